Source: an optimization exercise on an open RTL-to-GDS flow (aim: small area). Production flows keep margins and buffers that such runs may drop.
In this exercise RTL edits were held to simulation tests only and were not proved equivalent to the original.
The runs stand in the order in which they began. Some may have run side by side, so a run need not build on the results above it, and the first need not be the original design.
Some runs may be left out. An edit can pass the tests and still lose a function that they never use.
No activity file was given, so power comes from the tool's default toggle rates.

$ cat design.v
`timescale 1ns/1ps
package rv_isa_pkg;
  localparam int XLEN = 32;
  typedef logic [XLEN-1:0] word_t;
  typedef logic [4:0]      reg_addr_t;
  typedef enum logic [6:0] {
    OPC_OP_IMM = 7'b0010011,
    OPC_OP     = 7'b0110011,
    OPC_LUI    = 7'b0110111,
    OPC_AUIPC  = 7'b0010111,
    OPC_JAL    = 7'b1101111,
    OPC_JALR   = 7'b1100111,
    OPC_BRANCH = 7'b1100011,
    OPC_SYSTEM = 7'b1110011
  } opcode_e;
  localparam logic [6:0] FUNCT7_ALT = 7'b0100000;
  localparam logic [2:0] F3_ADD_SUB = 3'b000;
  localparam logic [2:0] F3_SLL     = 3'b001;
  localparam logic [2:0] F3_SR      = 3'b101;
  typedef struct packed {
    logic [6:0] funct7;
    reg_addr_t  rs2;
    reg_addr_t  rs1;
    logic [2:0] funct3;
    reg_addr_t  rd;
    opcode_e    opcode;
  } r_fmt_t;
  typedef struct packed {
    logic [11:0] imm_11_0;
    reg_addr_t   rs1;
    logic [2:0]  funct3;
    reg_addr_t   rd;
    opcode_e     opcode;
  } i_fmt_t;
  typedef struct packed {
    logic [6:0] imm_11_5;
    reg_addr_t  rs2;
    reg_addr_t  rs1;
    logic [2:0] funct3;
    logic [4:0] imm_4_0;
    opcode_e    opcode;
  } s_fmt_t;
  typedef struct packed {
    logic       imm_12;
    logic [5:0] imm_10_5;
    reg_addr_t  rs2;
    reg_addr_t  rs1;
    logic [2:0] funct3;
    logic [3:0] imm_4_1;
    logic       imm_11;
    opcode_e    opcode;
  } b_fmt_t;
  typedef struct packed {
    logic [19:0] imm_31_12;
    reg_addr_t   rd;
    opcode_e     opcode;
  } u_fmt_t;
  typedef struct packed {
    logic       imm_20;
    logic [9:0] imm_10_1;
    logic       imm_11;
    logic [7:0] imm_19_12;
    reg_addr_t  rd;
    opcode_e    opcode;
  } j_fmt_t;
  typedef union packed {
    r_fmt_t r;
    i_fmt_t i;
    s_fmt_t s;
    b_fmt_t b;
    u_fmt_t u;
    j_fmt_t j;
  } rv_insn_u;
endpackage
`timescale 1ns/1ps
package core_pkg;
  localparam int          NUM_REGS = 32;
  localparam logic [31:0] RESET_PC = 32'h0000_0000;
  localparam logic [31:0] PC_STEP  = 32'd4;
  typedef enum logic [3:0] {
    ALU_ADD  = 4'b0000,
    ALU_SLL  = 4'b0001,
    ALU_SLT  = 4'b0010,
    ALU_SLTU = 4'b0011,
    ALU_XOR  = 4'b0100,
    ALU_SRL  = 4'b0101,
    ALU_OR   = 4'b0110,
    ALU_AND  = 4'b0111,
    ALU_SUB  = 4'b1000,
    ALU_SRA  = 4'b1101
  } alu_op_e;
  typedef enum logic [1:0] {
    SRC_A_RS1  = 2'd0,
    SRC_A_PC   = 2'd1,
    SRC_A_ZERO = 2'd2
  } src_a_e;
  typedef enum logic [1:0] {
    SRC_B_RS2  = 2'd0,
    SRC_B_IMM  = 2'd1,
    SRC_B_STEP = 2'd2
  } src_b_e;
  typedef enum logic [1:0] {
    FLOW_SEQ    = 2'd0,
    FLOW_BRANCH = 2'd1,
    FLOW_JAL    = 2'd2,
    FLOW_JALR   = 2'd3
  } flow_e;
  typedef enum logic [2:0] {
    BR_EQ  = 3'b000,
    BR_NE  = 3'b001,
    BR_LT  = 3'b100,
    BR_GE  = 3'b101,
    BR_LTU = 3'b110,
    BR_GEU = 3'b111
  } branch_cond_e;
endpackage
`timescale 1ns/1ps
module rv_decoder (
  input  rv_isa_pkg::word_t        insn,
  output core_pkg::alu_op_e      dec_alu_op,
  output core_pkg::src_a_e       dec_src_a,
  output core_pkg::src_b_e       dec_src_b,
  output rv_isa_pkg::word_t        dec_imm,
  output rv_isa_pkg::reg_addr_t    dec_rs1,
  output rv_isa_pkg::reg_addr_t    dec_rs2,
  output rv_isa_pkg::reg_addr_t    dec_rd,
  output logic         dec_wb_en,
  output core_pkg::flow_e        dec_flow,
  output core_pkg::branch_cond_e dec_branch_cond,
  output logic         dec_halt
);
  rv_isa_pkg::rv_insn_u   iw;
  rv_isa_pkg::word_t      imm_i;
  rv_isa_pkg::word_t      imm_b;
  rv_isa_pkg::word_t      imm_u;
  rv_isa_pkg::word_t      imm_j;
  logic [2:0] funct3;
  logic       is_reg;
  logic       f7_zero;
  logic       f7_alt;
  logic       alt_sel;
  logic       alu_ok;
  assign iw     = insn;
  assign funct3 = iw.r.funct3;
  assign imm_i = {{20{iw.i.imm_11_0[11]}}, iw.i.imm_11_0};
  assign imm_b = {{19{iw.b.imm_12}}, iw.b.imm_12, iw.b.imm_11, iw.b.imm_10_5,
                  iw.b.imm_4_1, 1'b0};
  assign imm_u = {iw.u.imm_31_12, 12'b0};
  assign imm_j = {{11{iw.j.imm_20}}, iw.j.imm_20, iw.j.imm_19_12, iw.j.imm_11,
                  iw.j.imm_10_1, 1'b0};
  assign is_reg  = (iw.r.opcode == rv_isa_pkg::OPC_OP);
  assign f7_zero = (iw.r.funct7 == '0);
  assign f7_alt  = (iw.r.funct7 == rv_isa_pkg::FUNCT7_ALT);
  assign alt_sel = f7_alt && ((funct3 == rv_isa_pkg::F3_SR) || (is_reg && funct3 == rv_isa_pkg::F3_ADD_SUB));
  always_comb begin
    if (is_reg) begin
      alu_ok = f7_zero || alt_sel;
    end else if (funct3 == rv_isa_pkg::F3_SLL) begin
      alu_ok = f7_zero;
    end else if (funct3 == rv_isa_pkg::F3_SR) begin
      alu_ok = f7_zero || f7_alt;
    end else begin
      alu_ok = 1'b1;
    end
  end
  assign dec_rs1 = iw.r.rs1;
  assign dec_rs2 = iw.r.rs2;
  assign dec_rd  = iw.r.rd;
  assign dec_branch_cond = core_pkg::branch_cond_e'(funct3);
  always_comb begin
    dec_alu_op = core_pkg::ALU_ADD;
    dec_src_a  = core_pkg::SRC_A_RS1;
    dec_src_b  = core_pkg::SRC_B_IMM;
    dec_imm    = imm_i;
    dec_wb_en  = 1'b0;
    dec_flow   = core_pkg::FLOW_SEQ;
    dec_halt   = 1'b0;
    case (iw.r.opcode)
      rv_isa_pkg::OPC_LUI: begin
        dec_src_a = core_pkg::SRC_A_ZERO;
        dec_imm   = imm_u;
        dec_wb_en = 1'b1;
      end
      rv_isa_pkg::OPC_AUIPC: begin
        dec_src_a = core_pkg::SRC_A_PC;
        dec_imm   = imm_u;
        dec_wb_en = 1'b1;
      end
      rv_isa_pkg::OPC_JAL: begin
        dec_src_a = core_pkg::SRC_A_PC;
        dec_src_b = core_pkg::SRC_B_STEP;
        dec_imm   = imm_j;
        dec_wb_en = 1'b1;
        dec_flow  = core_pkg::FLOW_JAL;
      end
      rv_isa_pkg::OPC_JALR: begin
        if (funct3 == 3'b000) begin
          dec_src_a = core_pkg::SRC_A_PC;
          dec_src_b = core_pkg::SRC_B_STEP;
          dec_wb_en = 1'b1;
          dec_flow  = core_pkg::FLOW_JALR;
        end
      end
      rv_isa_pkg::OPC_BRANCH: begin
        if (funct3[2:1] != 2'b01) begin
          dec_imm  = imm_b;
          dec_flow = core_pkg::FLOW_BRANCH;
        end
      end
      rv_isa_pkg::OPC_OP_IMM, rv_isa_pkg::OPC_OP: begin
        dec_alu_op = core_pkg::alu_op_e'({alt_sel, funct3});
        dec_src_b  = is_reg ? core_pkg::SRC_B_RS2 : core_pkg::SRC_B_IMM;
        dec_wb_en  = alu_ok;
      end
      rv_isa_pkg::OPC_SYSTEM: begin
        dec_halt = (iw.i.imm_11_0 == '0) && (iw.i.rs1 == '0) &&
                   (funct3 == 3'b000) && (iw.i.rd == '0);
      end
      default: begin
      end
    endcase
  end
endmodule
`timescale 1ns/1ps
module rv_regfile (
  input  logic      clk,
  input  logic      rst,
  input  rv_isa_pkg::reg_addr_t dec_rs1,
  input  rv_isa_pkg::reg_addr_t dec_rs2,
  input  rv_isa_pkg::reg_addr_t dec_rd,
  input  logic      dec_wb_en,
  input  rv_isa_pkg::word_t     rd_data,
  output rv_isa_pkg::word_t     rs1_data,
  output rv_isa_pkg::word_t     rs2_data,
  output logic      write_done
);
  rv_isa_pkg::word_t regs [core_pkg::NUM_REGS];
  assign write_done = dec_wb_en && !rst && (dec_rd != '0);
  always_ff @(posedge clk) begin
    if (rst) begin
      for (int i = 0; i < core_pkg::NUM_REGS; i++) begin
        regs[i] <= '0;
      end
    end else if (write_done) begin
      regs[dec_rd] <= rd_data;
    end
  end
  assign rs1_data = (dec_rs1 == '0) ? '0 : regs[dec_rs1];
  assign rs2_data = (dec_rs2 == '0) ? '0 : regs[dec_rs2];
endmodule
`timescale 1ns/1ps
module rv_alu (
  input  core_pkg::alu_op_e      dec_alu_op,
  input  core_pkg::src_a_e       dec_src_a,
  input  core_pkg::src_b_e       dec_src_b,
  input  rv_isa_pkg::word_t        dec_imm,
  input  core_pkg::branch_cond_e dec_branch_cond,
  input  rv_isa_pkg::word_t pc,
  input  rv_isa_pkg::word_t rs1_data,
  input  rv_isa_pkg::word_t rs2_data,
  output rv_isa_pkg::word_t result,
  output logic  branch_taken
);
  rv_isa_pkg::word_t      op_a;
  rv_isa_pkg::word_t      op_b;
  logic [4:0] shamt;
  always_comb begin
    case (dec_src_a)
      core_pkg::SRC_A_PC:   op_a = pc;
      core_pkg::SRC_A_ZERO: op_a = '0;
      default:    op_a = rs1_data;
    endcase
  end
  always_comb begin
    case (dec_src_b)
      core_pkg::SRC_B_IMM:  op_b = dec_imm;
      core_pkg::SRC_B_STEP: op_b = core_pkg::PC_STEP;
      default:    op_b = rs2_data;
    endcase
  end
  assign shamt = op_b[4:0];
  always_comb begin
    case (dec_alu_op)
      core_pkg::ALU_SUB:  result = op_a - op_b;
      core_pkg::ALU_SLL:  result = op_a << shamt;
      core_pkg::ALU_SLT:  result = rv_isa_pkg::word_t'($signed(op_a) < $signed(op_b));
      core_pkg::ALU_SLTU: result = rv_isa_pkg::word_t'(op_a < op_b);
      core_pkg::ALU_XOR:  result = op_a ^ op_b;
      core_pkg::ALU_SRL:  result = op_a >> shamt;
      core_pkg::ALU_SRA:  result = $signed(op_a) >>> shamt;
      core_pkg::ALU_OR:   result = op_a | op_b;
      core_pkg::ALU_AND:  result = op_a & op_b;
      default:  result = op_a + op_b;
    endcase
  end
  always_comb begin
    case (dec_branch_cond)
      core_pkg::BR_EQ:   branch_taken = (rs1_data == rs2_data);
      core_pkg::BR_NE:   branch_taken = (rs1_data != rs2_data);
      core_pkg::BR_LT:   branch_taken = ($signed(rs1_data) < $signed(rs2_data));
      core_pkg::BR_GE:   branch_taken = ($signed(rs1_data) >= $signed(rs2_data));
      core_pkg::BR_LTU:  branch_taken = (rs1_data < rs2_data);
      core_pkg::BR_GEU:  branch_taken = (rs1_data >= rs2_data);
      default: branch_taken = 1'b0;
    endcase
  end
endmodule
`timescale 1ns/1ps
module rv_pc_unit (
  input  logic      clk,
  input  logic      rst,
  input  core_pkg::flow_e     dec_flow,
  input  rv_isa_pkg::word_t     dec_imm,
  input  rv_isa_pkg::word_t     rs1_data,
  input  logic      branch_taken,
  output rv_isa_pkg::word_t     pc
);
  rv_isa_pkg::word_t pc_seq;
  rv_isa_pkg::word_t pc_rel;
  rv_isa_pkg::word_t pc_next;
  assign pc_seq = pc + core_pkg::PC_STEP;
  assign pc_rel = pc + dec_imm;
  always_comb begin
    case (dec_flow)
      core_pkg::FLOW_BRANCH: pc_next = branch_taken ? pc_rel : pc_seq;
      core_pkg::FLOW_JAL:    pc_next = pc_rel;
      core_pkg::FLOW_JALR:   pc_next = (rs1_data + dec_imm) & ~rv_isa_pkg::word_t'(1);
      default:     pc_next = pc_seq;
    endcase
  end
  always_ff @(posedge clk) begin
    if (rst) begin
      pc <= core_pkg::RESET_PC;
    end else begin
      pc <= pc_next;
    end
  end
endmodule
`timescale 1ns/1ps
module rv_core_top (
  input  logic      clk,
  input  logic      rst,
  input  rv_isa_pkg::word_t     insn_from_imem,
  output rv_isa_pkg::word_t     pc_to_imem,
  output logic      halt,
  output rv_isa_pkg::word_t     trace_completed_pc,
  output rv_isa_pkg::word_t     trace_completed_insn,
  output logic      trace_rd_we,
  output rv_isa_pkg::reg_addr_t trace_rd,
  output rv_isa_pkg::word_t     trace_rd_data
);
  core_pkg::alu_op_e      dec_alu_op;
  core_pkg::src_a_e       dec_src_a;
  core_pkg::src_b_e       dec_src_b;
  rv_isa_pkg::word_t        dec_imm;
  rv_isa_pkg::reg_addr_t    dec_rs1;
  rv_isa_pkg::reg_addr_t    dec_rs2;
  rv_isa_pkg::reg_addr_t    dec_rd;
  logic         dec_wb_en;
  core_pkg::flow_e        dec_flow;
  core_pkg::branch_cond_e dec_branch_cond;
  logic         dec_halt;
  rv_isa_pkg::word_t rs1_data;
  rv_isa_pkg::word_t rs2_data;
  rv_isa_pkg::word_t alu_result;
  logic  branch_taken;
  rv_decoder u_decoder (
    .insn            (insn_from_imem),
    .dec_alu_op      (dec_alu_op),
    .dec_src_a       (dec_src_a),
    .dec_src_b       (dec_src_b),
    .dec_imm         (dec_imm),
    .dec_rs1         (dec_rs1),
    .dec_rs2         (dec_rs2),
    .dec_rd          (dec_rd),
    .dec_wb_en       (dec_wb_en),
    .dec_flow        (dec_flow),
    .dec_branch_cond (dec_branch_cond),
    .dec_halt        (dec_halt)
  );
  rv_regfile u_regfile (
    .clk        (clk),
    .rst        (rst),
    .dec_rs1    (dec_rs1),
    .dec_rs2    (dec_rs2),
    .dec_rd     (dec_rd),
    .dec_wb_en  (dec_wb_en),
    .rd_data    (alu_result),
    .rs1_data   (rs1_data),
    .rs2_data   (rs2_data),
    .write_done (trace_rd_we)
  );
  rv_alu u_alu (
    .dec_alu_op      (dec_alu_op),
    .dec_src_a       (dec_src_a),
    .dec_src_b       (dec_src_b),
    .dec_imm         (dec_imm),
    .dec_branch_cond (dec_branch_cond),
    .pc              (pc_to_imem),
    .rs1_data        (rs1_data),
    .rs2_data        (rs2_data),
    .result          (alu_result),
    .branch_taken    (branch_taken)
  );
  rv_pc_unit u_pc_unit (
    .clk          (clk),
    .rst          (rst),
    .dec_flow     (dec_flow),
    .dec_imm      (dec_imm),
    .rs1_data     (rs1_data),
    .branch_taken (branch_taken),
    .pc           (pc_to_imem)
  );
  assign halt = dec_halt && !rst;
  assign trace_completed_pc   = pc_to_imem;
  assign trace_completed_insn = insn_from_imem;
  assign trace_rd             = dec_rd;
  assign trace_rd_data        = alu_result;
endmodule
$ cat run.sh
#!/bin/bash
# synth_recipe.tcl (not shown) runs the flow's synth.tcl, then flattens the netlist and writes it again
# the make line also repeats each setting of config.mk as NAME=value (left out here)
make -C /OpenROAD-flow-scripts/flow DESIGN_CONFIG=/design/flow/config.mk WORK_HOME=/design/flow/orfs CLKGATE_MAP_FILE= SYNTH_SCRIPT=/design/flow/synth_recipe.tcl finish
$ cat constraint.sdc
create_clock -name core_clock -period 12.0 [get_ports {clk}]
set_input_delay 2.4000 -clock core_clock [delete_from_list [all_inputs] [get_ports {clk}]]
set_output_delay 2.4000 -clock core_clock [all_outputs]
set_load 0.01 [all_outputs]
$ cat config.mk
export PLATFORM = sky130hd
export DESIGN_NAME = rv_core_top
export DESIGN_NICKNAME = rv_core_top
export VERILOG_FILES = /design/flow/design.v
export SDC_FILE = /design/flow/constraint.sdc
export NUM_CORES = 4
export LEC_CHECK = 0
export CAP_MARGIN = 20
export CORE_MARGIN = 2
export CORE_UTILIZATION = 40
export SETUP_SLACK_MARGIN = 0.3
export SLEW_MARGIN = 20
==> qor.yml, run 1 <==
power_density_nw_per_um2: 140
grt_pass1_wl_um: 475000
drv_cap: 0
final_net_count: 6756
overflow: 0
p_int_mw: 7.26
report.final.slew_viol_count: 0
syn_inst: 6273
synthFlopType: "edfxtp_1"
max_slew_margin_pct: 19.6
yosys_warnings: 4
arrival_ns: 9.21
wirelength_um: 349000
synth_area_leaders: "edfxtp_1, mux4_2, nor2_1"
whs_path_depth: 4
tightest_slew_ns: 1.20
fillers: 16100
crit_path_end_kind: "output pin"
drc: 0
viasPerCell: 6.73
wl_met1_um: 127000
reg2reg_depth: 16
switching_share_pct: 35.5
power_switching_mw: 4.01
power_frac_comb_pct: 30.6
initial_core_util_pct: 40.2
hpwlAfterDp_um: 253000
cts_tree: "done"
ys_async_sr_fraction_pct: 0
rsz0062_at_grt: "no"
highest_layer: "met5"
fin_crit_ns: 11.61
critPathKind: "in2out"
clock-sinks: 1056
routedWlPerCell_um: 39.0
setup_violations: 0
ys_seq_area_share_pct: 44.9
clkPwrFrac_pct: 31.8
vdd_drop_max_mv: 0.125
synth_edf_count: 1024
boundaryPins: 169
cts_root_buf: "clkbuf_16"
max_freq_ghz: 0.0861
synth_cell_types: 116
vias: 60200
min_path_type: "reg2reg"
synth_top_area_cell: "edfxtp_1"
grt_max_degree: 89
finClkSkew_ns: 0.0523
worst_hold_slack_ns: 0.717
synth_most_common_cell: "edfxtp_1"
die_area_sq_um: 178000
antenna_found_initial: 17
syn_area_sq_um: 69900
ys_top_cells_by_count: "edfxtp_1, nor2_1, mux4_2, nand2_1, a21oi_1"
power.leakage_nw: 30.9
setup_slack_ns: 0.391
synth_top_area_share_pct: 44.0
drive_above_1_share_pct: 22.8
drt-initial-drc-count: 8968
clockBufferDepth: 3
seqPwrFrac_pct: 37.6
r2r_slack_ns: 4.85
crit_fanout: 24
synth_area_per_cell_sq_um: 11.1
grt_pass1_vias: 57400
ant_nets: 0
cts_max_level: 3
numPortBuffers: 168
routed-wl-met2_um: 156000
fin_tns_setup_ns: 0
drtPass1Iterations: 6
dp_slack_ns: -0.0214
clk_pin_slew_worst_paths_ns: 0.06
place_congestion: 1.07
period_share_pct: 96.7
syn_to_final_growth_pct: 15.3
ys_ff_latch: 1056
hold_viol: 0
die_w_um: 422
fin_util_pct: 46.4
dieHeight_um: 422
dr_wl_met3_um: 40400
core_area_sq_um: 174000
start_kind: "primary input"
track_usage_pct: 38.3
numCtsBuffers: 113
rows: 153
insertion_delay_ns: 0.78
status: "complete, no violations"
postCtsHoldBufs: 0
required_ns: 9.60
-- registers in the layout, summed over array words and instances (netlist names) --
name,count
u_pc_unit.pc,32
u_regfile.regs,1024
-- cells in the final DEF, fill, tap and decap left out, drive strengths merged, types with 36 or more instances in the layout --
cell type,instances
nor3,137
a21oi,308
inv,204
a31oi,46
o22ai,73
a21o,57
nand3,199
ha,194
mux2i,235
o211ai,81
nor2,1076
o21ai,193
xnor2,56
and3,53
clkbuf,134
buf,583
clkinv,53
o221ai,54
xor2,38
o22a,36
edfxtp,1024
clkdlybuf4s50,154
a32oi,41
mux4,425
a221oi,55
a22oi,63
a22o,38
a211oi,44
nand4,63
nand2,398
-- critical path, stage by stage --
cell	delay, ns
buf_4	0.42
buf_4	0.42
mux4_2	0.39
a22o_1	0.29
a311oi_4	0.47
buf_4	0.25
or3b_2	0.14
nand2_1	0.09
buf_4	0.18
ha_1	0.20
buf_4	0.15
fa_1	0.46
a21oi_1	0.18
o21bai_1	0.13
a31oi_2	0.27
o41ai_1	0.11
buf_4	0.15
a31o_4	0.28
buf_4	0.15
a21oi_1	0.34
o31ai_1	0.15
xor2_1	0.20
o22ai_1	0.14
a211oi_4	0.50
buf_12	0.17
inv_2	0.05
clkdlybuf4s50_1	0.48
-- kinds of logic (layout without fill, tap and decap cells) --
logic type               count (synthesis)  after routing  share of synthesized area, %
flip-flops                            1056           1056                          44.9
buffers and inverters                  834           1148                          5.73
multiplexers                           677            677                          17.3
adder cells (fa/ha/maj)                198            198                          3.59
AND/OR/NAND/NOR                       2085           2085                          13.4
XOR/XNOR                                94             94                          1.18
other                                    1             39                       0.00537
AO/OA/AOI/OAI                         1328           1328                          13.8
-- final cells by class --
class	count	area, sq um	share of cell area (%)
Antenna cell	7	17.5	0.0217
Clock buffer	134	2930	3.63
Clock inverter	75	753	0.935
Inverter	200	756	0.938
Multi-Input combinational cell	4414	35200	43.7
Sequential cell	1056	31400	39.0
Tap cell	2325	2910	3.61
Timing Repair Buffer	739	6610	8.20
-- metrics by stage --
stage | power (mW) | cells | instance area (sq um)
3_3_place_gp | 7.62 | 8725 | 76600
3_5_place_dp | 7.61 | 8725 | 76700
5_1_grt | 11.5 | 8943 | 80500
2_1_floorplan | 6.08 | 6304 | 70000
6_report | 11.3 | 8950 | 80600
4_1_cts | 11.1 | 8935 | 80400
-- power by group through the flow --
| stage | registers, mW | clock network, mW | logic (mW) |
|---|---|---|---|
| floorplan | 4.28 | 0 | 1.79 |
| CTS | 4.23 | 3.59 | 3.32 |
| finish | 4.24 | 3.59 | 3.45 |
| global placement | 4.30 | 0 | 3.32 |
| global route | 4.25 | 3.73 | 3.55 |
| detailed placement | 4.31 | 0 | 3.30 |
-- repair_timing --
item | 4_1_cts | 5_1_grt
endpoints found under the hold margin | 0 | 0
endpoints found under the setup margin | 16 | 21
gates cloned | 0 | 0
gates resized for setup | 16 | 22
pin swaps | 2 | 17
setup buffers | 1 | 8
-- metal layers --
metal | vias up | GRT usage, %
met1 | 30600 | 48.4
met3 | 872 | 9.82
met2 | 4381 | 59.1
met5 | - | 0
li1 | 24400 | -
met4 | 16 | 22.9
-- final timing paths --
kind,to,from
worst max-delay path,trace_rd_data[20],insn_from_imem[22]
worst min-delay path,u_pc_unit.pc[30]$_SDFF_PP0_,u_pc_unit.pc[29]$_SDFF_PP0_
worst max register to register,u_pc_unit.pc[17]$_SDFF_PP0_,u_regfile.regs[29][31]$_SDFFCE_PN0P_
worst min register to register,u_pc_unit.pc[30]$_SDFF_PP0_,u_pc_unit.pc[29]$_SDFF_PP0_
==> run 2, diff against run 1 <==
==> design.v (replaced) <==
`timescale 1ns/1ps
package rv_isa_pkg;
  localparam int XLEN = 32;
  typedef logic [XLEN-1:0] word_t;
  typedef logic [4:0]      reg_addr_t;
  typedef enum logic [6:0] {
    OPC_OP_IMM = 7'b0010011,
    OPC_OP     = 7'b0110011,
    OPC_LUI    = 7'b0110111,
    OPC_AUIPC  = 7'b0010111,
    OPC_JAL    = 7'b1101111,
    OPC_JALR   = 7'b1100111,
    OPC_BRANCH = 7'b1100011,
    OPC_SYSTEM = 7'b1110011
  } opcode_e;
  localparam logic [6:0] FUNCT7_ALT = 7'b0100000;
  localparam logic [2:0] F3_ADD_SUB = 3'b000;
  localparam logic [2:0] F3_SLL     = 3'b001;
  localparam logic [2:0] F3_SR      = 3'b101;
  typedef struct packed {
    logic [6:0] funct7;
    reg_addr_t  rs2;
    reg_addr_t  rs1;
    logic [2:0] funct3;
    reg_addr_t  rd;
    opcode_e    opcode;
  } r_fmt_t;
  typedef struct packed {
    logic [11:0] imm_11_0;
    reg_addr_t   rs1;
    logic [2:0]  funct3;
    reg_addr_t   rd;
    opcode_e     opcode;
  } i_fmt_t;
  typedef struct packed {
    logic [6:0] imm_11_5;
    reg_addr_t  rs2;
    reg_addr_t  rs1;
    logic [2:0] funct3;
    logic [4:0] imm_4_0;
    opcode_e    opcode;
  } s_fmt_t;
  typedef struct packed {
    logic       imm_12;
    logic [5:0] imm_10_5;
    reg_addr_t  rs2;
    reg_addr_t  rs1;
    logic [2:0] funct3;
    logic [3:0] imm_4_1;
    logic       imm_11;
    opcode_e    opcode;
  } b_fmt_t;
  typedef struct packed {
    logic [19:0] imm_31_12;
    reg_addr_t   rd;
    opcode_e     opcode;
  } u_fmt_t;
  typedef struct packed {
    logic       imm_20;
    logic [9:0] imm_10_1;
    logic       imm_11;
    logic [7:0] imm_19_12;
    reg_addr_t  rd;
    opcode_e    opcode;
  } j_fmt_t;
  typedef union packed {
    r_fmt_t r;
    i_fmt_t i;
    s_fmt_t s;
    b_fmt_t b;
    u_fmt_t u;
    j_fmt_t j;
  } rv_insn_u;
endpackage
`timescale 1ns/1ps
package core_pkg;
  localparam int          NUM_REGS = 32;
  localparam logic [31:0] RESET_PC = 32'h0000_0000;
  localparam logic [31:0] PC_STEP  = 32'd4;
  typedef enum logic [3:0] {
    ALU_ADD  = 4'b0000,
    ALU_SLL  = 4'b0001,
    ALU_SLT  = 4'b0010,
    ALU_SLTU = 4'b0011,
    ALU_XOR  = 4'b0100,
    ALU_SRL  = 4'b0101,
    ALU_OR   = 4'b0110,
    ALU_AND  = 4'b0111,
    ALU_SUB  = 4'b1000,
    ALU_SRA  = 4'b1101
  } alu_op_e;
  typedef enum logic [1:0] {
    SRC_A_RS1  = 2'd0,
    SRC_A_PC   = 2'd1,
    SRC_A_ZERO = 2'd2
  } src_a_e;
  typedef enum logic [1:0] {
    SRC_B_RS2  = 2'd0,
    SRC_B_IMM  = 2'd1,
    SRC_B_STEP = 2'd2
  } src_b_e;
  typedef enum logic [1:0] {
    FLOW_SEQ    = 2'd0,
    FLOW_BRANCH = 2'd1,
    FLOW_JAL    = 2'd2,
    FLOW_JALR   = 2'd3
  } flow_e;
  typedef enum logic [2:0] {
    BR_EQ  = 3'b000,
    BR_NE  = 3'b001,
    BR_LT  = 3'b100,
    BR_GE  = 3'b101,
    BR_LTU = 3'b110,
    BR_GEU = 3'b111
  } branch_cond_e;
endpackage
`timescale 1ns/1ps
`timescale 1ns/1ps
module rv_aoi222 (
  input  logic [2:0] a,
  input  logic [2:0] b,
  output logic       y
);
  assign y = ~|(a & b);
endmodule
module rv_rf_mux_bit (
  input  logic [31:1] sel,
  input  logic [31:1] d,
  output logic        q
);
  logic [10:0] t;
  for (genvar g = 0; g < 10; g++) begin : g_aoi
    rv_aoi222 u_aoi (.a(sel[3*g+3 -: 3]), .b(d[3*g+3 -: 3]), .y(t[g]));
  end
  assign t[10] = ~(sel[31] & d[31]);
  assign q = ~&t;
endmodule
module rv_rf_read (
  input  logic [4:0]        addr,
  input  logic [32*32-1:0]  regs,
  output logic [31:0]       data
);
  logic [31:1] sel;
  for (genvar i = 1; i < 32; i++) begin : g_sel
    assign sel[i] = (addr == 5'(i));
  end
  for (genvar b = 0; b < 32; b++) begin : g_bit
    logic [31:1] d;
    for (genvar i = 1; i < 32; i++) begin : g_d
      assign d[i] = regs[i*32 + b];
    end
    rv_rf_mux_bit u_mux (.sel(sel), .d(d), .q(data[b]));
  end
endmodule
`timescale 1ns/1ps
module rv_alu (
  input  logic [31:0] op_a,        
  input  logic [31:0] op_b,        
  input  logic        inv_b,
  input  logic [2:0]  f3,
  input  logic        alt,
  input  logic [31:0] imm_u,
  input  logic [31:1] pc_imm,
  input  logic [31:1] pc_plus4,
  input  logic        sel_alu,
  input  logic        sel_lui,
  input  logic        sel_auipc,
  input  logic        sel_link,
  output logic [31:0] sum,
  output logic [31:0] result,
  output logic        taken        
);
  logic [31:0] op_bx, p, g;
  logic        cout;
  assign op_bx = op_b ^ {32{inv_b}};
  rv_add32 u_add (.a(op_a), .b(op_bx), .cin(inv_b), .sum(sum), .cout(cout), .p(p), .g(g));
  logic lt_s, lt_u, eq;
  assign lt_u = ~cout;
  assign lt_s = (op_a[31] ^ op_b[31]) ? op_a[31] : sum[31];
  assign eq   = &p;
  always_comb begin
    case (f3[2:1])
      2'b00:   taken = eq;
      2'b10:   taken = lt_s;
      default: taken = lt_u;
    endcase
    taken = taken ^ f3[0];
  end
  logic [31:0] sh_in, sh_out;
  logic        sh_left, sh_fill;
  assign sh_left = ~f3[2];
  assign sh_fill = alt & op_a[31];
  always_comb begin
    for (int k = 0; k < 32; k++) sh_in[k] = sh_left ? op_a[31-k] : op_a[k];
  end
  assign sh_out = 32'($signed({sh_fill, sh_in}) >>> op_b[4:0]);
  logic s_sum, s_sll, s_sr, s_p, s_g, s_lt;
  assign s_sum = sel_alu & (f3 == 3'b000);
  assign s_sll = sel_alu & (f3 == 3'b001);
  assign s_lt  = sel_alu & (f3[2:1] == 2'b01);
  assign s_sr  = sel_alu & (f3 == 3'b101);
  assign s_p   = sel_alu & ((f3 == 3'b100) | (f3 == 3'b110));
  assign s_g   = sel_alu & ((f3 == 3'b110) | (f3 == 3'b111));
  always_comb begin
    for (int k = 0; k < 32; k++) begin
      result[k] = (s_sum & sum[k]) | (s_sll & sh_out[31-k]) | (s_sr & sh_out[k]) |
                  (s_p & p[k]) | (s_g & g[k]) | (sel_lui & imm_u[k]) |
                  (sel_auipc & ((k == 0) ? 1'b0 : pc_imm[k])) |
                  (sel_link & ((k == 0) ? 1'b0 : pc_plus4[k]));
    end
    result[0] = result[0] | (s_lt & (f3[0] ? lt_u : lt_s));
  end
endmodule
module rv_add32 (
  input  logic [31:0] a,
  input  logic [31:0] b,
  input  logic        cin,
  output logic [31:0] sum,
  output logic        cout,
  output logic [31:0] p,
  output logic [31:0] g
);
  assign p = a ^ b;
  assign g = a & b;
  logic g0c;
  assign g0c = g[0] | (p[0] & cin);
  logic gn0;
  assign gn0 = g[1] | (p[1] & g0c);
  logic gn1;
  assign gn1 = g[3] | (p[3] & g[2]);
  logic pn1;
  assign pn1 = p[3] & p[2];
  logic gn2;
  assign gn2 = g[5] | (p[5] & g[4]);
  logic pn2;
  assign pn2 = p[5] & p[4];
  logic gn3;
  assign gn3 = g[7] | (p[7] & g[6]);
  logic pn3;
  assign pn3 = p[7] & p[6];
  logic gn4;
  assign gn4 = g[9] | (p[9] & g[8]);
  logic pn4;
  assign pn4 = p[9] & p[8];
  logic gn5;
  assign gn5 = g[11] | (p[11] & g[10]);
  logic pn5;
  assign pn5 = p[11] & p[10];
  logic gn6;
  assign gn6 = g[13] | (p[13] & g[12]);
  logic pn6;
  assign pn6 = p[13] & p[12];
  logic gn7;
  assign gn7 = g[15] | (p[15] & g[14]);
  logic pn7;
  assign pn7 = p[15] & p[14];
  logic gn8;
  assign gn8 = g[17] | (p[17] & g[16]);
  logic pn8;
  assign pn8 = p[17] & p[16];
  logic gn9;
  assign gn9 = g[19] | (p[19] & g[18]);
  logic pn9;
  assign pn9 = p[19] & p[18];
  logic gn10;
  assign gn10 = g[21] | (p[21] & g[20]);
  logic pn10;
  assign pn10 = p[21] & p[20];
  logic gn11;
  assign gn11 = g[23] | (p[23] & g[22]);
  logic pn11;
  assign pn11 = p[23] & p[22];
  logic gn12;
  assign gn12 = g[25] | (p[25] & g[24]);
  logic pn12;
  assign pn12 = p[25] & p[24];
  logic gn13;
  assign gn13 = g[27] | (p[27] & g[26]);
  logic pn13;
  assign pn13 = p[27] & p[26];
  logic gn14;
  assign gn14 = g[29] | (p[29] & g[28]);
  logic pn14;
  assign pn14 = p[29] & p[28];
  logic gn15;
  assign gn15 = g[31] | (p[31] & g[30]);
  logic pn15;
  assign pn15 = p[31] & p[30];
  logic gn16;
  assign gn16 = gn1 | (pn1 & gn0);
  logic gn17;
  assign gn17 = gn3 | (pn3 & gn2);
  logic pn17;
  assign pn17 = pn3 & pn2;
  logic gn18;
  assign gn18 = gn5 | (pn5 & gn4);
  logic pn18;
  assign pn18 = pn5 & pn4;
  logic gn19;
  assign gn19 = gn7 | (pn7 & gn6);
  logic pn19;
  assign pn19 = pn7 & pn6;
  logic gn20;
  assign gn20 = gn9 | (pn9 & gn8);
  logic pn20;
  assign pn20 = pn9 & pn8;
  logic gn21;
  assign gn21 = gn11 | (pn11 & gn10);
  logic pn21;
  assign pn21 = pn11 & pn10;
  logic gn22;
  assign gn22 = gn13 | (pn13 & gn12);
  logic pn22;
  assign pn22 = pn13 & pn12;
  logic gn23;
  assign gn23 = gn15 | (pn15 & gn14);
  logic pn23;
  assign pn23 = pn15 & pn14;
  logic gn24;
  assign gn24 = gn17 | (pn17 & gn16);
  logic gn25;
  assign gn25 = gn19 | (pn19 & gn18);
  logic pn25;
  assign pn25 = pn19 & pn18;
  logic gn26;
  assign gn26 = gn21 | (pn21 & gn20);
  logic pn26;
  assign pn26 = pn21 & pn20;
  logic gn27;
  assign gn27 = gn23 | (pn23 & gn22);
  logic pn27;
  assign pn27 = pn23 & pn22;
  logic gn28;
  assign gn28 = gn25 | (pn25 & gn24);
  logic gn29;
  assign gn29 = gn27 | (pn27 & gn26);
  logic pn29;
  assign pn29 = pn27 & pn26;
  logic gn30;
  assign gn30 = gn29 | (pn29 & gn28);
  logic gn31;
  assign gn31 = gn26 | (pn26 & gn28);
  logic gn32;
  assign gn32 = gn18 | (pn18 & gn24);
  logic gn33;
  assign gn33 = gn20 | (pn20 & gn28);
  logic gn34;
  assign gn34 = gn22 | (pn22 & gn31);
  logic gn35;
  assign gn35 = gn2 | (pn2 & gn16);
  logic gn36;
  assign gn36 = gn4 | (pn4 & gn24);
  logic gn37;
  assign gn37 = gn6 | (pn6 & gn32);
  logic gn38;
  assign gn38 = gn8 | (pn8 & gn28);
  logic gn39;
  assign gn39 = gn10 | (pn10 & gn33);
  logic gn40;
  assign gn40 = gn12 | (pn12 & gn31);
  logic gn41;
  assign gn41 = gn14 | (pn14 & gn34);
  logic gn42;
  assign gn42 = g[2] | (p[2] & gn0);
  logic gn43;
  assign gn43 = g[4] | (p[4] & gn16);
  logic gn44;
  assign gn44 = g[6] | (p[6] & gn35);
  logic gn45;
  assign gn45 = g[8] | (p[8] & gn24);
  logic gn46;
  assign gn46 = g[10] | (p[10] & gn36);
  logic gn47;
  assign gn47 = g[12] | (p[12] & gn32);
  logic gn48;
  assign gn48 = g[14] | (p[14] & gn37);
  logic gn49;
  assign gn49 = g[16] | (p[16] & gn28);
  logic gn50;
  assign gn50 = g[18] | (p[18] & gn38);
  logic gn51;
  assign gn51 = g[20] | (p[20] & gn33);
  logic gn52;
  assign gn52 = g[22] | (p[22] & gn39);
  logic gn53;
  assign gn53 = g[24] | (p[24] & gn31);
  logic gn54;
  assign gn54 = g[26] | (p[26] & gn40);
  logic gn55;
  assign gn55 = g[28] | (p[28] & gn34);
  logic gn56;
  assign gn56 = g[30] | (p[30] & gn41);
  logic [32:0] c;
  assign c[0] = cin;
  assign c[1] = g0c;
  assign c[2] = gn0;
  assign c[3] = gn42;
  assign c[4] = gn16;
  assign c[5] = gn43;
  assign c[6] = gn35;
  assign c[7] = gn44;
  assign c[8] = gn24;
  assign c[9] = gn45;
  assign c[10] = gn36;
  assign c[11] = gn46;
  assign c[12] = gn32;
  assign c[13] = gn47;
  assign c[14] = gn37;
  assign c[15] = gn48;
  assign c[16] = gn28;
  assign c[17] = gn49;
  assign c[18] = gn38;
  assign c[19] = gn50;
  assign c[20] = gn33;
  assign c[21] = gn51;
  assign c[22] = gn39;
  assign c[23] = gn52;
  assign c[24] = gn31;
  assign c[25] = gn53;
  assign c[26] = gn40;
  assign c[27] = gn54;
  assign c[28] = gn34;
  assign c[29] = gn55;
  assign c[30] = gn41;
  assign c[31] = gn56;
  assign c[32] = gn30;
  assign sum = p ^ c[31:0];
  assign cout = c[32];
endmodule
`timescale 1ns/1ps
module rv_pc_unit (
  input  logic [31:1] pc,
  input  logic [31:1] imm,
  input  logic [31:1] jalr_target,
  input  logic        take_imm,
  input  logic        take_jalr,
  input  logic        rst,
  output logic [31:1] pc_plus4,
  output logic [31:1] pc_imm,
  output logic [31:1] pc_next
);
  logic [31:2] c;
  assign c[2] = 1'b1;
  for (genvar i = 2; i < 31; i++) begin : g_inc
    assign c[i+1] = c[i] & pc[i];
  end
  assign pc_plus4 = {pc[31:2] ^ c[31:2], pc[1]};
  logic unused_cout;
  logic [31:1] unused_p, unused_g;
  rv_add31 u_add (.a(pc), .b(imm), .cin(1'b0), .sum(pc_imm), .cout(unused_cout), .p(unused_p), .g(unused_g));
  logic s_jalr, s_imm, s_seq;
  assign s_jalr = take_jalr & ~rst;
  assign s_imm  = take_imm & ~take_jalr & ~rst;
  assign s_seq  = ~take_imm & ~take_jalr & ~rst;
  assign pc_next = ({31{s_jalr}} & jalr_target) | ({31{s_imm}} & pc_imm) | ({31{s_seq}} & pc_plus4);
endmodule
module rv_add31 (
  input  logic [30:0] a,
  input  logic [30:0] b,
  input  logic        cin,
  output logic [30:0] sum,
  output logic        cout,
  output logic [30:0] p,
  output logic [30:0] g
);
  assign p = a ^ b;
  assign g = a & b;
  logic g0c;
  assign g0c = g[0] | (p[0] & cin);
  logic gn0;
  assign gn0 = g[1] | (p[1] & g0c);
  logic gn1;
  assign gn1 = g[3] | (p[3] & g[2]);
  logic pn1;
  assign pn1 = p[3] & p[2];
  logic gn2;
  assign gn2 = g[5] | (p[5] & g[4]);
  logic pn2;
  assign pn2 = p[5] & p[4];
  logic gn3;
  assign gn3 = g[7] | (p[7] & g[6]);
  logic pn3;
  assign pn3 = p[7] & p[6];
  logic gn4;
  assign gn4 = g[9] | (p[9] & g[8]);
  logic pn4;
  assign pn4 = p[9] & p[8];
  logic gn5;
  assign gn5 = g[11] | (p[11] & g[10]);
  logic pn5;
  assign pn5 = p[11] & p[10];
  logic gn6;
  assign gn6 = g[13] | (p[13] & g[12]);
  logic pn6;
  assign pn6 = p[13] & p[12];
  logic gn7;
  assign gn7 = g[15] | (p[15] & g[14]);
  logic pn7;
  assign pn7 = p[15] & p[14];
  logic gn8;
  assign gn8 = g[17] | (p[17] & g[16]);
  logic pn8;
  assign pn8 = p[17] & p[16];
  logic gn9;
  assign gn9 = g[19] | (p[19] & g[18]);
  logic pn9;
  assign pn9 = p[19] & p[18];
  logic gn10;
  assign gn10 = g[21] | (p[21] & g[20]);
  logic pn10;
  assign pn10 = p[21] & p[20];
  logic gn11;
  assign gn11 = g[23] | (p[23] & g[22]);
  logic pn11;
  assign pn11 = p[23] & p[22];
  logic gn12;
  assign gn12 = g[25] | (p[25] & g[24]);
  logic pn12;
  assign pn12 = p[25] & p[24];
  logic gn13;
  assign gn13 = g[27] | (p[27] & g[26]);
  logic pn13;
  assign pn13 = p[27] & p[26];
  logic gn14;
  assign gn14 = g[29] | (p[29] & g[28]);
  logic pn14;
  assign pn14 = p[29] & p[28];
  logic gn15;
  assign gn15 = gn1 | (pn1 & gn0);
  logic gn16;
  assign gn16 = gn3 | (pn3 & gn2);
  logic pn16;
  assign pn16 = pn3 & pn2;
  logic gn17;
  assign gn17 = gn5 | (pn5 & gn4);
  logic pn17;
  assign pn17 = pn5 & pn4;
  logic gn18;
  assign gn18 = gn7 | (pn7 & gn6);
  logic pn18;
  assign pn18 = pn7 & pn6;
  logic gn19;
  assign gn19 = gn9 | (pn9 & gn8);
  logic pn19;
  assign pn19 = pn9 & pn8;
  logic gn20;
  assign gn20 = gn11 | (pn11 & gn10);
  logic pn20;
  assign pn20 = pn11 & pn10;
  logic gn21;
  assign gn21 = gn13 | (pn13 & gn12);
  logic pn21;
  assign pn21 = pn13 & pn12;
  logic gn22;
  assign gn22 = gn16 | (pn16 & gn15);
  logic gn23;
  assign gn23 = gn18 | (pn18 & gn17);
  logic pn23;
  assign pn23 = pn18 & pn17;
  logic gn24;
  assign gn24 = gn20 | (pn20 & gn19);
  logic pn24;
  assign pn24 = pn20 & pn19;
  logic gn25;
  assign gn25 = gn23 | (pn23 & gn22);
  logic gn26;
  assign gn26 = gn24 | (pn24 & gn25);
  logic gn27;
  assign gn27 = gn17 | (pn17 & gn22);
  logic gn28;
  assign gn28 = gn19 | (pn19 & gn25);
  logic gn29;
  assign gn29 = gn21 | (pn21 & gn26);
  logic gn30;
  assign gn30 = gn2 | (pn2 & gn15);
  logic gn31;
  assign gn31 = gn4 | (pn4 & gn22);
  logic gn32;
  assign gn32 = gn6 | (pn6 & gn27);
  logic gn33;
  assign gn33 = gn8 | (pn8 & gn25);
  logic gn34;
  assign gn34 = gn10 | (pn10 & gn28);
  logic gn35;
  assign gn35 = gn12 | (pn12 & gn26);
  logic gn36;
  assign gn36 = gn14 | (pn14 & gn29);
  logic gn37;
  assign gn37 = g[2] | (p[2] & gn0);
  logic gn38;
  assign gn38 = g[4] | (p[4] & gn15);
  logic gn39;
  assign gn39 = g[6] | (p[6] & gn30);
  logic gn40;
  assign gn40 = g[8] | (p[8] & gn22);
  logic gn41;
  assign gn41 = g[10] | (p[10] & gn31);
  logic gn42;
  assign gn42 = g[12] | (p[12] & gn27);
  logic gn43;
  assign gn43 = g[14] | (p[14] & gn32);
  logic gn44;
  assign gn44 = g[16] | (p[16] & gn25);
  logic gn45;
  assign gn45 = g[18] | (p[18] & gn33);
  logic gn46;
  assign gn46 = g[20] | (p[20] & gn28);
  logic gn47;
  assign gn47 = g[22] | (p[22] & gn34);
  logic gn48;
  assign gn48 = g[24] | (p[24] & gn26);
  logic gn49;
  assign gn49 = g[26] | (p[26] & gn35);
  logic gn50;
  assign gn50 = g[28] | (p[28] & gn29);
  logic gn51;
  assign gn51 = g[30] | (p[30] & gn36);
  logic [31:0] c;
  assign c[0] = cin;
  assign c[1] = g0c;
  assign c[2] = gn0;
  assign c[3] = gn37;
  assign c[4] = gn15;
  assign c[5] = gn38;
  assign c[6] = gn30;
  assign c[7] = gn39;
  assign c[8] = gn22;
  assign c[9] = gn40;
  assign c[10] = gn31;
  assign c[11] = gn41;
  assign c[12] = gn27;
  assign c[13] = gn42;
  assign c[14] = gn32;
  assign c[15] = gn43;
  assign c[16] = gn25;
  assign c[17] = gn44;
  assign c[18] = gn33;
  assign c[19] = gn45;
  assign c[20] = gn28;
  assign c[21] = gn46;
  assign c[22] = gn34;
  assign c[23] = gn47;
  assign c[24] = gn26;
  assign c[25] = gn48;
  assign c[26] = gn35;
  assign c[27] = gn49;
  assign c[28] = gn29;
  assign c[29] = gn50;
  assign c[30] = gn36;
  assign c[31] = gn51;
  assign sum = p ^ c[30:0];
  assign cout = c[31];
endmodule
`timescale 1ns/1ps
module rv_core_top (
  input  logic        clk,
  input  logic        rst,
  input  logic [31:0] insn_from_imem,
  output logic [31:0] pc_to_imem,
  output logic        halt,
  output logic [31:0] trace_completed_pc,
  output logic [31:0] trace_completed_insn,
  output logic        trace_rd_we,
  output logic [4:0]  trace_rd,
  output logic [31:0] trace_rd_data
);
  logic [31:0] insn;
  assign insn = insn_from_imem;
  logic [6:0] opc;
  logic [2:0] f3;
  logic [6:0] f7;
  logic [4:0] rs1, rs2, rd;
  assign opc = insn[6:0];
  assign f3  = insn[14:12];
  assign f7  = insn[31:25];
  assign rd  = insn[11:7];
  assign rs1 = insn[19:15];
  assign rs2 = insn[24:20];
  logic is_op, is_opimm, is_lui, is_auipc, is_jal, is_jalr, is_br, is_sys, is_alu;
  assign is_op    = (opc == 7'b0110011);
  assign is_opimm = (opc == 7'b0010011);
  assign is_lui   = (opc == 7'b0110111);
  assign is_auipc = (opc == 7'b0010111);
  assign is_jal   = (opc == 7'b1101111);
  assign is_jalr  = (opc == 7'b1100111) && (f3 == 3'b000);
  assign is_br    = (opc == 7'b1100011) && (f3[2:1] != 2'b01);
  assign is_sys   = (opc == 7'b1110011);
  assign is_alu   = is_op | is_opimm;
  logic f7_zero, f7_alt, alu_ok;
  assign f7_zero = (f7 == 7'b0000000);
  assign f7_alt  = (f7 == 7'b0100000);
  always_comb begin
    if (is_op)               alu_ok = f7_zero | (f7_alt & ((f3 == 3'b000) | (f3 == 3'b101)));
    else if (f3 == 3'b001)   alu_ok = f7_zero;
    else if (f3 == 3'b101)   alu_ok = f7_zero | f7_alt;
    else                     alu_ok = 1'b1;
  end
  logic wen;
  assign wen = is_lui | is_auipc | is_jal | is_jalr | (is_alu & alu_ok);
  assign trace_rd_we = wen && !rst && (rd != 5'd0);
  assign halt        = is_sys && (insn[31:7] == 25'd0) && !rst;
  logic [31:0] imm_i, imm_b, imm_u, imm_j;
  assign imm_i = {{20{insn[31]}}, insn[31:20]};
  assign imm_b = {{19{insn[31]}}, insn[31], insn[7], insn[30:25], insn[11:8], 1'b0};
  assign imm_u = {insn[31:12], 12'b0};
  assign imm_j = {{11{insn[31]}}, insn[31], insn[19:12], insn[20], insn[30:21], 1'b0};
  logic [31:0] result;
  logic [31:0] wdata;
  logic [32*32-1:0] rf;
  assign rf[31:0] = 32'd0;
  assign wdata = result;
  for (genvar i = 1; i < 32; i++) begin : g_reg
    logic [31:0] q;
    always_ff @(posedge clk) begin
      if (rst || (wen && (rd == 5'(i)))) q <= wdata;
    end
    assign rf[i*32 +: 32] = q;
  end
  logic [31:0] rs1_data, rs2_data;
  rv_rf_read u_rd1 (.addr(rs1), .regs(rf), .data(rs1_data));
  rv_rf_read u_rd2 (.addr(rs2), .regs(rf), .data(rs2_data));
  logic [31:0] op_b, sum;
  logic        inv_b, taken;
  assign op_b  = (is_op | is_br) ? rs2_data : imm_i;
  assign inv_b = is_br | (is_alu & (f3[2:1] == 2'b01)) | (is_op & (f3 == 3'b000) & f7[5]);
  logic [31:1] pc_q, pc_imm, pc_plus4, pc_next;
  logic [31:0] imm_pc;
  always_comb begin
    if (is_jal)        imm_pc = imm_j;
    else if (is_auipc) imm_pc = imm_u;
    else               imm_pc = imm_b;
  end
  rv_pc_unit u_pc_unit (
    .pc          (pc_q),
    .imm         (imm_pc[31:1]),
    .jalr_target (sum[31:1]),
    .take_imm    (is_jal | (is_br & taken)),
    .take_jalr   (is_jalr),
    .rst         (rst),
    .pc_plus4    (pc_plus4),
    .pc_imm      (pc_imm),
    .pc_next     (pc_next)
  );
  always_ff @(posedge clk) begin
    pc_q <= pc_next;
  end
  rv_alu u_alu (
    .op_a      (rs1_data),
    .op_b      (op_b),
    .inv_b     (inv_b),
    .f3        (f3),
    .alt       (f7[5]),
    .imm_u     (imm_u),
    .pc_imm    (pc_imm),
    .pc_plus4  (pc_plus4),
    .sel_alu   (is_alu & !rst),
    .sel_lui   (is_lui & !rst),
    .sel_auipc (is_auipc & !rst),
    .sel_link  ((is_jal | is_jalr) & !rst),
    .sum       (sum),
    .result    (result),
    .taken     (taken)
  );
  assign pc_to_imem           = {pc_q, 1'b0};
  assign trace_completed_pc   = {pc_q, 1'b0};
  assign trace_completed_insn = insn;
  assign trace_rd             = rd;
  assign trace_rd_data        = result;
endmodule
==> flow/run.sh (new file) <==
#!/bin/bash
set -euo pipefail
export BUFFER_PORTS_ARGS="-buffer_cell sky130_fd_sc_hd__buf_1"
export CTS_ARGS="-sink_clustering_enable -repair_clock_nets -dont_use_dummy_load -buf_list sky130_fd_sc_hd__clkbuf_16 -sink_clustering_size 24 -sink_clustering_max_diameter 80"
bash standard.sh > flow_make.log 2>&1
==> standard.sh (new file) <==
#!/bin/bash
# synth_recipe.tcl (not shown) runs the flow's synth.tcl, then flattens the netlist and writes it again
# the make line also repeats each setting of config.mk as NAME=value (left out here)
make -C /OpenROAD-flow-scripts/flow DESIGN_CONFIG=/design/flow/config.mk WORK_HOME=/design/flow/orfs CLKGATE_MAP_FILE= SYNTH_SCRIPT=/design/flow/synth_recipe.tcl "${@:-finish}"
--- a/config.mk
+++ b/config.mk
@@ -9,4 +9,5 @@
 export CORE_MARGIN = 2
 export CORE_UTILIZATION = 40
-export SETUP_SLACK_MARGIN = 0.3
+export SETUP_SLACK_MARGIN = 0.1
 export SLEW_MARGIN = 20
+export SYNTH_HIERARCHICAL = 1
removed: run.sh
==> run 2 against run 1 <==
Largest power group unchanged. First-iteration DRC count is 11% higher. Sequential share of layout area is 16 points higher. Non-clock buffer count is 350 lower. Highest routed layer unchanged. Hold slack worse by 0.054 ns. Clock-buffer cell count is 80 lower. Global-route usage is 6.6 points lower. Total power is 37% lower. Worst setup slack worse by 0.024 ns. Sequential power is 3% lower. Clock skew is 0.064 ns higher. Synthesized cell count is 46% lower.
==> qor.yml, run 2 <==
hpwlAfterDp_um: 141000  # -44%
reg_top3: "g.q (992), pc_q (31)"
critPathSlowestCell: "nor2_4"
rsz0062_at_grt: "no"
cts_max_level: 2  # -1
numCtsBuffers: 54  # -52%
finClkSkew_ns: 0.116  # +0.0637 ns
crit_chain: "buf_1 > nand3b_1 > nor2_4 > buf_4 > a222oi_1 > nand4_1 > a2111o_1 > a21o_1 > xor2_1 > ha_1 > a21oi_1 > o21ai_0 > a32o_2 > o21ai_1 > nand2b_1 > fa_1 > xor2_1 > a22oi_1 > o21ai_0 > nand2_1 > o211ai_1 > or4_1 > buf_1"
antenna_found_initial: 9  # -8
switching_share_pct: 26.9  # -8.6 points
report.final.slew_viol_count: 0  # unchanged
cts_setup_buffers: 0  # -1
die_w_um: 356  # -16%
vias: 39700  # -34%
largest-register: "g.q"
max_slew_margin_pct: 21.9  # +2.3 points
dr_wl_met3_um: 31000  # -23%
power_frac_comb_pct: 14.8  # -16 points
start_kind: "primary input"
syn_to_final_growth_pct: 11.4
fin_crit_ns: 11.63  # +0.0245 ns
place_congestion: 1.10  # +3.2%
cts_root_buf: "clkbuf_16"
wirelength_um: 209000  # -40%
hold_viol: 0  # unchanged
arrival_ns: 9.23  # +0.02 ns
insertion_delay_ns: 0.71  # -0.07 ns
initial_core_util_pct: 40.2  # about the same
fin_util_pct: 44.8  # -1.6 points
power_density_nw_per_um2: 127  # -9.0%
final_net_count: 3812  # -44%
post_cts_resized: 0  # -16
clock-sinks: 1023  # -3.1%
drive_above_1_share_pct: 14.0  # -8.8 points
overflow: 0  # unchanged
clk_pin_slew_worst_paths_ns: 0.07  # about the same
track_usage_pct: 31.7  # -6.6 points
postCtsHoldBufs: 0  # unchanged
power.leakage_nw: 19.4  # -37%
clkPwrFrac_pct: 26.8  # -5.0 points
power_switching_mw: 1.90  # -53%
highest_layer: "met5"
cts_tree: "done"
min_path_type: "reg2reg"
drt-initial-drc-count: 9936  # +11%
syn_area_sq_um: 49700  # -29%
worst_hold_slack_ns: 0.663  # -0.0542 ns
wl_met1_um: 75500  # -41%
numPortBuffers: 166  # -1.2%
crit_fanout: 20  # -17%
layout_commonest_cell: "edfxtp_1"
period_share_pct: 96.9  # +0.20 points
tightest_slew_ns: 1.17  # -0.0354 ns
core_area_sq_um: 123000  # -29%
setup_violations: 0  # unchanged
drc: 0  # unchanged
fin_tns_setup_ns: 0  # unchanged
seqPwrFrac_pct: 58.4  # +21 points
critPathKind: "in2out"
cp_slowest_stage_delay_ns: 0.98  # +0.48 ns
grt_pass1_wl_um: 286000  # -40%
synth_area_per_cell_sq_um: 14.7  # +32%
p_int_mw: 5.15  # -29%
final_cell_mix: "edfxtp_1, a222oi_1, buf_4"
grt_pass1_vias: 36700  # -36%
syn_inst: 3371  # -46%
required_ns: 9.60  # about the same
yosys_warnings: 8  # +4
crit_path_end_kind: "output pin"
rows: 129  # -16%
boundaryPins: 169  # unchanged
clockBufferDepth: 3  # unchanged
status: "complete, no violations"
die_area_sq_um: 127000  # -29%
routed-wl-met2_um: 87700  # -44%
drtPass1Iterations: 14  # +8
largest_register_ffs: 992  # -3.1%
power_mw: 7.05  # -37%
routedWlPerCell_um: 39.4  # +1.2%
ant_nets: 0  # unchanged
viasPerCell: 7.49  # +11%
fillers: 10900  # -32%
max_freq_ghz: 0.0860  # -0.21%
vdd_drop_max_mv: 0.122  # -2.2%
grt_max_degree: 70  # -21%
drv_cap: 0  # unchanged
dieHeight_um: 356  # -16%
## run 2: final timing paths
| kind | start | endpoint | slack (ns) | depth (start not counted) |
|---|---|---|---|---|
| worst max register to register | pc_q[2]$_DFF_P_ | g_reg[9].q[29]$_DFFE_PP_ | 4.17 | 34 |
| worst min-delay path | pc_q[1]$_DFF_P_ | pc_q[1]$_DFF_P_ | 0.66 | 2 |
| worst max-delay path | insn_from_imem[21] | trace_rd_data[25] | 0.37 | 23 |
| worst min register to register | pc_q[1]$_DFF_P_ | pc_q[1]$_DFF_P_ | 0.66 | 2 |
## run 2: power groups by stage
stage | Combinational [mW] | Sequential, mW | Clock, mW
final | 1.05 | 4.12 | 1.89
after global routing | 1.07 | 4.13 | 2.02
after CTS | 0.999 | 4.11 | 1.91
after detailed placement | 0.994 | 4.19 | 0
after global placement | 1.00 | 4.19 | 0
after floorplan | 0.562 | 4.18 | 0
## run 2: area by class of cell
type / instances / area, sq um / share of cell area, %
Clock buffer: 54 / 1350 / 2.44
Multi-Input combinational cell: 2129 / 18800 / 34.0
Timing Repair Buffer: 389 / 2490 / 4.50
Inverter: 59 / 221 / 0.400
Tap cell: 1637 / 2050 / 3.70
Sequential cell: 1023 / 30400 / 54.9
Antenna cell: 4 / 10.0 / 0.0181
## run 2: layer usage
metal,global-route usage [%],vias up
met5,0,-
met4,18.7,8
met3,8.59,569
met2,45.9,3599
met1,42.7,19800
li1,-,15700
## run 2: worst max-delay path, delay by kind of cell
kind | cells | cell delay [ns]
buffers and inverters | 3 | 1.10
xor gates and xnor gates | 2 | 0.39
and+or+nand+nor | 6 | 2.76
adders and majority gates | 2 | 0.75
AOI/OAI and AO/OA | 10 | 1.78
## run 2: stage by stage
step | setup WS (ns) | std cells | cell area, sq um
6_report | 0.367 | 5295 | 55400
5_1_grt | 0.235 | 5291 | 55400
4_1_cts | 0.696 | 5291 | 55400
3_5_place_dp | 0.723 | 5237 | 54000
3_3_place_gp | 0.695 | 5237 | 54000
2_1_floorplan | 0.730 | 3384 | 49700
==> run 3, diff against run 2 <==
--- a/design.v
+++ b/design.v
@@ -187,12 +187,6 @@
     taken = taken ^ f3[0];
   end
-  logic [31:0] sh_in, sh_out;
-  logic        sh_left, sh_fill;
-  assign sh_left = ~f3[2];
-  assign sh_fill = alt & op_a[31];
-  always_comb begin
-    for (int k = 0; k < 32; k++) sh_in[k] = sh_left ? op_a[31-k] : op_a[k];
-  end
-  assign sh_out = 32'($signed({sh_fill, sh_in}) >>> op_b[4:0]);
+  logic [31:0] sh_out;
+  rv_shift u_shift (.a(op_a), .amt(op_b[4:0]), .left(~f3[2]), .fill(alt & op_a[31]), .y(sh_out));
   logic s_sum, s_sll, s_sr, s_p, s_g, s_lt;
   assign s_sum = sel_alu & (f3 == 3'b000);
@@ -212,4 +206,57 @@
   end
 endmodule
+module rv_mux2i (
+  input  logic a,
+  input  logic b,
+  input  logic s,
+  output logic y
+);
+  assign y = ~(s ? b : a);
+endmodule
+module rv_shift (
+  input  logic [31:0] a,
+  input  logic [4:0]  amt,
+  input  logic        left,
+  input  logic        fill,
+  output logic [31:0] y
+);
+  logic [31:0] x0, x1, x2, x3, x4, x5;
+  for (genvar k = 0; k < 32; k++) begin : g_rev
+    rv_mux2i u_mux (.a(a[k]), .b(a[31-k]), .s(left), .y(x0[k]));
+  end
+  logic [4:0] f;
+  assign f = {~fill, fill, ~fill, fill, ~fill};
+  for (genvar k = 0; k < 32; k++) begin : g_s0
+    rv_mux2i u_mux (.a(x0[k]), .b((k + 1 < 32) ? x0[(k + 1) % 32] : f[0]), .s(amt[0]), .y(x1[k]));
+  end
+  for (genvar k = 0; k < 32; k++) begin : g_s1
+    rv_mux2i u_mux (.a(x1[k]), .b((k + 2 < 32) ? x1[(k + 2) % 32] : f[1]), .s(amt[1]), .y(x2[k]));
+  end
+  for (genvar k = 0; k < 32; k++) begin : g_s2
+    rv_mux2i u_mux (.a(x2[k]), .b((k + 4 < 32) ? x2[(k + 4) % 32] : f[2]), .s(amt[2]), .y(x3[k]));
+  end
+  for (genvar k = 0; k < 32; k++) begin : g_s3
+    rv_mux2i u_mux (.a(x3[k]), .b((k + 8 < 32) ? x3[(k + 8) % 32] : f[3]), .s(amt[3]), .y(x4[k]));
+  end
+  for (genvar k = 0; k < 32; k++) begin : g_s4
+    rv_mux2i u_mux (.a(x4[k]), .b((k + 16 < 32) ? x4[(k + 16) % 32] : f[4]), .s(amt[4]), .y(x5[k]));
+  end
+  assign y = x5;
+endmodule
+module rv_c_inv (input logic a, output logic y);
+  assign y = ~a;
+endmodule
+module rv_c_nand2 (input logic a, input logic b, output logic y);
+  assign y = ~(a & b);
+endmodule
+module rv_c_nor2 (input logic a, input logic b, output logic y);
+  assign y = ~(a | b);
+endmodule
+module rv_c_aoi21 (input logic a1, input logic a2, input logic b, output logic y);
+  assign y = ~((a1 & a2) | b);
+endmodule
+module rv_c_oai21 (input logic a1, input logic a2, input logic b, output logic y);
+  assign y = ~((a1 | a2) & b);
+endmodule
 module rv_add32 (
   input  logic [31:0] a,
@@ -223,208 +270,221 @@
   assign p = a ^ b;
   assign g = a & b;
-  logic g0c;
-  assign g0c = g[0] | (p[0] & cin);
-  logic gn0;
-  assign gn0 = g[1] | (p[1] & g0c);
+  logic g0c0;
+  assign g0c0 = g[0] | (p[0] & cin);
   logic gn1;
-  assign gn1 = g[3] | (p[3] & g[2]);
-  logic pn1;
-  assign pn1 = p[3] & p[2];
+  rv_c_aoi21 u_gn1 (.a1(p[1]), .a2(g0c0), .b(g[1]), .y(gn1));
   logic gn2;
-  assign gn2 = g[5] | (p[5] & g[4]);
-  logic pn2;
-  assign pn2 = p[5] & p[4];
-  logic gn3;
-  assign gn3 = g[7] | (p[7] & g[6]);
+  rv_c_aoi21 u_gn2 (.a1(p[3]), .a2(g[2]), .b(g[3]), .y(gn2));
   logic pn3;
-  assign pn3 = p[7] & p[6];
+  rv_c_nand2 u_pn3 (.a(p[3]), .b(p[2]), .y(pn3));
   logic gn4;
-  assign gn4 = g[9] | (p[9] & g[8]);
-  logic pn4;
-  assign pn4 = p[9] & p[8];
-  logic gn5;
-  assign gn5 = g[11] | (p[11] & g[10]);
+  rv_c_aoi21 u_gn4 (.a1(p[5]), .a2(g[4]), .b(g[5]), .y(gn4));
   logic pn5;
-  assign pn5 = p[11] & p[10];
+  rv_c_nand2 u_pn5 (.a(p[5]), .b(p[4]), .y(pn5));
   logic gn6;
-  assign gn6 = g[13] | (p[13] & g[12]);
-  logic pn6;
-  assign pn6 = p[13] & p[12];
-  logic gn7;
-  assign gn7 = g[15] | (p[15] & g[14]);
+  rv_c_aoi21 u_gn6 (.a1(p[7]), .a2(g[6]), .b(g[7]), .y(gn6));
   logic pn7;
-  assign pn7 = p[15] & p[14];
+  rv_c_nand2 u_pn7 (.a(p[7]), .b(p[6]), .y(pn7));
   logic gn8;
-  assign gn8 = g[17] | (p[17] & g[16]);
-  logic pn8;
-  assign pn8 = p[17] & p[16];
-  logic gn9;
-  assign gn9 = g[19] | (p[19] & g[18]);
+  rv_c_aoi21 u_gn8 (.a1(p[9]), .a2(g[8]), .b(g[9]), .y(gn8));
   logic pn9;
-  assign pn9 = p[19] & p[18];
+  rv_c_nand2 u_pn9 (.a(p[9]), .b(p[8]), .y(pn9));
   logic gn10;
-  assign gn10 = g[21] | (p[21] & g[20]);
-  logic pn10;
-  assign pn10 = p[21] & p[20];
-  logic gn11;
-  assign gn11 = g[23] | (p[23] & g[22]);
+  rv_c_aoi21 u_gn10 (.a1(p[11]), .a2(g[10]), .b(g[11]), .y(gn10));
   logic pn11;
-  assign pn11 = p[23] & p[22];
+  rv_c_nand2 u_pn11 (.a(p[11]), .b(p[10]), .y(pn11));
   logic gn12;
-  assign gn12 = g[25] | (p[25] & g[24]);
-  logic pn12;
-  assign pn12 = p[25] & p[24];
-  logic gn13;
-  assign gn13 = g[27] | (p[27] & g[26]);
+  rv_c_aoi21 u_gn12 (.a1(p[13]), .a2(g[12]), .b(g[13]), .y(gn12));
   logic pn13;
-  assign pn13 = p[27] & p[26];
+  rv_c_nand2 u_pn13 (.a(p[13]), .b(p[12]), .y(pn13));
   logic gn14;
-  assign gn14 = g[29] | (p[29] & g[28]);
-  logic pn14;
-  assign pn14 = p[29] & p[28];
-  logic gn15;
-  assign gn15 = g[31] | (p[31] & g[30]);
+  rv_c_aoi21 u_gn14 (.a1(p[15]), .a2(g[14]), .b(g[15]), .y(gn14));
   logic pn15;
-  assign pn15 = p[31] & p[30];
+  rv_c_nand2 u_pn15 (.a(p[15]), .b(p[14]), .y(pn15));
   logic gn16;
-  assign gn16 = gn1 | (pn1 & gn0);
-  logic gn17;
-  assign gn17 = gn3 | (pn3 & gn2);
+  rv_c_aoi21 u_gn16 (.a1(p[17]), .a2(g[16]), .b(g[17]), .y(gn16));
   logic pn17;
-  assign pn17 = pn3 & pn2;
+  rv_c_nand2 u_pn17 (.a(p[17]), .b(p[16]), .y(pn17));
   logic gn18;
-  assign gn18 = gn5 | (pn5 & gn4);
-  logic pn18;
-  assign pn18 = pn5 & pn4;
-  logic gn19;
-  assign gn19 = gn7 | (pn7 & gn6);
+  rv_c_aoi21 u_gn18 (.a1(p[19]), .a2(g[18]), .b(g[19]), .y(gn18));
   logic pn19;
-  assign pn19 = pn7 & pn6;
+  rv_c_nand2 u_pn19 (.a(p[19]), .b(p[18]), .y(pn19));
   logic gn20;
-  assign gn20 = gn9 | (pn9 & gn8);
-  logic pn20;
-  assign pn20 = pn9 & pn8;
-  logic gn21;
-  assign gn21 = gn11 | (pn11 & gn10);
+  rv_c_aoi21 u_gn20 (.a1(p[21]), .a2(g[20]), .b(g[21]), .y(gn20));
   logic pn21;
-  assign pn21 = pn11 & pn10;
+  rv_c_nand2 u_pn21 (.a(p[21]), .b(p[20]), .y(pn21));
   logic gn22;
-  assign gn22 = gn13 | (pn13 & gn12);
-  logic pn22;
-  assign pn22 = pn13 & pn12;
-  logic gn23;
-  assign gn23 = gn15 | (pn15 & gn14);
+  rv_c_aoi21 u_gn22 (.a1(p[23]), .a2(g[22]), .b(g[23]), .y(gn22));
   logic pn23;
-  assign pn23 = pn15 & pn14;
+  rv_c_nand2 u_pn23 (.a(p[23]), .b(p[22]), .y(pn23));
   logic gn24;
-  assign gn24 = gn17 | (pn17 & gn16);
-  logic gn25;
-  assign gn25 = gn19 | (pn19 & gn18);
+  rv_c_aoi21 u_gn24 (.a1(p[25]), .a2(g[24]), .b(g[25]), .y(gn24));
   logic pn25;
-  assign pn25 = pn19 & pn18;
+  rv_c_nand2 u_pn25 (.a(p[25]), .b(p[24]), .y(pn25));
   logic gn26;
-  assign gn26 = gn21 | (pn21 & gn20);
-  logic pn26;
-  assign pn26 = pn21 & pn20;
-  logic gn27;
-  assign gn27 = gn23 | (pn23 & gn22);
+  rv_c_aoi21 u_gn26 (.a1(p[27]), .a2(g[26]), .b(g[27]), .y(gn26));
   logic pn27;
-  assign pn27 = pn23 & pn22;
+  rv_c_nand2 u_pn27 (.a(p[27]), .b(p[26]), .y(pn27));
   logic gn28;
-  assign gn28 = gn25 | (pn25 & gn24);
-  logic gn29;
-  assign gn29 = gn27 | (pn27 & gn26);
+  rv_c_aoi21 u_gn28 (.a1(p[29]), .a2(g[28]), .b(g[29]), .y(gn28));
   logic pn29;
-  assign pn29 = pn27 & pn26;
+  rv_c_nand2 u_pn29 (.a(p[29]), .b(p[28]), .y(pn29));
   logic gn30;
-  assign gn30 = gn29 | (pn29 & gn28);
-  logic gn31;
-  assign gn31 = gn26 | (pn26 & gn28);
+  rv_c_aoi21 u_gn30 (.a1(p[31]), .a2(g[30]), .b(g[31]), .y(gn30));
+  logic pn31;
+  rv_c_nand2 u_pn31 (.a(p[31]), .b(p[30]), .y(pn31));
   logic gn32;
-  assign gn32 = gn18 | (pn18 & gn24);
+  rv_c_oai21 u_gn32 (.a1(pn3), .a2(gn1), .b(gn2), .y(gn32));
   logic gn33;
-  assign gn33 = gn20 | (pn20 & gn28);
-  logic gn34;
-  assign gn34 = gn22 | (pn22 & gn31);
+  rv_c_oai21 u_gn33 (.a1(pn7), .a2(gn4), .b(gn6), .y(gn33));
+  logic pn34;
+  rv_c_nor2 u_pn34 (.a(pn7), .b(pn5), .y(pn34));
   logic gn35;
-  assign gn35 = gn2 | (pn2 & gn16);
-  logic gn36;
-  assign gn36 = gn4 | (pn4 & gn24);
+  rv_c_oai21 u_gn35 (.a1(pn11), .a2(gn8), .b(gn10), .y(gn35));
+  logic pn36;
+  rv_c_nor2 u_pn36 (.a(pn11), .b(pn9), .y(pn36));
   logic gn37;
-  assign gn37 = gn6 | (pn6 & gn32);
-  logic gn38;
-  assign gn38 = gn8 | (pn8 & gn28);
+  rv_c_oai21 u_gn37 (.a1(pn15), .a2(gn12), .b(gn14), .y(gn37));
+  logic pn38;
+  rv_c_nor2 u_pn38 (.a(pn15), .b(pn13), .y(pn38));
   logic gn39;
-  assign gn39 = gn10 | (pn10 & gn33);
-  logic gn40;
-  assign gn40 = gn12 | (pn12 & gn31);
+  rv_c_oai21 u_gn39 (.a1(pn19), .a2(gn16), .b(gn18), .y(gn39));
+  logic pn40;
+  rv_c_nor2 u_pn40 (.a(pn19), .b(pn17), .y(pn40));
   logic gn41;
-  assign gn41 = gn14 | (pn14 & gn34);
-  logic gn42;
-  assign gn42 = g[2] | (p[2] & gn0);
+  rv_c_oai21 u_gn41 (.a1(pn23), .a2(gn20), .b(gn22), .y(gn41));
+  logic pn42;
+  rv_c_nor2 u_pn42 (.a(pn23), .b(pn21), .y(pn42));
   logic gn43;
-  assign gn43 = g[4] | (p[4] & gn16);
-  logic gn44;
-  assign gn44 = g[6] | (p[6] & gn35);
+  rv_c_oai21 u_gn43 (.a1(pn27), .a2(gn24), .b(gn26), .y(gn43));
+  logic pn44;
+  rv_c_nor2 u_pn44 (.a(pn27), .b(pn25), .y(pn44));
   logic gn45;
-  assign gn45 = g[8] | (p[8] & gn24);
-  logic gn46;
-  assign gn46 = g[10] | (p[10] & gn36);
+  rv_c_oai21 u_gn45 (.a1(pn31), .a2(gn28), .b(gn30), .y(gn45));
+  logic pn46;
+  rv_c_nor2 u_pn46 (.a(pn31), .b(pn29), .y(pn46));
   logic gn47;
-  assign gn47 = g[12] | (p[12] & gn32);
+  rv_c_aoi21 u_gn47 (.a1(pn34), .a2(gn32), .b(gn33), .y(gn47));
   logic gn48;
-  assign gn48 = g[14] | (p[14] & gn37);
-  logic gn49;
-  assign gn49 = g[16] | (p[16] & gn28);
+  rv_c_aoi21 u_gn48 (.a1(pn38), .a2(gn35), .b(gn37), .y(gn48));
+  logic pn49;
+  rv_c_nand2 u_pn49 (.a(pn38), .b(pn36), .y(pn49));
   logic gn50;
-  assign gn50 = g[18] | (p[18] & gn38);
-  logic gn51;
-  assign gn51 = g[20] | (p[20] & gn33);
+  rv_c_aoi21 u_gn50 (.a1(pn42), .a2(gn39), .b(gn41), .y(gn50));
+  logic pn51;
+  rv_c_nand2 u_pn51 (.a(pn42), .b(pn40), .y(pn51));
   logic gn52;
-  assign gn52 = g[22] | (p[22] & gn39);
-  logic gn53;
-  assign gn53 = g[24] | (p[24] & gn31);
+  rv_c_aoi21 u_gn52 (.a1(pn46), .a2(gn43), .b(gn45), .y(gn52));
+  logic pn53;
+  rv_c_nand2 u_pn53 (.a(pn46), .b(pn44), .y(pn53));
   logic gn54;
-  assign gn54 = g[26] | (p[26] & gn40);
+  rv_c_oai21 u_gn54 (.a1(pn49), .a2(gn47), .b(gn48), .y(gn54));
   logic gn55;
-  assign gn55 = g[28] | (p[28] & gn34);
-  logic gn56;
-  assign gn56 = g[30] | (p[30] & gn41);
-  logic [32:0] c;
-  assign c[0] = cin;
-  assign c[1] = g0c;
-  assign c[2] = gn0;
-  assign c[3] = gn42;
-  assign c[4] = gn16;
-  assign c[5] = gn43;
-  assign c[6] = gn35;
-  assign c[7] = gn44;
-  assign c[8] = gn24;
-  assign c[9] = gn45;
-  assign c[10] = gn36;
-  assign c[11] = gn46;
-  assign c[12] = gn32;
-  assign c[13] = gn47;
-  assign c[14] = gn37;
-  assign c[15] = gn48;
-  assign c[16] = gn28;
-  assign c[17] = gn49;
-  assign c[18] = gn38;
-  assign c[19] = gn50;
-  assign c[20] = gn33;
-  assign c[21] = gn51;
-  assign c[22] = gn39;
-  assign c[23] = gn52;
-  assign c[24] = gn31;
-  assign c[25] = gn53;
-  assign c[26] = gn40;
-  assign c[27] = gn54;
-  assign c[28] = gn34;
-  assign c[29] = gn55;
-  assign c[30] = gn41;
-  assign c[31] = gn56;
-  assign c[32] = gn30;
-  assign sum = p ^ c[31:0];
-  assign cout = c[32];
+  rv_c_oai21 u_gn55 (.a1(pn53), .a2(gn50), .b(gn52), .y(gn55));
+  logic pn56;
+  rv_c_nor2 u_pn56 (.a(pn53), .b(pn51), .y(pn56));
+  logic gn57;
+  rv_c_aoi21 u_gn57 (.a1(pn56), .a2(gn54), .b(gn55), .y(gn57));
+  logic iv58;
+  rv_c_inv u_iv58 (.a(gn54), .y(iv58));
+  logic gn59;
+  rv_c_oai21 u_gn59 (.a1(pn51), .a2(iv58), .b(gn50), .y(gn59));
+  logic iv60;
+  rv_c_inv u_iv60 (.a(gn47), .y(iv60));
+  logic gn61;
+  rv_c_aoi21 u_gn61 (.a1(pn36), .a2(iv60), .b(gn35), .y(gn61));
+  logic gn62;
+  rv_c_aoi21 u_gn62 (.a1(pn40), .a2(gn54), .b(gn39), .y(gn62));
+  logic gn63;
+  rv_c_aoi21 u_gn63 (.a1(pn44), .a2(gn59), .b(gn43), .y(gn63));
+  logic iv64;
+  rv_c_inv u_iv64 (.a(gn32), .y(iv64));
+  logic gn65;
+  rv_c_oai21 u_gn65 (.a1(pn5), .a2(iv64), .b(gn4), .y(gn65));
+  logic gn66;
+  rv_c_oai21 u_gn66 (.a1(pn9), .a2(gn47), .b(gn8), .y(gn66));
+  logic gn67;
+  rv_c_oai21 u_gn67 (.a1(pn13), .a2(gn61), .b(gn12), .y(gn67));
+  logic gn68;
+  rv_c_oai21 u_gn68 (.a1(pn17), .a2(iv58), .b(gn16), .y(gn68));
+  logic gn69;
+  rv_c_oai21 u_gn69 (.a1(pn21), .a2(gn62), .b(gn20), .y(gn69));
+  logic iv70;
+  rv_c_inv u_iv70 (.a(gn59), .y(iv70));
+  logic gn71;
+  rv_c_oai21 u_gn71 (.a1(pn25), .a2(iv70), .b(gn24), .y(gn71));
+  logic gn72;
+  rv_c_oai21 u_gn72 (.a1(pn29), .a2(gn63), .b(gn28), .y(gn72));
+  logic iv73;
+  rv_c_inv u_iv73 (.a(gn1), .y(iv73));
+  logic gn74;
+  rv_c_aoi21 u_gn74 (.a1(p[2]), .a2(iv73), .b(g[2]), .y(gn74));
+  logic gn75;
+  rv_c_aoi21 u_gn75 (.a1(p[4]), .a2(gn32), .b(g[4]), .y(gn75));
+  logic gn76;
+  rv_c_aoi21 u_gn76 (.a1(p[6]), .a2(gn65), .b(g[6]), .y(gn76));
+  logic gn77;
+  rv_c_aoi21 u_gn77 (.a1(p[8]), .a2(iv60), .b(g[8]), .y(gn77));
+  logic gn78;
+  rv_c_aoi21 u_gn78 (.a1(p[10]), .a2(gn66), .b(g[10]), .y(gn78));
+  logic iv79;
+  rv_c_inv u_iv79 (.a(gn61), .y(iv79));
+  logic gn80;
+  rv_c_aoi21 u_gn80 (.a1(p[12]), .a2(iv79), .b(g[12]), .y(gn80));
+  logic gn81;
+  rv_c_aoi21 u_gn81 (.a1(p[14]), .a2(gn67), .b(g[14]), .y(gn81));
+  logic gn82;
+  rv_c_aoi21 u_gn82 (.a1(p[16]), .a2(gn54), .b(g[16]), .y(gn82));
+  logic gn83;
+  rv_c_aoi21 u_gn83 (.a1(p[18]), .a2(gn68), .b(g[18]), .y(gn83));
+  logic iv84;
+  rv_c_inv u_iv84 (.a(gn62), .y(iv84));
+  logic gn85;
+  rv_c_aoi21 u_gn85 (.a1(p[20]), .a2(iv84), .b(g[20]), .y(gn85));
+  logic gn86;
+  rv_c_aoi21 u_gn86 (.a1(p[22]), .a2(gn69), .b(g[22]), .y(gn86));
+  logic gn87;
+  rv_c_aoi21 u_gn87 (.a1(p[24]), .a2(gn59), .b(g[24]), .y(gn87));
+  logic gn88;
+  rv_c_aoi21 u_gn88 (.a1(p[26]), .a2(gn71), .b(g[26]), .y(gn88));
+  logic iv89;
+  rv_c_inv u_iv89 (.a(gn63), .y(iv89));
+  logic gn90;
+  rv_c_aoi21 u_gn90 (.a1(p[28]), .a2(iv89), .b(g[28]), .y(gn90));
+  logic gn91;
+  rv_c_aoi21 u_gn91 (.a1(p[30]), .a2(gn72), .b(g[30]), .y(gn91));
+  assign sum[0] = p[0] ^ cin;
+  assign sum[1] = p[1] ^ g0c0;
+  assign sum[2] = ~(p[2] ^ gn1);
+  assign sum[3] = ~(p[3] ^ gn74);
+  assign sum[4] = p[4] ^ gn32;
+  assign sum[5] = ~(p[5] ^ gn75);
+  assign sum[6] = p[6] ^ gn65;
+  assign sum[7] = ~(p[7] ^ gn76);
+  assign sum[8] = ~(p[8] ^ gn47);
+  assign sum[9] = ~(p[9] ^ gn77);
+  assign sum[10] = p[10] ^ gn66;
+  assign sum[11] = ~(p[11] ^ gn78);
+  assign sum[12] = ~(p[12] ^ gn61);
+  assign sum[13] = ~(p[13] ^ gn80);
+  assign sum[14] = p[14] ^ gn67;
+  assign sum[15] = ~(p[15] ^ gn81);
+  assign sum[16] = p[16] ^ gn54;
+  assign sum[17] = ~(p[17] ^ gn82);
+  assign sum[18] = p[18] ^ gn68;
+  assign sum[19] = ~(p[19] ^ gn83);
+  assign sum[20] = ~(p[20] ^ gn62);
+  assign sum[21] = ~(p[21] ^ gn85);
+  assign sum[22] = p[22] ^ gn69;
+  assign sum[23] = ~(p[23] ^ gn86);
+  assign sum[24] = p[24] ^ gn59;
+  assign sum[25] = ~(p[25] ^ gn87);
+  assign sum[26] = p[26] ^ gn71;
+  assign sum[27] = ~(p[27] ^ gn88);
+  assign sum[28] = ~(p[28] ^ gn63);
+  assign sum[29] = ~(p[29] ^ gn90);
+  assign sum[30] = p[30] ^ gn72;
+  assign sum[31] = ~(p[31] ^ gn91);
+  assign cout = ~gn57;
 endmodule
 `timescale 1ns/1ps
@@ -466,189 +526,202 @@
   assign p = a ^ b;
   assign g = a & b;
-  logic g0c;
-  assign g0c = g[0] | (p[0] & cin);
-  logic gn0;
-  assign gn0 = g[1] | (p[1] & g0c);
+  logic g0c0;
+  assign g0c0 = g[0] | (p[0] & cin);
   logic gn1;
-  assign gn1 = g[3] | (p[3] & g[2]);
-  logic pn1;
-  assign pn1 = p[3] & p[2];
+  rv_c_aoi21 u_gn1 (.a1(p[1]), .a2(g0c0), .b(g[1]), .y(gn1));
   logic gn2;
-  assign gn2 = g[5] | (p[5] & g[4]);
-  logic pn2;
-  assign pn2 = p[5] & p[4];
-  logic gn3;
-  assign gn3 = g[7] | (p[7] & g[6]);
+  rv_c_aoi21 u_gn2 (.a1(p[3]), .a2(g[2]), .b(g[3]), .y(gn2));
   logic pn3;
-  assign pn3 = p[7] & p[6];
+  rv_c_nand2 u_pn3 (.a(p[3]), .b(p[2]), .y(pn3));
   logic gn4;
-  assign gn4 = g[9] | (p[9] & g[8]);
-  logic pn4;
-  assign pn4 = p[9] & p[8];
-  logic gn5;
-  assign gn5 = g[11] | (p[11] & g[10]);
+  rv_c_aoi21 u_gn4 (.a1(p[5]), .a2(g[4]), .b(g[5]), .y(gn4));
   logic pn5;
-  assign pn5 = p[11] & p[10];
+  rv_c_nand2 u_pn5 (.a(p[5]), .b(p[4]), .y(pn5));
   logic gn6;
-  assign gn6 = g[13] | (p[13] & g[12]);
-  logic pn6;
-  assign pn6 = p[13] & p[12];
-  logic gn7;
-  assign gn7 = g[15] | (p[15] & g[14]);
+  rv_c_aoi21 u_gn6 (.a1(p[7]), .a2(g[6]), .b(g[7]), .y(gn6));
   logic pn7;
-  assign pn7 = p[15] & p[14];
+  rv_c_nand2 u_pn7 (.a(p[7]), .b(p[6]), .y(pn7));
   logic gn8;
-  assign gn8 = g[17] | (p[17] & g[16]);
-  logic pn8;
-  assign pn8 = p[17] & p[16];
-  logic gn9;
-  assign gn9 = g[19] | (p[19] & g[18]);
+  rv_c_aoi21 u_gn8 (.a1(p[9]), .a2(g[8]), .b(g[9]), .y(gn8));
   logic pn9;
-  assign pn9 = p[19] & p[18];
+  rv_c_nand2 u_pn9 (.a(p[9]), .b(p[8]), .y(pn9));
   logic gn10;
-  assign gn10 = g[21] | (p[21] & g[20]);
-  logic pn10;
-  assign pn10 = p[21] & p[20];
-  logic gn11;
-  assign gn11 = g[23] | (p[23] & g[22]);
+  rv_c_aoi21 u_gn10 (.a1(p[11]), .a2(g[10]), .b(g[11]), .y(gn10));
   logic pn11;
-  assign pn11 = p[23] & p[22];
+  rv_c_nand2 u_pn11 (.a(p[11]), .b(p[10]), .y(pn11));
   logic gn12;
-  assign gn12 = g[25] | (p[25] & g[24]);
-  logic pn12;
-  assign pn12 = p[25] & p[24];
-  logic gn13;
-  assign gn13 = g[27] | (p[27] & g[26]);
+  rv_c_aoi21 u_gn12 (.a1(p[13]), .a2(g[12]), .b(g[13]), .y(gn12));
   logic pn13;
-  assign pn13 = p[27] & p[26];
+  rv_c_nand2 u_pn13 (.a(p[13]), .b(p[12]), .y(pn13));
   logic gn14;
-  assign gn14 = g[29] | (p[29] & g[28]);
-  logic pn14;
-  assign pn14 = p[29] & p[28];
-  logic gn15;
-  assign gn15 = gn1 | (pn1 & gn0);
+  rv_c_aoi21 u_gn14 (.a1(p[15]), .a2(g[14]), .b(g[15]), .y(gn14));
+  logic pn15;
+  rv_c_nand2 u_pn15 (.a(p[15]), .b(p[14]), .y(pn15));
   logic gn16;
-  assign gn16 = gn3 | (pn3 & gn2);
-  logic pn16;
-  assign pn16 = pn3 & pn2;
-  logic gn17;
-  assign gn17 = gn5 | (pn5 & gn4);
+  rv_c_aoi21 u_gn16 (.a1(p[17]), .a2(g[16]), .b(g[17]), .y(gn16));
   logic pn17;
-  assign pn17 = pn5 & pn4;
+  rv_c_nand2 u_pn17 (.a(p[17]), .b(p[16]), .y(pn17));
   logic gn18;
-  assign gn18 = gn7 | (pn7 & gn6);
-  logic pn18;
-  assign pn18 = pn7 & pn6;
-  logic gn19;
-  assign gn19 = gn9 | (pn9 & gn8);
+  rv_c_aoi21 u_gn18 (.a1(p[19]), .a2(g[18]), .b(g[19]), .y(gn18));
   logic pn19;
-  assign pn19 = pn9 & pn8;
+  rv_c_nand2 u_pn19 (.a(p[19]), .b(p[18]), .y(pn19));
   logic gn20;
-  assign gn20 = gn11 | (pn11 & gn10);
-  logic pn20;
-  assign pn20 = pn11 & pn10;
-  logic gn21;
-  assign gn21 = gn13 | (pn13 & gn12);
+  rv_c_aoi21 u_gn20 (.a1(p[21]), .a2(g[20]), .b(g[21]), .y(gn20));
   logic pn21;
-  assign pn21 = pn13 & pn12;
+  rv_c_nand2 u_pn21 (.a(p[21]), .b(p[20]), .y(pn21));
   logic gn22;
-  assign gn22 = gn16 | (pn16 & gn15);
-  logic gn23;
-  assign gn23 = gn18 | (pn18 & gn17);
+  rv_c_aoi21 u_gn22 (.a1(p[23]), .a2(g[22]), .b(g[23]), .y(gn22));
   logic pn23;
-  assign pn23 = pn18 & pn17;
+  rv_c_nand2 u_pn23 (.a(p[23]), .b(p[22]), .y(pn23));
   logic gn24;
-  assign gn24 = gn20 | (pn20 & gn19);
-  logic pn24;
-  assign pn24 = pn20 & pn19;
-  logic gn25;
-  assign gn25 = gn23 | (pn23 & gn22);
+  rv_c_aoi21 u_gn24 (.a1(p[25]), .a2(g[24]), .b(g[25]), .y(gn24));
+  logic pn25;
+  rv_c_nand2 u_pn25 (.a(p[25]), .b(p[24]), .y(pn25));
   logic gn26;
-  assign gn26 = gn24 | (pn24 & gn25);
-  logic gn27;
-  assign gn27 = gn17 | (pn17 & gn22);
+  rv_c_aoi21 u_gn26 (.a1(p[27]), .a2(g[26]), .b(g[27]), .y(gn26));
+  logic pn27;
+  rv_c_nand2 u_pn27 (.a(p[27]), .b(p[26]), .y(pn27));
   logic gn28;
-  assign gn28 = gn19 | (pn19 & gn25);
-  logic gn29;
-  assign gn29 = gn21 | (pn21 & gn26);
+  rv_c_aoi21 u_gn28 (.a1(p[29]), .a2(g[28]), .b(g[29]), .y(gn28));
+  logic pn29;
+  rv_c_nand2 u_pn29 (.a(p[29]), .b(p[28]), .y(pn29));
   logic gn30;
-  assign gn30 = gn2 | (pn2 & gn15);
+  rv_c_oai21 u_gn30 (.a1(pn3), .a2(gn1), .b(gn2), .y(gn30));
   logic gn31;
-  assign gn31 = gn4 | (pn4 & gn22);
-  logic gn32;
-  assign gn32 = gn6 | (pn6 & gn27);
+  rv_c_oai21 u_gn31 (.a1(pn7), .a2(gn4), .b(gn6), .y(gn31));
+  logic pn32;
+  rv_c_nor2 u_pn32 (.a(pn7), .b(pn5), .y(pn32));
   logic gn33;
-  assign gn33 = gn8 | (pn8 & gn25);
-  logic gn34;
-  assign gn34 = gn10 | (pn10 & gn28);
+  rv_c_oai21 u_gn33 (.a1(pn11), .a2(gn8), .b(gn10), .y(gn33));
+  logic pn34;
+  rv_c_nor2 u_pn34 (.a(pn11), .b(pn9), .y(pn34));
   logic gn35;
-  assign gn35 = gn12 | (pn12 & gn26);
-  logic gn36;
-  assign gn36 = gn14 | (pn14 & gn29);
+  rv_c_oai21 u_gn35 (.a1(pn15), .a2(gn12), .b(gn14), .y(gn35));
+  logic pn36;
+  rv_c_nor2 u_pn36 (.a(pn15), .b(pn13), .y(pn36));
   logic gn37;
-  assign gn37 = g[2] | (p[2] & gn0);
-  logic gn38;
-  assign gn38 = g[4] | (p[4] & gn15);
+  rv_c_oai21 u_gn37 (.a1(pn19), .a2(gn16), .b(gn18), .y(gn37));
+  logic pn38;
+  rv_c_nor2 u_pn38 (.a(pn19), .b(pn17), .y(pn38));
   logic gn39;
-  assign gn39 = g[6] | (p[6] & gn30);
-  logic gn40;
-  assign gn40 = g[8] | (p[8] & gn22);
+  rv_c_oai21 u_gn39 (.a1(pn23), .a2(gn20), .b(gn22), .y(gn39));
+  logic pn40;
+  rv_c_nor2 u_pn40 (.a(pn23), .b(pn21), .y(pn40));
   logic gn41;
-  assign gn41 = g[10] | (p[10] & gn31);
-  logic gn42;
-  assign gn42 = g[12] | (p[12] & gn27);
+  rv_c_oai21 u_gn41 (.a1(pn27), .a2(gn24), .b(gn26), .y(gn41));
+  logic pn42;
+  rv_c_nor2 u_pn42 (.a(pn27), .b(pn25), .y(pn42));
   logic gn43;
-  assign gn43 = g[14] | (p[14] & gn32);
+  rv_c_aoi21 u_gn43 (.a1(pn32), .a2(gn30), .b(gn31), .y(gn43));
   logic gn44;
-  assign gn44 = g[16] | (p[16] & gn25);
-  logic gn45;
-  assign gn45 = g[18] | (p[18] & gn33);
+  rv_c_aoi21 u_gn44 (.a1(pn36), .a2(gn33), .b(gn35), .y(gn44));
+  logic pn45;
+  rv_c_nand2 u_pn45 (.a(pn36), .b(pn34), .y(pn45));
   logic gn46;
-  assign gn46 = g[20] | (p[20] & gn28);
-  logic gn47;
-  assign gn47 = g[22] | (p[22] & gn34);
+  rv_c_aoi21 u_gn46 (.a1(pn40), .a2(gn37), .b(gn39), .y(gn46));
+  logic pn47;
+  rv_c_nand2 u_pn47 (.a(pn40), .b(pn38), .y(pn47));
   logic gn48;
-  assign gn48 = g[24] | (p[24] & gn26);
-  logic gn49;
-  assign gn49 = g[26] | (p[26] & gn35);
+  rv_c_oai21 u_gn48 (.a1(pn45), .a2(gn43), .b(gn44), .y(gn48));
+  logic iv49;
+  rv_c_inv u_iv49 (.a(gn48), .y(iv49));
   logic gn50;
-  assign gn50 = g[28] | (p[28] & gn29);
-  logic gn51;
-  assign gn51 = g[30] | (p[30] & gn36);
-  logic [31:0] c;
-  assign c[0] = cin;
-  assign c[1] = g0c;
-  assign c[2] = gn0;
-  assign c[3] = gn37;
-  assign c[4] = gn15;
-  assign c[5] = gn38;
-  assign c[6] = gn30;
-  assign c[7] = gn39;
-  assign c[8] = gn22;
-  assign c[9] = gn40;
-  assign c[10] = gn31;
-  assign c[11] = gn41;
-  assign c[12] = gn27;
-  assign c[13] = gn42;
-  assign c[14] = gn32;
-  assign c[15] = gn43;
-  assign c[16] = gn25;
-  assign c[17] = gn44;
-  assign c[18] = gn33;
-  assign c[19] = gn45;
-  assign c[20] = gn28;
-  assign c[21] = gn46;
-  assign c[22] = gn34;
-  assign c[23] = gn47;
-  assign c[24] = gn26;
-  assign c[25] = gn48;
-  assign c[26] = gn35;
-  assign c[27] = gn49;
-  assign c[28] = gn29;
-  assign c[29] = gn50;
-  assign c[30] = gn36;
-  assign c[31] = gn51;
-  assign sum = p ^ c[30:0];
-  assign cout = c[31];
+  rv_c_oai21 u_gn50 (.a1(pn47), .a2(iv49), .b(gn46), .y(gn50));
+  logic iv51;
+  rv_c_inv u_iv51 (.a(gn43), .y(iv51));
+  logic gn52;
+  rv_c_aoi21 u_gn52 (.a1(pn34), .a2(iv51), .b(gn33), .y(gn52));
+  logic gn53;
+  rv_c_aoi21 u_gn53 (.a1(pn38), .a2(gn48), .b(gn37), .y(gn53));
+  logic gn54;
+  rv_c_aoi21 u_gn54 (.a1(pn42), .a2(gn50), .b(gn41), .y(gn54));
+  logic iv55;
+  rv_c_inv u_iv55 (.a(gn30), .y(iv55));
+  logic gn56;
+  rv_c_oai21 u_gn56 (.a1(pn5), .a2(iv55), .b(gn4), .y(gn56));
+  logic gn57;
+  rv_c_oai21 u_gn57 (.a1(pn9), .a2(gn43), .b(gn8), .y(gn57));
+  logic gn58;
+  rv_c_oai21 u_gn58 (.a1(pn13), .a2(gn52), .b(gn12), .y(gn58));
+  logic gn59;
+  rv_c_oai21 u_gn59 (.a1(pn17), .a2(iv49), .b(gn16), .y(gn59));
+  logic gn60;
+  rv_c_oai21 u_gn60 (.a1(pn21), .a2(gn53), .b(gn20), .y(gn60));
+  logic iv61;
+  rv_c_inv u_iv61 (.a(gn50), .y(iv61));
+  logic gn62;
+  rv_c_oai21 u_gn62 (.a1(pn25), .a2(iv61), .b(gn24), .y(gn62));
+  logic gn63;
+  rv_c_oai21 u_gn63 (.a1(pn29), .a2(gn54), .b(gn28), .y(gn63));
+  logic iv64;
+  rv_c_inv u_iv64 (.a(gn1), .y(iv64));
+  logic gn65;
+  rv_c_aoi21 u_gn65 (.a1(p[2]), .a2(iv64), .b(g[2]), .y(gn65));
+  logic gn66;
+  rv_c_aoi21 u_gn66 (.a1(p[4]), .a2(gn30), .b(g[4]), .y(gn66));
+  logic gn67;
+  rv_c_aoi21 u_gn67 (.a1(p[6]), .a2(gn56), .b(g[6]), .y(gn67));
+  logic gn68;
+  rv_c_aoi21 u_gn68 (.a1(p[8]), .a2(iv51), .b(g[8]), .y(gn68));
+  logic gn69;
+  rv_c_aoi21 u_gn69 (.a1(p[10]), .a2(gn57), .b(g[10]), .y(gn69));
+  logic iv70;
+  rv_c_inv u_iv70 (.a(gn52), .y(iv70));
+  logic gn71;
+  rv_c_aoi21 u_gn71 (.a1(p[12]), .a2(iv70), .b(g[12]), .y(gn71));
+  logic gn72;
+  rv_c_aoi21 u_gn72 (.a1(p[14]), .a2(gn58), .b(g[14]), .y(gn72));
+  logic gn73;
+  rv_c_aoi21 u_gn73 (.a1(p[16]), .a2(gn48), .b(g[16]), .y(gn73));
+  logic gn74;
+  rv_c_aoi21 u_gn74 (.a1(p[18]), .a2(gn59), .b(g[18]), .y(gn74));
+  logic iv75;
+  rv_c_inv u_iv75 (.a(gn53), .y(iv75));
+  logic gn76;
+  rv_c_aoi21 u_gn76 (.a1(p[20]), .a2(iv75), .b(g[20]), .y(gn76));
+  logic gn77;
+  rv_c_aoi21 u_gn77 (.a1(p[22]), .a2(gn60), .b(g[22]), .y(gn77));
+  logic gn78;
+  rv_c_aoi21 u_gn78 (.a1(p[24]), .a2(gn50), .b(g[24]), .y(gn78));
+  logic gn79;
+  rv_c_aoi21 u_gn79 (.a1(p[26]), .a2(gn62), .b(g[26]), .y(gn79));
+  logic iv80;
+  rv_c_inv u_iv80 (.a(gn54), .y(iv80));
+  logic gn81;
+  rv_c_aoi21 u_gn81 (.a1(p[28]), .a2(iv80), .b(g[28]), .y(gn81));
+  logic gn82;
+  rv_c_aoi21 u_gn82 (.a1(p[30]), .a2(gn63), .b(g[30]), .y(gn82));
+  assign sum[0] = p[0] ^ cin;
+  assign sum[1] = p[1] ^ g0c0;
+  assign sum[2] = ~(p[2] ^ gn1);
+  assign sum[3] = ~(p[3] ^ gn65);
+  assign sum[4] = p[4] ^ gn30;
+  assign sum[5] = ~(p[5] ^ gn66);
+  assign sum[6] = p[6] ^ gn56;
+  assign sum[7] = ~(p[7] ^ gn67);
+  assign sum[8] = ~(p[8] ^ gn43);
+  assign sum[9] = ~(p[9] ^ gn68);
+  assign sum[10] = p[10] ^ gn57;
+  assign sum[11] = ~(p[11] ^ gn69);
+  assign sum[12] = ~(p[12] ^ gn52);
+  assign sum[13] = ~(p[13] ^ gn71);
+  assign sum[14] = p[14] ^ gn58;
+  assign sum[15] = ~(p[15] ^ gn72);
+  assign sum[16] = p[16] ^ gn48;
+  assign sum[17] = ~(p[17] ^ gn73);
+  assign sum[18] = p[18] ^ gn59;
+  assign sum[19] = ~(p[19] ^ gn74);
+  assign sum[20] = ~(p[20] ^ gn53);
+  assign sum[21] = ~(p[21] ^ gn76);
+  assign sum[22] = p[22] ^ gn60;
+  assign sum[23] = ~(p[23] ^ gn77);
+  assign sum[24] = p[24] ^ gn50;
+  assign sum[25] = ~(p[25] ^ gn78);
+  assign sum[26] = p[26] ^ gn62;
+  assign sum[27] = ~(p[27] ^ gn79);
+  assign sum[28] = ~(p[28] ^ gn54);
+  assign sum[29] = ~(p[29] ^ gn81);
+  assign sum[30] = p[30] ^ gn63;
+  assign cout = ~gn82;
 endmodule
 `timescale 1ns/1ps
==> run 3 against run 2 <==
Via count down 7.0%. Utilization increased by 0.12 points. Hold slack got worse by 0.0032 ns. Area after synthesis down 2.7%. Combinational power is 9% lower. Register-to-register slack got worse by 0.03 ns. Cell count fell by 4.3%.
==> qor.yml, run 3 <==
status: "complete, no violations"
critPathSlowestCell: "buf_1"
path_buf_inv: 4  # +1
cp_slowest_stage_delay_ns: 0.78  # -0.20 ns
max_freq_ghz: 0.0849  # -1.3%
regArea_sq_um: 30400  # unchanged
core_area_sq_um: 120000  # -3.0%
cts_root_buf: "clkbuf_16"
hpwlAfterDp_um: 127000  # -10%
required_ns: 9.60  # about the same
final_net_count: 3579  # -6.1%
fin_tns_setup_ns: 0  # unchanged
cts_tree: "done"
largest_register_ffs: 992  # unchanged
critPathKind: "in2out"
arrival_ns: 9.38  # +0.15 ns
drive_above_1_share_pct: 14.0  # -0.016 points
power_mw: 7.01  # -0.61%
yosys_warnings: 8  # unchanged
period_share_pct: 98.2  # +1.2 points
postCtsHoldBufs: 0  # unchanged
drc: 0  # unchanged
max_slew_margin_pct: 13.4  # -8.6 points
layout_commonest_cell: "edfxtp_1"
reg_top3: "g.q (992), pc_q (31)"
start_kind: "primary input"
hold_viol: 0  # unchanged
clock-sinks: 1023  # unchanged
final_cell_mix: "edfxtp_1, a222oi_1, mux2i_1"
report.final.slew_viol_count: 0  # unchanged
clk_pin_slew_worst_paths_ns: 0.05  # -0.02 ns
die_area_sq_um: 124000  # -2.7%
dieHeight_um: 352  # -1.4%
crit_path_frequent_cell: "o21ai_1"
antenna_found_initial: 19  # +10
rows: 127  # -1.6%
routedWlPerCell_um: 37.8  # -4.3%
overflow: 0  # unchanged
viasPerCell: 7.29  # -2.8%
drv_cap: 0  # unchanged
syn_to_final_growth_pct: 11.4  # about the same
cts_max_level: 2  # unchanged
fin_crit_ns: 11.78  # +0.148 ns
crit_chain: "buf_1 > nand3b_1 > nor2_4 > buf_4 > a222oi_1 > nand4_1 > a2111o_1 > ha_1 > nand2_1 > nor2_1 > nand2_1 > o21ai_1 > inv_1 > o21ai_1 > a21oi_2 > o21ai_1 > a21oi_2 > xnor2_1 > maj3_1 > o21ai_0 > o2111ai_4 > buf_1"
clockBufferDepth: 3  # unchanged
place_congestion: 0.990  # -10%
rsz0062_at_grt: "no"
numCtsBuffers: 56  # +3.7%
grt_max_degree: 40  # -43%
track_usage_pct: 29.6  # -2.1 points
largest-register: "g.q"
vdd_drop_max_mv: 0.109  # -11%
power.leakage_nw: 18.9  # -2.4%
min_path_type: "reg2reg"
ant_nets: 0  # unchanged
die_w_um: 352  # -1.4%
multi_input_area_sq_um: 17800  # -5.6%
grt_pass1_vias: 34200  # -6.8%
insertion_delay_ns: 0.72  # about the same
crit_path_end_kind: "output pin"
boundaryPins: 169  # unchanged
fillers: 10600  # -3.1%
power_density_nw_per_um2: 130  # +2.2%
grt_pass1_wl_um: 260000  # -9.0%
drt-initial-drc-count: 8793  # -12%
finClkSkew_ns: 0.104  # -0.0117 ns
numPortBuffers: 166  # unchanged
drtPass1Iterations: 13  # -1
setup_violations: 0  # unchanged
syn_area_sq_um: 48300  # -2.7%
tightest_slew_ns: 1.30  # +0.128 ns
setup_slack_ns: 0.219  # -0.148 ns
dp_slack_ns: 0.459  # -0.264 ns
vias: 36900  # -7.0%
wirelength_um: 191000  # -8.4%
crit_fanout: 22  # +10%
crit_family: "compound AO/OA/AOI/OAI gates"
initial_core_util_pct: 40.3  # +0.10 points
synth_area_per_cell_sq_um: 15.3  # +3.8%
syn_inst: 3158  # -6.3%
run 3: where the power goes:
part	internal (mW)	switching, mW	leakage, nW	total [mW]
Sequential	4.04	0.0720	10.5	4.11
Clock	0.824	1.12	0.690	1.94
Combinational	0.278	0.677	7.70	0.955
run 3: metal layers:
layer  share of wire (%)  track usage (%)  vias to the layer above
met3                  15             8.59                      447
met5               0.033                0                        -
li1                    -                -                    15000
met2                  43             44.3                     3118
met4                 5.6             14.0                       10
met1                  37             39.6                    18300
run 3: metrics by stage:
stage	std cells	area, sq um	hold WS [ns]	util (%)
5_1_grt	5064	53900	0.699	44.9
3_5_place_dp	4997	52400	0.644	43.7
4_1_cts	5053	53800	0.659	44.9
6_report	5066	53900	0.660	45.0
2_1_floorplan	3171	48400	0.614	-
3_3_place_gp	4994	52300	0.643	43.6
run 3: what timing repair did:
action | 4_1_cts | 5_1_grt
gates resized for setup | 0 | 3
setup buffers | 0 | 4
endpoints found under the setup margin | 0 | 1
run 3: final cells by class:
cell class	instances	share of cell area, %
Sequential cell	1023	56.5
Multi-Input combinational cell	1993	33.0
Timing Repair Buffer	356	4.01
Tap cell	1612	3.74
Clock buffer	56	2.60
Inverter	23	0.160
Antenna cell	3	0.0139
run 3: worst register-to-register path, delay by kind of cell (launching register included):
kind	cells	cell delay (ns)
fa+ha+maj	28	5.32
buf+inv	1	0.54
flops	1	0.38
simple gates	1	0.70
xor+xnor	1	0.20
compound gates	1	0.34
run 3: path summary, 6_finish.rpt:
check	startpoint	endpoint	slack [ns]	depth (start not counted)
setup / recovery	insn_from_imem[17]	trace_rd_data[0]	0.22	22
hold / removal	pc_q[1]$_DFF_P_	pc_q[1]$_DFF_P_	0.66	2
setup reg to reg	pc_q[2]$_DFF_P_	g_reg[14].q[31]$_DFFE_PP_	4.14	32
hold reg to reg	pc_q[1]$_DFF_P_	pc_q[1]$_DFF_P_	0.66	2
==> run 4, diff against run 3 <==
==> flow/run.sh (replaced) <==
#!/bin/bash
set -euo pipefail
export BUFFER_PORTS_ARGS="-buffer_cell sky130_fd_sc_hd__buf_1"
export CTS_ARGS="-sink_clustering_enable -repair_clock_nets -dont_use_dummy_load -buf_list sky130_fd_sc_hd__clkbuf_4 -sink_clustering_size 8 -sink_clustering_max_diameter 50"
export RECOVER_POWER=100
bash standard.sh > flow_make.log 2>&1
--- a/config.mk
+++ b/config.mk
@@ -9,5 +9,5 @@
 export CORE_MARGIN = 2
 export CORE_UTILIZATION = 40
-export SETUP_SLACK_MARGIN = 0.1
+export SETUP_SLACK_MARGIN = 0.3
 export SLEW_MARGIN = 20
 export SYNTH_HIERARCHICAL = 1
==> run 4 against run 3 <==
Now fails the layout checks on max-capacitance violations, max-slew violations. Clock-buffer cell count up 98. Flip-flop and latch count did not move. Sequential power about the same. Sequential share of layout area is 0.59 points higher. Critical endpoint is now trace_rd_data[10]. Cell area decreased by 1.0%. Largest cell class unchanged.
==> qor.yml, run 4 <==
syn_to_final_growth_pct: 10.3
crit_fanout: 32  # +45%
cts_tree: "done"
min-delay-start: "pc_q[1]$_DFF_P_"
fin_util_pct: 44.5  # -0.47 points
max_freq_ghz: 0.0851  # +0.27%
core_area_sq_um: 120000  # unchanged
reg_top3: "g.q (992), pc_q (31)"
routedWlPerCell_um: 37.3  # -1.2%
dieHeight_um: 352  # unchanged
drive_above_1_share_pct: 14.0  # +0.041 points
max_slew_margin_pct: -101  # -110 points
rows: 127  # unchanged
power_density_nw_per_um2: 128  # -1.8%
cts_max_level: 4  # +2
clock-sinks: 1023  # unchanged
min_path_type: "reg2reg"
overflow: 0  # unchanged
boundaryPins: 169  # unchanged
viasPerCell: 7.29  # about the same
synth_area_per_cell_sq_um: 15.3  # unchanged
largest_register_ffs: 992  # unchanged
crit_start: "insn_from_imem[20]"
yosys_warnings: 8  # unchanged
setup_violations: 0  # unchanged
numCtsBuffers: 154  # +180%
cp_slowest_stage_delay_ns: 1.38  # +0.60 ns
critPathSlowestCell: "clkbuf_1"
fin_tns_setup_ns: 0  # unchanged
grt_pass1_wl_um: 263000  # +1.2%
report.final.slew_viol_count: 1428  # +1428
power.leakage_nw: 18.7  # -1.3%
vdd_drop_max_mv: 0.0756  # -31%
drc: 0  # unchanged
final_cell_mix: "edfxtp_1, a222oi_1, mux2i_1"
status: "finished with violations"
switching_share_pct: 28.0  # +1.4 points
crit_chain: "clkbuf_1 > nand3b_1 > nor2_4 > a222oi_1 > nand4_1 > a2111o_1 > mux2_2 > xor2_1 > fa_1 > a21oi_1 > o21ai_1 > a21oi_2 > o21ai_0 > xor2_1 > a22oi_1 > nand4_1 > clkbuf_1 > buf_1"
dp_slack_ns: 0.459  # unchanged
fillers: 10800  # +2.1%
largest-register: "g.q"
die_area_sq_um: 124000  # unchanged
regArea_sq_um: 30400  # unchanged
vias: 37700  # +2.1%
hold_viol: 0  # unchanged
grt_max_degree: 40  # unchanged
required_ns: 9.60  # about the same
finClkSkew_ns: 0.196  # +0.0918 ns
drt-initial-drc-count: 8897  # +1.2%
numPortBuffers: 166  # unchanged
arrival_ns: 9.35  # -0.03 ns
start_kind: "primary input"
track_usage_pct: 30.1  # +0.48 points
hpwlAfterDp_um: 127000  # unchanged
r2r-start: "pc_q[2]$_DFF_P_"
power_frac_comb_pct: 13.8  # +0.2 points
seqPwrFrac_pct: 60.5  # +1.8 points
initial_core_util_pct: 40.3  # unchanged
violatedChecks: "max-capacitance violations, max-slew violations"
layout_commonest_cell: "edfxtp_1"
syn_area_sq_um: 48300  # unchanged
cts_root_buf: "clkbuf_4"
setup_slack_ns: 0.251  # +0.0320 ns
insertion_delay_ns: 1.15  # +0.43 ns
fin_crit_ns: 11.75  # -0.0320 ns
multi_input_area_sq_um: 17700  # -0.65%
grt_pass1_vias: 35100  # +2.8%
die_w_um: 352  # unchanged
period_share_pct: 97.9  # -0.27 points
critPathKind: "in2out"
drtPass1Iterations: 14  # +1
wirelength_um: 193000  # +0.88%
clkPwrFrac_pct: 25.6  # -2.1 points
antenna_found_initial: 15  # -4
tightest_slew_ns: 3.02  # +1.72 ns
p_int_mw: 4.90  # -4.6%
power_switching_mw: 1.91  # +2.2%
clk_pin_slew_worst_paths_ns: 0.07  # +0.02 ns
ant_nets: 0  # unchanged
syn_inst: 3158  # unchanged
crit_path_end_kind: "output pin"
clockBufferDepth: 3  # unchanged
place_congestion: 0.990  # unchanged
final_net_count: 3683  # +2.9%
drv_cap: 46  # +46
rsz0062_at_grt: "no"
## run 4: final cells by class
type | instances | share of cell area [%]
Timing Repair Buffer | 364 | 3.66
Tap cell | 1612 | 3.78
Inverter | 23 | 0.162
Antenna cell | 6 | 0.0282
Clock buffer | 154 | 2.17
Sequential cell | 1023 | 57.1
Multi-Input combinational cell | 1991 | 33.1
## run 4: per-layer routing
layer	GRT usage [%]	share of wire, %	vias to the layer above
met5	0	0.0067	-
met4	17.0	6.4	2
met3	9.19	15	524
met2	43.8	42	3290
met1	39.9	37	18600
li1	-	-	15300
## run 4: worst paths after layout
path	end	slack [ns]	cells after the start
min	pc_q[1]$_DFF_P_	0.66	2
max reg2reg	g_reg[14].q[31]$_DFFE_PP_	3.32	32
max	trace_rd_data[10]	0.25	18
min reg2reg	pc_q[1]$_DFF_P_	0.66	2
## run 4: critical path, delay by kind of cell
family / cells / cell delay (ns)
xor+xnor: 2 / 0.54
buf+inv: 3 / 2.20
mux: 1 / 0.29
compound gates: 7 / 2.05
simple gates: 4 / 1.33
fa+ha+maj: 1 / 0.48
## run 4: power by group through the flow
stage	Clock (mW)	Sequential (mW)	Combinational, mW
after floorplan	0	4.17	0.529
after global placement	0	4.18	0.909
after detailed placement	0	4.19	0.909
after CTS	1.77	4.11	0.913
after global routing	1.92	4.14	0.965
final	1.75	4.12	0.941
## run 4: timing repair
item                       4_1_cts  5_1_grt
setup endpoints to repair        0        3
resized for setup                0       11
setup buffers                    0       10
hold buffers                     0        0
## run 4: per-stage QoR
stage / power [mW] / cell area, sq um / hold slack [ns] / cells
2_1_floorplan: 4.70 / 48400 / 0.614 / 3171
3_3_place_gp: 5.09 / 52300 / 0.643 / 4994
3_5_place_dp: 5.10 / 52400 / 0.644 / 4997
4_1_cts: 6.79 / 53500 / 0.661 / 5151
5_1_grt: 7.02 / 53300 / 0.702 / 5171
6_report: 6.81 / 53300 / 0.661 / 5173
==> run 5, diff against run 4 <==
--- a/design.v
+++ b/design.v
@@ -513,5 +513,9 @@
   assign s_imm  = take_imm & ~take_jalr & ~rst;
   assign s_seq  = ~take_imm & ~take_jalr & ~rst;
-  assign pc_next = ({31{s_jalr}} & jalr_target) | ({31{s_imm}} & pc_imm) | ({31{s_seq}} & pc_plus4);
+  for (genvar k = 1; k < 32; k++) begin : g_next
+    logic n;
+    rv_aoi222 u_aoi (.a({s_jalr, s_imm, s_seq}), .b({jalr_target[k], pc_imm[k], pc_plus4[k]}), .y(n));
+    rv_c_inv u_inv (.a(n), .y(pc_next[k]));
+  end
 endmodule
 module rv_add31 (
==> flow/run.sh (replaced) <==
#!/bin/bash
set -euo pipefail
export BUFFER_PORTS_ARGS="-buffer_cell sky130_fd_sc_hd__buf_1"
export CTS_ARGS="-sink_clustering_enable -repair_clock_nets -dont_use_dummy_load -buf_list sky130_fd_sc_hd__clkbuf_4 -sink_clustering_size 9 -sink_clustering_max_diameter 50"
bash standard.sh > flow_make.log 2>&1
--- a/config.mk
+++ b/config.mk
@@ -9,5 +9,5 @@
 export CORE_MARGIN = 2
 export CORE_UTILIZATION = 40
-export SETUP_SLACK_MARGIN = 0.3
+export SETUP_SLACK_MARGIN = 0.1
 export SLEW_MARGIN = 20
 export SYNTH_HIERARCHICAL = 1
==> run 5 against run 4 <==
Now clean on timing, DRC and antenna. Area after synthesis decreased by 1.1%. Sequential power is essentially flat. Cell count down 2.5%. Critical endpoint is now trace_rd_data[0].
==> qor.yml, run 5 <==
insertion_delay_ns: 1.12  # -0.03 ns
syn_area_sq_um: 47800  # -1.1%
dieHeight_um: 350  # -0.53%
cp_slowest_stage_delay_ns: 0.48  # -0.90 ns
core_area_sq_um: 118000  # -1.3%
grt_pass1_wl_um: 267000  # +1.5%
max_freq_ghz: 0.0856  # +0.62%
vdd_drop_max_mv: 0.0724  # -4.2%
wirelength_um: 194000  # +0.51%
postCtsHoldBufs: 0  # unchanged
fin_tns_setup_ns: 0  # unchanged
final_net_count: 3618  # -1.8%
drt-initial-drc-count: 8892  # -0.056%
ant_nets: 0  # unchanged
crit_path_end_kind: "output pin"
hold_viol: 0  # unchanged
grt_pass1_vias: 35300  # +0.46%
yosys_warnings: 8  # unchanged
grt_use_met1_pct: 40.7  # +0.79 points
layout.cells.non_filler: 5043  # -2.5%
grt_max_degree: 40  # unchanged
critPathSlowestCell: "nand4_1"
largest_register_ffs: 992  # unchanged
max_slew_margin_pct: 17.8  # +120 points
grt_util_met2_pct: 44.5  # +0.72 points
initial_core_util_pct: 40.4  # +0.098 points
tightest_slew_ns: 1.23  # -1.79 ns
rows: 126  # -0.79%
syn_inst: 3114  # -1.4%
drive_above_1_share_pct: 15.2  # +1.2 points
viasPerCell: 7.47  # +2.6%
clockBufferDepth: 3  # unchanged
arrival_ns: 9.28  # -0.07 ns
drtPass1Iterations: 12  # -2
required_ns: 9.60  # about the same
track_usage_pct: 30.9  # +0.76 points
cts_max_level: 4  # unchanged
crit_path_frequent_cell: "o21ai_1"
antenna_found_initial: 20  # +5
setup_violations: 0  # unchanged
busiest_layer: "met2"
clk_pin_slew_worst_paths_ns: 0.08  # about the same
vias: 37700  # -0.024%
drc: 0  # unchanged
report.final.slew_viol_count: 0  # -100%
synth_area_per_cell_sq_um: 15.4  # +0.32%
largest-register: "g.q"
power_density_nw_per_um2: 128  # about the same
use_met3_pct: 9.46  # +0.26 points
finClkSkew_ns: 0.133  # -0.0635 ns
numPortBuffers: 166  # unchanged
final_cell_mix: "edfxtp_1, a222oi_1, mux2i_1"
drv_cap: 0  # -100%
period_share_pct: 97.3  # -0.60 points
cts_tree: "done"
hpwlAfterDp_um: 131000  # +3.3%
rsz0062_at_grt: "no"
power.leakage_nw: 19.0  # +1.6%
numCtsBuffers: 139  # -9.7%
start_kind: "primary input"
fillers: 10500  # -2.8%
min_path_type: "reg2reg"
reg_top3: "g.q (992), pc_q (31)"
syn_to_final_growth_pct: 10.7
die_w_um: 350  # -0.53%
crit_fanout: 18  # -44%
clock-sinks: 1023  # unchanged
overflow: 0  # unchanged
place_inst: 4887  # -2.2%
boundaryPins: 169  # unchanged
place_congestion: 0.984  # -0.60%
die_area_sq_um: 122000  # -1.1%
cts_root_buf: "clkbuf_4"
critPathKind: "in2out"
fin_crit_ns: 11.68  # -0.0722 ns
status: "complete, no violations"
post_cts_resized: 0  # unchanged
routedWlPerCell_um: 38.5  # +3.1%
layout_commonest_cell: "edfxtp_1"
cts_setup_buffers: 0  # unchanged
## run 5: power by group
| group | total [mW] | switching [mW] | internal [mW] | leakage, nW |
|---|---|---|---|---|
| registers | 4.11 | 0.0735 | 4.04 | 10.5 |
| clock network | 1.68 | 1.15 | 0.532 | 0.640 |
| logic | 0.963 | 0.690 | 0.273 | 7.81 |
## run 5: area by class of cell
class                   count  area [sq um]  share of cell area [%]
flip-flops and latches   1023         30400                    57.5
multi-input cells        1927         17300                    32.6
repair buffers            348          2020                    3.83
well taps                1536          1920                    3.63
clock buffers             139          1040                    1.97
inverters                  53           199                   0.376
diodes                     17          42.5                  0.0804
## run 5: worst paths after layout
path	cells after the start	start	to	slack, ns
max	25	insn_from_imem[24]	trace_rd_data[0]	0.32
min	3	pc_q[2]$_DFF_P_	pc_q[2]$_DFF_P_	0.66
min reg2reg	3	pc_q[2]$_DFF_P_	pc_q[2]$_DFF_P_	0.66
max reg2reg	31	pc_q[2]$_DFF_P_	g_reg[23].q[30]$_DFFE_PP_	4.32
## run 5: through the flow
| stage | power, mW | instance area, sq um | utilization, % | hold WS (ns) | worst slack [ns] |
|---|---|---|---|---|---|
| 5_1_grt | 6.95 | 52900 | 44.7 | 0.692 | 0.150 |
| 3_5_place_dp | 5.11 | 51800 | 43.8 | 0.636 | 0.619 |
| 3_3_place_gp | 5.11 | 51800 | 43.8 | 0.609 | 0.668 |
| 4_1_cts | 6.73 | 52900 | 44.7 | 0.653 | 0.594 |
| 2_1_floorplan | 4.70 | 47900 | - | 0.586 | 0.363 |
| 6_report | 6.75 | 52900 | 44.7 | 0.663 | 0.323 |
## run 5: metal layers
metal  vias to the layer above  routed length (um)
met5                         -                 104
met4                        12               13000
met3                       510               28900
met2                      3411               81400
met1                     18700               70600
li1                      15100                   -
## run 5: critical path: cells and delay by family
family	cells	cell delay [ns]
mux	1	0.30
fa+ha+maj	2	0.80
simple gates	4	1.09
xor+xnor	2	0.32
compound gates	11	3.18
buf+inv	5	1.11
==> run 6, diff against run 5 <==
==> run.sh (new file) <==
#!/bin/bash
# synth_recipe.tcl (not shown) runs the flow's synth.tcl, then flattens the netlist and writes it again
# the make line also repeats each setting of config.mk as NAME=value (left out here)
make -C /OpenROAD-flow-scripts/flow DESIGN_CONFIG=/design/flow/config.mk WORK_HOME=/design/flow/orfs CLKGATE_MAP_FILE= SYNTH_SCRIPT=/design/flow/synth_recipe.tcl finish
--- a/config.mk
+++ b/config.mk
@@ -9,4 +9,7 @@
 export CORE_MARGIN = 2
 export CORE_UTILIZATION = 40
+export CTS_BUF_LIST = sky130_fd_sc_hd__clkbuf_4
+export CTS_CLUSTER_DIAMETER = 50
+export CTS_CLUSTER_SIZE = 9
 export SETUP_SLACK_MARGIN = 0.1
 export SLEW_MARGIN = 20
removed: flow/run.sh
removed: standard.sh
==> run 6 against run 5 <==
Non-clock buffer count is 67 higher. Largest power group unchanged. First-iteration DRC count is 1.4% higher. Total power increased by 4.5%. Maximum frequency fell by 1.2%. Flip-flop and latch count unchanged. Sequential share of layout area fell by 2.2 points. Cell count rose by 2.1%. Critical path depth shrank 2. Clock-buffer cell count is 6 higher.
==> qor.yml, run 6 <==
status: "complete, no violations"
insertion_delay_ns: 1.16  # +0.04 ns
grt_max_degree: 40  # unchanged
viasPerCell: 7.41  # -0.85%
clk_pin_slew_worst_paths_ns: 0.09  # about the same
report.final.slew_viol_count: 0  # unchanged
ant_nets: 0  # unchanged
multi_input_area_sq_um: 17300  # about the same
overflow: 0  # unchanged
final_cell_mix: "edfxtp_1, a222oi_1, buf_4"
cts_setup_buffers: 0  # unchanged
die_w_um: 350  # unchanged
layout_commonest_cell: "edfxtp_1"
start_kind: "primary input"
syn_inst: 3114  # unchanged
max_slew_margin_pct: 18.7  # +0.91 points
place_congestion: 1.01  # +2.9%
critPathKind: "in2out"
fin_tns_setup_ns: 0  # unchanged
min_path_type: "reg2reg"
rows: 126  # unchanged
post_cts_resized: 0  # unchanged
vdd_drop_max_mv: 0.0915  # +26%
core_area_sq_um: 118000  # unchanged
cts_max_level: 4  # unchanged
power_mw: 7.06  # +4.5%
setup_violations: 0  # unchanged
cts_tree: "done"
numPortBuffers: 166  # unchanged
r2r-start: "pc_q[2]$_DFF_P_"
vias: 38100  # +1.2%
yosys_warnings: 8  # unchanged
clock-sinks: 1023  # unchanged
drc: 0  # unchanged
boundaryPins: 169  # unchanged
grt_pass1_vias: 35800  # +1.4%
track_usage_pct: 30.9  # +0.053 points
wirelength_um: 196000  # +0.98%
grt_pass1_wl_um: 268000  # +0.18%
crit_end: "trace_rd_data[0]"
finClkSkew_ns: 0.127  # -0.00506 ns
tightest_slew_ns: 1.22  # -0.0152 ns
fillers: 10400  # -1.5%
postCtsHoldBufs: 0  # unchanged
reg_top3: "g.q (992), pc_q (31)"
power.leakage_nw: 20.0  # +5.3%
routedWlPerCell_um: 38.1  # -1.1%
crit_fanout: 22  # +4
r2r_slack_ns: 4.57  # +0.25 ns
hold_viol: 0  # unchanged
drtPass1Iterations: 13  # +1
period_share_pct: 98.5  # +1.2 points
die_area_sq_um: 122000  # unchanged
arrival_ns: 9.41  # +0.13 ns
clockBufferDepth: 3  # unchanged
antenna_found_initial: 12  # -40%
rsz0062_at_grt: "no"
numCtsBuffers: 140  # +0.72%
drv_cap: 0  # unchanged
largest_register_ffs: 992  # unchanged
drt-initial-drc-count: 9016  # +1.4%
dieHeight_um: 350  # unchanged
largest-register: "g.q"
syn_to_final_growth_pct: 15.0
r2r_end: "g_reg[13].q[31]$_DFFE_PP_"
hpwlAfterDp_um: 129000  # -1.0%
drive_above_1_share_pct: 17.6  # +2.4 points
initial_core_util_pct: 40.4  # unchanged
regArea_sq_um: 30400  # unchanged
crit_path_end_kind: "output pin"
reg2reg_depth: 32  # +3.2%
cts_root_buf: "clkbuf_4"
max_freq_ghz: 0.0846  # -1.2%
required_ns: 9.60  # about the same
synth_area_per_cell_sq_um: 15.4  # unchanged
final_net_count: 3688  # +1.9%
fin_crit_ns: 11.81  # +0.138 ns
syn_area_sq_um: 47800  # unchanged
crit_start: "insn_from_imem[20]"
power_density_nw_per_um2: 128  # +0.49%
[run 6: cell type report]
| type | instances | share of cell area (%) |
|---|---|---|
| flip-flops and latches | 1023 | 55.3 |
| multi-input cells | 1929 | 31.4 |
| repair buffers | 415 | 6.75 |
| well taps | 1536 | 3.49 |
| clock buffers | 145 | 1.98 |
| clock inverters | 34 | 0.651 |
| inverters | 53 | 0.362 |
| diodes | 12 | 0.0546 |
[run 6: worst min path at each step]
stage | startpoint | to | slack [ns] | cells past startpoint
detailed placement | pc_q[2]$_DFF_P_ | pc_q[2]$_DFF_P_ | 0.65 | 3
floorplan | pc_q[2]$_DFF_P_ | pc_q[2]$_DFF_P_ | 0.59 | 3
CTS | pc_q[2]$_DFF_P_ | pc_q[2]$_DFF_P_ | 0.67 | 3
global placement | pc_q[2]$_DFF_P_ | pc_q[2]$_DFF_P_ | 0.64 | 3
global route | pc_q[2]$_DFF_P_ | pc_q[2]$_DFF_P_ | 0.73 | 3
finish | pc_q[2]$_DFF_P_ | pc_q[2]$_DFF_P_ | 0.68 | 3
[run 6: critical path: stages]
cell,delay (ns)
clkdlybuf4s50_1,0.69
or3_1,0.60
nor2_4,0.96
a222oi_1,0.24
nand4_1,0.31
a2111o_1,0.14
mux2_2,0.17
xor2_1,0.07
ha_1,0.40
a21oi_2,0.12
o21ai_1,0.33
a21oi_2,0.16
o21ai_1,0.22
inv_1,0.09
o21ai_1,0.28
a21oi_2,0.14
o21ai_1,0.25
a21oi_2,0.09
xnor2_1,0.15
maj3_1,0.37
o21ai_0,0.29
o2111ai_4,0.33
clkdlybuf4s50_1,0.59
[run 6: metal layers]
metal | routed length, um | GRT usage (%) | share of wire [%] | up-vias
li1 | - | - | - | 15300
met1 | 69300 | 39.9 | 35 | 18900
met2 | 84400 | 46.0 | 43 | 3386
met3 | 29200 | 9.39 | 15 | 550
met4 | 12900 | 18.3 | 6.6 | 8
met5 | 61 | 0 | 0.031 | -
[run 6: power by group]
group          internal (mW)  switching [mW]  total, mW
logic                  0.313           0.698       1.01
registers               4.04          0.0726       4.11
clock network          0.713            1.22       1.93
total                   5.07            1.99       7.06
[run 6: metrics by stage]
| stage | instances | setup WS (ns) | hold WS (ns) | cell area [sq um] | utilization (%) |
|---|---|---|---|---|---|
| floorplan | 3127 | 0.363 | 0.586 | 47900 | - |
| global placement | 4944 | 0.408 | 0.637 | 53300 | 45.1 |
| detailed placement | 4947 | 0.408 | 0.645 | 53400 | 45.2 |
| CTS | 5126 | 0.375 | 0.669 | 54900 | 46.4 |
| global route | 5143 | 0.107 | 0.728 | 55000 | 46.5 |
| finish | 5147 | 0.185 | 0.677 | 55000 | 46.5 |
==> run 7, diff against run 6 <==
--- a/design.v
+++ b/design.v
@@ -196,12 +196,24 @@
   assign s_p   = sel_alu & ((f3 == 3'b100) | (f3 == 3'b110));
   assign s_g   = sel_alu & ((f3 == 3'b110) | (f3 == 3'b111));
-  always_comb begin
-    for (int k = 0; k < 32; k++) begin
-      result[k] = (s_sum & sum[k]) | (s_sll & sh_out[31-k]) | (s_sr & sh_out[k]) |
-                  (s_p & p[k]) | (s_g & g[k]) | (sel_lui & imm_u[k]) |
-                  (sel_auipc & ((k == 0) ? 1'b0 : pc_imm[k])) |
-                  (sel_link & ((k == 0) ? 1'b0 : pc_plus4[k]));
-    end
-    result[0] = result[0] | (s_lt & (f3[0] ? lt_u : lt_s));
+  logic lt_bit;
+  assign lt_bit = f3[0] ? lt_u : lt_s;
+  logic [1:0] t0;
+  rv_aoi222 u_r0a (.a({s_sum, s_sll, s_sr}), .b({sum[0], sh_out[31], sh_out[0]}), .y(t0[0]));
+  rv_aoi222 u_r0b (.a({s_p, s_g, s_lt}), .b({p[0], g[0], lt_bit}), .y(t0[1]));
+  rv_c_nand2 u_r0 (.a(t0[0]), .b(t0[1]), .y(result[0]));
+  for (genvar k = 1; k < 12; k++) begin : g_lo
+    logic [2:0] t;
+    rv_aoi222 u_a (.a({s_sum, s_sll, s_sr}), .b({sum[k], sh_out[31-k], sh_out[k]}), .y(t[0]));
+    rv_aoi222 u_b (.a({s_p, s_g, sel_auipc}), .b({p[k], g[k], pc_imm[k]}), .y(t[1]));
+    rv_c_nand2 u_c (.a(sel_link), .b(pc_plus4[k]), .y(t[2]));
+    rv_c_nand3 u_r (.a(t[0]), .b(t[1]), .c(t[2]), .y(result[k]));
+  end
+  for (genvar k = 12; k < 32; k++) begin : g_hi
+    logic [3:0] t;
+    rv_aoi222 u_a (.a({s_sum, s_sll, s_sr}), .b({sum[k], sh_out[31-k], sh_out[k]}), .y(t[0]));
+    rv_aoi222 u_b (.a({s_p, s_g, sel_lui}), .b({p[k], g[k], imm_u[k]}), .y(t[1]));
+    rv_c_nand2 u_c (.a(sel_auipc), .b(pc_imm[k]), .y(t[2]));
+    rv_c_nand2 u_d (.a(sel_link), .b(pc_plus4[k]), .y(t[3]));
+    rv_c_nand4 u_r (.a(t[0]), .b(t[1]), .c(t[2]), .d(t[3]), .y(result[k]));
   end
 endmodule
@@ -214,4 +226,10 @@
   assign y = ~(s ? b : a);
 endmodule
+module rv_c_nand4 (input logic a, input logic b, input logic c, input logic d, output logic y);
+  assign y = ~(a & b & c & d);
+endmodule
+module rv_c_nand3 (input logic a, input logic b, input logic c, output logic y);
+  assign y = ~(a & b & c);
+endmodule
 module rv_shift (
   input  logic [31:0] a,
@@ -256,4 +274,7 @@
   assign y = ~((a1 & a2) | b);
 endmodule
+module rv_c_oai22 (input logic a1, input logic a2, input logic b1, input logic b2, output logic y);
+  assign y = ~((a1 | a2) & (b1 | b2));
+endmodule
 module rv_c_oai21 (input logic a1, input logic a2, input logic b, output logic y);
   assign y = ~((a1 | a2) & b);
@@ -273,63 +294,63 @@
   assign g0c0 = g[0] | (p[0] & cin);
   logic gn1;
-  rv_c_aoi21 u_gn1 (.a1(p[1]), .a2(g0c0), .b(g[1]), .y(gn1));
+  rv_c_oai22 u_gn1 (.a1(g[1]), .a2(p[1]), .b1(g[1]), .b2(g0c0), .y(gn1));
   logic gn2;
-  rv_c_aoi21 u_gn2 (.a1(p[3]), .a2(g[2]), .b(g[3]), .y(gn2));
+  rv_c_oai22 u_gn2 (.a1(g[3]), .a2(p[3]), .b1(g[3]), .b2(g[2]), .y(gn2));
   logic pn3;
   rv_c_nand2 u_pn3 (.a(p[3]), .b(p[2]), .y(pn3));
   logic gn4;
-  rv_c_aoi21 u_gn4 (.a1(p[5]), .a2(g[4]), .b(g[5]), .y(gn4));
+  rv_c_oai22 u_gn4 (.a1(g[5]), .a2(p[5]), .b1(g[5]), .b2(g[4]), .y(gn4));
   logic pn5;
   rv_c_nand2 u_pn5 (.a(p[5]), .b(p[4]), .y(pn5));
   logic gn6;
-  rv_c_aoi21 u_gn6 (.a1(p[7]), .a2(g[6]), .b(g[7]), .y(gn6));
+  rv_c_oai22 u_gn6 (.a1(g[7]), .a2(p[7]), .b1(g[7]), .b2(g[6]), .y(gn6));
   logic pn7;
   rv_c_nand2 u_pn7 (.a(p[7]), .b(p[6]), .y(pn7));
   logic gn8;
-  rv_c_aoi21 u_gn8 (.a1(p[9]), .a2(g[8]), .b(g[9]), .y(gn8));
+  rv_c_oai22 u_gn8 (.a1(g[9]), .a2(p[9]), .b1(g[9]), .b2(g[8]), .y(gn8));
   logic pn9;
   rv_c_nand2 u_pn9 (.a(p[9]), .b(p[8]), .y(pn9));
   logic gn10;
-  rv_c_aoi21 u_gn10 (.a1(p[11]), .a2(g[10]), .b(g[11]), .y(gn10));
+  rv_c_oai22 u_gn10 (.a1(g[11]), .a2(p[11]), .b1(g[11]), .b2(g[10]), .y(gn10));
   logic pn11;
   rv_c_nand2 u_pn11 (.a(p[11]), .b(p[10]), .y(pn11));
   logic gn12;
-  rv_c_aoi21 u_gn12 (.a1(p[13]), .a2(g[12]), .b(g[13]), .y(gn12));
+  rv_c_oai22 u_gn12 (.a1(g[13]), .a2(p[13]), .b1(g[13]), .b2(g[12]), .y(gn12));
   logic pn13;
   rv_c_nand2 u_pn13 (.a(p[13]), .b(p[12]), .y(pn13));
   logic gn14;
-  rv_c_aoi21 u_gn14 (.a1(p[15]), .a2(g[14]), .b(g[15]), .y(gn14));
+  rv_c_oai22 u_gn14 (.a1(g[15]), .a2(p[15]), .b1(g[15]), .b2(g[14]), .y(gn14));
   logic pn15;
   rv_c_nand2 u_pn15 (.a(p[15]), .b(p[14]), .y(pn15));
   logic gn16;
-  rv_c_aoi21 u_gn16 (.a1(p[17]), .a2(g[16]), .b(g[17]), .y(gn16));
+  rv_c_oai22 u_gn16 (.a1(g[17]), .a2(p[17]), .b1(g[17]), .b2(g[16]), .y(gn16));
   logic pn17;
   rv_c_nand2 u_pn17 (.a(p[17]), .b(p[16]), .y(pn17));
   logic gn18;
-  rv_c_aoi21 u_gn18 (.a1(p[19]), .a2(g[18]), .b(g[19]), .y(gn18));
+  rv_c_oai22 u_gn18 (.a1(g[19]), .a2(p[19]), .b1(g[19]), .b2(g[18]), .y(gn18));
   logic pn19;
   rv_c_nand2 u_pn19 (.a(p[19]), .b(p[18]), .y(pn19));
   logic gn20;
-  rv_c_aoi21 u_gn20 (.a1(p[21]), .a2(g[20]), .b(g[21]), .y(gn20));
+  rv_c_oai22 u_gn20 (.a1(g[21]), .a2(p[21]), .b1(g[21]), .b2(g[20]), .y(gn20));
   logic pn21;
   rv_c_nand2 u_pn21 (.a(p[21]), .b(p[20]), .y(pn21));
   logic gn22;
-  rv_c_aoi21 u_gn22 (.a1(p[23]), .a2(g[22]), .b(g[23]), .y(gn22));
+  rv_c_oai22 u_gn22 (.a1(g[23]), .a2(p[23]), .b1(g[23]), .b2(g[22]), .y(gn22));
   logic pn23;
   rv_c_nand2 u_pn23 (.a(p[23]), .b(p[22]), .y(pn23));
   logic gn24;
-  rv_c_aoi21 u_gn24 (.a1(p[25]), .a2(g[24]), .b(g[25]), .y(gn24));
+  rv_c_oai22 u_gn24 (.a1(g[25]), .a2(p[25]), .b1(g[25]), .b2(g[24]), .y(gn24));
   logic pn25;
   rv_c_nand2 u_pn25 (.a(p[25]), .b(p[24]), .y(pn25));
   logic gn26;
-  rv_c_aoi21 u_gn26 (.a1(p[27]), .a2(g[26]), .b(g[27]), .y(gn26));
+  rv_c_oai22 u_gn26 (.a1(g[27]), .a2(p[27]), .b1(g[27]), .b2(g[26]), .y(gn26));
   logic pn27;
   rv_c_nand2 u_pn27 (.a(p[27]), .b(p[26]), .y(pn27));
   logic gn28;
-  rv_c_aoi21 u_gn28 (.a1(p[29]), .a2(g[28]), .b(g[29]), .y(gn28));
+  rv_c_oai22 u_gn28 (.a1(g[29]), .a2(p[29]), .b1(g[29]), .b2(g[28]), .y(gn28));
   logic pn29;
   rv_c_nand2 u_pn29 (.a(p[29]), .b(p[28]), .y(pn29));
   logic gn30;
-  rv_c_aoi21 u_gn30 (.a1(p[31]), .a2(g[30]), .b(g[31]), .y(gn30));
+  rv_c_oai22 u_gn30 (.a1(g[31]), .a2(p[31]), .b1(g[31]), .b2(g[30]), .y(gn30));
   logic pn31;
   rv_c_nand2 u_pn31 (.a(p[31]), .b(p[30]), .y(pn31));
@@ -365,15 +386,15 @@
   rv_c_nor2 u_pn46 (.a(pn31), .b(pn29), .y(pn46));
   logic gn47;
-  rv_c_aoi21 u_gn47 (.a1(pn34), .a2(gn32), .b(gn33), .y(gn47));
+  rv_c_oai22 u_gn47 (.a1(gn33), .a2(pn34), .b1(gn33), .b2(gn32), .y(gn47));
   logic gn48;
-  rv_c_aoi21 u_gn48 (.a1(pn38), .a2(gn35), .b(gn37), .y(gn48));
+  rv_c_oai22 u_gn48 (.a1(gn37), .a2(pn38), .b1(gn37), .b2(gn35), .y(gn48));
   logic pn49;
   rv_c_nand2 u_pn49 (.a(pn38), .b(pn36), .y(pn49));
   logic gn50;
-  rv_c_aoi21 u_gn50 (.a1(pn42), .a2(gn39), .b(gn41), .y(gn50));
+  rv_c_oai22 u_gn50 (.a1(gn41), .a2(pn42), .b1(gn41), .b2(gn39), .y(gn50));
   logic pn51;
   rv_c_nand2 u_pn51 (.a(pn42), .b(pn40), .y(pn51));
   logic gn52;
-  rv_c_aoi21 u_gn52 (.a1(pn46), .a2(gn43), .b(gn45), .y(gn52));
+  rv_c_oai22 u_gn52 (.a1(gn45), .a2(pn46), .b1(gn45), .b2(gn43), .y(gn52));
   logic pn53;
   rv_c_nand2 u_pn53 (.a(pn46), .b(pn44), .y(pn53));
@@ -385,5 +406,5 @@
   rv_c_nor2 u_pn56 (.a(pn53), .b(pn51), .y(pn56));
   logic gn57;
-  rv_c_aoi21 u_gn57 (.a1(pn56), .a2(gn54), .b(gn55), .y(gn57));
+  rv_c_oai22 u_gn57 (.a1(gn55), .a2(pn56), .b1(gn55), .b2(gn54), .y(gn57));
   logic iv58;
   rv_c_inv u_iv58 (.a(gn54), .y(iv58));
@@ -393,9 +414,9 @@
   rv_c_inv u_iv60 (.a(gn47), .y(iv60));
   logic gn61;
-  rv_c_aoi21 u_gn61 (.a1(pn36), .a2(iv60), .b(gn35), .y(gn61));
+  rv_c_oai22 u_gn61 (.a1(gn35), .a2(pn36), .b1(gn35), .b2(iv60), .y(gn61));
   logic gn62;
-  rv_c_aoi21 u_gn62 (.a1(pn40), .a2(gn54), .b(gn39), .y(gn62));
+  rv_c_oai22 u_gn62 (.a1(gn39), .a2(pn40), .b1(gn39), .b2(gn54), .y(gn62));
   logic gn63;
-  rv_c_aoi21 u_gn63 (.a1(pn44), .a2(gn59), .b(gn43), .y(gn63));
+  rv_c_oai22 u_gn63 (.a1(gn43), .a2(pn44), .b1(gn43), .b2(gn59), .y(gn63));
   logic iv64;
   rv_c_inv u_iv64 (.a(gn32), .y(iv64));
@@ -419,39 +440,39 @@
   rv_c_inv u_iv73 (.a(gn1), .y(iv73));
   logic gn74;
-  rv_c_aoi21 u_gn74 (.a1(p[2]), .a2(iv73), .b(g[2]), .y(gn74));
+  rv_c_oai22 u_gn74 (.a1(g[2]), .a2(p[2]), .b1(g[2]), .b2(iv73), .y(gn74));
   logic gn75;
-  rv_c_aoi21 u_gn75 (.a1(p[4]), .a2(gn32), .b(g[4]), .y(gn75));
+  rv_c_oai22 u_gn75 (.a1(g[4]), .a2(p[4]), .b1(g[4]), .b2(gn32), .y(gn75));
   logic gn76;
-  rv_c_aoi21 u_gn76 (.a1(p[6]), .a2(gn65), .b(g[6]), .y(gn76));
+  rv_c_oai22 u_gn76 (.a1(g[6]), .a2(p[6]), .b1(g[6]), .b2(gn65), .y(gn76));
   logic gn77;
-  rv_c_aoi21 u_gn77 (.a1(p[8]), .a2(iv60), .b(g[8]), .y(gn77));
+  rv_c_oai22 u_gn77 (.a1(g[8]), .a2(p[8]), .b1(g[8]), .b2(iv60), .y(gn77));
   logic gn78;
-  rv_c_aoi21 u_gn78 (.a1(p[10]), .a2(gn66), .b(g[10]), .y(gn78));
+  rv_c_oai22 u_gn78 (.a1(g[10]), .a2(p[10]), .b1(g[10]), .b2(gn66), .y(gn78));
   logic iv79;
   rv_c_inv u_iv79 (.a(gn61), .y(iv79));
   logic gn80;
-  rv_c_aoi21 u_gn80 (.a1(p[12]), .a2(iv79), .b(g[12]), .y(gn80));
+  rv_c_oai22 u_gn80 (.a1(g[12]), .a2(p[12]), .b1(g[12]), .b2(iv79), .y(gn80));
   logic gn81;
-  rv_c_aoi21 u_gn81 (.a1(p[14]), .a2(gn67), .b(g[14]), .y(gn81));
+  rv_c_oai22 u_gn81 (.a1(g[14]), .a2(p[14]), .b1(g[14]), .b2(gn67), .y(gn81));
   logic gn82;
-  rv_c_aoi21 u_gn82 (.a1(p[16]), .a2(gn54), .b(g[16]), .y(gn82));
+  rv_c_oai22 u_gn82 (.a1(g[16]), .a2(p[16]), .b1(g[16]), .b2(gn54), .y(gn82));
   logic gn83;
-  rv_c_aoi21 u_gn83 (.a1(p[18]), .a2(gn68), .b(g[18]), .y(gn83));
+  rv_c_oai22 u_gn83 (.a1(g[18]), .a2(p[18]), .b1(g[18]), .b2(gn68), .y(gn83));
   logic iv84;
   rv_c_inv u_iv84 (.a(gn62), .y(iv84));
   logic gn85;
-  rv_c_aoi21 u_gn85 (.a1(p[20]), .a2(iv84), .b(g[20]), .y(gn85));
+  rv_c_oai22 u_gn85 (.a1(g[20]), .a2(p[20]), .b1(g[20]), .b2(iv84), .y(gn85));
   logic gn86;
-  rv_c_aoi21 u_gn86 (.a1(p[22]), .a2(gn69), .b(g[22]), .y(gn86));
+  rv_c_oai22 u_gn86 (.a1(g[22]), .a2(p[22]), .b1(g[22]), .b2(gn69), .y(gn86));
   logic gn87;
-  rv_c_aoi21 u_gn87 (.a1(p[24]), .a2(gn59), .b(g[24]), .y(gn87));
+  rv_c_oai22 u_gn87 (.a1(g[24]), .a2(p[24]), .b1(g[24]), .b2(gn59), .y(gn87));
   logic gn88;
-  rv_c_aoi21 u_gn88 (.a1(p[26]), .a2(gn71), .b(g[26]), .y(gn88));
+  rv_c_oai22 u_gn88 (.a1(g[26]), .a2(p[26]), .b1(g[26]), .b2(gn71), .y(gn88));
   logic iv89;
   rv_c_inv u_iv89 (.a(gn63), .y(iv89));
   logic gn90;
-  rv_c_aoi21 u_gn90 (.a1(p[28]), .a2(iv89), .b(g[28]), .y(gn90));
+  rv_c_oai22 u_gn90 (.a1(g[28]), .a2(p[28]), .b1(g[28]), .b2(iv89), .y(gn90));
   logic gn91;
-  rv_c_aoi21 u_gn91 (.a1(p[30]), .a2(gn72), .b(g[30]), .y(gn91));
+  rv_c_oai22 u_gn91 (.a1(g[30]), .a2(p[30]), .b1(g[30]), .b2(gn72), .y(gn91));
   assign sum[0] = p[0] ^ cin;
   assign sum[1] = p[1] ^ g0c0;
@@ -533,59 +554,59 @@
   assign g0c0 = g[0] | (p[0] & cin);
   logic gn1;
-  rv_c_aoi21 u_gn1 (.a1(p[1]), .a2(g0c0), .b(g[1]), .y(gn1));
+  rv_c_oai22 u_gn1 (.a1(g[1]), .a2(p[1]), .b1(g[1]), .b2(g0c0), .y(gn1));
   logic gn2;
-  rv_c_aoi21 u_gn2 (.a1(p[3]), .a2(g[2]), .b(g[3]), .y(gn2));
+  rv_c_oai22 u_gn2 (.a1(g[3]), .a2(p[3]), .b1(g[3]), .b2(g[2]), .y(gn2));
   logic pn3;
   rv_c_nand2 u_pn3 (.a(p[3]), .b(p[2]), .y(pn3));
   logic gn4;
-  rv_c_aoi21 u_gn4 (.a1(p[5]), .a2(g[4]), .b(g[5]), .y(gn4));
+  rv_c_oai22 u_gn4 (.a1(g[5]), .a2(p[5]), .b1(g[5]), .b2(g[4]), .y(gn4));
   logic pn5;
   rv_c_nand2 u_pn5 (.a(p[5]), .b(p[4]), .y(pn5));
   logic gn6;
-  rv_c_aoi21 u_gn6 (.a1(p[7]), .a2(g[6]), .b(g[7]), .y(gn6));
+  rv_c_oai22 u_gn6 (.a1(g[7]), .a2(p[7]), .b1(g[7]), .b2(g[6]), .y(gn6));
   logic pn7;
   rv_c_nand2 u_pn7 (.a(p[7]), .b(p[6]), .y(pn7));
   logic gn8;
-  rv_c_aoi21 u_gn8 (.a1(p[9]), .a2(g[8]), .b(g[9]), .y(gn8));
+  rv_c_oai22 u_gn8 (.a1(g[9]), .a2(p[9]), .b1(g[9]), .b2(g[8]), .y(gn8));
   logic pn9;
   rv_c_nand2 u_pn9 (.a(p[9]), .b(p[8]), .y(pn9));
   logic gn10;
-  rv_c_aoi21 u_gn10 (.a1(p[11]), .a2(g[10]), .b(g[11]), .y(gn10));
+  rv_c_oai22 u_gn10 (.a1(g[11]), .a2(p[11]), .b1(g[11]), .b2(g[10]), .y(gn10));
   logic pn11;
   rv_c_nand2 u_pn11 (.a(p[11]), .b(p[10]), .y(pn11));
   logic gn12;
-  rv_c_aoi21 u_gn12 (.a1(p[13]), .a2(g[12]), .b(g[13]), .y(gn12));
+  rv_c_oai22 u_gn12 (.a1(g[13]), .a2(p[13]), .b1(g[13]), .b2(g[12]), .y(gn12));
   logic pn13;
   rv_c_nand2 u_pn13 (.a(p[13]), .b(p[12]), .y(pn13));
   logic gn14;
-  rv_c_aoi21 u_gn14 (.a1(p[15]), .a2(g[14]), .b(g[15]), .y(gn14));
+  rv_c_oai22 u_gn14 (.a1(g[15]), .a2(p[15]), .b1(g[15]), .b2(g[14]), .y(gn14));
   logic pn15;
   rv_c_nand2 u_pn15 (.a(p[15]), .b(p[14]), .y(pn15));
   logic gn16;
-  rv_c_aoi21 u_gn16 (.a1(p[17]), .a2(g[16]), .b(g[17]), .y(gn16));
+  rv_c_oai22 u_gn16 (.a1(g[17]), .a2(p[17]), .b1(g[17]), .b2(g[16]), .y(gn16));
   logic pn17;
   rv_c_nand2 u_pn17 (.a(p[17]), .b(p[16]), .y(pn17));
   logic gn18;
-  rv_c_aoi21 u_gn18 (.a1(p[19]), .a2(g[18]), .b(g[19]), .y(gn18));
+  rv_c_oai22 u_gn18 (.a1(g[19]), .a2(p[19]), .b1(g[19]), .b2(g[18]), .y(gn18));
   logic pn19;
   rv_c_nand2 u_pn19 (.a(p[19]), .b(p[18]), .y(pn19));
   logic gn20;
-  rv_c_aoi21 u_gn20 (.a1(p[21]), .a2(g[20]), .b(g[21]), .y(gn20));
+  rv_c_oai22 u_gn20 (.a1(g[21]), .a2(p[21]), .b1(g[21]), .b2(g[20]), .y(gn20));
   logic pn21;
   rv_c_nand2 u_pn21 (.a(p[21]), .b(p[20]), .y(pn21));
   logic gn22;
-  rv_c_aoi21 u_gn22 (.a1(p[23]), .a2(g[22]), .b(g[23]), .y(gn22));
+  rv_c_oai22 u_gn22 (.a1(g[23]), .a2(p[23]), .b1(g[23]), .b2(g[22]), .y(gn22));
   logic pn23;
   rv_c_nand2 u_pn23 (.a(p[23]), .b(p[22]), .y(pn23));
   logic gn24;
-  rv_c_aoi21 u_gn24 (.a1(p[25]), .a2(g[24]), .b(g[25]), .y(gn24));
+  rv_c_oai22 u_gn24 (.a1(g[25]), .a2(p[25]), .b1(g[25]), .b2(g[24]), .y(gn24));
   logic pn25;
   rv_c_nand2 u_pn25 (.a(p[25]), .b(p[24]), .y(pn25));
   logic gn26;
-  rv_c_aoi21 u_gn26 (.a1(p[27]), .a2(g[26]), .b(g[27]), .y(gn26));
+  rv_c_oai22 u_gn26 (.a1(g[27]), .a2(p[27]), .b1(g[27]), .b2(g[26]), .y(gn26));
   logic pn27;
   rv_c_nand2 u_pn27 (.a(p[27]), .b(p[26]), .y(pn27));
   logic gn28;
-  rv_c_aoi21 u_gn28 (.a1(p[29]), .a2(g[28]), .b(g[29]), .y(gn28));
+  rv_c_oai22 u_gn28 (.a1(g[29]), .a2(p[29]), .b1(g[29]), .b2(g[28]), .y(gn28));
   logic pn29;
   rv_c_nand2 u_pn29 (.a(p[29]), .b(p[28]), .y(pn29));
@@ -617,11 +638,11 @@
   rv_c_nor2 u_pn42 (.a(pn27), .b(pn25), .y(pn42));
   logic gn43;
-  rv_c_aoi21 u_gn43 (.a1(pn32), .a2(gn30), .b(gn31), .y(gn43));
+  rv_c_oai22 u_gn43 (.a1(gn31), .a2(pn32), .b1(gn31), .b2(gn30), .y(gn43));
   logic gn44;
-  rv_c_aoi21 u_gn44 (.a1(pn36), .a2(gn33), .b(gn35), .y(gn44));
+  rv_c_oai22 u_gn44 (.a1(gn35), .a2(pn36), .b1(gn35), .b2(gn33), .y(gn44));
   logic pn45;
   rv_c_nand2 u_pn45 (.a(pn36), .b(pn34), .y(pn45));
   logic gn46;
-  rv_c_aoi21 u_gn46 (.a1(pn40), .a2(gn37), .b(gn39), .y(gn46));
+  rv_c_oai22 u_gn46 (.a1(gn39), .a2(pn40), .b1(gn39), .b2(gn37), .y(gn46));
   logic pn47;
   rv_c_nand2 u_pn47 (.a(pn40), .b(pn38), .y(pn47));
@@ -635,9 +656,9 @@
   rv_c_inv u_iv51 (.a(gn43), .y(iv51));
   logic gn52;
-  rv_c_aoi21 u_gn52 (.a1(pn34), .a2(iv51), .b(gn33), .y(gn52));
+  rv_c_oai22 u_gn52 (.a1(gn33), .a2(pn34), .b1(gn33), .b2(iv51), .y(gn52));
   logic gn53;
-  rv_c_aoi21 u_gn53 (.a1(pn38), .a2(gn48), .b(gn37), .y(gn53));
+  rv_c_oai22 u_gn53 (.a1(gn37), .a2(pn38), .b1(gn37), .b2(gn48), .y(gn53));
   logic gn54;
-  rv_c_aoi21 u_gn54 (.a1(pn42), .a2(gn50), .b(gn41), .y(gn54));
+  rv_c_oai22 u_gn54 (.a1(gn41), .a2(pn42), .b1(gn41), .b2(gn50), .y(gn54));
   logic iv55;
   rv_c_inv u_iv55 (.a(gn30), .y(iv55));
@@ -661,39 +682,39 @@
   rv_c_inv u_iv64 (.a(gn1), .y(iv64));
   logic gn65;
-  rv_c_aoi21 u_gn65 (.a1(p[2]), .a2(iv64), .b(g[2]), .y(gn65));
+  rv_c_oai22 u_gn65 (.a1(g[2]), .a2(p[2]), .b1(g[2]), .b2(iv64), .y(gn65));
   logic gn66;
-  rv_c_aoi21 u_gn66 (.a1(p[4]), .a2(gn30), .b(g[4]), .y(gn66));
+  rv_c_oai22 u_gn66 (.a1(g[4]), .a2(p[4]), .b1(g[4]), .b2(gn30), .y(gn66));
   logic gn67;
-  rv_c_aoi21 u_gn67 (.a1(p[6]), .a2(gn56), .b(g[6]), .y(gn67));
+  rv_c_oai22 u_gn67 (.a1(g[6]), .a2(p[6]), .b1(g[6]), .b2(gn56), .y(gn67));
   logic gn68;
-  rv_c_aoi21 u_gn68 (.a1(p[8]), .a2(iv51), .b(g[8]), .y(gn68));
+  rv_c_oai22 u_gn68 (.a1(g[8]), .a2(p[8]), .b1(g[8]), .b2(iv51), .y(gn68));
   logic gn69;
-  rv_c_aoi21 u_gn69 (.a1(p[10]), .a2(gn57), .b(g[10]), .y(gn69));
+  rv_c_oai22 u_gn69 (.a1(g[10]), .a2(p[10]), .b1(g[10]), .b2(gn57), .y(gn69));
   logic iv70;
   rv_c_inv u_iv70 (.a(gn52), .y(iv70));
   logic gn71;
-  rv_c_aoi21 u_gn71 (.a1(p[12]), .a2(iv70), .b(g[12]), .y(gn71));
+  rv_c_oai22 u_gn71 (.a1(g[12]), .a2(p[12]), .b1(g[12]), .b2(iv70), .y(gn71));
   logic gn72;
-  rv_c_aoi21 u_gn72 (.a1(p[14]), .a2(gn58), .b(g[14]), .y(gn72));
+  rv_c_oai22 u_gn72 (.a1(g[14]), .a2(p[14]), .b1(g[14]), .b2(gn58), .y(gn72));
   logic gn73;
-  rv_c_aoi21 u_gn73 (.a1(p[16]), .a2(gn48), .b(g[16]), .y(gn73));
+  rv_c_oai22 u_gn73 (.a1(g[16]), .a2(p[16]), .b1(g[16]), .b2(gn48), .y(gn73));
   logic gn74;
-  rv_c_aoi21 u_gn74 (.a1(p[18]), .a2(gn59), .b(g[18]), .y(gn74));
+  rv_c_oai22 u_gn74 (.a1(g[18]), .a2(p[18]), .b1(g[18]), .b2(gn59), .y(gn74));
   logic iv75;
   rv_c_inv u_iv75 (.a(gn53), .y(iv75));
   logic gn76;
-  rv_c_aoi21 u_gn76 (.a1(p[20]), .a2(iv75), .b(g[20]), .y(gn76));
+  rv_c_oai22 u_gn76 (.a1(g[20]), .a2(p[20]), .b1(g[20]), .b2(iv75), .y(gn76));
   logic gn77;
-  rv_c_aoi21 u_gn77 (.a1(p[22]), .a2(gn60), .b(g[22]), .y(gn77));
+  rv_c_oai22 u_gn77 (.a1(g[22]), .a2(p[22]), .b1(g[22]), .b2(gn60), .y(gn77));
   logic gn78;
-  rv_c_aoi21 u_gn78 (.a1(p[24]), .a2(gn50), .b(g[24]), .y(gn78));
+  rv_c_oai22 u_gn78 (.a1(g[24]), .a2(p[24]), .b1(g[24]), .b2(gn50), .y(gn78));
   logic gn79;
-  rv_c_aoi21 u_gn79 (.a1(p[26]), .a2(gn62), .b(g[26]), .y(gn79));
+  rv_c_oai22 u_gn79 (.a1(g[26]), .a2(p[26]), .b1(g[26]), .b2(gn62), .y(gn79));
   logic iv80;
   rv_c_inv u_iv80 (.a(gn54), .y(iv80));
   logic gn81;
-  rv_c_aoi21 u_gn81 (.a1(p[28]), .a2(iv80), .b(g[28]), .y(gn81));
+  rv_c_oai22 u_gn81 (.a1(g[28]), .a2(p[28]), .b1(g[28]), .b2(iv80), .y(gn81));
   logic gn82;
-  rv_c_aoi21 u_gn82 (.a1(p[30]), .a2(gn63), .b(g[30]), .y(gn82));
+  rv_c_oai22 u_gn82 (.a1(g[30]), .a2(p[30]), .b1(g[30]), .b2(gn63), .y(gn82));
   assign sum[0] = p[0] ^ cin;
   assign sum[1] = p[1] ^ g0c0;
==> flow/run.sh (new file) <==
#!/bin/bash
set -euo pipefail
export BUFFER_PORTS_ARGS="-buffer_cell sky130_fd_sc_hd__buf_1"
export CTS_ARGS="-sink_clustering_enable -repair_clock_nets -dont_use_dummy_load -buf_list sky130_fd_sc_hd__clkbuf_4 -sink_clustering_size 9 -sink_clustering_max_diameter 50"
bash standard.sh > flow_make.log 2>&1
==> standard.sh (new file) <==
#!/bin/bash
# synth_recipe.tcl (not shown) runs the flow's synth.tcl, then flattens the netlist and writes it again
# the make line also repeats each setting of config.mk as NAME=value (left out here)
make -C /OpenROAD-flow-scripts/flow DESIGN_CONFIG=/design/flow/config.mk WORK_HOME=/design/flow/orfs CLKGATE_MAP_FILE= SYNTH_SCRIPT=/design/flow/synth_recipe.tcl "${@:-finish}"
--- a/config.mk
+++ b/config.mk
@@ -9,7 +9,4 @@
 export CORE_MARGIN = 2
 export CORE_UTILIZATION = 40
-export CTS_BUF_LIST = sky130_fd_sc_hd__clkbuf_4
-export CTS_CLUSTER_DIAMETER = 50
-export CTS_CLUSTER_SIZE = 9
 export SETUP_SLACK_MARGIN = 0.1
 export SLEW_MARGIN = 20
removed: run.sh
==> run 7 against run 6 <==
Still clean. First-iteration DRC count up 6.3%. Die area down 0.74%. Cell area down 3.9%. Cell count down 2.0%. Critical path type unchanged. Largest cell class unchanged.
==> qor.yml, run 7 <==
die_w_um: 348  # -0.37%
drv_cap: 0  # unchanged
clock-sinks: 1023  # unchanged
grt_max_degree: 40  # unchanged
largest_register_ffs: 992  # unchanged
setup_violations: 0  # unchanged
final_net_count: 3619  # -1.9%
reg_top3: "g.q (992), pc_q (31)"
cts_root_buf: "clkbuf_4"
syn_to_final_growth_pct: 11.4
numPortBuffers: 166  # unchanged
drtPass1Iterations: 15  # +2
critPathKind: "in2out"
ant_nets: 0  # unchanged
place_congestion: 0.998  # -1.5%
viasPerCell: 7.46  # +0.69%
track_usage_pct: 30.6  # -0.31 points
layout_commonest_cell: "edfxtp_1"
drc: 0  # unchanged
power_mw: 6.67  # -5.4%
period_share_pct: 97.6  # -0.81 points
fillers: 10500  # +1.0%
cts_max_level: 4  # unchanged
setup_slack_ns: 0.282  # +0.0972 ns
routedWlPerCell_um: 38.1  # +0.16%
arrival_ns: 9.32  # -0.09 ns
synth_area_per_cell_sq_um: 15.4  # +0.34%
vdd_drop_max_mv: 0.0807  # -12%
critPathSlowestCell: "nand3b_1"
syn_area_sq_um: 47400  # -0.76%
tightest_slew_ns: 1.22  # +0.00242 ns
rsz0062_at_grt: "no"
r2r_slack_ns: 5.11  # +0.54 ns
regArea_sq_um: 30400  # unchanged
finClkSkew_ns: 0.112  # -0.0156 ns
power_frac_comb_pct: 13.8  # -0.5 points
dp_slack_ns: 0.317  # -0.0906 ns
dieHeight_um: 348  # -0.37%
switching_share_pct: 27.7  # -0.51 points
numCtsBuffers: 136  # -2.9%
largest-register: "g.q"
hold_viol: 0  # unchanged
seqPwrFrac_pct: 61.6  # +3.3 points
insertion_delay_ns: 1.12  # -0.04 ns
required_ns: 9.60  # about the same
die_area_sq_um: 121000  # -0.74%
dpl_cell_area_sq_um: 51700  # -3.1%
crit_path_frequent_cell: "o21ai_1"
report.final.slew_viol_count: 0  # unchanged
hpwlAfterDp_um: 128000  # -1.1%
multi_input_area_sq_um: 17000  # -1.9%
grt_pass1_wl_um: 264000  # -1.5%
cts_tree: "done"
initial_core_util_pct: 40.2  # -0.20 points
power_density_nw_per_um2: 126  # -1.5%
final_cell_mix: "edfxtp_1, a222oi_1, buf_4"
syn_inst: 3080  # -1.1%
crit_fanout: 25  # +14%
yosys_warnings: 8  # unchanged
fin_tns_setup_ns: 0  # unchanged
clockBufferDepth: 3  # unchanged
power.leakage_nw: 19.0  # -4.7%
power_switching_mw: 1.85  # -7.1%
max_slew_margin_pct: 18.5  # -0.16 points
drt-initial-drc-count: 9586  # +6.3%
rows: 126  # unchanged
vias: 37600  # -1.3%
status: "complete, no violations"
clkPwrFrac_pct: 24.6  # -2.8 points
boundaryPins: 169  # unchanged
clk_pin_slew_worst_paths_ns: 0.09  # about the same
p_int_mw: 4.83  # -4.7%
max_freq_ghz: 0.0853  # +0.83%
crit_path_end_kind: "output pin"
cts_setup_buffers: 0  # unchanged
fin_crit_ns: 11.72  # -0.0972 ns
grt_pass1_vias: 34600  # -3.4%
core_area_sq_um: 118000  # -0.27%
cp_slowest_stage_delay_ns: 0.51  # -0.45 ns
final_area_sq_um: 52800  # -3.9%
worst_hold_slack_ns: 0.666  # -0.0106 ns
drive_above_1_share_pct: 13.8  # -3.8 points
min_path_type: "reg2reg"
wirelength_um: 192000  # -1.9%
antenna_found_initial: 18  # +6
overflow: 0  # unchanged
start_kind: "primary input"
-- run 7: critical path: cells and delay by family --
family | cells | cell delay [ns]
AO/OA/AOI/OAI | 10 | 2.54
AND/OR/NAND/NOR | 7 | 1.98
buffers and inverters | 5 | 1.20
XOR/XNOR | 2 | 0.46
adder cells (fa/ha/maj) | 1 | 0.39
multiplexers | 1 | 0.31
-- run 7: area by class of cell --
cell class                 instances  area share [%]
tap                             1536            3.64
clock buffer                     136            1.93
sequential                      1023            57.5
inverter                          54           0.384
antenna                           16          0.0758
multi-input combinational       1905            32.1
timing repair buffer             373            4.34
-- run 7: power by group through the flow --
stage	clock [mW]	sequential, mW	combinational (mW)
floorplan	0	4.17	0.499
global placement	0	4.18	0.875
detailed placement	0	4.19	0.874
CTS	1.67	4.11	0.877
global route	1.80	4.12	0.939
finish	1.64	4.11	0.921
-- run 7: routing by layer --
layer  GRT usage [%]  part of all wire, %  wire, um
met1            41.6                   37     71800
met2            43.9                   42     80300
met3            9.05                   15     28700
met4            16.6                  6.0     11400
met5               0                0.039        75
-- run 7: final timing paths --
check / startpoint / endpoint / cells past startpoint
setup / recovery: insn_from_imem[21] / trace_rd_data[0] / 26
hold / removal: pc_q[2]$_DFF_P_ / pc_q[2]$_DFF_P_ / 3
setup reg to reg: pc_q[2]$_DFF_P_ / g_reg[24].q[31]$_DFFE_PP_ / 32
hold reg to reg: pc_q[2]$_DFF_P_ / pc_q[2]$_DFF_P_ / 3
-- run 7: timing repair --
item	CTS	global route
hold buffers	0	0
endpoints found under the setup margin	0	1
gates resized for setup	0	2
-- run 7: per-stage QoR --
stage | cells | utilization (%)
2_1_floorplan | 3081 | -
3_3_place_gp | 4889 | 43.9
3_5_place_dp | 4889 | 43.9
4_1_cts | 5025 | 44.7
5_1_grt | 5036 | 44.8
6_report | 5043 | 44.8

[port drivers added, routing unchanged]
In the flow no input, the clock included, has a driving cell. The finished layouts below were timed again as built, in two steps.
Step 1 assumes that a clkbuf_16 drives the clock port and a buf_2 every other input.
Step 2, shift: input delay + t, output delay - t, t = (earliest + latest rising clock arrival at the registers) / 2. This alone moves slack from input paths to output paths.
Slacks: ideal / step 1 / step 2; pairs: ideal / step 1.
run	t (ns)	setup slack, ns	worst hold slack (ns)
run 1	0.844	0.391 / 0.307 / 0.307	0.717 / 0.717 / 0.717
run 2	0.727	0.367 / 0.324 / 0.324	0.663 / 0.663 / 0.663
run 3	0.744	0.219 / 0.187 / 0.187	0.660 / 0.660 / 0.660
run 4	1.120	0.251 / 0.131 / 0.131	0.661 / 0.661 / 0.661
run 5	1.128	0.323 / 0.244 / 0.244	0.663 / 0.663 / 0.663
run 6	1.160	0.185 / 0.120 / 0.120	0.677 / 0.677 / 0.677
run 7	1.130	0.282 / 0.240 / 0.240	0.666 / 0.666 / 0.666
For run 4, which loses most, drivers alone change the setup slack by -0.120 ns; drivers and shift together by -0.120 ns.
